This is an optimization exercise on Yosys and OpenROAD, whose aim is small area, a short achievable clock period and few clock cycles per item, not a production implementation.
At most, simulation tests tie the RTL to the original design; equivalence was not proved.
Order is by start time. A run may have started before the one above it ended, and the first run may already hold edits.
Some runs may be left out. An edit can pass the tests and still lose a function that they never use.
For runs 2 and 9, only the layout was checked, not whether the RTL still works.

--- run.sh ---
#!/bin/bash
# synth_recipe.tcl (not shown) runs the flow's synth.tcl, then flattens the netlist and writes it again
# the make line also repeats each setting of config.mk as NAME=value (left out here)
make -C /OpenROAD-flow-scripts/flow DESIGN_CONFIG=/design/flow/config.mk WORK_HOME=/design/flow/orfs CLKGATE_MAP_FILE= SYNTH_SCRIPT=/design/flow/synth_recipe.tcl finish
--- config.mk ---
export PLATFORM = sky130hd
export DESIGN_NAME = conv_stage
export DESIGN_NICKNAME = conv_stage
export VERILOG_FILES = /design/flow/design.v
export SDC_FILE = /design/flow/constraint.sdc
export NUM_CORES = 4
export LEC_CHECK = 0
export CAP_MARGIN = 20
export CORE_MARGIN = 2
export CORE_UTILIZATION = 40
export SLEW_MARGIN = 20
--- constraint.sdc ---
create_clock -name core_clock -period 13.0 [get_ports {clk}]
set_input_delay 2.6000 -clock core_clock [delete_from_list [all_inputs] [get_ports {clk}]]
set_output_delay 2.6000 -clock core_clock [all_outputs]
set_load 0.01 [all_outputs]
--- design.v ---
package conv_pkg;
  localparam int CHANNELS = 4;
  localparam int TAPS = 25;
  localparam int PIXEL_W = 4;
  localparam int PRODUCT_W = 8;
  localparam int PARTIAL_W = 13;
  localparam int SUM_W = 15;
  localparam int TREE_LEAVES = 32;
  typedef logic [PIXEL_W-1:0] pixel_t;
  typedef pixel_t [0:TAPS-1] window_t;
  typedef window_t [0:CHANNELS-1] channel_windows_t;
  typedef logic [PARTIAL_W-1:0] partial_t;
  typedef partial_t [0:CHANNELS-1] partials_t;
  typedef logic [SUM_W-1:0] sum_t;
endpackage
`timescale 1ns/10ps
module conv_mac_array (
  input  logic                        clk,
  input  logic                        rst,
  input  logic                        in_valid,
  output logic                        in_ready,
  input  conv_pkg::channel_windows_t  act,
  input  conv_pkg::channel_windows_t  kernel,
  output logic                        part_valid,
  input  logic                        part_ready,
  output conv_pkg::partials_t         part_partials
);
  conv_pkg::partials_t sums;
  conv_pkg::partials_t partials_q;
  logic                valid_q;
  logic                accept;
  localparam int ITEMS = conv_pkg::CHANNELS * conv_pkg::TAPS;
  logic [ITEMS*conv_pkg::PIXEL_W-1:0]                act_flat;
  logic [ITEMS*conv_pkg::PIXEL_W-1:0]                kernel_flat;
  logic [conv_pkg::CHANNELS*conv_pkg::PARTIAL_W-1:0] sums_flat;
  assign act_flat    = act;
  assign kernel_flat = kernel;
  assign sums        = sums_flat;
  for (genvar c = 0; c < conv_pkg::CHANNELS; c++) begin : g_chan
    logic [(2*conv_pkg::TREE_LEAVES-1)*conv_pkg::PARTIAL_W-1:0] node;
    for (genvar k = 0; k < conv_pkg::TREE_LEAVES; k++) begin : g_leaf
      if (k < conv_pkg::TAPS) begin : g_tap
        logic [conv_pkg::PIXEL_W-1:0]   a;
        logic [conv_pkg::PIXEL_W-1:0]   w;
        logic [conv_pkg::PRODUCT_W-1:0] prod;
        assign a    = act_flat[(ITEMS-1-(c*conv_pkg::TAPS+k))*conv_pkg::PIXEL_W +: conv_pkg::PIXEL_W];
        assign w    = kernel_flat[(ITEMS-1-(c*conv_pkg::TAPS+k))*conv_pkg::PIXEL_W +: conv_pkg::PIXEL_W];
        assign prod = a * w;
        assign node[(conv_pkg::TREE_LEAVES-1+k)*conv_pkg::PARTIAL_W +: conv_pkg::PARTIAL_W] =
          conv_pkg::PARTIAL_W'(prod);
      end else begin : g_pad
        assign node[(conv_pkg::TREE_LEAVES-1+k)*conv_pkg::PARTIAL_W +: conv_pkg::PARTIAL_W] = '0;
      end
    end
    for (genvar n = 0; n < conv_pkg::TREE_LEAVES-1; n++) begin : g_node
      assign node[n*conv_pkg::PARTIAL_W +: conv_pkg::PARTIAL_W] =
        node[(2*n+1)*conv_pkg::PARTIAL_W +: conv_pkg::PARTIAL_W] +
        node[(2*n+2)*conv_pkg::PARTIAL_W +: conv_pkg::PARTIAL_W];
    end
    assign sums_flat[(conv_pkg::CHANNELS-1-c)*conv_pkg::PARTIAL_W +: conv_pkg::PARTIAL_W] =
      node[0 +: conv_pkg::PARTIAL_W];
  end
  assign in_ready = part_ready | ~valid_q;
  assign accept   = in_valid & in_ready;
  always_ff @(posedge clk) begin
    if (rst) begin
      valid_q <= 1'b0;
    end else if (accept) begin
      valid_q <= 1'b1;
    end else if (part_ready) begin
      valid_q <= 1'b0;
    end
  end
  always_ff @(posedge clk) begin
    if (accept) begin
      partials_q <= sums;
    end
  end
  assign part_valid    = valid_q;
  assign part_partials = partials_q;
endmodule
`timescale 1ns/10ps
module conv_result (
  input  logic                clk,
  input  logic                rst,
  input  logic                part_valid,
  output logic                part_ready,
  input  conv_pkg::partials_t part_partials,
  output logic                out_valid,
  input  logic                out_ready,
  output conv_pkg::sum_t      conv_sum
);
  conv_pkg::sum_t total;
  logic           load;
  logic [conv_pkg::CHANNELS*conv_pkg::PARTIAL_W-1:0] part_partials_flat;
  assign part_partials_flat = part_partials;
  always_comb begin
    total = '0;
    for (int c = 0; c < conv_pkg::CHANNELS; c++) begin
      total = total + conv_pkg::SUM_W'(part_partials_flat[(conv_pkg::CHANNELS-1-c)*conv_pkg::PARTIAL_W +: conv_pkg::PARTIAL_W]);
    end
  end
  assign part_ready = out_ready | ~out_valid;
  assign load       = part_valid & part_ready;
  always_ff @(posedge clk) begin
    if (rst) begin
      out_valid <= 1'b0;
    end else if (load) begin
      out_valid <= 1'b1;
    end else if (out_ready) begin
      out_valid <= 1'b0;
    end
  end
  always_ff @(posedge clk) begin
    if (load) begin
      conv_sum <= total;
    end
  end
endmodule
`timescale 1ns/10ps
module conv_stage (
  input  logic                        clk,
  input  logic                        rst,
  input  logic                        in_valid,
  output logic                        in_ready,
  input  conv_pkg::channel_windows_t  act,
  input  conv_pkg::channel_windows_t  kernel,
  output logic                        out_valid,
  input  logic                        out_ready,
  output conv_pkg::sum_t              conv_sum
);
  logic                part_valid;
  logic                part_ready;
  conv_pkg::partials_t part_partials;
  conv_mac_array conv_mac_array_i (
    .clk      (clk),
    .rst      (rst),
    .in_valid (in_valid),
    .in_ready (in_ready),
    .act      (act),
    .kernel   (kernel),
    .part_valid    (part_valid),
    .part_ready    (part_ready),
    .part_partials (part_partials)
  );
  conv_result conv_result_i (
    .clk       (clk),
    .rst       (rst),
    .part_valid    (part_valid),
    .part_ready    (part_ready),
    .part_partials (part_partials),
    .out_valid (out_valid),
    .out_ready (out_ready),
    .conv_sum  (conv_sum)
  );
endmodule
==> results of run 1 <==
how the worst min path moves through the flow:
stage / from / endpoint / slack (ns) / cells after the start
after floorplan: conv_mac_array_i.valid_q / conv_result_i.out_valid / 0.48 / 2
after CTS: conv_mac_array_i.valid_q / conv_result_i.out_valid / 0.53 / 2
after detailed placement: conv_mac_array_i.valid_q / conv_result_i.out_valid / 0.51 / 2
final: conv_mac_array_i.valid_q / conv_result_i.out_valid / 0.53 / 2
after global routing: conv_mac_array_i.valid_q / conv_mac_array_i.valid_q / 0.57 / 2
after global placement: conv_mac_array_i.valid_q / conv_result_i.out_valid / 0.50 / 2
synth_stat cells, types with 8 or more instances:
cell / number
sky130_fd_sc_hd__a21o_1: 27
sky130_fd_sc_hd__a21oi_1: 59
sky130_fd_sc_hd__and2_1: 1059
sky130_fd_sc_hd__edfxtp_1: 67
sky130_fd_sc_hd__fa_1: 1508
sky130_fd_sc_hd__ha_1: 883
sky130_fd_sc_hd__inv_1: 1861
sky130_fd_sc_hd__nand2_1: 563
sky130_fd_sc_hd__nor2_1: 46
sky130_fd_sc_hd__nor2b_1: 18
sky130_fd_sc_hd__nor3_1: 14
sky130_fd_sc_hd__o21ai_0: 33
sky130_fd_sc_hd__o21bai_1: 8
sky130_fd_sc_hd__xnor2_1: 43
sky130_fd_sc_hd__xor2_1: 16
cells by family (layout without fill, tap and decap cells):
group | count (synthesis) | in the layout | synth area share [%]
adders and majority gates | 2391 | 2391 | 67.3
buffers and inverters | 1863 | 2735 | 11.4
and+or+nand+nor | 1733 | 1733 | 15.2
AOI/OAI and AO/OA | 175 | 175 | 1.83
DFF | 69 | 69 | 3.35
xor gates and xnor gates | 59 | 59 | 0.844
muxes | 2 | 2 | 0.0368
other | 0 | 48 | 0
state kept, by name, summed over array words and instances, names as in the netlist:
signal / flops
conv_mac_array_i.partials_q: 52
conv_result_i.conv_sum: 15
conv_result_i.out_valid: 1
conv_mac_array_i.valid_q: 1
per-layer routing:
layer  vias to the layer above  global-route usage (%)  share of wire [%]
met5                         -                       0              0.073
met4                        20                    7.79                3.4
met3                       215                    1.92                3.0
met2                       773                    40.3                 49
met1                     21800                    32.1                 45
li1                      20100                       -                  -
worst max-delay path: cells and delay by family:
family,cells,cell delay [ns]
XOR/XNOR,1,0.13
AND/OR/NAND/NOR,1,0.08
adder cells (fa/ha/maj),16,7.56
buffers and inverters,11,0.99
AO/OA/AOI/OAI,7,1.25
layout make-up:
type | count | area [µm²] | area share, %
diodes | 48 | 120 | 0.165
clock buffers | 9 | 225 | 0.310
clock inverters | 7 | 91.3 | 0.126
inverters | 1861 | 6990 | 9.60
multi-input cells | 4360 | 52200 | 71.8
flip-flops and latches | 69 | 2050 | 2.82
well taps | 2030 | 2540 | 3.49
repair buffers | 858 | 8490 | 11.7
through the flow:
stage / setup TNS (ns) / hold slack (ns) / cells
2_1_floorplan: 0 / 0.478 / 6292
3_3_place_gp: -0.0568 / 0.497 / 9178
3_5_place_dp: -0.105 / 0.513 / 9178
4_1_cts: 0 / 0.525 / 9194
5_1_grt: 0 / 0.572 / 9239
6_report: 0 / 0.525 / 9242
repair_timing:
item / in CTS / in global routing
gates resized for setup: 0 / 5
setup endpoints to repair: 0 / 6
hold endpoints to repair: 0 / 0
==> flow_results.xml, run 1 <==
<?xml version="1.0" encoding="UTF-8"?>
<metrics>
  <group name="outcome">
    <metric name="status" unit="">no timing/DRC/antenna violations</metric>
  </group>
  <group name="timing">
    <metric name="period_needed" unit="ns">12.52</metric>
    <metric name="maxSlewViolCount" unit="">0</metric>
    <metric name="grt_setup_unrepaired" unit="">false</metric>
    <metric name="pin_slew_with_the_least_headroom_to_its_limit" unit="ns">0.807</metric>
    <metric name="fin_crit_sh" unit="%">96.3</metric>
    <metric name="layout_setup_ws" unit="ns">0.480</metric>
    <metric name="timing.max_slew.rel_slack" unit="%">46.2</metric>
    <metric name="report.final.hold_viol_count" unit="">0</metric>
    <metric name="timing.fmax" unit="GHz">0.0799</metric>
    <metric name="finalSetupViolations" unit="">0</metric>
    <metric name="clock_skew" unit="ns">0.0175</metric>
  </group>
  <group name="synth">
    <metric name="mappedNetlistNets" unit="">9487</metric>
    <metric name="edff_count_synth" unit="">67</metric>
    <metric name="ys_top_cells_by_area" unit="">sky130_fd_sc_hd__fa_1 49%, sky130_fd_sc_hd__ha_1 18%, sky130_fd_sc_hd__inv_1 11%</metric>
    <metric name="synthCells" unit="">6292</metric>
    <metric name="synth_flop_cell" unit="">sky130_fd_sc_hd__edfxtp_1</metric>
    <metric name="ys_seq_area_share" unit="%">3.35</metric>
    <metric name="ys_ff_latch" unit="">69</metric>
    <metric name="synth_cell_type_count" unit="">52</metric>
    <metric name="synthesis.area_per_instance" unit="µm²">9.73</metric>
    <metric name="synthDominantCellAreaShare" unit="%">49.3</metric>
    <metric name="synth_top_area_cell" unit="">sky130_fd_sc_hd__fa_1</metric>
    <metric name="synth.cell_area" unit="µm²">61200</metric>
    <metric name="async_reset_ff_share" unit="%">0</metric>
    <metric name="yosys_warnings" unit="">2</metric>
  </group>
  <group name="cells_and_area">
    <metric name="nFillCells" unit="">14600</metric>
    <metric name="layout-area-overhead-vs-synth" unit="%">18.7</metric>
    <metric name="drive_above_1_share" unit="%">0.893</metric>
    <metric name="stdcell_area" unit="µm²">72700</metric>
    <metric name="mostFrequentLayoutCells" unit="">1861 x sky130_fd_sc_hd__inv_1, 1508 x sky130_fd_sc_hd__fa_1, 1058 x sky130_fd_sc_hd__and2_1</metric>
    <metric name="mostFrequentLayoutCell" unit="">sky130_fd_sc_hd__inv_1</metric>
    <metric name="finish.utilization" unit="%">47.8</metric>
    <metric name="layout.nets" unit="">10400</metric>
  </group>
  <group name="clock_tree">
    <metric name="cts-buffers-inserted" unit="">9</metric>
    <metric name="clkLatencyLatePin" unit="ns">0.37</metric>
    <metric name="postCtsSetupBuffers" unit="">0</metric>
    <metric name="number_of_h_tree_levels" unit="">3</metric>
    <metric name="cts_max_path_buffers" unit="">2</metric>
    <metric name="cts_hold_repair.buffers" unit="">0</metric>
    <metric name="cts_root_buf" unit="">sky130_fd_sc_hd__clkbuf_16</metric>
    <metric name="clk_pin_slew" unit="ns">0.07</metric>
    <metric name="cts_tree" unit="">built</metric>
    <metric name="clock_sink_count" unit="">69</metric>
  </group>
  <group name="critical_path">
    <metric name="criticalPathCategory" unit="">primary input to flip-flop</metric>
    <metric name="cp.required" unit="ns">13.12</metric>
    <metric name="startpoint_type" unit="">primary input</metric>
    <metric name="timing.reg2reg.setup_slack" unit="ns">8.67</metric>
    <metric name="endpoint_kind" unit="">flip-flop</metric>
    <metric name="path_max_fanout" unit="">3</metric>
    <metric name="crit_path_end" unit="">conv_mac_array_i.partials_q[12]</metric>
    <metric name="critical_path.startpoint" unit="">kernel[26]</metric>
    <metric name="reg2regPathDepth" unit="">14</metric>
    <metric name="critical_path.slowest_cell" unit="">sky130_fd_sc_hd__fa_1</metric>
    <metric name="critical-path-max-stage-delay" unit="ns">0.57</metric>
    <metric name="cp.arrival" unit="ns">12.64</metric>
    <metric name="worstReg2RegStart" unit="">conv_mac_array_i.partials_q[26]</metric>
    <metric name="critical-path-top-cell-by-count" unit="">sky130_fd_sc_hd__fa_1</metric>
    <metric name="worstReg2RegEnd" unit="">conv_result_i.conv_sum[10]</metric>
  </group>
  <group name="routing">
    <metric name="drt_iter0_drc" unit="">1816</metric>
    <metric name="ant_nets" unit="">0</metric>
    <metric name="dr_total_vias" unit="">42900</metric>
    <metric name="wl_per_cell" unit="µm">19.4</metric>
    <metric name="drc" unit="">0</metric>
    <metric name="via_per_inst" unit="">4.64</metric>
    <metric name="dr.pass1.iters" unit="">5</metric>
    <metric name="drt_wl_total" unit="µm">180000</metric>
  </group>
  <group name="grt">
    <metric name="grt-ovfl-total" unit="">0</metric>
    <metric name="antenna_found_initial" unit="">84</metric>
    <metric name="grt_max_degree" unit="">53</metric>
    <metric name="first_global_vias" unit="">48700</metric>
    <metric name="gr_usage_total" unit="%">23.7</metric>
    <metric name="wire_length_of_the_first_global_routing_pass" unit="µm">282000</metric>
  </group>
  <group name="die">
    <metric name="floorplan.die.width" unit="µm">395</metric>
    <metric name="ioPinCount" unit="">821</metric>
    <metric name="die_area" unit="µm²">156000</metric>
    <metric name="placementRows" unit="">143</metric>
    <metric name="coreArea" unit="µm²">152000</metric>
    <metric name="die_height" unit="µm">395</metric>
    <metric name="floorplan.initialDensity" unit="%">40.3</metric>
  </group>
  <group name="place">
    <metric name="post_dp_cell_area" unit="µm²">72300</metric>
    <metric name="detailedPlace.worstSlack" unit="ns">-0.0898</metric>
    <metric name="place_congestion" unit="">0.936</metric>
    <metric name="dp.final_hpwl" unit="µm">173000</metric>
    <metric name="portBuffers" unit="">820</metric>
  </group>
  <group name="flow_run">
    <metric name="max_cap_violations" unit="">0</metric>
  </group>
  <group name="hold_path">
    <metric name="hp-class" unit="">flip-flop to flip-flop</metric>
  </group>
</metrics>
Testbench counts, summed over its fixed seeds: cycles 4,112, items 4,096.
Power of run 1 is not shown: default switching activity piles up to over one toggle a cycle in this logic, so the estimate is an artifact.
--- run 2: outline of the changes from run 1 ---
design.v: 156 -> 4092 lines; modules unchanged: 0
  conv_fa: new, 10 lines
  conv_ha: new, 9 lines
  conv_stage: edited, 36 -> 4056 lines, shown in part
  removed: conv_mac_array, conv_result
  code outside the modules changed too, not shown
==> module conv_fa as of run 2 <==
module conv_fa (
  input  logic a,
  input  logic b,
  input  logic c,
  output logic s,
  output logic co
);
  assign s  = a ^ b ^ c;
  assign co = (a & b) | (a & c) | (b & c);
endmodule
==> module conv_ha as of run 2 <==
module conv_ha (
  input  logic a,
  input  logic b,
  output logic s,
  output logic co
);
  assign s  = a ^ b;
  assign co = a & b;
endmodule
==> module conv_stage, changes in run 2, first 48 of 4090 lines <==
@@ -1,36 +1,4056 @@
 module conv_stage (
-  input  logic                        clk,
-  input  logic                        rst,
-  input  logic                        in_valid,
-  output logic                        in_ready,
-  input  conv_pkg::channel_windows_t  act,
-  input  conv_pkg::channel_windows_t  kernel,
-  output logic                        out_valid,
-  input  logic                        out_ready,
-  output conv_pkg::sum_t              conv_sum
+  input  logic         clk,
+  input  logic         rst,
+  input  logic         in_valid,
+  output logic         in_ready,
+  input  logic [399:0] act,
+  input  logic [399:0] kernel,
+  output logic         out_valid,
+  input  logic         out_ready,
+  output logic [14:0]  conv_sum
 );
-  logic                part_valid;
-  logic                part_ready;
-  conv_pkg::partials_t part_partials;
-  conv_mac_array conv_mac_array_i (
-    .clk      (clk),
-    .rst      (rst),
-    .in_valid (in_valid),
-    .in_ready (in_ready),
-    .act      (act),
-    .kernel   (kernel),
-    .part_valid    (part_valid),
-    .part_ready    (part_ready),
-    .part_partials (part_partials)
-  );
-  conv_result conv_result_i (
-    .clk       (clk),
-    .rst       (rst),
-    .part_valid    (part_valid),
-    .part_ready    (part_ready),
-    .part_partials (part_partials),
-    .out_valid (out_valid),
-    .out_ready (out_ready),
-    .conv_sum  (conv_sum)
-  );
+  logic n1, n2, n3, n4, n5, n6, n7, n8, n9, n10, n11, n12, n13, n14, n15, n16, n17, n18, n19, n20;
+  logic n21, n22, n23, n24, n25, n26, n27, n28, n29, n30, n31, n32, n33, n34, n35, n36, n37, n38, n39, n40;
+  logic n41, n42, n43, n44, n45, n46, n47, n48, n49, n50, n51, n52, n53, n54, n55, n56, n57, n58, n59, n60;
--- a/config.mk
+++ b/config.mk
@@ -11 +11,3 @@
 export SLEW_MARGIN = 20
+export SYNTH_HIERARCHICAL = 1
+export SYNTH_MINIMUM_KEEP_SIZE = 0
==> run 2 against run 1 <==
Effect of this change: synthesized area fell by 16%; critical path type unchanged; critical path depth fell by 26; highest routed layer is now met4; critical endpoint is now mc[2]; largest cell class unchanged; clock-buffer cell count rose by 66.
==> flow_results.xml, run 2 <==
<?xml version="1.0" encoding="UTF-8"?>
<metrics>
  <group name="timing">
    <metric name="maxSlewViolCount" unit="">0</metric>
    <metric name="fin_crit_sh" unit="%">37.1</metric>
    <metric name="period_needed" unit="ns">4.82</metric>
    <metric name="report.final.hold_viol_count" unit="">0</metric>
    <metric name="timing.setup.tns" unit="ns">0</metric>
    <metric name="timing.fmax" unit="GHz">0.207</metric>
    <metric name="grt_setup_unrepaired" unit="">false</metric>
    <metric name="clock_skew" unit="ns">0.0314</metric>
    <metric name="pin_slew_with_the_least_headroom_to_its_limit" unit="ns">1.00</metric>
    <metric name="finalSetupViolations" unit="">0</metric>
    <metric name="timing.max_slew.rel_slack" unit="%">33.2</metric>
  </group>
  <group name="clock_tree">
    <metric name="cts_hold_repair.buffers" unit="">0</metric>
    <metric name="cts-buffers-inserted" unit="">59</metric>
    <metric name="clkLatencyLatePin" unit="ns">0.64</metric>
    <metric name="number_of_h_tree_levels" unit="">2</metric>
    <metric name="cts_tree" unit="">built</metric>
    <metric name="postCtsSetupBuffers" unit="">0</metric>
    <metric name="cts_max_path_buffers" unit="">3</metric>
    <metric name="clk_pin_slew" unit="ns">0.06</metric>
    <metric name="clock_sink_count" unit="">595</metric>
    <metric name="cts_root_buf" unit="">sky130_fd_sc_hd__clkbuf_16</metric>
    <metric name="cts_resized" unit="">0</metric>
  </group>
  <group name="synth">
    <metric name="synth_cell_type_count" unit="">36</metric>
    <metric name="synth.cell_area" unit="µm²">51600</metric>
    <metric name="mappedNetlistNets" unit="">6401</metric>
    <metric name="synth_top_area_cell" unit="">sky130_fd_sc_hd__fa_1</metric>
    <metric name="ys_top_cells_by_area" unit="">sky130_fd_sc_hd__fa_1 61%, sky130_fd_sc_hd__dfxtp_1 21%, sky130_fd_sc_hd__nand2_1 12%</metric>
    <metric name="synthCells" unit="">3992</metric>
    <metric name="yosys_warnings" unit="">7</metric>
    <metric name="synth_flop_cell" unit="">sky130_fd_sc_hd__dfxtp_1</metric>
    <metric name="synthDominantCellAreaShare" unit="%">61.4</metric>
    <metric name="synthesis.area_per_instance" unit="µm²">12.9</metric>
    <metric name="synth_commonest_cells" unit="">1622 x sky130_fd_sc_hd__nand2_1, 1580 x sky130_fd_sc_hd__fa_1, 535 x sky130_fd_sc_hd__dfxtp_1</metric>
    <metric name="yosysMostFrequentCell" unit="">sky130_fd_sc_hd__nand2_1</metric>
    <metric name="async_reset_ff_share" unit="%">0</metric>
    <metric name="ys_ff_latch" unit="">595</metric>
    <metric name="ys_seq_area_share" unit="%">24.3</metric>
    <metric name="edff_count_synth" unit="">60</metric>
  </group>
  <group name="critical_path">
    <metric name="path_max_fanout" unit="">18</metric>
    <metric name="criticalPathCategory" unit="">primary input to flip-flop</metric>
    <metric name="crit_chain" unit="">clkdlybuf4s50_1 &gt; nand2b_1 &gt; o21ai_1 &gt; mux2i_1 &gt; ha_1 &gt; inv_1 &gt; fa_1 &gt; xor2_1 &gt; xnor2_1 &gt; nor2_1</metric>
    <metric name="endpoint_kind" unit="">flip-flop</metric>
    <metric name="cp_num_buf_inv" unit="">2</metric>
    <metric name="cp.required" unit="ns">13.50</metric>
    <metric name="timing.reg2reg.setup_slack" unit="ns">8.76</metric>
    <metric name="critical_path.slowest_cell" unit="">sky130_fd_sc_hd__nand2b_1</metric>
    <metric name="startpoint_type" unit="">primary input</metric>
    <metric name="cp.arrival" unit="ns">5.32</metric>
    <metric name="critical-path-top-delay-family" unit="">simple AND/OR/NAND/NOR gates</metric>
    <metric name="critical-path-max-stage-delay" unit="ns">0.66</metric>
  </group>
  <group name="cells_and_area">
    <metric name="layout.nets" unit="">7276</metric>
    <metric name="largest_registers" unit="">mem x45, conv_sum x15</metric>
    <metric name="layout-area-overhead-vs-synth" unit="%">23.8</metric>
    <metric name="drive_above_1_share" unit="%">2.22</metric>
    <metric name="finish.cell_count_without_fillers" unit="">6579</metric>
    <metric name="largest_register_ff_count" unit="">45</metric>
    <metric name="register_containing_the_most_flip_flops_in_the_final_layout" unit="">mem</metric>
    <metric name="mostFrequentLayoutCell" unit="">sky130_fd_sc_hd__nand2_1</metric>
    <metric name="mostFrequentLayoutCells" unit="">1622 x sky130_fd_sc_hd__nand2_1, 1580 x sky130_fd_sc_hd__fa_1, 820 x sky130_fd_sc_hd__clkdlybuf4s50_1</metric>
  </group>
  <group name="grt">
    <metric name="gr_usage_total" unit="%">32.1</metric>
    <metric name="grt_max_degree" unit="">31</metric>
    <metric name="antenna_found_initial" unit="">7</metric>
    <metric name="wire_length_of_the_first_global_routing_pass" unit="µm">292000</metric>
    <metric name="first_global_vias" unit="">39900</metric>
    <metric name="grt-ovfl-total" unit="">0</metric>
  </group>
  <group name="routing">
    <metric name="drt_iter0_drc" unit="">3390</metric>
    <metric name="via_per_inst" unit="">5.24</metric>
    <metric name="drc" unit="">0</metric>
    <metric name="dr.pass1.iters" unit="">9</metric>
    <metric name="drt_wl_total" unit="µm">207000</metric>
    <metric name="ant_nets" unit="">0</metric>
    <metric name="dr_total_vias" unit="">34500</metric>
    <metric name="wl_per_cell" unit="µm">31.5</metric>
  </group>
  <group name="hold_path">
    <metric name="hp-class" unit="">flip-flop to flip-flop</metric>
  </group>
  <group name="place">
    <metric name="portBuffers" unit="">820</metric>
    <metric name="dp.final_hpwl" unit="µm">191000</metric>
    <metric name="place_congestion" unit="">1.03</metric>
    <metric name="post-place-cells" unit="">6468</metric>
  </group>
  <group name="die">
    <metric name="floorplan.die.width" unit="µm">363</metric>
    <metric name="placementRows" unit="">131</metric>
    <metric name="ioPinCount" unit="">821</metric>
    <metric name="die_height" unit="µm">363</metric>
    <metric name="floorplan.initialDensity" unit="%">40.4</metric>
    <metric name="die_area" unit="µm²">132000</metric>
    <metric name="coreArea" unit="µm²">128000</metric>
  </group>
  <group name="outcome">
    <metric name="status" unit="">no timing/DRC/antenna violations</metric>
  </group>
  <group name="flow_run">
    <metric name="max_cap_violations" unit="">0</metric>
  </group>
</metrics>
run 2: changes by cell type in the layout (fill, tap and decap cells not counted), sizes merged, moves of 28 or more:
cell / delta
inv: -1824
nor2: -28
a21oi: -41
ha: -858
diode: -44
fa: +72
dfxtp: +533
nand2: +1059
and2: -1049
xnor2: -38
buf: -34
clkbuf: +66
run 2: cell type report:
cell class,count,area [µm²]
diodes,4,10.0
clock buffers,75,1640
clock inverters,32,334
fillers,11300,63900
inverters,29,109
multi-input cells,3358,38900
flip-flops and latches,595,12500
well taps,1662,2080
repair buffers,824,8240
run 2: final timing paths:
kind,startpoint,to,cells after the start
min,pv[0],pv[1],1
min reg2reg,pv[0],pv[1],1
max,out_ready,mc[2],10
max reg2reg,n2774_q,n4493_q,7
run 2: kinds of logic after synthesis:
group / after synthesis / synth area share (%)
muxes: 18 / 0.354
DFF: 595 / 24.3
AOI/OAI and AO/OA: 52 / 0.597
and+or+nand+nor: 1672 / 12.3
buffers and inverters: 39 / 0.303
xor gates and xnor gates: 11 / 0.187
adders and majority gates: 1605 / 62.0
run 2: through the flow:
stage	util (%)	setup WS, ns	hold slack, ns	area (µm²)
5_1_grt	50.0	7.91	0.475	63800
3_3_place_gp	48.4	7.55	0.443	61800
6_report	50.0	8.18	0.464	63800
3_5_place_dp	48.4	7.56	0.434	61800
4_1_cts	50.0	8.21	0.465	63800
2_1_floorplan	-	8.47	0.414	51600
run 2: Yosys stat by module (local to each module, per instance):
module | cells | copies in the design | area, µm² | flops+latches
conv_ha | 1 | 8 | 12.5 | 0
conv_stage | 2407 | 1 | 19900 | 595
conv_fa | 1 | 1577 | 20.0 | 0
run 2: routing by layer:
metal / up-vias / share of wire [%] / track usage, %
met2: 1570 / 51 / 55.4
met3: 309 / 6.4 / 4.67
met5: - / 0 / 0
met1: 18600 / 39 / 42.2
li1: 13900 / - / -
met4: 0 / 3.6 / 9.73
Power of run 2 is left out for the same reason.
==> inputs of run 3 (changes only) <==
--- a/design.v
+++ b/design.v
@@ -4054,8 +4054,10 @@
   localparam int M = 3;
+  localparam int D = 4;
   logic [14:0]   mem [M];
   logic [2-1:0] wr, rd;
-  logic [3-1:0] mc;         
-  logic          load, from_mem;
-  assign load     = ~out_valid | out_ready;
-  assign from_mem = mc != '0;
+  logic [M-1:0]  mc;         
+  logic          load, avail, take;
+  assign load  = ~out_valid | out_ready;
+  assign avail = mc[0] | push;
+  assign take  = load & avail;
   always_ff @(posedge clk) begin
@@ -4071,13 +4073,19 @@
       if (push) wr <= (wr == 2'(M-1)) ? '0 : wr + 1'b1;
-      if (load & (from_mem | push)) rd <= (rd == 2'(M-1)) ? '0 : rd + 1'b1;
-      mc <= mc + 3'(push) - 3'(load & (from_mem | push));
-      if (load) out_valid <= from_mem | push;
+      if (take) rd <= (rd == 2'(M-1)) ? '0 : rd + 1'b1;
+      if (push & ~take)      mc <= {mc[1:0], 1'b1};
+      else if (~push & take) mc <= {1'b0, mc[2:1]};
+      if (load) out_valid <= avail;
     end
   end
+  logic [14:0] head_next;
+  assign head_next = mc[0] ? mem[rd] : res;
   always_ff @(posedge clk) begin
-    if (load) conv_sum <= from_mem ? mem[rd] : res;
+    if (load) conv_sum <= head_next;
+  end
+  logic [D-1:0] oc, oc_n;
+  always_comb begin
+    oc_n = oc;
+    if (acc & ~pop)      oc_n = {oc[2:0], 1'b1};
+    else if (~acc & pop) oc_n = {1'b0, oc[3:1]};
   end
-  localparam int D = 4;
-  logic [3-1:0] oc, oc_n;
-  assign oc_n = oc + 3'(acc) - 3'(pop);
   always_ff @(posedge clk) begin
@@ -4088,3 +4096,3 @@
       oc       <= oc_n;
-      in_ready <= (oc_n < 3'(D));
+      in_ready <= ~oc_n[D-1];
     end
==> flow/run.sh (new file) <==
#!/bin/bash
# Own layout flow: the standard synthesis and ORFS steps, with the port
# buffers made from the smallest buffer (buf_1) instead of the delay buffer
# that buffer_ports picks by default. Each step's full output goes to a log
# file of its own in this folder.
set -euo pipefail
ARGS=("BUFFER_PORTS_ARGS=-buffer_cell sky130_fd_sc_hd__buf_1")
if [[ -f flow/extra.mk.args ]]; then
  while IFS= read -r line; do [[ -n "$line" ]] && ARGS+=("$line"); done < flow/extra.mk.args
fi
bash standard.sh synth > synth.log 2>&1
for step in floorplan place cts route finish; do
  bash standard.sh "${ARGS[@]}" $step > $step.log 2>&1
done
test -f out/final.def
==> standard.sh (new file) <==
#!/bin/bash
# synth_recipe.tcl (not shown) runs the flow's synth.tcl, then flattens the netlist and writes it again
# the make line also repeats each setting of config.mk as NAME=value (left out here)
make -C /OpenROAD-flow-scripts/flow DESIGN_CONFIG=/design/flow/config.mk WORK_HOME=/design/flow/orfs CLKGATE_MAP_FILE= SYNTH_SCRIPT=/design/flow/synth_recipe.tcl "${@:-finish}"
removed: run.sh
==> run 3 against run 2 <==
Effect of this change: cell count grew 0.41%; largest cell class unchanged; setup slack gained 0.45 ns; synthesized cell count grew 0.15%; routed wire length grew 0.86%; critical path type is now flip-flop to flip-flop; global-route usage grew 0.26 points; fmax grew 10%.
==> flow_results.xml, run 3 <==
<?xml version="1.0" encoding="UTF-8"?>
<metrics>
  <group name="critical_path">
    <metric name="criticalPathCategory" unit="">flip-flop to flip-flop</metric>
    <metric name="cp.required" unit="ns">13.49</metric>
    <metric name="critical-path-top-cell-by-count" unit="">sky130_fd_sc_hd__fa_1</metric>
    <metric name="cp.arrival" unit="ns">4.86</metric>
    <metric name="critical_path.slowest_cell" unit="">sky130_fd_sc_hd__fa_1</metric>
    <metric name="path_max_fanout" unit="">1</metric>
    <metric name="endpoint_kind" unit="">flip-flop</metric>
    <metric name="crit_chain" unit="">fa_1 &gt; fa_1 &gt; fa_1 &gt; fa_1 &gt; fa_1 &gt; fa_1 &gt; fa_1</metric>
    <metric name="critical-path-max-stage-delay" unit="ns">0.78</metric>
    <metric name="startpoint_type" unit="">flip-flop</metric>
  </group>
  <group name="synth">
    <metric name="synthDominantCellAreaShare" unit="%">61.3</metric>
    <metric name="ys_seq_area_share" unit="%">24.3</metric>
    <metric name="synthCells" unit="">3998</metric>
    <metric name="synthesis.area_per_instance" unit="µm²">12.9</metric>
    <metric name="synth_commonest_cells" unit="">1625 x sky130_fd_sc_hd__nand2_1, 1578 x sky130_fd_sc_hd__fa_1, 536 x sky130_fd_sc_hd__dfxtp_1</metric>
    <metric name="ys_ff_latch" unit="">596</metric>
    <metric name="yosys_warnings" unit="">7</metric>
    <metric name="yosysMostFrequentCell" unit="">sky130_fd_sc_hd__nand2_1</metric>
    <metric name="mappedNetlistNets" unit="">6405</metric>
    <metric name="edff_count_synth" unit="">60</metric>
    <metric name="async_reset_ff_share" unit="%">0</metric>
    <metric name="synth_flop_cell" unit="">sky130_fd_sc_hd__dfxtp_1</metric>
    <metric name="ys_top_cells_by_area" unit="">sky130_fd_sc_hd__fa_1 61%, sky130_fd_sc_hd__dfxtp_1 21%, sky130_fd_sc_hd__nand2_1 12%</metric>
    <metric name="synth_cell_type_count" unit="">38</metric>
    <metric name="synth_top_area_cell" unit="">sky130_fd_sc_hd__fa_1</metric>
    <metric name="synth.cell_area" unit="µm²">51500</metric>
  </group>
  <group name="timing">
    <metric name="finalSetupViolations" unit="">0</metric>
    <metric name="pin_slew_with_the_least_headroom_to_its_limit" unit="ns">1.09</metric>
    <metric name="grt_setup_unrepaired" unit="">false</metric>
    <metric name="hold-worst-slack" unit="ns">0.445</metric>
    <metric name="timing.max_slew.rel_slack" unit="%">27.6</metric>
    <metric name="timing.setup.tns" unit="ns">0</metric>
    <metric name="period_needed" unit="ns">4.37</metric>
    <metric name="clock_skew" unit="ns">0.0292</metric>
    <metric name="fin_crit_sh" unit="%">33.6</metric>
    <metric name="maxSlewViolCount" unit="">0</metric>
    <metric name="timing.fmax" unit="GHz">0.229</metric>
    <metric name="report.final.hold_viol_count" unit="">0</metric>
  </group>
  <group name="clock_tree">
    <metric name="number_of_h_tree_levels" unit="">3</metric>
    <metric name="cts_hold_repair.buffers" unit="">0</metric>
    <metric name="cts_max_path_buffers" unit="">3</metric>
    <metric name="cts_tree" unit="">built</metric>
    <metric name="postCtsSetupBuffers" unit="">0</metric>
    <metric name="clock_sink_count" unit="">596</metric>
    <metric name="cts_root_buf" unit="">sky130_fd_sc_hd__clkbuf_16</metric>
    <metric name="clkLatencyLatePin" unit="ns">0.63</metric>
    <metric name="cts-buffers-inserted" unit="">67</metric>
    <metric name="cts_resized" unit="">0</metric>
    <metric name="clk_pin_slew" unit="ns">0.06</metric>
  </group>
  <group name="cells_and_area">
    <metric name="nFillCells" unit="">11800</metric>
    <metric name="mostFrequentLayoutCells" unit="">1625 x sky130_fd_sc_hd__nand2_1, 1578 x sky130_fd_sc_hd__fa_1, 820 x sky130_fd_sc_hd__buf_1</metric>
    <metric name="layout-area-overhead-vs-synth" unit="%">14.5</metric>
    <metric name="finish.utilization" unit="%">46.2</metric>
    <metric name="mostFrequentLayoutCell" unit="">sky130_fd_sc_hd__nand2_1</metric>
    <metric name="largest_register_ff_count" unit="">45</metric>
    <metric name="largest_registers" unit="">mem x45, conv_sum x15, oc x4</metric>
    <metric name="layout.nets" unit="">7285</metric>
    <metric name="register_containing_the_most_flip_flops_in_the_final_layout" unit="">mem</metric>
    <metric name="stdcell_area" unit="µm²">59000</metric>
    <metric name="drive_above_1_share" unit="%">2.47</metric>
  </group>
  <group name="grt">
    <metric name="first_global_vias" unit="">39700</metric>
    <metric name="wire_length_of_the_first_global_routing_pass" unit="µm">292000</metric>
    <metric name="grt_max_degree" unit="">35</metric>
    <metric name="antenna_found_initial" unit="">16</metric>
    <metric name="gr_usage_total" unit="%">32.4</metric>
    <metric name="grt-ovfl-total" unit="">0</metric>
  </group>
  <group name="place">
    <metric name="portBuffers" unit="">820</metric>
    <metric name="post_dp_cell_area" unit="µm²">56700</metric>
    <metric name="place_congestion" unit="">1.00</metric>
    <metric name="dp.final_hpwl" unit="µm">192000</metric>
  </group>
  <group name="routing">
    <metric name="drt_wl_total" unit="µm">209000</metric>
    <metric name="dr.pass1.iters" unit="">8</metric>
    <metric name="drc" unit="">0</metric>
    <metric name="drt_iter0_drc" unit="">3281</metric>
    <metric name="wl_per_cell" unit="µm">31.6</metric>
    <metric name="via_per_inst" unit="">5.27</metric>
    <metric name="dr_total_vias" unit="">34800</metric>
    <metric name="ant_nets" unit="">0</metric>
  </group>
  <group name="hold_path">
    <metric name="hp-class" unit="">flip-flop to flip-flop</metric>
  </group>
  <group name="die">
    <metric name="floorplan.initialDensity" unit="%">40.4</metric>
    <metric name="ioPinCount" unit="">821</metric>
    <metric name="coreArea" unit="µm²">128000</metric>
    <metric name="placementRows" unit="">131</metric>
    <metric name="die_area" unit="µm²">132000</metric>
    <metric name="die_height" unit="µm">363</metric>
    <metric name="floorplan.die.width" unit="µm">363</metric>
  </group>
  <group name="flow_run">
    <metric name="max_cap_violations" unit="">0</metric>
  </group>
  <group name="outcome">
    <metric name="status" unit="">no timing/DRC/antenna violations</metric>
  </group>
</metrics>
## run 3: cell families after synthesis
family / after synthesis / share of synthesized area (%)
flops: 596 / 24.3
compound gates: 64 / 0.752
xor+xnor: 5 / 0.0850
buf+inv: 38 / 0.282
simple gates: 1675 / 12.3
mux: 17 / 0.333
fa+ha+maj: 1603 / 61.9
## run 3: area by class of cell
type	count	area, µm²	share of cell area (%)
multi-input combinational	3364	38900	65.9
sequential	596	12500	21.2
timing repair buffer	821	3090	5.23
tap	1662	2080	3.52
clock buffer	87	1920	3.25
clock inverter	36	403	0.682
inverter	28	105	0.178
antenna	12	30.0	0.0509
## run 3: per-module statistics from Yosys, one instance, submodules excluded
| module | cells inside | area [µm²] |
|---|---|---|
| conv_ha | 1 | 12.5 |
| conv_fa | 1 | 20.0 |
| conv_stage | 2413 | 19900 |
## run 3: stage by stage
stage,cells,setup WS [ns]
after floorplan,3998,8.74
after global placement,6471,8.06
after detailed placement,6471,8.08
after CTS,6594,8.64
after global routing,6600,8.58
final,6606,8.63
## run 3: path summary, 6_finish.rpt
path                            slack [ns]      end     from  cells after the start
worst min-delay path                  0.44    pv[1]    pv[0]                      1
worst max register to register        8.63  n4493_q  n3214_q                      7
worst max-delay path                  8.63  n4493_q  n3214_q                      7
worst min register to register        0.44    pv[1]    pv[0]                      1
## run 3: metal layers
layer	wire (µm)	global-route usage [%]
met3	13500	5.77
met1	78800	40.2
met4	9410	12.3
met2	107000	56.5
met5	62	0
## run 3: critical path, delay by kind of cell (launching register included)
family | cells | cell delay [ns]
flip-flops | 1 | 0.37
adder cells (fa/ha/maj) | 7 | 3.88
Testbench counts for the RTL of run 3, summed over its fixed seeds: cycles 4,120, items 4,096.
Power of run 3 is left out for the same reason.
==> inputs of run 4 (changes only) <==
==> flow/extra.mk.args (new file) <==
SETUP_SLACK_MARGIN=9.2
==> run 4 against run 3 <==
Effect of this change: die area stayed put; non-clock buffer count up 6; clock-buffer cell count rose by 3; first-iteration DRC count is 16% lower; synthesized area did not move; synthesized cell count is the same; hold slack gained 0.021 ns; final area grew 29%; highest routed layer unchanged.
==> flow_results.xml, run 4 <==
<?xml version="1.0" encoding="UTF-8"?>
<metrics>
  <group name="clock_tree">
    <metric name="cts_hold_repair.buffers" unit="">0</metric>
    <metric name="cts-buffers-inserted" unit="">67</metric>
    <metric name="cts_max_path_buffers" unit="">3</metric>
    <metric name="clk_pin_slew" unit="ns">0.06</metric>
    <metric name="cts_tree" unit="">built</metric>
    <metric name="cts_root_buf" unit="">sky130_fd_sc_hd__clkbuf_16</metric>
    <metric name="clock_sink_count" unit="">596</metric>
    <metric name="number_of_h_tree_levels" unit="">3</metric>
    <metric name="clkLatencyLatePin" unit="ns">0.63</metric>
  </group>
  <group name="cells_and_area">
    <metric name="layout-area-overhead-vs-synth" unit="%">47.2</metric>
    <metric name="nFillCells" unit="">9652</metric>
    <metric name="mostFrequentLayoutCells" unit="">1224 x sky130_fd_sc_hd__fa_2, 735 x sky130_fd_sc_hd__nand2_2, 462 x sky130_fd_sc_hd__nand2_1</metric>
    <metric name="drive_above_1_share" unit="%">70.1</metric>
    <metric name="layout.nets" unit="">7291</metric>
    <metric name="multi_input_area" unit="µm²">48300</metric>
    <metric name="largest_registers" unit="">mem x45, conv_sum x15, oc x4</metric>
    <metric name="largest_register_ff_count" unit="">45</metric>
    <metric name="stdcell_area" unit="µm²">75900</metric>
    <metric name="regArea" unit="µm²">12800</metric>
    <metric name="register_containing_the_most_flip_flops_in_the_final_layout" unit="">mem</metric>
    <metric name="finish.utilization" unit="%">59.4</metric>
    <metric name="mostFrequentLayoutCell" unit="">sky130_fd_sc_hd__fa_2</metric>
  </group>
  <group name="synth">
    <metric name="synth_commonest_cells" unit="">1625 x sky130_fd_sc_hd__nand2_1, 1578 x sky130_fd_sc_hd__fa_1, 536 x sky130_fd_sc_hd__dfxtp_1</metric>
    <metric name="async_reset_ff_share" unit="%">0</metric>
    <metric name="yosysMostFrequentCell" unit="">sky130_fd_sc_hd__nand2_1</metric>
    <metric name="synth.cell_area" unit="µm²">51500</metric>
    <metric name="synth_cell_type_count" unit="">38</metric>
    <metric name="ys_seq_area_share" unit="%">24.3</metric>
    <metric name="mappedNetlistNets" unit="">6405</metric>
    <metric name="ys_ff_latch" unit="">596</metric>
    <metric name="yosys_warnings" unit="">7</metric>
    <metric name="synthDominantCellAreaShare" unit="%">61.3</metric>
    <metric name="synthesis.area_per_instance" unit="µm²">12.9</metric>
    <metric name="synth_flop_cell" unit="">sky130_fd_sc_hd__dfxtp_1</metric>
    <metric name="edff_count_synth" unit="">60</metric>
    <metric name="ys_top_cells_by_area" unit="">sky130_fd_sc_hd__fa_1 61%, sky130_fd_sc_hd__dfxtp_1 21%, sky130_fd_sc_hd__nand2_1 12%</metric>
    <metric name="synth_top_area_cell" unit="">sky130_fd_sc_hd__fa_1</metric>
    <metric name="synthCells" unit="">3998</metric>
  </group>
  <group name="grt">
    <metric name="gr_usage_total" unit="%">32.9</metric>
    <metric name="first_global_vias" unit="">41100</metric>
    <metric name="antenna_found_initial" unit="">10</metric>
    <metric name="grt_max_degree" unit="">36</metric>
    <metric name="wire_length_of_the_first_global_routing_pass" unit="µm">298000</metric>
    <metric name="grt-ovfl-total" unit="">0</metric>
  </group>
  <group name="routing">
    <metric name="dr.pass1.iters" unit="">5</metric>
    <metric name="ant_nets" unit="">0</metric>
    <metric name="drt_wl_total" unit="µm">214000</metric>
    <metric name="via_per_inst" unit="">5.34</metric>
    <metric name="drc" unit="">0</metric>
    <metric name="dr_total_vias" unit="">35200</metric>
    <metric name="drt_iter0_drc" unit="">2740</metric>
    <metric name="wl_per_cell" unit="µm">32.5</metric>
  </group>
  <group name="critical_path">
    <metric name="startpoint_type" unit="">flip-flop</metric>
    <metric name="endpoint_kind" unit="">flip-flop</metric>
    <metric name="criticalPathCategory" unit="">flip-flop to flip-flop</metric>
    <metric name="cp.required" unit="ns">13.50</metric>
    <metric name="cp.arrival" unit="ns">4.59</metric>
    <metric name="timing.reg2reg.setup_slack" unit="ns">8.92</metric>
    <metric name="path_max_fanout" unit="">1</metric>
  </group>
  <group name="place">
    <metric name="portBuffers" unit="">820</metric>
    <metric name="place_congestion" unit="">1.02</metric>
    <metric name="post_dp_cell_area" unit="µm²">63000</metric>
    <metric name="dp.final_hpwl" unit="µm">191000</metric>
  </group>
  <group name="die">
    <metric name="ioPinCount" unit="">821</metric>
    <metric name="coreArea" unit="µm²">128000</metric>
    <metric name="die_height" unit="µm">363</metric>
    <metric name="floorplan.die.width" unit="µm">363</metric>
    <metric name="floorplan.initialDensity" unit="%">40.4</metric>
    <metric name="die_area" unit="µm²">132000</metric>
    <metric name="placementRows" unit="">131</metric>
  </group>
  <group name="hold_path">
    <metric name="hp-class" unit="">flip-flop to flip-flop</metric>
  </group>
  <group name="timing">
    <metric name="finalSetupViolations" unit="">0</metric>
    <metric name="fin_crit_sh" unit="%">31.4</metric>
    <metric name="clock_skew" unit="ns">0.0374</metric>
    <metric name="timing.setup.tns" unit="ns">0</metric>
    <metric name="maxSlewViolCount" unit="">0</metric>
    <metric name="period_needed" unit="ns">4.08</metric>
    <metric name="timing.fmax" unit="GHz">0.245</metric>
    <metric name="timing.max_slew.rel_slack" unit="%">31.8</metric>
    <metric name="hold-worst-slack" unit="ns">0.466</metric>
    <metric name="grt_setup_unrepaired" unit="">true</metric>
    <metric name="report.final.hold_viol_count" unit="">0</metric>
    <metric name="pin_slew_with_the_least_headroom_to_its_limit" unit="ns">1.02</metric>
  </group>
  <group name="outcome">
    <metric name="status" unit="">no timing/DRC/antenna violations</metric>
  </group>
  <group name="flow_run">
    <metric name="max_cap_violations" unit="">0</metric>
  </group>
</metrics>
## run 4: changes by cell type in the layout (fill, tap and decap cells not counted), sizes merged, moves of 3 or more
cell	change
diode	-8
buf	+5
clkinv	-5
inv	-5
clkbuf	+4
clkinvlp	+3
## run 4: modules after synthesis (local to each module, per instance)
module	times used	cells inside	cell area, µm²
conv_stage	1	2413	19900
conv_fa	1577	1	20.0
conv_ha	8	1	12.5
## run 4: final timing paths
path              depth (start not counted)    start  endpoint
setup / recovery                          7  n3513_q   n4493_q
hold / removal                            1    pv[0]     pv[1]
setup reg to reg                          7  n3513_q   n4493_q
hold reg to reg                           1    pv[0]     pv[1]
## run 4: through the flow
step	worst slack (ns)	cells
2_1_floorplan	8.75	3998
5_1_grt	8.90	6599
6_report	8.92	6599
3_3_place_gp	7.94	6472
3_5_place_dp	7.94	6472
4_1_cts	8.93	6592
## run 4: logic make-up after synthesis
kind of cell,share of synthesized area [%]
compound gates,0.752
xor+xnor,0.0850
fa+ha+maj,61.9
buf+inv,0.282
flops,24.3
mux,0.333
simple gates,12.3
## run 4: area by class of cell
type | count | share of cell area [%]
tap | 1662 | 2.74
inverter | 28 | 0.138
clock inverter | 28 | 0.411
clock buffer | 90 | 2.50
timing repair buffer | 827 | 13.7
sequential | 596 | 16.8
antenna | 4 | 0.0132
multi-input combinational | 3364 | 63.7
## run 4: worst max-delay path, stage by stage (launching register included)
cell	delay, ns
sky130_fd_sc_hd__dfxtp_2	0.34
sky130_fd_sc_hd__fa_2	0.67
sky130_fd_sc_hd__fa_2	0.47
sky130_fd_sc_hd__fa_2	0.60
sky130_fd_sc_hd__fa_2	0.47
sky130_fd_sc_hd__fa_2	0.37
sky130_fd_sc_hd__fa_2	0.62
sky130_fd_sc_hd__fa_1	0.41
## run 4: metal layers
layer | global-route usage, % | vias to the layer above | wire (µm)
li1 | - | 14100 | -
met1 | 41.3 | 19100 | 80500
met4 | 13.5 | 2 | 12300
met5 | 0 | - | 13
met2 | 57.2 | 1537 | 110000
met3 | 4.65 | 512 | 11900
## run 4: repair_timing
action	in CTS	in global routing
endpoints found under the hold margin	0	0
endpoints found under the setup margin	493	132
gates resized for setup	3020	891
setup buffers	2	3
pin swaps	610	579
Power of run 4 is left out for the same reason.
==> inputs of run 5 (changes only) <==
--- a/config.mk
+++ b/config.mk
@@ -9,3 +9,4 @@
 export CORE_MARGIN = 2
-export CORE_UTILIZATION = 40
+export CORE_UTILIZATION = 55
+export CTS_BUF_LIST = sky130_fd_sc_hd__clkbuf_4 sky130_fd_sc_hd__clkbuf_8
 export SLEW_MARGIN = 20
removed: flow/extra.mk.args
==> run 5 against run 4 <==
Effect of this change: still clean; setup slack got worse by 0.15 ns; routed wire length fell by 12%; final area fell by 23%; via count rose by 0.18%; utilization rose by 3.3 points.
==> flow_results.xml, run 5 <==
<?xml version="1.0" encoding="UTF-8"?>
<metrics>
  <group name="outcome">
    <metric name="status" unit="">no timing/DRC/antenna violations</metric>
  </group>
  <group name="timing">
    <metric name="clock_skew" unit="ns">0.0346</metric>
    <metric name="pin_slew_with_the_least_headroom_to_its_limit" unit="ns">1.10</metric>
    <metric name="timing.setup.tns" unit="ns">0</metric>
    <metric name="hold-worst-slack" unit="ns">0.436</metric>
    <metric name="maxSlewViolCount" unit="">0</metric>
    <metric name="grt_setup_unrepaired" unit="">false</metric>
    <metric name="timing.max_slew.rel_slack" unit="%">26.4</metric>
    <metric name="timing.fmax" unit="GHz">0.236</metric>
    <metric name="report.final.hold_viol_count" unit="">0</metric>
    <metric name="fin_crit_sh" unit="%">32.6</metric>
    <metric name="period_needed" unit="ns">4.23</metric>
    <metric name="finalSetupViolations" unit="">0</metric>
  </group>
  <group name="critical_path">
    <metric name="critical-path-max-stage-delay" unit="ns">0.61</metric>
    <metric name="crit_chain" unit="">fa_1 &gt; fa_1 &gt; fa_1 &gt; fa_1 &gt; fa_1 &gt; fa_1 &gt; fa_1</metric>
    <metric name="cp_num_buf_inv" unit="">0</metric>
    <metric name="path_max_fanout" unit="">1</metric>
    <metric name="endpoint_kind" unit="">flip-flop</metric>
    <metric name="startpoint_type" unit="">flip-flop</metric>
    <metric name="reg2regPathDepth" unit="">7</metric>
    <metric name="criticalPathCategory" unit="">flip-flop to flip-flop</metric>
    <metric name="cp.arrival" unit="ns">4.80</metric>
    <metric name="critical-path-top-delay-family" unit="">adder cells</metric>
    <metric name="critical-path-top-cell-by-count" unit="">sky130_fd_sc_hd__fa_1</metric>
    <metric name="cp.required" unit="ns">13.57</metric>
    <metric name="cp.depth" unit="">7</metric>
    <metric name="critical_path.slowest_cell" unit="">sky130_fd_sc_hd__fa_1</metric>
  </group>
  <group name="routing">
    <metric name="drc" unit="">0</metric>
    <metric name="dr.pass1.iters" unit="">8</metric>
    <metric name="ant_nets" unit="">0</metric>
    <metric name="dr_total_vias" unit="">35300</metric>
    <metric name="via_per_inst" unit="">5.65</metric>
    <metric name="wl_per_cell" unit="µm">30.2</metric>
    <metric name="drt_wl_total" unit="µm">189000</metric>
    <metric name="drt_iter0_drc" unit="">3943</metric>
  </group>
  <group name="grt">
    <metric name="grt-ovfl-total" unit="">0</metric>
    <metric name="grt_max_degree" unit="">35</metric>
    <metric name="gr_usage_total" unit="%">40.9</metric>
    <metric name="first_global_vias" unit="">38700</metric>
    <metric name="wire_length_of_the_first_global_routing_pass" unit="µm">268000</metric>
    <metric name="antenna_found_initial" unit="">12</metric>
  </group>
  <group name="cells_and_area">
    <metric name="multi_input_area" unit="µm²">38900</metric>
    <metric name="regArea" unit="µm²">12500</metric>
    <metric name="layout-area-overhead-vs-synth" unit="%">13.2</metric>
    <metric name="largest_register_ff_count" unit="">45</metric>
    <metric name="mostFrequentLayoutCell" unit="">sky130_fd_sc_hd__nand2_1</metric>
    <metric name="drive_above_1_share" unit="%">3.67</metric>
    <metric name="mostFrequentLayoutCells" unit="">1625 x sky130_fd_sc_hd__nand2_1, 1578 x sky130_fd_sc_hd__fa_1, 820 x sky130_fd_sc_hd__buf_1</metric>
    <metric name="largest_registers" unit="">mem x45, conv_sum x15, oc x4</metric>
    <metric name="layout.nets" unit="">7315</metric>
    <metric name="nFillCells" unit="">7607</metric>
    <metric name="register_containing_the_most_flip_flops_in_the_final_layout" unit="">mem</metric>
  </group>
  <group name="synth">
    <metric name="async_reset_ff_share" unit="%">0</metric>
    <metric name="mappedNetlistNets" unit="">6405</metric>
    <metric name="synth_flop_cell" unit="">sky130_fd_sc_hd__dfxtp_1</metric>
    <metric name="edff_count_synth" unit="">60</metric>
    <metric name="synthDominantCellAreaShare" unit="%">61.3</metric>
    <metric name="synth_cell_type_count" unit="">38</metric>
    <metric name="yosys_warnings" unit="">7</metric>
    <metric name="synthCells" unit="">3998</metric>
    <metric name="synth_top_area_cell" unit="">sky130_fd_sc_hd__fa_1</metric>
    <metric name="ys_top_cells_by_area" unit="">sky130_fd_sc_hd__fa_1 61%, sky130_fd_sc_hd__dfxtp_1 21%, sky130_fd_sc_hd__nand2_1 12%</metric>
    <metric name="synthesis.area_per_instance" unit="µm²">12.9</metric>
    <metric name="ys_ff_latch" unit="">596</metric>
    <metric name="synth.cell_area" unit="µm²">51500</metric>
    <metric name="ys_seq_area_share" unit="%">24.3</metric>
    <metric name="synth_commonest_cells" unit="">1625 x sky130_fd_sc_hd__nand2_1, 1578 x sky130_fd_sc_hd__fa_1, 536 x sky130_fd_sc_hd__dfxtp_1</metric>
    <metric name="yosysMostFrequentCell" unit="">sky130_fd_sc_hd__nand2_1</metric>
  </group>
  <group name="place">
    <metric name="dp.final_hpwl" unit="µm">172000</metric>
    <metric name="portBuffers" unit="">820</metric>
    <metric name="place_congestion" unit="">1.03</metric>
  </group>
  <group name="flow_run">
    <metric name="max_cap_violations" unit="">0</metric>
  </group>
  <group name="hold_path">
    <metric name="hp-class" unit="">flip-flop to flip-flop</metric>
    <metric name="hold-path-cell-count" unit="">1</metric>
  </group>
  <group name="die">
    <metric name="die_height" unit="µm">310</metric>
    <metric name="floorplan.initialDensity" unit="%">55.4</metric>
    <metric name="die_area" unit="µm²">96200</metric>
    <metric name="coreArea" unit="µm²">93000</metric>
    <metric name="placementRows" unit="">112</metric>
    <metric name="floorplan.die.width" unit="µm">310</metric>
    <metric name="ioPinCount" unit="">821</metric>
  </group>
  <group name="clock_tree">
    <metric name="postCtsSetupBuffers" unit="">0</metric>
    <metric name="clock_sink_count" unit="">596</metric>
    <metric name="cts_root_buf" unit="">sky130_fd_sc_hd__clkbuf_8</metric>
    <metric name="cts_resized" unit="">0</metric>
    <metric name="cts-buffers-inserted" unit="">95</metric>
    <metric name="clk_pin_slew" unit="ns">0.06</metric>
    <metric name="cts_hold_repair.buffers" unit="">0</metric>
    <metric name="number_of_h_tree_levels" unit="">3</metric>
    <metric name="cts_tree" unit="">built</metric>
    <metric name="cts_max_path_buffers" unit="">3</metric>
    <metric name="clkLatencyLatePin" unit="ns">0.72</metric>
  </group>
</metrics>
run 5: kinds of logic (layout without fill, tap and decap cells):
kind of cell / Yosys count / after routing / synth area share [%]
AOI/OAI and AO/OA: 64 / 64 / 0.752
xor gates and xnor gates: 5 / 5 / 0.0850
adders and majority gates: 1603 / 1603 / 61.9
buffers and inverters: 38 / 1022 / 0.282
DFF: 596 / 596 / 24.3
muxes: 17 / 17 / 0.333
other: 0 / 8 / 0
and+or+nand+nor: 1675 / 1675 / 12.3
run 5: per-module statistics from Yosys (local to each module, per instance):
module	flops+latches	cell area, µm²	times used
conv_fa	0	20.0	1577
conv_stage	596	19900	1
conv_ha	0	12.5	8
run 5: final timing paths:
| path | from | endpoint | slack, ns |
|---|---|---|---|
| max | n2745_q | n4493_q | 8.77 |
| min | pv[0] | pv[1] | 0.44 |
| max reg2reg | n2745_q | n4493_q | 8.77 |
| min reg2reg | pv[0] | pv[1] | 0.44 |
run 5: layout make-up:
type                    count  share of cell area [%]
inverters                  28                   0.180
clock inverters            26                   0.510
repair buffers            823                    5.31
clock buffers             145                    3.16
well taps                1254                    2.69
multi-input cells        3364                    66.6
diodes                      8                  0.0343
flip-flops and latches    596                    21.5
run 5: routing by layer:
| metal | track usage (%) | up-vias | wire, µm |
|---|---|---|---|
| li1 | - | 14100 | - |
| met1 | 57.1 | 18800 | 73400 |
| met2 | 66.2 | 2113 | 92000 |
| met3 | 7.25 | 299 | 16400 |
| met4 | 13.3 | 4 | 7130 |
| met5 | 0 | - | 22 |
run 5: metrics by stage:
stage / cell area [µm²] / instances / setup WS [ns] / utilization (%)
after floorplan: 51500 / 3998 / 8.74 / -
after global placement: 56200 / 6065 / 8.13 / 60.4
after detailed placement: 56200 / 6065 / 8.15 / 60.4
after CTS: 58300 / 6236 / 8.75 / 62.7
after global routing: 58300 / 6242 / 8.71 / 62.7
final: 58400 / 6244 / 8.77 / 62.7
Power of run 5 is left out for the same reason.
==> inputs of run 6 (changes only) <==
--- a/config.mk
+++ b/config.mk
@@ -10,3 +10,2 @@
 export CORE_UTILIZATION = 55
-export CTS_BUF_LIST = sky130_fd_sc_hd__clkbuf_4 sky130_fd_sc_hd__clkbuf_8
 export SLEW_MARGIN = 20
==> run 6 against run 5 <==
Effect of this change: register-to-register slack hardly changed; critical path type unchanged; highest routed layer unchanged; routed wire length decreased by 0.15%; first-iteration DRC count up 0.86%; clock-buffer cell count shrank 60; hold slack got worse by 0.0014 ns; via count is 0.71% lower.
==> flow_results.xml, run 6 <==
<?xml version="1.0" encoding="UTF-8"?>
<metrics>
  <group name="grt">
    <metric name="first_global_vias" unit="">38400</metric>
    <metric name="grt-ovfl-total" unit="">0</metric>
    <metric name="grt_max_degree" unit="">35</metric>
    <metric name="antenna_found_initial" unit="">9</metric>
    <metric name="gr_usage_total" unit="%">40.9</metric>
    <metric name="wire_length_of_the_first_global_routing_pass" unit="µm">268000</metric>
  </group>
  <group name="outcome">
    <metric name="status" unit="">no timing/DRC/antenna violations</metric>
  </group>
  <group name="synth">
    <metric name="ys_top_cells_by_area" unit="">sky130_fd_sc_hd__fa_1 61%, sky130_fd_sc_hd__dfxtp_1 21%, sky130_fd_sc_hd__nand2_1 12%</metric>
    <metric name="synth_top_area_cell" unit="">sky130_fd_sc_hd__fa_1</metric>
    <metric name="ys_seq_area_share" unit="%">24.3</metric>
    <metric name="yosysMostFrequentCell" unit="">sky130_fd_sc_hd__nand2_1</metric>
    <metric name="async_reset_ff_share" unit="%">0</metric>
    <metric name="synthDominantCellAreaShare" unit="%">61.3</metric>
    <metric name="synth.cell_area" unit="µm²">51500</metric>
    <metric name="synthesis.area_per_instance" unit="µm²">12.9</metric>
    <metric name="ys_ff_latch" unit="">596</metric>
    <metric name="synth_flop_cell" unit="">sky130_fd_sc_hd__dfxtp_1</metric>
    <metric name="synth_cell_type_count" unit="">38</metric>
    <metric name="synth_commonest_cells" unit="">1625 x sky130_fd_sc_hd__nand2_1, 1578 x sky130_fd_sc_hd__fa_1, 536 x sky130_fd_sc_hd__dfxtp_1</metric>
    <metric name="mappedNetlistNets" unit="">6405</metric>
    <metric name="synthCells" unit="">3998</metric>
    <metric name="yosys_warnings" unit="">7</metric>
    <metric name="edff_count_synth" unit="">60</metric>
  </group>
  <group name="timing">
    <metric name="timing.setup.tns" unit="ns">0</metric>
    <metric name="hold-worst-slack" unit="ns">0.434</metric>
    <metric name="maxSlewViolCount" unit="">0</metric>
    <metric name="clock_skew" unit="ns">0.0213</metric>
    <metric name="fin_crit_sh" unit="%">32.7</metric>
    <metric name="report.final.hold_viol_count" unit="">0</metric>
    <metric name="timing.fmax" unit="GHz">0.236</metric>
    <metric name="timing.max_slew.rel_slack" unit="%">23.3</metric>
    <metric name="period_needed" unit="ns">4.24</metric>
    <metric name="grt_setup_unrepaired" unit="">false</metric>
    <metric name="pin_slew_with_the_least_headroom_to_its_limit" unit="ns">1.15</metric>
    <metric name="finalSetupViolations" unit="">0</metric>
  </group>
  <group name="critical_path">
    <metric name="worstReg2RegEnd" unit="">n4493_q</metric>
    <metric name="timing.reg2reg.setup_slack" unit="ns">8.76</metric>
    <metric name="path_max_fanout" unit="">1</metric>
    <metric name="cp.required" unit="ns">13.48</metric>
    <metric name="endpoint_kind" unit="">flip-flop</metric>
    <metric name="cp.arrival" unit="ns">4.73</metric>
    <metric name="worstReg2RegStart" unit="">n2745_q</metric>
    <metric name="criticalPathCategory" unit="">flip-flop to flip-flop</metric>
    <metric name="reg2regPathDepth" unit="">7</metric>
    <metric name="startpoint_type" unit="">flip-flop</metric>
  </group>
  <group name="clock_tree">
    <metric name="cts_tree" unit="">built</metric>
    <metric name="cts_root_buf" unit="">sky130_fd_sc_hd__clkbuf_16</metric>
    <metric name="clock_sink_count" unit="">596</metric>
    <metric name="clkLatencyLatePin" unit="ns">0.62</metric>
    <metric name="cts_max_path_buffers" unit="">3</metric>
    <metric name="cts_hold_repair.buffers" unit="">0</metric>
    <metric name="cts-buffers-inserted" unit="">67</metric>
    <metric name="cts_resized" unit="">0</metric>
    <metric name="postCtsSetupBuffers" unit="">0</metric>
    <metric name="number_of_h_tree_levels" unit="">3</metric>
    <metric name="clk_pin_slew" unit="ns">0.06</metric>
  </group>
  <group name="routing">
    <metric name="dr_total_vias" unit="">35100</metric>
    <metric name="ant_nets" unit="">0</metric>
    <metric name="drt_wl_total" unit="µm">189000</metric>
    <metric name="via_per_inst" unit="">5.66</metric>
    <metric name="wl_per_cell" unit="µm">30.5</metric>
    <metric name="drt_iter0_drc" unit="">3977</metric>
    <metric name="drc" unit="">0</metric>
    <metric name="dr.pass1.iters" unit="">7</metric>
  </group>
  <group name="cells_and_area">
    <metric name="finish.utilization" unit="%">62.8</metric>
    <metric name="stdcell_area" unit="µm²">58400</metric>
    <metric name="layout.nets" unit="">7287</metric>
    <metric name="largest_registers" unit="">mem x45, conv_sum x15, oc x4</metric>
    <metric name="mostFrequentLayoutCells" unit="">1625 x sky130_fd_sc_hd__nand2_1, 1578 x sky130_fd_sc_hd__fa_1, 820 x sky130_fd_sc_hd__buf_1</metric>
    <metric name="mostFrequentLayoutCell" unit="">sky130_fd_sc_hd__nand2_1</metric>
    <metric name="drive_above_1_share" unit="%">2.47</metric>
    <metric name="layout-area-overhead-vs-synth" unit="%">13.4</metric>
    <metric name="largest_register_ff_count" unit="">45</metric>
    <metric name="register_containing_the_most_flip_flops_in_the_final_layout" unit="">mem</metric>
  </group>
  <group name="place">
    <metric name="portBuffers" unit="">820</metric>
    <metric name="dp.final_hpwl" unit="µm">172000</metric>
    <metric name="place_congestion" unit="">1.03</metric>
    <metric name="post_dp_cell_area" unit="µm²">56200</metric>
  </group>
  <group name="die">
    <metric name="die_area" unit="µm²">96200</metric>
    <metric name="coreArea" unit="µm²">93000</metric>
    <metric name="floorplan.die.width" unit="µm">310</metric>
    <metric name="floorplan.initialDensity" unit="%">55.4</metric>
    <metric name="placementRows" unit="">112</metric>
    <metric name="ioPinCount" unit="">821</metric>
    <metric name="die_height" unit="µm">310</metric>
  </group>
  <group name="hold_path">
    <metric name="hp-class" unit="">flip-flop to flip-flop</metric>
    <metric name="min_delay_worst_endpoint" unit="">pv[1]</metric>
    <metric name="hold-path-cell-count" unit="">1</metric>
    <metric name="min-delay-start" unit="">pv[0]</metric>
  </group>
  <group name="flow_run">
    <metric name="max_cap_violations" unit="">0</metric>
  </group>
</metrics>
run 6: worst max-delay path by stage:
stage / startpoint / to / slack [ns] / depth (start not counted)
2_1_floorplan: act[8] / n1691_q / 8.74 / 4
3_5_place_dp: act[351] / n3789_q / 8.15 / 5
5_1_grt: n3767_q / n4717_q / 8.72 / 7
4_1_cts: n2745_q / n4493_q / 8.76 / 7
6_report: n2745_q / n4493_q / 8.76 / 7
3_3_place_gp: act[351] / n3789_q / 8.13 / 5
run 6: area by class of cell:
| cell class | count | area (µm²) |
|---|---|---|
| multi-input combinational | 3364 | 38900 |
| sequential | 596 | 12500 |
| clock inverter | 35 | 392 |
| fill | 7576 | 34600 |
| clock buffer | 85 | 1850 |
| inverter | 28 | 105 |
| tap | 1254 | 1570 |
| antenna | 7 | 17.5 |
| timing repair buffer | 823 | 3100 |
run 6: worst max-delay path, stage by stage (launching register included):
cell	delay, ns
sky130_fd_sc_hd__dfxtp_1	0.38
sky130_fd_sc_hd__fa_1	0.60
sky130_fd_sc_hd__fa_1	0.56
sky130_fd_sc_hd__fa_1	0.54
sky130_fd_sc_hd__fa_1	0.47
sky130_fd_sc_hd__fa_1	0.47
sky130_fd_sc_hd__fa_1	0.62
sky130_fd_sc_hd__fa_1	0.47
run 6: cell families (layout without fill, tap and decap cells):
family	Yosys count	count (layout)	share of synthesized area [%]
AND/OR/NAND/NOR	1675	1675	12.3
multiplexers	17	17	0.333
buffers and inverters	38	971	0.282
other	0	7	0
XOR/XNOR	5	5	0.0850
adder cells (fa/ha/maj)	1603	1603	61.9
AO/OA/AOI/OAI	64	64	0.752
flip-flops	596	596	24.3
run 6: per-layer routing:
| metal | vias up | track usage (%) | part of all wire (%) |
|---|---|---|---|
| li1 | 14000 | - | - |
| met4 | 4 | 14.8 | 4.3 |
| met2 | 2114 | 65.4 | 48 |
| met3 | 325 | 6.44 | 8.6 |
| met5 | - | 0 | 0.014 |
| met1 | 18600 | 57.6 | 39 |
run 6: per-module statistics from Yosys (local to each module, per instance):
module / copies in the design / flip-flops and latches / cells
conv_stage: 1 / 596 / 2413
conv_fa: 1577 / 0 / 1
conv_ha: 8 / 0 / 1
run 6: metrics by stage:
stage,worst slack [ns],instances
4_1_cts,8.76,6185
6_report,8.76,6192
5_1_grt,8.72,6190
3_3_place_gp,8.13,6065
3_5_place_dp,8.15,6065
2_1_floorplan,8.74,3998
Power of run 6 is left out for the same reason.
==> inputs of run 7 (changes only) <==
--- a/design.v
+++ b/design.v
@@ -4074,4 +4074,3 @@
       if (take) rd <= (rd == 2'(M-1)) ? '0 : rd + 1'b1;
-      if (push & ~take)      mc <= {mc[1:0], 1'b1};
-      else if (~push & take) mc <= {1'b0, mc[2:1]};
+      mc <= push ? (take ? mc : {mc[1:0], 1'b1}) : (take ? {1'b0, mc[2:1]} : mc);
       if (load) out_valid <= avail;
@@ -4085,7 +4084,3 @@
   logic [D-1:0] oc, oc_n;
-  always_comb begin
-    oc_n = oc;
-    if (acc & ~pop)      oc_n = {oc[2:0], 1'b1};
-    else if (~acc & pop) oc_n = {1'b0, oc[3:1]};
-  end
+  assign oc_n = acc ? (pop ? oc : {oc[2:0], 1'b1}) : (pop ? {1'b0, oc[3:1]} : oc);
   always_ff @(posedge clk) begin
==> flow/extra.mk.args (new file) <==
CTS_ARGS=-sink_clustering_enable -repair_clock_nets -dont_use_dummy_load -buf_list {sky130_fd_sc_hd__clkbuf_8 sky130_fd_sc_hd__clkbuf_16} -sink_clustering_size 16 -sink_clustering_max_diameter 50
==> run 7 against run 6 <==
Effect of this change: register-to-register slack improved by 0.04 ns; global-route usage decreased by 0.12 points; non-clock buffer count stayed put; clock-buffer cell count down 16; critical path type is now primary input to flip-flop; largest cell class unchanged; highest routed layer unchanged.
==> flow_results.xml, run 7 <==
<?xml version="1.0" encoding="UTF-8"?>
<metrics>
  <group name="outcome">
    <metric name="status" unit="">no timing/DRC/antenna violations</metric>
  </group>
  <group name="critical_path">
    <metric name="critical_path.slowest_cell" unit="">sky130_fd_sc_hd__fa_1</metric>
    <metric name="crit_chain" unit="">buf_1 &gt; nand2_1 &gt; fa_1 &gt; fa_1 &gt; fa_1</metric>
    <metric name="path_max_fanout" unit="">4</metric>
    <metric name="worstReg2RegEnd" unit="">n4493_q</metric>
    <metric name="critical-path-top-cell-by-count" unit="">sky130_fd_sc_hd__fa_1</metric>
    <metric name="cp.required" unit="ns">13.44</metric>
    <metric name="critical-path-max-stage-delay" unit="ns">0.66</metric>
    <metric name="criticalPathCategory" unit="">primary input to flip-flop</metric>
    <metric name="worstReg2RegStart" unit="">n3207_q</metric>
    <metric name="timing.reg2reg.setup_slack" unit="ns">8.80</metric>
    <metric name="reg2regPathDepth" unit="">7</metric>
    <metric name="endpoint_kind" unit="">flip-flop</metric>
    <metric name="startpoint_type" unit="">primary input</metric>
    <metric name="cp.arrival" unit="ns">4.71</metric>
  </group>
  <group name="synth">
    <metric name="synthDominantCellAreaShare" unit="%">61.3</metric>
    <metric name="synth_cell_type_count" unit="">42</metric>
    <metric name="ys_ff_latch" unit="">596</metric>
    <metric name="edff_count_synth" unit="">60</metric>
    <metric name="ys_seq_area_share" unit="%">24.3</metric>
    <metric name="yosysMostFrequentCell" unit="">sky130_fd_sc_hd__nand2_1</metric>
    <metric name="async_reset_ff_share" unit="%">0</metric>
    <metric name="synthCells" unit="">3994</metric>
    <metric name="mappedNetlistNets" unit="">6398</metric>
    <metric name="synthesis.area_per_instance" unit="µm²">12.9</metric>
    <metric name="synth_flop_cell" unit="">sky130_fd_sc_hd__dfxtp_1</metric>
    <metric name="synth_commonest_cells" unit="">1626 x sky130_fd_sc_hd__nand2_1, 1578 x sky130_fd_sc_hd__fa_1, 536 x sky130_fd_sc_hd__dfxtp_1</metric>
    <metric name="ys_top_cells_by_area" unit="">sky130_fd_sc_hd__fa_1 61%, sky130_fd_sc_hd__dfxtp_1 21%, sky130_fd_sc_hd__nand2_1 12%</metric>
    <metric name="synth.cell_area" unit="µm²">51500</metric>
    <metric name="synth_top_area_cell" unit="">sky130_fd_sc_hd__fa_1</metric>
    <metric name="yosys_warnings" unit="">7</metric>
  </group>
  <group name="cells_and_area">
    <metric name="nFillCells" unit="">7702</metric>
    <metric name="mostFrequentLayoutCell" unit="">sky130_fd_sc_hd__nand2_1</metric>
    <metric name="largest_register_ff_count" unit="">45</metric>
    <metric name="register_containing_the_most_flip_flops_in_the_final_layout" unit="">mem</metric>
    <metric name="layout.nets" unit="">7281</metric>
    <metric name="mostFrequentLayoutCells" unit="">1626 x sky130_fd_sc_hd__nand2_1, 1578 x sky130_fd_sc_hd__fa_1, 820 x sky130_fd_sc_hd__buf_1</metric>
    <metric name="finish.cell_count_without_fillers" unit="">6136</metric>
    <metric name="largest_registers" unit="">mem x45, conv_sum x15, oc x4</metric>
    <metric name="multi_input_area" unit="µm²">38800</metric>
    <metric name="drive_above_1_share" unit="%">1.62</metric>
    <metric name="layout-area-overhead-vs-synth" unit="%">12.4</metric>
    <metric name="regArea" unit="µm²">12500</metric>
  </group>
  <group name="grt">
    <metric name="wire_length_of_the_first_global_routing_pass" unit="µm">267000</metric>
    <metric name="antenna_found_initial" unit="">9</metric>
    <metric name="gr_usage_total" unit="%">40.8</metric>
    <metric name="grt-ovfl-total" unit="">0</metric>
    <metric name="grt_max_degree" unit="">38</metric>
    <metric name="first_global_vias" unit="">38400</metric>
  </group>
  <group name="clock_tree">
    <metric name="postCtsSetupBuffers" unit="">0</metric>
    <metric name="cts_hold_repair.buffers" unit="">0</metric>
    <metric name="clk_pin_slew" unit="ns">0.07</metric>
    <metric name="cts-buffers-inserted" unit="">69</metric>
    <metric name="cts_tree" unit="">built</metric>
    <metric name="cts_root_buf" unit="">sky130_fd_sc_hd__clkbuf_16</metric>
    <metric name="cts_max_path_buffers" unit="">3</metric>
    <metric name="cts_resized" unit="">0</metric>
    <metric name="number_of_h_tree_levels" unit="">3</metric>
    <metric name="clock_sink_count" unit="">596</metric>
    <metric name="clkLatencyLatePin" unit="ns">0.61</metric>
  </group>
  <group name="die">
    <metric name="floorplan.initialDensity" unit="%">55.4</metric>
    <metric name="ioPinCount" unit="">821</metric>
    <metric name="die_area" unit="µm²">96100</metric>
    <metric name="floorplan.die.width" unit="µm">310</metric>
    <metric name="die_height" unit="µm">310</metric>
    <metric name="coreArea" unit="µm²">93000</metric>
    <metric name="placementRows" unit="">112</metric>
  </group>
  <group name="timing">
    <metric name="finalSetupViolations" unit="">0</metric>
    <metric name="pin_slew_with_the_least_headroom_to_its_limit" unit="ns">1.00</metric>
    <metric name="clock_skew" unit="ns">0.0779</metric>
    <metric name="report.final.hold_viol_count" unit="">0</metric>
    <metric name="timing.setup.tns" unit="ns">0</metric>
    <metric name="maxSlewViolCount" unit="">0</metric>
    <metric name="period_needed" unit="ns">4.27</metric>
    <metric name="fin_crit_sh" unit="%">32.8</metric>
    <metric name="timing.fmax" unit="GHz">0.234</metric>
    <metric name="grt_setup_unrepaired" unit="">false</metric>
    <metric name="timing.max_slew.rel_slack" unit="%">33.0</metric>
  </group>
  <group name="routing">
    <metric name="dr_total_vias" unit="">35100</metric>
    <metric name="drt_wl_total" unit="µm">189000</metric>
    <metric name="drt_iter0_drc" unit="">3608</metric>
    <metric name="wl_per_cell" unit="µm">30.8</metric>
    <metric name="dr.pass1.iters" unit="">8</metric>
    <metric name="via_per_inst" unit="">5.73</metric>
    <metric name="drc" unit="">0</metric>
    <metric name="ant_nets" unit="">0</metric>
  </group>
  <group name="place">
    <metric name="post-place-cells" unit="">6060</metric>
    <metric name="place_congestion" unit="">1.01</metric>
    <metric name="portBuffers" unit="">820</metric>
    <metric name="dp.final_hpwl" unit="µm">173000</metric>
  </group>
  <group name="hold_path">
    <metric name="hp-class" unit="">flip-flop to flip-flop</metric>
    <metric name="min-delay-start" unit="">pv[0]</metric>
    <metric name="hold-path-cell-count" unit="">1</metric>
    <metric name="min_delay_worst_endpoint" unit="">pv[1]</metric>
  </group>
  <group name="flow_run">
    <metric name="max_cap_violations" unit="">0</metric>
  </group>
</metrics>
run 7: cell types whose count changed in the layout (fill, tap and decap cells not counted), moves of 5 or more:
cell                         delta
sky130_fd_sc_hd__clkinvlp_4     -5
sky130_fd_sc_hd__clkbuf_8       -8
sky130_fd_sc_hd__bufinv_16      -5
sky130_fd_sc_hd__nor2_1         -7
sky130_fd_sc_hd__clkinv_2      -10
sky130_fd_sc_hd__inv_6          -6
sky130_fd_sc_hd__clkbuf_1       -9
run 7: critical path: cells and delay by family:
family        cells  cell delay (ns)
fa+ha+maj         3             1.77
buf+inv           1             0.20
simple gates      1             0.13
run 7: worst max path at each step:
stage | end | slack, ns | cells after the start | from
finish | n3789_q | 8.73 | 5 | act[375]
CTS | n3789_q | 8.74 | 5 | act[375]
global route | n1691_q | 8.71 | 5 | act[92]
floorplan | n1691_q | 8.74 | 4 | act[8]
detailed placement | n3789_q | 8.16 | 5 | act[375]
global placement | n3789_q | 8.12 | 5 | kernel[351]
run 7: area by class of cell:
cell class	count	share of cell area [%]
repair buffers	823	5.36
multi-input cells	3359	67.1
diodes	7	0.0303
clock buffers	69	2.98
inverters	28	0.182
flip-flops and latches	596	21.6
well taps	1254	2.71
run 7: kinds of logic after synthesis:
group,after synthesis,synth area share (%)
AOI/OAI and AO/OA,69,0.833
xor gates and xnor gates,5,0.0850
adders and majority gates,1600,61.8
buffers and inverters,39,0.304
DFF,596,24.3
muxes,16,0.313
and+or+nand+nor,1669,12.3
run 7: modules after synthesis, one instance, submodules excluded:
module      area, µm²  times used  flops+latches  cells inside
conv_fa          20.0        1577              0             1
conv_ha          12.5           8              0             1
conv_stage      19900           1            596          2409
run 7: routing by layer:
layer / wire length (µm) / global-route usage (%) / vias to the layer above
met1: 72600 / 56.5 / 18800
met4: 8020 / 14.3 / 4
met3: 16800 / 7.23 / 325
met5: 21 / 0 / -
li1: - / - / 14000
met2: 91400 / 65.8 / 2070
run 7: through the flow:
step                setup WS [ns]  utilization, %  instance area (µm²)  hold slack (ns)
global placement             8.12            60.3                56200            0.424
CTS                          8.74            62.2                57900            0.451
global route                 8.71            62.2                57900            0.471
detailed placement           8.16            60.3                56200            0.448
finish                       8.73            62.2                57900            0.444
floorplan                    8.74               -                51500            0.414
Testbench counts for the RTL of run 7, summed over its fixed seeds: cycles 4,120, items 4,096.
Power of run 7 is left out for the same reason.
==> inputs of run 8 (changes only) <==
--- a/config.mk
+++ b/config.mk
@@ -9,3 +9,3 @@
 export CORE_MARGIN = 2
-export CORE_UTILIZATION = 55
+export CORE_UTILIZATION = 70
 export SLEW_MARGIN = 20
removed: flow/extra.mk.args
==> run 8 against run 7 <==
Effect of this change: still clean on timing, DRC and antenna; highest routed layer unchanged; fmax is 4.8% lower; clock skew is 0.044 ns lower; global-route usage is 13 points higher; setup slack worse by 0.21 ns; clock-buffer cell count is 10 higher; cell count is 4.1% lower; synthesized area stayed put; utilization is 17 points higher; hold slack better by 0.020 ns.
==> flow_results.xml, run 8 <==
<?xml version="1.0" encoding="UTF-8"?>
<metrics>
  <group name="grt">
    <metric name="grt.met1_usage" unit="%">66.3</metric>
    <metric name="gr_usage_total" unit="%">54.1</metric>
    <metric name="first_global_vias" unit="">41500</metric>
    <metric name="wire_length_of_the_first_global_routing_pass" unit="µm">278000</metric>
    <metric name="met3_usage" unit="%">20.0</metric>
    <metric name="grt-ovfl-total" unit="">0</metric>
    <metric name="global_route.peak_usage_layer" unit="">met2</metric>
    <metric name="grt_max_degree" unit="">38</metric>
    <metric name="met2_capacity_usage_during_global_routing" unit="%">77.8</metric>
    <metric name="antenna_found_initial" unit="">28</metric>
  </group>
  <group name="synth">
    <metric name="synth_cell_type_count" unit="">42</metric>
    <metric name="muxShareOfSynthArea" unit="%">0.313</metric>
    <metric name="synthDominantCellAreaShare" unit="%">61.3</metric>
    <metric name="synthesis.area_per_instance" unit="µm²">12.9</metric>
    <metric name="edff_count_synth" unit="">60</metric>
    <metric name="synth_comb_area_leader" unit="">adder cells</metric>
    <metric name="ys_top_cells_by_area" unit="">sky130_fd_sc_hd__fa_1 61%, sky130_fd_sc_hd__dfxtp_1 21%, sky130_fd_sc_hd__nand2_1 12%</metric>
    <metric name="mappedNetlistNets" unit="">6398</metric>
    <metric name="yosysMostFrequentCell" unit="">sky130_fd_sc_hd__nand2_1</metric>
    <metric name="synth_commonest_cells" unit="">1626 x sky130_fd_sc_hd__nand2_1, 1578 x sky130_fd_sc_hd__fa_1, 536 x sky130_fd_sc_hd__dfxtp_1</metric>
    <metric name="synthCells" unit="">3994</metric>
    <metric name="share_of_synthesized_cell_area_in_and_or_nand_and_nor_gates" unit="%">12.3</metric>
    <metric name="synth_top_area_cell" unit="">sky130_fd_sc_hd__fa_1</metric>
    <metric name="async_reset_ff_share" unit="%">0</metric>
    <metric name="synth_xor_area_share" unit="%">0.0850</metric>
    <metric name="yosys_warnings" unit="">7</metric>
    <metric name="synth_flop_cell" unit="">sky130_fd_sc_hd__dfxtp_1</metric>
    <metric name="ys_seq_area_share" unit="%">24.3</metric>
    <metric name="synth.cell_area" unit="µm²">51500</metric>
    <metric name="yosys.area_share.adder" unit="%">61.8</metric>
    <metric name="ys_ff_latch" unit="">596</metric>
    <metric name="synth_compound_area_share" unit="%">0.833</metric>
  </group>
  <group name="timing">
    <metric name="maxSlewViolCount" unit="">0</metric>
    <metric name="clock_skew" unit="ns">0.0338</metric>
    <metric name="pin_slew_with_the_least_headroom_to_its_limit" unit="ns">1.08</metric>
    <metric name="fin_crit_sh" unit="%">34.5</metric>
    <metric name="report.final.hold_viol_count" unit="">0</metric>
    <metric name="finalSetupViolations" unit="">0</metric>
    <metric name="period_needed" unit="ns">4.48</metric>
    <metric name="timing.setup.tns" unit="ns">0</metric>
    <metric name="timing.max_slew.rel_slack" unit="%">28.1</metric>
    <metric name="grt_setup_unrepaired" unit="">false</metric>
    <metric name="timing.fmax" unit="GHz">0.223</metric>
  </group>
  <group name="critical_path">
    <metric name="critical_path.slowest_cell" unit="">sky130_fd_sc_hd__fa_1</metric>
    <metric name="startpoint_type" unit="">flip-flop</metric>
    <metric name="critical-path-top-cell-by-count" unit="">sky130_fd_sc_hd__fa_1</metric>
    <metric name="cp.arrival" unit="ns">5.01</metric>
    <metric name="endpoint_kind" unit="">flip-flop</metric>
    <metric name="criticalPathCategory" unit="">flip-flop to flip-flop</metric>
    <metric name="critical-path-max-stage-delay" unit="ns">1.02</metric>
    <metric name="cp.required" unit="ns">13.53</metric>
    <metric name="path_max_fanout" unit="">1</metric>
    <metric name="crit_chain" unit="">fa_1 &gt; fa_1 &gt; fa_1 &gt; fa_1 &gt; fa_1 &gt; fa_1 &gt; fa_1</metric>
  </group>
  <group name="clock_tree">
    <metric name="number_of_h_tree_levels" unit="">2</metric>
    <metric name="clock_sink_count" unit="">596</metric>
    <metric name="cts_hold_repair.buffers" unit="">0</metric>
    <metric name="cts_tree" unit="">built</metric>
    <metric name="cts_max_path_buffers" unit="">3</metric>
    <metric name="postCtsSetupBuffers" unit="">0</metric>
    <metric name="cts_resized" unit="">0</metric>
    <metric name="clk_pin_slew" unit="ns">0.07</metric>
    <metric name="cts_root_buf" unit="">sky130_fd_sc_hd__clkbuf_16</metric>
    <metric name="clkLatencyLatePin" unit="ns">0.66</metric>
    <metric name="cts-buffers-inserted" unit="">59</metric>
  </group>
  <group name="cells_and_area">
    <metric name="mostFrequentLayoutCells" unit="">1626 x sky130_fd_sc_hd__nand2_1, 1578 x sky130_fd_sc_hd__fa_1, 820 x sky130_fd_sc_hd__buf_1</metric>
    <metric name="layout.nets" unit="">7272</metric>
    <metric name="finish.utilization" unit="%">79.4</metric>
    <metric name="drive_above_1_share" unit="%">2.30</metric>
    <metric name="mostFrequentLayoutCell" unit="">sky130_fd_sc_hd__nand2_1</metric>
    <metric name="layout-area-overhead-vs-synth" unit="%">12.4</metric>
    <metric name="largest_register_ff_count" unit="">45</metric>
    <metric name="finish.cell_count_without_fillers" unit="">5887</metric>
    <metric name="largest_registers" unit="">mem x45, conv_sum x15, oc x4</metric>
    <metric name="stdcell_area" unit="µm²">57900</metric>
    <metric name="register_containing_the_most_flip_flops_in_the_final_layout" unit="">mem</metric>
  </group>
  <group name="routing">
    <metric name="dr.pass1.iters" unit="">8</metric>
    <metric name="dr_total_vias" unit="">38600</metric>
    <metric name="wl_per_cell" unit="µm">33.3</metric>
    <metric name="ant_nets" unit="">0</metric>
    <metric name="drc" unit="">0</metric>
    <metric name="drt_wl_total" unit="µm">196000</metric>
    <metric name="drt_iter0_drc" unit="">5487</metric>
    <metric name="via_per_inst" unit="">6.56</metric>
  </group>
  <group name="die">
    <metric name="die_area" unit="µm²">75800</metric>
    <metric name="floorplan.die.width" unit="µm">275</metric>
    <metric name="ioPinCount" unit="">821</metric>
    <metric name="placementRows" unit="">99</metric>
    <metric name="floorplan.initialDensity" unit="%">70.6</metric>
    <metric name="die_height" unit="µm">275</metric>
    <metric name="coreArea" unit="µm²">73000</metric>
  </group>
  <group name="flow_run">
    <metric name="max_cap_violations" unit="">0</metric>
  </group>
  <group name="place">
    <metric name="dp.final_hpwl" unit="µm">167000</metric>
    <metric name="place_congestion" unit="">1.11</metric>
    <metric name="post-place-cells" unit="">5766</metric>
    <metric name="post_dp_cell_area" unit="µm²">55800</metric>
    <metric name="portBuffers" unit="">820</metric>
  </group>
  <group name="outcome">
    <metric name="status" unit="">no timing/DRC/antenna violations</metric>
  </group>
  <group name="hold_path">
    <metric name="hp-class" unit="">flip-flop to flip-flop</metric>
  </group>
</metrics>
## run 8: cell counts after synthesis
Identical to the previous run, type by type.
## run 8: metal layers
layer	part of all wire, %	routed length, µm
met5	0.079	155
met2	44	85600
met3	15	29700
met1	30	59600
met4	11	21100
## run 8: worst paths after layout
path / slack (ns) / depth (start not counted) / start / end
hold reg to reg: 0.46 / 1 / pv[0] / pv[1]
hold / removal: 0.46 / 1 / pv[0] / pv[1]
setup / recovery: 8.52 / 7 / n2794_q / n4493_q
setup reg to reg: 8.52 / 7 / n2794_q / n4493_q
## run 8: layout make-up
cell class                      count  area, µm²
Multi-Input combinational cell   3359      38800
Fill cell                        4358      15100
Sequential cell                   596      12500
Timing Repair Buffer              824       3110
Clock buffer                       79       1700
Tap cell                          959       1200
Clock inverter                     31        377
Inverter                           28        105
Antenna cell                       11       27.5
## run 8: critical path: cells and delay by family, from the launching register on
kind | cells | cell delay [ns]
adder cells (fa/ha/maj) | 7 | 4.02
flip-flops | 1 | 0.35
## run 8: modules after synthesis (local to each module, per instance)
| module | area (µm²) | times used | flops+latches |
|---|---|---|---|
| conv_ha | 12.5 | 8 | 0 |
| conv_fa | 20.0 | 1577 | 0 |
| conv_stage | 19900 | 1 | 596 |
## run 8: cells by family after synthesis
group,after synthesis
AO/OA/AOI/OAI,69
XOR/XNOR,5
adder cells (fa/ha/maj),1600
buffers and inverters,39
flip-flops,596
multiplexers,16
AND/OR/NAND/NOR,1669
## run 8: metrics by stage
stage	hold slack (ns)	setup slack (ns)
6_report	0.465	8.52
5_1_grt	0.469	8.53
4_1_cts	0.466	8.70
3_5_place_dp	0.454	8.19
3_3_place_gp	0.425	8.17
2_1_floorplan	0.414	8.74
Power of run 8 is left out for the same reason.
==> inputs of run 9 (changes only) <==
--- a/design.v
+++ b/design.v
@@ -317,5 +317,6 @@
   logic n3820_q, n3822_q, n3824_q, n3826_q, n3828_q, n3830_q, n3832_q, n3834_q, n3836_q, n3838_q, n3840_q, n3841_q, n3843_q, n3845_q, n3842_q, n3844_q;
-  logic n3846_q, n3849_q, n3869_q, n3923_q, n4025_q, n4171_q, n4337_q, n4172_q, n4339_q, n4338_q, n4491_q, n4340_q, n4493_q, n4607_q, n4492_q, n4609_q;
-  logic n4494_q, n4611_q, n4679_q, n4608_q, n4610_q, n4681_q, n4612_q, n4683_q, n4680_q, n4682_q, n4715_q, n4684_q, n4717_q, n4714_q, n4727_q, n4716_q;
-  logic n4729_q, n4718_q, n4728_q, n4733_q, n4730_q, n4732_q, n4734_q;
+  logic n3846_q, n3849_q, n3869_q, n3923_q, n4025_q, n4167_q, n4026_q, n4169_q, n4327_q, n4329_q, n4168_q, n4331_q, n4333_q, n4170_q, n4477_q, n4332_q;
+  logic n4334_q, n4479_q, n4481_q, n4483_q, n4587_q, n4589_q, n4478_q, n4480_q, n4482_q, n4591_q, n4593_q, n4595_q, n4484_q, n4657_q, n4592_q, n4594_q;
+  logic n4596_q, n4659_q, n4661_q, n4663_q, n4658_q, n4689_q, n4660_q, n4691_q, n4662_q, n4693_q, n4664_q, n4690_q, n4701_q, n4692_q, n4694_q, n4703_q;
+  logic n4700_q, n4705_q, n4702_q, n4704_q, n4706_q;
   assign n1 = ~(act[0] & kernel[0]);
@@ -3209,307 +3210,307 @@
   conv_fa u_n4169 (.a(n4024), .b(n4163), .c(n4165), .s(n4169), .co(n4170));
-  conv_fa u_n4171 (.a(n4167), .b(n4026), .c(n4169), .s(n4171), .co(n4172));
-  conv_fa u_n4173 (.a(n3507_q), .b(n3509_q), .c(n3164_q), .s(n4173), .co(n4174));
-  conv_fa u_n4175 (.a(n3166_q), .b(n3168_q), .c(n3170_q), .s(n4175), .co(n4176));
-  conv_fa u_n4177 (.a(n3172_q), .b(n3174_q), .c(n3176_q), .s(n4177), .co(n4178));
-  conv_fa u_n4179 (.a(n3178_q), .b(n3180_q), .c(n3182_q), .s(n4179), .co(n4180));
-  conv_fa u_n4181 (.a(n3184_q), .b(n3186_q), .c(n3188_q), .s(n4181), .co(n4182));
-  conv_fa u_n4183 (.a(n3190_q), .b(n3192_q), .c(n3194_q), .s(n4183), .co(n4184));
-  conv_fa u_n4185 (.a(n3196_q), .b(n3198_q), .c(n3200_q), .s(n4185), .co(n4186));
-  conv_fa u_n4187 (.a(n3202_q), .b(n3204_q), .c(n3206_q), .s(n4187), .co(n4188));
-  conv_fa u_n4189 (.a(n3208_q), .b(n3210_q), .c(n3212_q), .s(n4189), .co(n4190));
-  conv_fa u_n4191 (.a(n3214_q), .b(n3216_q), .c(n3218_q), .s(n4191), .co(n4192));
-  conv_fa u_n4193 (.a(n3220_q), .b(n3222_q), .c(n3224_q), .s(n4193), .co(n4194));
-  conv_fa u_n4195 (.a(n3226_q), .b(n3228_q), .c(n3230_q), .s(n4195), .co(n4196));
-  conv_fa u_n4197 (.a(n3232_q), .b(n3234_q), .c(n3236_q), .s(n4197), .co(n4198));
-  conv_fa u_n4199 (.a(n3238_q), .b(n3240_q), .c(n3242_q), .s(n4199), .co(n4200));
-  conv_fa u_n4201 (.a(n3511_q), .b(n3513_q), .c(n3515_q), .s(n4201), .co(n4202));
-  conv_fa u_n4203 (.a(n3517_q), .b(n3519_q), .c(n3521_q), .s(n4203), .co(n4204));
-  conv_fa u_n4205 (.a(n3523_q), .b(n3525_q), .c(n3527_q), .s(n4205), .co(n4206));
-  conv_fa u_n4207 (.a(n3529_q), .b(n3531_q), .c(n3533_q), .s(n4207), .co(n4208));
-  conv_fa u_n4209 (.a(n3535_q), .b(n3537_q), .c(n3244_q), .s(n4209), .co(n4210));
-  conv_fa u_n4211 (.a(n3246_q), .b(n3248_q), .c(n3250_q), .s(n4211), .co(n4212));
-  conv_fa u_n4213 (.a(n3252_q), .b(n3254_q), .c(n3256_q), .s(n4213), .co(n4214));
-  conv_fa u_n4215 (.a(n3258_q), .b(n3260_q), .c(n3262_q), .s(n4215), .co(n4216));
-  conv_fa u_n4217 (.a(n3264_q), .b(n3266_q), .c(n3539_q), .s(n4217), .co(n4218));
-  conv_fa u_n4219 (.a(n3541_q), .b(n3543_q), .c(n3545_q), .s(n4219), .co(n4220));
-  conv_fa u_n4221 (.a(n3547_q), .b(n3549_q), .c(n3551_q), .s(n4221), .co(n4222));
-  conv_fa u_n4223 (.a(n3553_q), .b(n3555_q), .c(n3557_q), .s(n4223), .co(n4224));
-  conv_fa u_n4225 (.a(n3559_q), .b(n3561_q), .c(n3563_q), .s(n4225), .co(n4226));
-  conv_fa u_n4227 (.a(n3565_q), .b(n3567_q), .c(n3569_q), .s(n4227), .co(n4228));
-  conv_fa u_n4229 (.a(n3571_q), .b(n3573_q), .c(n3575_q), .s(n4229), .co(n4230));
-  conv_fa u_n4231 (.a(n3577_q), .b(n3579_q), .c(n3581_q), .s(n4231), .co(n4232));
-  conv_fa u_n4233 (.a(n3583_q), .b(n3585_q), .c(n3587_q), .s(n4233), .co(n4234));
-  conv_fa u_n4235 (.a(n3589_q), .b(n3591_q), .c(n3593_q), .s(n4235), .co(n4236));
-  conv_fa u_n4237 (.a(n3595_q), .b(n3597_q), .c(n4028), .s(n4237), .co(n4238));
-  conv_fa u_n4239 (.a(n4030), .b(n4032), .c(n4034), .s(n4239), .co(n4240));
-  conv_fa u_n4241 (.a(n4036), .b(n4038), .c(n4040), .s(n4241), .co(n4242));
-  conv_fa u_n4243 (.a(n4042), .b(n4044), .c(n4046), .s(n4243), .co(n4244));
-  conv_fa u_n4245 (.a(n4048), .b(n4050), .c(n4052), .s(n4245), .co(n4246));
-  conv_fa u_n4247 (.a(n4054), .b(n4056), .c(n4058), .s(n4247), .co(n4248));
-  conv_fa u_n4249 (.a(n4060), .b(n4062), .c(n4064), .s(n4249), .co(n4250));
-  conv_fa u_n4251 (.a(n4066), .b(n4068), .c(n4070), .s(n4251), .co(n4252));
-  conv_fa u_n4253 (.a(n4072), .b(n4074), .c(n4076), .s(n4253), .co(n4254));
-  conv_fa u_n4255 (.a(n4078), .b(n4080), .c(n4082), .s(n4255), .co(n4256));
-  conv_fa u_n4257 (.a(n4084), .b(n4086), .c(n4088), .s(n4257), .co(n4258));
-  conv_fa u_n4259 (.a(n4090), .b(n4173), .c(n4175), .s(n4259), .co(n4260));
-  conv_fa u_n4261 (.a(n4177), .b(n4179), .c(n4181), .s(n4261), .co(n4262));
-  conv_fa u_n4263 (.a(n4183), .b(n4185), .c(n4187), .s(n4263), .co(n4264));
-  conv_fa u_n4265 (.a(n4189), .b(n4191), .c(n4193), .s(n4265), .co(n4266));
-  conv_fa u_n4267 (.a(n4195), .b(n4197), .c(n4199), .s(n4267), .co(n4268));
-  conv_fa u_n4269 (.a(n4201), .b(n4203), .c(n4205), .s(n4269), .co(n4270));
-  conv_fa u_n4271 (.a(n4207), .b(n4209), .c(n4211), .s(n4271), .co(n4272));
-  conv_fa u_n4273 (.a(n4213), .b(n4215), .c(n4217), .s(n4273), .co(n4274));
-  conv_fa u_n4275 (.a(n4219), .b(n4221), .c(n4223), .s(n4275), .co(n4276));
-  conv_fa u_n4277 (.a(n4225), .b(n4227), .c(n4229), .s(n4277), .co(n4278));
-  conv_fa u_n4279 (.a(n4231), .b(n4233), .c(n4235), .s(n4279), .co(n4280));
-  conv_fa u_n4281 (.a(n4092), .b(n4094), .c(n4096), .s(n4281), .co(n4282));
-  conv_fa u_n4283 (.a(n4098), .b(n4100), .c(n4102), .s(n4283), .co(n4284));
-  conv_fa u_n4285 (.a(n4104), .b(n4106), .c(n4108), .s(n4285), .co(n4286));
-  conv_fa u_n4287 (.a(n4110), .b(n4112), .c(n4114), .s(n4287), .co(n4288));
-  conv_fa u_n4289 (.a(n4116), .b(n4118), .c(n4120), .s(n4289), .co(n4290));
-  conv_fa u_n4291 (.a(n4122), .b(n4124), .c(n4126), .s(n4291), .co(n4292));
-  conv_fa u_n4293 (.a(n4128), .b(n4237), .c(n4239), .s(n4293), .co(n4294));
-  conv_fa u_n4295 (.a(n4241), .b(n4243), .c(n4245), .s(n4295), .co(n4296));
-  conv_fa u_n4297 (.a(n4247), .b(n4249), .c(n4251), .s(n4297), .co(n4298));
-  conv_fa u_n4299 (.a(n4253), .b(n4255), .c(n4257), .s(n4299), .co(n4300));
-  conv_fa u_n4301 (.a(n4259), .b(n4261), .c(n4263), .s(n4301), .co(n4302));
-  conv_fa u_n4303 (.a(n4265), .b(n4267), .c(n4269), .s(n4303), .co(n4304));
-  conv_fa u_n4305 (.a(n4271), .b(n4273), .c(n4275), .s(n4305), .co(n4306));
-  conv_fa u_n4307 (.a(n4277), .b(n4279), .c(n4130), .s(n4307), .co(n4308));
-  conv_fa u_n4309 (.a(n4132), .b(n4134), .c(n4136), .s(n4309), .co(n4310));
-  conv_fa u_n4311 (.a(n4138), .b(n4140), .c(n4142), .s(n4311), .co(n4312));
-  conv_fa u_n4313 (.a(n4281), .b(n4283), .c(n4144), .s(n4313), .co(n4314));
-  conv_fa u_n4315 (.a(n4146), .b(n4148), .c(n4285), .s(n4315), .co(n4316));
-  conv_fa u_n4317 (.a(n4287), .b(n4289), .c(n4291), .s(n4317), .co(n4318));
-  conv_fa u_n4319 (.a(n4293), .b(n4295), .c(n4297), .s(n4319), .co(n4320));
-  conv_fa u_n4321 (.a(n4299), .b(n4301), .c(n4303), .s(n4321), .co(n4322));
-  conv_fa u_n4323 (.a(n4305), .b(n4150), .c(n4152), .s(n4323), .co(n4324));
-  conv_fa u_n4325 (.a(n4307), .b(n4154), .c(n4156), .s(n4325), .co(n4326));
-  conv_fa u_n4327 (.a(n4158), .b(n4309), .c(n4311), .s(n4327), .co(n4328));
-  conv_fa u_n4329 (.a(n4160), .b(n4313), .c(n4315), .s(n4329), .co(n4330));
-  conv_fa u_n4331 (.a(n4317), .b(n4319), .c(n4321), .s(n4331), .co(n4332));
-  conv_fa u_n4333 (.a(n4162), .b(n4323), .c(n4164), .s(n4333), .co(n4334));
-  conv_fa u_n4335 (.a(n4166), .b(n4325), .c(n4327), .s(n4335), .co(n4336));
-  conv_fa u_n4337 (.a(n4329), .b(n4331), .c(n4168), .s(n4337), .co(n4338));
-  conv_fa u_n4339 (.a(n4333), .b(n4335), .c(n4170), .s(n4339), .co(n4340));
-  conv_fa u_n4341 (.a(n3512_q), .b(n3514_q), .c(n3516_q), .s(n4341), .co(n4342));
-  conv_fa u_n4343 (.a(n3518_q), .b(n3520_q), .c(n3522_q), .s(n4343), .co(n4344));
-  conv_fa u_n4345 (.a(n3524_q), .b(n3526_q), .c(n3528_q), .s(n4345), .co(n4346));
-  conv_fa u_n4347 (.a(n3530_q), .b(n3532_q), .c(n3534_q), .s(n4347), .co(n4348));
-  conv_fa u_n4349 (.a(n3536_q), .b(n3538_q), .c(n3540_q), .s(n4349), .co(n4350));
-  conv_fa u_n4351 (.a(n3542_q), .b(n3544_q), .c(n3546_q), .s(n4351), .co(n4352));
-  conv_fa u_n4353 (.a(n3548_q), .b(n3550_q), .c(n3552_q), .s(n4353), .co(n4354));
-  conv_fa u_n4355 (.a(n3554_q), .b(n3556_q), .c(n3558_q), .s(n4355), .co(n4356));
-  conv_fa u_n4357 (.a(n3560_q), .b(n3562_q), .c(n3564_q), .s(n4357), .co(n4358));
-  conv_fa u_n4359 (.a(n3566_q), .b(n3568_q), .c(n3570_q), .s(n4359), .co(n4360));
-  conv_fa u_n4361 (.a(n3572_q), .b(n3574_q), .c(n3576_q), .s(n4361), .co(n4362));
-  conv_fa u_n4363 (.a(n3578_q), .b(n3580_q), .c(n3582_q), .s(n4363), .co(n4364));
-  conv_fa u_n4365 (.a(n3584_q), .b(n3731_q), .c(n3733_q), .s(n4365), .co(n4366));
-  conv_fa u_n4367 (.a(n3735_q), .b(n3737_q), .c(n3739_q), .s(n4367), .co(n4368));
-  conv_fa u_n4369 (.a(n3741_q), .b(n3743_q), .c(n3745_q), .s(n4369), .co(n4370));
-  conv_fa u_n4371 (.a(n3747_q), .b(n3749_q), .c(n3751_q), .s(n4371), .co(n4372));
-  conv_fa u_n4373 (.a(n3586_q), .b(n3588_q), .c(n3590_q), .s(n4373), .co(n4374));
-  conv_fa u_n4375 (.a(n3592_q), .b(n3594_q), .c(n3596_q), .s(n4375), .co(n4376));
-  conv_fa u_n4377 (.a(n3598_q), .b(n3753_q), .c(n3755_q), .s(n4377), .co(n4378));
-  conv_fa u_n4379 (.a(n3757_q), .b(n3759_q), .c(n3761_q), .s(n4379), .co(n4380));
-  conv_fa u_n4381 (.a(n3763_q), .b(n3765_q), .c(n3767_q), .s(n4381), .co(n4382));
-  conv_fa u_n4383 (.a(n3769_q), .b(n3771_q), .c(n3773_q), .s(n4383), .co(n4384));
-  conv_fa u_n4385 (.a(n3775_q), .b(n3777_q), .c(n3779_q), .s(n4385), .co(n4386));
-  conv_fa u_n4387 (.a(n3781_q), .b(n3783_q), .c(n3785_q), .s(n4387), .co(n4388));
-  conv_fa u_n4389 (.a(n3787_q), .b(n3789_q), .c(n4174), .s(n4389), .co(n4390));
-  conv_fa u_n4391 (.a(n4176), .b(n4178), .c(n4180), .s(n4391), .co(n4392));
-  conv_fa u_n4393 (.a(n4182), .b(n4184), .c(n4186), .s(n4393), .co(n4394));
-  conv_fa u_n4395 (.a(n4188), .b(n4190), .c(n4192), .s(n4395), .co(n4396));
-  conv_fa u_n4397 (.a(n4194), .b(n4196), .c(n4198), .s(n4397), .co(n4398));
-  conv_fa u_n4399 (.a(n4200), .b(n4202), .c(n4204), .s(n4399), .co(n4400));
-  conv_fa u_n4401 (.a(n4206), .b(n4208), .c(n4210), .s(n4401), .co(n4402));
-  conv_fa u_n4403 (.a(n4212), .b(n4214), .c(n4216), .s(n4403), .co(n4404));
-  conv_fa u_n4405 (.a(n4218), .b(n4220), .c(n4222), .s(n4405), .co(n4406));
-  conv_fa u_n4407 (.a(n4224), .b(n4226), .c(n4228), .s(n4407), .co(n4408));
-  conv_fa u_n4409 (.a(n4230), .b(n4232), .c(n4234), .s(n4409), .co(n4410));
-  conv_fa u_n4411 (.a(n4236), .b(n4341), .c(n4343), .s(n4411), .co(n4412));
-  conv_fa u_n4413 (.a(n4345), .b(n4347), .c(n4349), .s(n4413), .co(n4414));
-  conv_fa u_n4415 (.a(n4351), .b(n4353), .c(n4355), .s(n4415), .co(n4416));
-  conv_fa u_n4417 (.a(n4357), .b(n4359), .c(n4361), .s(n4417), .co(n4418));
-  conv_fa u_n4419 (.a(n4363), .b(n4365), .c(n4367), .s(n4419), .co(n4420));
-  conv_fa u_n4421 (.a(n4369), .b(n4371), .c(n4373), .s(n4421), .co(n4422));
-  conv_fa u_n4423 (.a(n4375), .b(n4377), .c(n4379), .s(n4423), .co(n4424));
-  conv_fa u_n4425 (.a(n4381), .b(n4383), .c(n4385), .s(n4425), .co(n4426));
-  conv_fa u_n4427 (.a(n4387), .b(n4238), .c(n4240), .s(n4427), .co(n4428));
-  conv_fa u_n4429 (.a(n4242), .b(n4244), .c(n4246), .s(n4429), .co(n4430));
-  conv_fa u_n4431 (.a(n4248), .b(n4250), .c(n4252), .s(n4431), .co(n4432));
-  conv_fa u_n4433 (.a(n4254), .b(n4256), .c(n4258), .s(n4433), .co(n4434));
-  conv_fa u_n4435 (.a(n4260), .b(n4262), .c(n4264), .s(n4435), .co(n4436));
-  conv_fa u_n4437 (.a(n4266), .b(n4268), .c(n4270), .s(n4437), .co(n4438));
-  conv_fa u_n4439 (.a(n4272), .b(n4274), .c(n4276), .s(n4439), .co(n4440));
-  conv_fa u_n4441 (.a(n4278), .b(n4280), .c(n4389), .s(n4441), .co(n4442));
-  conv_fa u_n4443 (.a(n4391), .b(n4393), .c(n4395), .s(n4443), .co(n4444));
-  conv_fa u_n4445 (.a(n4397), .b(n4399), .c(n4401), .s(n4445), .co(n4446));
-  conv_fa u_n4447 (.a(n4403), .b(n4405), .c(n4407), .s(n4447), .co(n4448));
-  conv_fa u_n4449 (.a(n4409), .b(n4411), .c(n4413), .s(n4449), .co(n4450));
-  conv_fa u_n4451 (.a(n4415), .b(n4417), .c(n4419), .s(n4451), .co(n4452));
-  conv_fa u_n4453 (.a(n4421), .b(n4423), .c(n4425), .s(n4453), .co(n4454));
-  conv_fa u_n4455 (.a(n4282), .b(n4284), .c(n4286), .s(n4455), .co(n4456));
-  conv_fa u_n4457 (.a(n4288), .b(n4290), .c(n4292), .s(n4457), .co(n4458));
-  conv_fa u_n4459 (.a(n4294), .b(n4296), .c(n4298), .s(n4459), .co(n4460));
-  conv_fa u_n4461 (.a(n4300), .b(n4427), .c(n4429), .s(n4461), .co(n4462));
-  conv_fa u_n4463 (.a(n4431), .b(n4433), .c(n4302), .s(n4463), .co(n4464));
-  conv_fa u_n4465 (.a(n4304), .b(n4306), .c(n4435), .s(n4465), .co(n4466));
-  conv_fa u_n4467 (.a(n4437), .b(n4439), .c(n4441), .s(n4467), .co(n4468));
-  conv_fa u_n4469 (.a(n4443), .b(n4445), .c(n4447), .s(n4469), .co(n4470));
-  conv_fa u_n4471 (.a(n4449), .b(n4451), .c(n4453), .s(n4471), .co(n4472));
-  conv_fa u_n4473 (.a(n4308), .b(n4310), .c(n4312), .s(n4473), .co(n4474));
-  conv_fa u_n4475 (.a(n4314), .b(n4316), .c(n4318), .s(n4475), .co(n4476));
-  conv_fa u_n4477 (.a(n4320), .b(n4455), .c(n4457), .s(n4477), .co(n4478));
-  conv_fa u_n4479 (.a(n4459), .b(n4461), .c(n4322), .s(n4479), .co(n4480));
-  conv_fa u_n4481 (.a(n4463), .b(n4465), .c(n4467), .s(n4481), .co(n4482));
-  conv_fa u_n4483 (.a(n4469), .b(n4471), .c(n4324), .s(n4483), .co(n4484));
-  conv_fa u_n4485 (.a(n4473), .b(n4326), .c(n4328), .s(n4485), .co(n4486));
-  conv_fa u_n4487 (.a(n4330), .b(n4475), .c(n4477), .s(n4487), .co(n4488));
-  conv_fa u_n4489 (.a(n4332), .b(n4479), .c(n4481), .s(n4489), .co(n4490));
-  conv_fa u_n4491 (.a(n4483), .b(n4334), .c(n4336), .s(n4491), .co(n4492));
-  conv_fa u_n4493 (.a(n4485), .b(n4487), .c(n4489), .s(n4493), .co(n4494));
-  conv_fa u_n4495 (.a(n3809_q), .b(n3811_q), .c(n3732_q), .s(n4495), .co(n4496));
-  conv_fa u_n4497 (.a(n3734_q), .b(n3736_q), .c(n3738_q), .s(n4497), .co(n4498));
-  conv_fa u_n4499 (.a(n3740_q), .b(n3742_q), .c(n3744_q), .s(n4499), .co(n4500));
-  conv_fa u_n4501 (.a(n3746_q), .b(n3748_q), .c(n3750_q), .s(n4501), .co(n4502));
-  conv_fa u_n4503 (.a(n3752_q), .b(n3754_q), .c(n3756_q), .s(n4503), .co(n4504));
-  conv_fa u_n4505 (.a(n3758_q), .b(n3760_q), .c(n3762_q), .s(n4505), .co(n4506));
-  conv_fa u_n4507 (.a(n3764_q), .b(n3766_q), .c(n3768_q), .s(n4507), .co(n4508));
-  conv_fa u_n4509 (.a(n3770_q), .b(n3772_q), .c(n3774_q), .s(n4509), .co(n4510));
-  conv_fa u_n4511 (.a(n3776_q), .b(n3778_q), .c(n3780_q), .s(n4511), .co(n4512));
-  conv_fa u_n4513 (.a(n3782_q), .b(n3813_q), .c(n3815_q), .s(n4513), .co(n4514));
-  conv_fa u_n4515 (.a(n3817_q), .b(n3819_q), .c(n3821_q), .s(n4515), .co(n4516));
-  conv_fa u_n4517 (.a(n3823_q), .b(n3825_q), .c(n3784_q), .s(n4517), .co(n4518));
-  conv_fa u_n4519 (.a(n3786_q), .b(n3788_q), .c(n3790_q), .s(n4519), .co(n4520));
-  conv_fa u_n4521 (.a(n3827_q), .b(n3829_q), .c(n3831_q), .s(n4521), .co(n4522));
-  conv_fa u_n4523 (.a(n3833_q), .b(n3835_q), .c(n3837_q), .s(n4523), .co(n4524));
-  conv_fa u_n4525 (.a(n3839_q), .b(n4342), .c(n4344), .s(n4525), .co(n4526));
-  conv_fa u_n4527 (.a(n4346), .b(n4348), .c(n4350), .s(n4527), .co(n4528));
-  conv_fa u_n4529 (.a(n4352), .b(n4354), .c(n4356), .s(n4529), .co(n4530));
-  conv_fa u_n4531 (.a(n4358), .b(n4360), .c(n4362), .s(n4531), .co(n4532));
-  conv_fa u_n4533 (.a(n4364), .b(n4366), .c(n4368), .s(n4533), .co(n4534));
-  conv_fa u_n4535 (.a(n4370), .b(n4372), .c(n4374), .s(n4535), .co(n4536));
-  conv_fa u_n4537 (.a(n4376), .b(n4378), .c(n4380), .s(n4537), .co(n4538));
-  conv_fa u_n4539 (.a(n4382), .b(n4384), .c(n4386), .s(n4539), .co(n4540));
-  conv_fa u_n4541 (.a(n4388), .b(n4495), .c(n4497), .s(n4541), .co(n4542));
-  conv_fa u_n4543 (.a(n4499), .b(n4501), .c(n4503), .s(n4543), .co(n4544));
-  conv_fa u_n4545 (.a(n4505), .b(n4507), .c(n4509), .s(n4545), .co(n4546));
-  conv_fa u_n4547 (.a(n4511), .b(n4513), .c(n4515), .s(n4547), .co(n4548));
-  conv_fa u_n4549 (.a(n4517), .b(n4519), .c(n4521), .s(n4549), .co(n4550));
-  conv_fa u_n4551 (.a(n4523), .b(n4390), .c(n4392), .s(n4551), .co(n4552));
-  conv_fa u_n4553 (.a(n4394), .b(n4396), .c(n4398), .s(n4553), .co(n4554));
-  conv_fa u_n4555 (.a(n4400), .b(n4402), .c(n4404), .s(n4555), .co(n4556));
-  conv_fa u_n4557 (.a(n4406), .b(n4408), .c(n4410), .s(n4557), .co(n4558));
-  conv_fa u_n4559 (.a(n4412), .b(n4414), .c(n4416), .s(n4559), .co(n4560));
-  conv_fa u_n4561 (.a(n4418), .b(n4420), .c(n4422), .s(n4561), .co(n4562));
-  conv_fa u_n4563 (.a(n4424), .b(n4426), .c(n4525), .s(n4563), .co(n4564));
-  conv_fa u_n4565 (.a(n4527), .b(n4529), .c(n4531), .s(n4565), .co(n4566));
-  conv_fa u_n4567 (.a(n4533), .b(n4535), .c(n4537), .s(n4567), .co(n4568));
-  conv_fa u_n4569 (.a(n4539), .b(n4541), .c(n4543), .s(n4569), .co(n4570));
-  conv_fa u_n4571 (.a(n4545), .b(n4547), .c(n4549), .s(n4571), .co(n4572));
-  conv_fa u_n4573 (.a(n4428), .b(n4430), .c(n4432), .s(n4573), .co(n4574));
-  conv_fa u_n4575 (.a(n4434), .b(n4436), .c(n4438), .s(n4575), .co(n4576));
-  conv_fa u_n4577 (.a(n4440), .b(n4442), .c(n4444), .s(n4577), .co(n4578));
-  conv_fa u_n4579 (.a(n4446), .b(n4448), .c(n4551), .s(n4579), .co(n4580));
-  conv_fa u_n4581 (.a(n4553), .b(n4555), .c(n4557), .s(n4581), .co(n4582));
-  conv_fa u_n4583 (.a(n4450), .b(n4452), .c(n4454), .s(n4583), .co(n4584));
-  conv_fa u_n4585 (.a(n4559), .b(n4561), .c(n4563), .s(n4585), .co(n4586));
-  conv_fa u_n4587 (.a(n4565), .b(n4567), .c(n4569), .s(n4587), .co(n4588));
-  conv_fa u_n4589 (.a(n4571), .b(n4456), .c(n4458), .s(n4589), .co(n4590));
-  conv_fa u_n4591 (.a(n4460), .b(n4462), .c(n4573), .s(n4591), .co(n4592));
-  conv_fa u_n4593 (.a(n4464), .b(n4466), .c(n4468), .s(n4593), .co(n4594));
-  conv_fa u_n4595 (.a(n4470), .b(n4575), .c(n4577), .s(n4595), .co(n4596));
-  conv_fa u_n4597 (.a(n4579), .b(n4581), .c(n4472), .s(n4597), .co(n4598));
-  conv_fa u_n4599 (.a(n4583), .b(n4585), .c(n4587), .s(n4599), .co(n4600));
-  conv_fa u_n4601 (.a(n4474), .b(n4589), .c(n4476), .s(n4601), .co(n4602));
-  conv_fa u_n4603 (.a(n4478), .b(n4591), .c(n4480), .s(n4603), .co(n4604));
-  conv_fa u_n4605 (.a(n4482), .b(n4593), .c(n4595), .s(n4605), .co(n4606));
-  conv_fa u_n4607 (.a(n4597), .b(n4599), .c(n4484), .s(n4607), .co(n4608));
-  conv_fa u_n4609 (.a(n4486), .b(n4488), .c(n4601), .s(n4609), .co(n4610));
-  conv_fa u_n4611 (.a(n4603), .b(n4605), .c(n4490), .s(n4611), .co(n4612));
-  conv_fa u_n4613 (.a(n3810_q), .b(n3812_q), .c(n3814_q), .s(n4613), .co(n4614));
-  conv_fa u_n4615 (.a(n3816_q), .b(n3818_q), .c(n3820_q), .s(n4615), .co(n4616));
-  conv_fa u_n4617 (.a(n3822_q), .b(n3824_q), .c(n3826_q), .s(n4617), .co(n4618));
-  conv_fa u_n4619 (.a(n3828_q), .b(n3830_q), .c(n3832_q), .s(n4619), .co(n4620));
-  conv_fa u_n4621 (.a(n3834_q), .b(n3836_q), .c(n3838_q), .s(n4621), .co(n4622));
-  conv_fa u_n4623 (.a(n3840_q), .b(n3841_q), .c(n3843_q), .s(n4623), .co(n4624));
-  conv_fa u_n4625 (.a(n3845_q), .b(n4496), .c(n4498), .s(n4625), .co(n4626));
-  conv_fa u_n4627 (.a(n4500), .b(n4502), .c(n4504), .s(n4627), .co(n4628));
-  conv_fa u_n4629 (.a(n4506), .b(n4508), .c(n4510), .s(n4629), .co(n4630));
-  conv_fa u_n4631 (.a(n4512), .b(n4514), .c(n4516), .s(n4631), .co(n4632));
-  conv_fa u_n4633 (.a(n4518), .b(n4520), .c(n4522), .s(n4633), .co(n4634));
-  conv_fa u_n4635 (.a(n4524), .b(n4613), .c(n4615), .s(n4635), .co(n4636));
-  conv_fa u_n4637 (.a(n4617), .b(n4619), .c(n4621), .s(n4637), .co(n4638));
-  conv_fa u_n4639 (.a(n4623), .b(n4526), .c(n4528), .s(n4639), .co(n4640));
-  conv_fa u_n4641 (.a(n4530), .b(n4532), .c(n4534), .s(n4641), .co(n4642));
-  conv_fa u_n4643 (.a(n4536), .b(n4538), .c(n4540), .s(n4643), .co(n4644));
-  conv_fa u_n4645 (.a(n4542), .b(n4544), .c(n4546), .s(n4645), .co(n4646));
-  conv_fa u_n4647 (.a(n4548), .b(n4550), .c(n4625), .s(n4647), .co(n4648));
-  conv_fa u_n4649 (.a(n4627), .b(n4629), .c(n4631), .s(n4649), .co(n4650));
-  conv_fa u_n4651 (.a(n4633), .b(n4635), .c(n4637), .s(n4651), .co(n4652));
-  conv_fa u_n4653 (.a(n4552), .b(n4554), .c(n4556), .s(n4653), .co(n4654));
-  conv_fa u_n4655 (.a(n4558), .b(n4560), .c(n4562), .s(n4655), .co(n4656));
-  conv_fa u_n4657 (.a(n4564), .b(n4566), .c(n4568), .s(n4657), .co(n4658));
-  conv_fa u_n4659 (.a(n4639), .b(n4641), .c(n4643), .s(n4659), .co(n4660));
-  conv_fa u_n4661 (.a(n4570), .b(n4572), .c(n4645), .s(n4661), .co(n4662));
-  conv_fa u_n4663 (.a(n4647), .b(n4649), .c(n4651), .s(n4663), .co(n4664));
-  conv_fa u_n4665 (.a(n4574), .b(n4576), .c(n4578), .s(n4665), .co(n4666));
-  conv_fa u_n4667 (.a(n4580), .b(n4582), .c(n4653), .s(n4667), .co(n4668));
-  conv_fa u_n4669 (.a(n4584), .b(n4586), .c(n4655), .s(n4669), .co(n4670));
-  conv_fa u_n4671 (.a(n4657), .b(n4659), .c(n4588), .s(n4671), .co(n4672));
-  conv_fa u_n4673 (.a(n4661), .b(n4663), .c(n4590), .s(n4673), .co(n4674));
-  conv_fa u_n4675 (.a(n4592), .b(n4665), .c(n4594), .s(n4675), .co(n4676));
-  conv_fa u_n4677 (.a(n4596), .b(n4667), .c(n4598), .s(n4677), .co(n4678));
-  conv_fa u_n4679 (.a(n4669), .b(n4600), .c(n4671), .s(n4679), .co(n4680));
-  conv_fa u_n4681 (.a(n4673), .b(n4602), .c(n4604), .s(n4681), .co(n4682));
-  conv_fa u_n4683 (.a(n4606), .b(n4675), .c(n4677), .s(n4683), .co(n4684));
-  conv_fa u_n4685 (.a(n3842_q), .b(n3844_q), .c(n3846_q), .s(n4685), .co(n4686));
-  conv_fa u_n4687 (.a(n4614), .b(n4616), .c(n4618), .s(n4687), .co(n4688));
-  conv_fa u_n4689 (.a(n4620), .b(n4622), .c(n4624), .s(n4689), .co(n4690));
-  conv_fa u_n4691 (.a(n4685), .b(n4626), .c(n4628), .s(n4691), .co(n4692));
-  conv_fa u_n4693 (.a(n4630), .b(n4632), .c(n4634), .s(n4693), .co(n4694));
-  conv_fa u_n4695 (.a(n4636), .b(n4638), .c(n4687), .s(n4695), .co(n4696));
-  conv_fa u_n4697 (.a(n4689), .b(n4640), .c(n4642), .s(n4697), .co(n4698));
-  conv_fa u_n4699 (.a(n4644), .b(n4646), .c(n4648), .s(n4699), .co(n4700));
-  conv_fa u_n4701 (.a(n4650), .b(n4691), .c(n4693), .s(n4701), .co(n4702));
-  conv_fa u_n4703 (.a(n4652), .b(n4695), .c(n4654), .s(n4703), .co(n4704));
-  conv_fa u_n4705 (.a(n4656), .b(n4658), .c(n4660), .s(n4705), .co(n4706));
-  conv_fa u_n4707 (.a(n4697), .b(n4662), .c(n4699), .s(n4707), .co(n4708));
-  conv_fa u_n4709 (.a(n4701), .b(n4664), .c(n4666), .s(n4709), .co(n4710));
-  conv_fa u_n4711 (.a(n4703), .b(n4668), .c(n4705), .s(n4711), .co(n4712));
-  conv_fa u_n4713 (.a(n4670), .b(n4672), .c(n4707), .s(n4713), .co(n4714));
-  conv_fa u_n4715 (.a(n4674), .b(n4709), .c(n4676), .s(n4715), .co(n4716));
-  conv_fa u_n4717 (.a(n4711), .b(n4678), .c(n4713), .s(n4717), .co(n4718));
-  conv_fa u_n4719 (.a(n4686), .b(n4688), .c(n4690), .s(n4719), .co(n4720));
-  conv_fa u_n4721 (.a(n4692), .b(n4694), .c(n4696), .s(n4721), .co(n4722));
-  conv_fa u_n4723 (.a(n4719), .b(n4698), .c(n4700), .s(n4723), .co(n4724));
-  conv_fa u_n4725 (.a(n4702), .b(n4721), .c(n4704), .s(n4725), .co(n4726));
-  conv_fa u_n4727 (.a(n4706), .b(n4723), .c(n4708), .s(n4727), .co(n4728));
-  conv_fa u_n4729 (.a(n4710), .b(n4725), .c(n4712), .s(n4729), .co(n4730));
-  assign n4731 = ~(n4720 ^ n4722);
-  assign n4732 = n4720 | n4722;
-  conv_fa u_n4733 (.a(n4724), .b(n4731), .c(n4726), .s(n4733), .co(n4734));
-  conv_ha u_n4735 (.a(n4337_q), .b(n4172_q), .s(n4735), .co(n4736));
-  conv_fa u_n4737 (.a(n4338_q), .b(n4491_q), .c(n4340_q), .s(n4737), .co(n4738));
-  conv_ha u_n4739 (.a(n4493_q), .b(n4736), .s(n4739), .co(n4740));
-  conv_fa u_n4741 (.a(n4607_q), .b(n4492_q), .c(n4609_q), .s(n4741), .co(n4742));
-  conv_fa u_n4743 (.a(n4494_q), .b(n4611_q), .c(n4738), .s(n4743), .co(n4744));
-  conv_ha u_n4745 (.a(n4741), .b(n4740), .s(n4745), .co(n4746));
-  conv_fa u_n4747 (.a(n4679_q), .b(n4608_q), .c(n4610_q), .s(n4747), .co(n4748));
-  conv_fa u_n4749 (.a(n4681_q), .b(n4612_q), .c(n4683_q), .s(n4749), .co(n4750));
-  conv_fa u_n4751 (.a(n4742), .b(n4747), .c(n4749), .s(n4751), .co(n4752));
-  conv_ha u_n4753 (.a(n4746), .b(n4744), .s(n4753), .co(n4754));
-  conv_fa u_n4755 (.a(n4680_q), .b(n4682_q), .c(n4715_q), .s(n4755), .co(n4756));
-  conv_fa u_n4757 (.a(n4684_q), .b(n4717_q), .c(n4748), .s(n4757), .co(n4758));
-  conv_fa u_n4759 (.a(n4750), .b(n4755), .c(n4752), .s(n4759), .co(n4760));
-  conv_ha u_n4761 (.a(n4757), .b(n4754), .s(n4761), .co(n4762));
-  conv_fa u_n4763 (.a(n4714_q), .b(n4727_q), .c(n4716_q), .s(n4763), .co(n4764));
-  conv_fa u_n4765 (.a(n4729_q), .b(n4718_q), .c(n4756), .s(n4765), .co(n4766));
-  conv_fa u_n4767 (.a(n4763), .b(n4758), .c(n4765), .s(n4767), .co(n4768));
-  conv_ha u_n4769 (.a(n4760), .b(n4767), .s(n4769), .co(n4770));
-  conv_fa u_n4771 (.a(n4728_q), .b(n4733_q), .c(n4730_q), .s(n4771), .co(n4772));
-  conv_fa u_n4773 (.a(n4764), .b(n4771), .c(n4766), .s(n4773), .co(n4774));
-  conv_ha u_n4775 (.a(n4768), .b(n4773), .s(n4775), .co(n4776));
-  conv_fa u_n4777 (.a(n4732_q), .b(n4734_q), .c(n4772), .s(n4777), .co(n4778));
+  conv_fa u_n4171 (.a(n3507_q), .b(n3509_q), .c(n3164_q), .s(n4171), .co(n4172));
+  conv_fa u_n4173 (.a(n3166_q), .b(n3168_q), .c(n3170_q), .s(n4173), .co(n4174));
+  conv_fa u_n4175 (.a(n3172_q), .b(n3174_q), .c(n3176_q), .s(n4175), .co(n4176));
+  conv_fa u_n4177 (.a(n3178_q), .b(n3180_q), .c(n3182_q), .s(n4177), .co(n4178));
+  conv_fa u_n4179 (.a(n3184_q), .b(n3186_q), .c(n3188_q), .s(n4179), .co(n4180));
+  conv_fa u_n4181 (.a(n3190_q), .b(n3192_q), .c(n3194_q), .s(n4181), .co(n4182));
+  conv_fa u_n4183 (.a(n3196_q), .b(n3198_q), .c(n3200_q), .s(n4183), .co(n4184));
+  conv_fa u_n4185 (.a(n3202_q), .b(n3204_q), .c(n3206_q), .s(n4185), .co(n4186));
+  conv_fa u_n4187 (.a(n3208_q), .b(n3210_q), .c(n3212_q), .s(n4187), .co(n4188));
+  conv_fa u_n4189 (.a(n3214_q), .b(n3216_q), .c(n3218_q), .s(n4189), .co(n4190));
+  conv_fa u_n4191 (.a(n3220_q), .b(n3222_q), .c(n3224_q), .s(n4191), .co(n4192));
+  conv_fa u_n4193 (.a(n3226_q), .b(n3228_q), .c(n3230_q), .s(n4193), .co(n4194));
+  conv_fa u_n4195 (.a(n3232_q), .b(n3234_q), .c(n3236_q), .s(n4195), .co(n4196));
+  conv_fa u_n4197 (.a(n3238_q), .b(n3240_q), .c(n3242_q), .s(n4197), .co(n4198));
+  conv_fa u_n4199 (.a(n3511_q), .b(n3513_q), .c(n3515_q), .s(n4199), .co(n4200));
+  conv_fa u_n4201 (.a(n3517_q), .b(n3519_q), .c(n3521_q), .s(n4201), .co(n4202));
+  conv_fa u_n4203 (.a(n3523_q), .b(n3525_q), .c(n3527_q), .s(n4203), .co(n4204));
+  conv_fa u_n4205 (.a(n3529_q), .b(n3531_q), .c(n3533_q), .s(n4205), .co(n4206));
+  conv_fa u_n4207 (.a(n3535_q), .b(n3537_q), .c(n3244_q), .s(n4207), .co(n4208));
+  conv_fa u_n4209 (.a(n3246_q), .b(n3248_q), .c(n3250_q), .s(n4209), .co(n4210));
+  conv_fa u_n4211 (.a(n3252_q), .b(n3254_q), .c(n3256_q), .s(n4211), .co(n4212));
+  conv_fa u_n4213 (.a(n3258_q), .b(n3260_q), .c(n3262_q), .s(n4213), .co(n4214));
+  conv_fa u_n4215 (.a(n3264_q), .b(n3266_q), .c(n3539_q), .s(n4215), .co(n4216));
+  conv_fa u_n4217 (.a(n3541_q), .b(n3543_q), .c(n3545_q), .s(n4217), .co(n4218));
+  conv_fa u_n4219 (.a(n3547_q), .b(n3549_q), .c(n3551_q), .s(n4219), .co(n4220));
+  conv_fa u_n4221 (.a(n3553_q), .b(n3555_q), .c(n3557_q), .s(n4221), .co(n4222));
+  conv_fa u_n4223 (.a(n3559_q), .b(n3561_q), .c(n3563_q), .s(n4223), .co(n4224));
+  conv_fa u_n4225 (.a(n3565_q), .b(n3567_q), .c(n3569_q), .s(n4225), .co(n4226));
+  conv_fa u_n4227 (.a(n3571_q), .b(n3573_q), .c(n3575_q), .s(n4227), .co(n4228));
+  conv_fa u_n4229 (.a(n3577_q), .b(n3579_q), .c(n3581_q), .s(n4229), .co(n4230));
+  conv_fa u_n4231 (.a(n3583_q), .b(n3585_q), .c(n3587_q), .s(n4231), .co(n4232));
+  conv_fa u_n4233 (.a(n3589_q), .b(n3591_q), .c(n3593_q), .s(n4233), .co(n4234));
+  conv_fa u_n4235 (.a(n3595_q), .b(n3597_q), .c(n4028), .s(n4235), .co(n4236));
+  conv_fa u_n4237 (.a(n4030), .b(n4032), .c(n4034), .s(n4237), .co(n4238));
+  conv_fa u_n4239 (.a(n4036), .b(n4038), .c(n4040), .s(n4239), .co(n4240));
+  conv_fa u_n4241 (.a(n4042), .b(n4044), .c(n4046), .s(n4241), .co(n4242));
+  conv_fa u_n4243 (.a(n4048), .b(n4050), .c(n4052), .s(n4243), .co(n4244));
+  conv_fa u_n4245 (.a(n4054), .b(n4056), .c(n4058), .s(n4245), .co(n4246));
+  conv_fa u_n4247 (.a(n4060), .b(n4062), .c(n4064), .s(n4247), .co(n4248));
+  conv_fa u_n4249 (.a(n4066), .b(n4068), .c(n4070), .s(n4249), .co(n4250));
+  conv_fa u_n4251 (.a(n4072), .b(n4074), .c(n4076), .s(n4251), .co(n4252));
+  conv_fa u_n4253 (.a(n4078), .b(n4080), .c(n4082), .s(n4253), .co(n4254));
+  conv_fa u_n4255 (.a(n4084), .b(n4086), .c(n4088), .s(n4255), .co(n4256));
+  conv_fa u_n4257 (.a(n4090), .b(n4171), .c(n4173), .s(n4257), .co(n4258));
+  conv_fa u_n4259 (.a(n4175), .b(n4177), .c(n4179), .s(n4259), .co(n4260));
+  conv_fa u_n4261 (.a(n4181), .b(n4183), .c(n4185), .s(n4261), .co(n4262));
+  conv_fa u_n4263 (.a(n4187), .b(n4189), .c(n4191), .s(n4263), .co(n4264));
+  conv_fa u_n4265 (.a(n4193), .b(n4195), .c(n4197), .s(n4265), .co(n4266));
+  conv_fa u_n4267 (.a(n4199), .b(n4201), .c(n4203), .s(n4267), .co(n4268));
+  conv_fa u_n4269 (.a(n4205), .b(n4207), .c(n4209), .s(n4269), .co(n4270));
+  conv_fa u_n4271 (.a(n4211), .b(n4213), .c(n4215), .s(n4271), .co(n4272));
+  conv_fa u_n4273 (.a(n4217), .b(n4219), .c(n4221), .s(n4273), .co(n4274));
+  conv_fa u_n4275 (.a(n4223), .b(n4225), .c(n4227), .s(n4275), .co(n4276));
+  conv_fa u_n4277 (.a(n4229), .b(n4231), .c(n4233), .s(n4277), .co(n4278));
+  conv_fa u_n4279 (.a(n4092), .b(n4094), .c(n4096), .s(n4279), .co(n4280));
+  conv_fa u_n4281 (.a(n4098), .b(n4100), .c(n4102), .s(n4281), .co(n4282));
+  conv_fa u_n4283 (.a(n4104), .b(n4106), .c(n4108), .s(n4283), .co(n4284));
+  conv_fa u_n4285 (.a(n4110), .b(n4112), .c(n4114), .s(n4285), .co(n4286));
+  conv_fa u_n4287 (.a(n4116), .b(n4118), .c(n4120), .s(n4287), .co(n4288));
+  conv_fa u_n4289 (.a(n4122), .b(n4124), .c(n4126), .s(n4289), .co(n4290));
+  conv_fa u_n4291 (.a(n4128), .b(n4235), .c(n4237), .s(n4291), .co(n4292));
+  conv_fa u_n4293 (.a(n4239), .b(n4241), .c(n4243), .s(n4293), .co(n4294));
+  conv_fa u_n4295 (.a(n4245), .b(n4247), .c(n4249), .s(n4295), .co(n4296));
+  conv_fa u_n4297 (.a(n4251), .b(n4253), .c(n4255), .s(n4297), .co(n4298));
+  conv_fa u_n4299 (.a(n4257), .b(n4259), .c(n4261), .s(n4299), .co(n4300));
+  conv_fa u_n4301 (.a(n4263), .b(n4265), .c(n4267), .s(n4301), .co(n4302));
+  conv_fa u_n4303 (.a(n4269), .b(n4271), .c(n4273), .s(n4303), .co(n4304));
+  conv_fa u_n4305 (.a(n4275), .b(n4277), .c(n4130), .s(n4305), .co(n4306));
+  conv_fa u_n4307 (.a(n4132), .b(n4134), .c(n4136), .s(n4307), .co(n4308));
+  conv_fa u_n4309 (.a(n4138), .b(n4140), .c(n4142), .s(n4309), .co(n4310));
+  conv_fa u_n4311 (.a(n4279), .b(n4281), .c(n4144), .s(n4311), .co(n4312));
+  conv_fa u_n4313 (.a(n4146), .b(n4148), .c(n4283), .s(n4313), .co(n4314));
+  conv_fa u_n4315 (.a(n4285), .b(n4287), .c(n4289), .s(n4315), .co(n4316));
+  conv_fa u_n4317 (.a(n4291), .b(n4293), .c(n4295), .s(n4317), .co(n4318));
+  conv_fa u_n4319 (.a(n4297), .b(n4299), .c(n4301), .s(n4319), .co(n4320));
+  conv_fa u_n4321 (.a(n4303), .b(n4150), .c(n4152), .s(n4321), .co(n4322));
+  conv_fa u_n4323 (.a(n4305), .b(n4154), .c(n4156), .s(n4323), .co(n4324));
+  conv_fa u_n4325 (.a(n4158), .b(n4307), .c(n4309), .s(n4325), .co(n4326));
+  conv_fa u_n4327 (.a(n4160), .b(n4311), .c(n4313), .s(n4327), .co(n4328));
+  conv_fa u_n4329 (.a(n4315), .b(n4317), .c(n4319), .s(n4329), .co(n4330));
+  conv_fa u_n4331 (.a(n4162), .b(n4321), .c(n4164), .s(n4331), .co(n4332));
+  conv_fa u_n4333 (.a(n4166), .b(n4323), .c(n4325), .s(n4333), .co(n4334));
+  conv_fa u_n4335 (.a(n3512_q), .b(n3514_q), .c(n3516_q), .s(n4335), .co(n4336));
+  conv_fa u_n4337 (.a(n3518_q), .b(n3520_q), .c(n3522_q), .s(n4337), .co(n4338));
+  conv_fa u_n4339 (.a(n3524_q), .b(n3526_q), .c(n3528_q), .s(n4339), .co(n4340));
+  conv_fa u_n4341 (.a(n3530_q), .b(n3532_q), .c(n3534_q), .s(n4341), .co(n4342));
+  conv_fa u_n4343 (.a(n3536_q), .b(n3538_q), .c(n3540_q), .s(n4343), .co(n4344));
+  conv_fa u_n4345 (.a(n3542_q), .b(n3544_q), .c(n3546_q), .s(n4345), .co(n4346));
+  conv_fa u_n4347 (.a(n3548_q), .b(n3550_q), .c(n3552_q), .s(n4347), .co(n4348));
+  conv_fa u_n4349 (.a(n3554_q), .b(n3556_q), .c(n3558_q), .s(n4349), .co(n4350));
+  conv_fa u_n4351 (.a(n3560_q), .b(n3562_q), .c(n3564_q), .s(n4351), .co(n4352));
+  conv_fa u_n4353 (.a(n3566_q), .b(n3568_q), .c(n3570_q), .s(n4353), .co(n4354));
+  conv_fa u_n4355 (.a(n3572_q), .b(n3574_q), .c(n3576_q), .s(n4355), .co(n4356));
+  conv_fa u_n4357 (.a(n3578_q), .b(n3580_q), .c(n3582_q), .s(n4357), .co(n4358));
+  conv_fa u_n4359 (.a(n3584_q), .b(n3731_q), .c(n3733_q), .s(n4359), .co(n4360));
+  conv_fa u_n4361 (.a(n3735_q), .b(n3737_q), .c(n3739_q), .s(n4361), .co(n4362));
+  conv_fa u_n4363 (.a(n3741_q), .b(n3743_q), .c(n3745_q), .s(n4363), .co(n4364));
+  conv_fa u_n4365 (.a(n3747_q), .b(n3749_q), .c(n3751_q), .s(n4365), .co(n4366));
+  conv_fa u_n4367 (.a(n3586_q), .b(n3588_q), .c(n3590_q), .s(n4367), .co(n4368));
+  conv_fa u_n4369 (.a(n3592_q), .b(n3594_q), .c(n3596_q), .s(n4369), .co(n4370));
+  conv_fa u_n4371 (.a(n3598_q), .b(n3753_q), .c(n3755_q), .s(n4371), .co(n4372));
+  conv_fa u_n4373 (.a(n3757_q), .b(n3759_q), .c(n3761_q), .s(n4373), .co(n4374));
+  conv_fa u_n4375 (.a(n3763_q), .b(n3765_q), .c(n3767_q), .s(n4375), .co(n4376));
+  conv_fa u_n4377 (.a(n3769_q), .b(n3771_q), .c(n3773_q), .s(n4377), .co(n4378));
+  conv_fa u_n4379 (.a(n3775_q), .b(n3777_q), .c(n3779_q), .s(n4379), .co(n4380));
+  conv_fa u_n4381 (.a(n3781_q), .b(n3783_q), .c(n3785_q), .s(n4381), .co(n4382));
+  conv_fa u_n4383 (.a(n3787_q), .b(n3789_q), .c(n4172), .s(n4383), .co(n4384));
+  conv_fa u_n4385 (.a(n4174), .b(n4176), .c(n4178), .s(n4385), .co(n4386));
+  conv_fa u_n4387 (.a(n4180), .b(n4182), .c(n4184), .s(n4387), .co(n4388));
+  conv_fa u_n4389 (.a(n4186), .b(n4188), .c(n4190), .s(n4389), .co(n4390));
+  conv_fa u_n4391 (.a(n4192), .b(n4194), .c(n4196), .s(n4391), .co(n4392));
+  conv_fa u_n4393 (.a(n4198), .b(n4200), .c(n4202), .s(n4393), .co(n4394));
+  conv_fa u_n4395 (.a(n4204), .b(n4206), .c(n4208), .s(n4395), .co(n4396));
+  conv_fa u_n4397 (.a(n4210), .b(n4212), .c(n4214), .s(n4397), .co(n4398));
+  conv_fa u_n4399 (.a(n4216), .b(n4218), .c(n4220), .s(n4399), .co(n4400));
+  conv_fa u_n4401 (.a(n4222), .b(n4224), .c(n4226), .s(n4401), .co(n4402));
+  conv_fa u_n4403 (.a(n4228), .b(n4230), .c(n4232), .s(n4403), .co(n4404));
+  conv_fa u_n4405 (.a(n4234), .b(n4335), .c(n4337), .s(n4405), .co(n4406));
+  conv_fa u_n4407 (.a(n4339), .b(n4341), .c(n4343), .s(n4407), .co(n4408));
+  conv_fa u_n4409 (.a(n4345), .b(n4347), .c(n4349), .s(n4409), .co(n4410));
+  conv_fa u_n4411 (.a(n4351), .b(n4353), .c(n4355), .s(n4411), .co(n4412));
+  conv_fa u_n4413 (.a(n4357), .b(n4359), .c(n4361), .s(n4413), .co(n4414));
+  conv_fa u_n4415 (.a(n4363), .b(n4365), .c(n4367), .s(n4415), .co(n4416));
+  conv_fa u_n4417 (.a(n4369), .b(n4371), .c(n4373), .s(n4417), .co(n4418));
+  conv_fa u_n4419 (.a(n4375), .b(n4377), .c(n4379), .s(n4419), .co(n4420));
+  conv_fa u_n4421 (.a(n4381), .b(n4236), .c(n4238), .s(n4421), .co(n4422));
+  conv_fa u_n4423 (.a(n4240), .b(n4242), .c(n4244), .s(n4423), .co(n4424));
+  conv_fa u_n4425 (.a(n4246), .b(n4248), .c(n4250), .s(n4425), .co(n4426));
+  conv_fa u_n4427 (.a(n4252), .b(n4254), .c(n4256), .s(n4427), .co(n4428));
+  conv_fa u_n4429 (.a(n4258), .b(n4260), .c(n4262), .s(n4429), .co(n4430));
+  conv_fa u_n4431 (.a(n4264), .b(n4266), .c(n4268), .s(n4431), .co(n4432));
+  conv_fa u_n4433 (.a(n4270), .b(n4272), .c(n4274), .s(n4433), .co(n4434));
+  conv_fa u_n4435 (.a(n4276), .b(n4278), .c(n4383), .s(n4435), .co(n4436));
+  conv_fa u_n4437 (.a(n4385), .b(n4387), .c(n4389), .s(n4437), .co(n4438));
+  conv_fa u_n4439 (.a(n4391), .b(n4393), .c(n4395), .s(n4439), .co(n4440));
+  conv_fa u_n4441 (.a(n4397), .b(n4399), .c(n4401), .s(n4441), .co(n4442));
+  conv_fa u_n4443 (.a(n4403), .b(n4405), .c(n4407), .s(n4443), .co(n4444));
+  conv_fa u_n4445 (.a(n4409), .b(n4411), .c(n4413), .s(n4445), .co(n4446));
+  conv_fa u_n4447 (.a(n4415), .b(n4417), .c(n4419), .s(n4447), .co(n4448));
+  conv_fa u_n4449 (.a(n4280), .b(n4282), .c(n4284), .s(n4449), .co(n4450));
+  conv_fa u_n4451 (.a(n4286), .b(n4288), .c(n4290), .s(n4451), .co(n4452));
+  conv_fa u_n4453 (.a(n4292), .b(n4294), .c(n4296), .s(n4453), .co(n4454));
+  conv_fa u_n4455 (.a(n4298), .b(n4421), .c(n4423), .s(n4455), .co(n4456));
+  conv_fa u_n4457 (.a(n4425), .b(n4427), .c(n4300), .s(n4457), .co(n4458));
+  conv_fa u_n4459 (.a(n4302), .b(n4304), .c(n4429), .s(n4459), .co(n4460));
+  conv_fa u_n4461 (.a(n4431), .b(n4433), .c(n4435), .s(n4461), .co(n4462));
+  conv_fa u_n4463 (.a(n4437), .b(n4439), .c(n4441), .s(n4463), .co(n4464));
+  conv_fa u_n4465 (.a(n4443), .b(n4445), .c(n4447), .s(n4465), .co(n4466));
+  conv_fa u_n4467 (.a(n4306), .b(n4308), .c(n4310), .s(n4467), .co(n4468));
+  conv_fa u_n4469 (.a(n4312), .b(n4314), .c(n4316), .s(n4469), .co(n4470));
+  conv_fa u_n4471 (.a(n4318), .b(n4449), .c(n4451), .s(n4471), .co(n4472));
+  conv_fa u_n4473 (.a(n4453), .b(n4455), .c(n4320), .s(n4473), .co(n4474));
+  conv_fa u_n4475 (.a(n4457), .b(n4459), .c(n4461), .s(n4475), .co(n4476));
+  conv_fa u_n4477 (.a(n4463), .b(n4465), .c(n4322), .s(n4477), .co(n4478));
+  conv_fa u_n4479 (.a(n4467), .b(n4324), .c(n4326), .s(n4479), .co(n4480));
+  conv_fa u_n4481 (.a(n4328), .b(n4469), .c(n4471), .s(n4481), .co(n4482));
+  conv_fa u_n4483 (.a(n4330), .b(n4473), .c(n4475), .s(n4483), .co(n4484));
+  conv_fa u_n4485 (.a(n3809_q), .b(n3811_q), .c(n3732_q), .s(n4485), .co(n4486));
+  conv_fa u_n4487 (.a(n3734_q), .b(n3736_q), .c(n3738_q), .s(n4487), .co(n4488));
+  conv_fa u_n4489 (.a(n3740_q), .b(n3742_q), .c(n3744_q), .s(n4489), .co(n4490));
+  conv_fa u_n4491 (.a(n3746_q), .b(n3748_q), .c(n3750_q), .s(n4491), .co(n4492));
+  conv_fa u_n4493 (.a(n3752_q), .b(n3754_q), .c(n3756_q), .s(n4493), .co(n4494));
+  conv_fa u_n4495 (.a(n3758_q), .b(n3760_q), .c(n3762_q), .s(n4495), .co(n4496));
+  conv_fa u_n4497 (.a(n3764_q), .b(n3766_q), .c(n3768_q), .s(n4497), .co(n4498));
+  conv_fa u_n4499 (.a(n3770_q), .b(n3772_q), .c(n3774_q), .s(n4499), .co(n4500));
+  conv_fa u_n4501 (.a(n3776_q), .b(n3778_q), .c(n3780_q), .s(n4501), .co(n4502));
+  conv_fa u_n4503 (.a(n3782_q), .b(n3813_q), .c(n3815_q), .s(n4503), .co(n4504));
+  conv_fa u_n4505 (.a(n3817_q), .b(n3819_q), .c(n3821_q), .s(n4505), .co(n4506));
+  conv_fa u_n4507 (.a(n3823_q), .b(n3825_q), .c(n3784_q), .s(n4507), .co(n4508));
+  conv_fa u_n4509 (.a(n3786_q), .b(n3788_q), .c(n3790_q), .s(n4509), .co(n4510));
+  conv_fa u_n4511 (.a(n3827_q), .b(n3829_q), .c(n3831_q), .s(n4511), .co(n4512));
+  conv_fa u_n4513 (.a(n3833_q), .b(n3835_q), .c(n3837_q), .s(n4513), .co(n4514));
+  conv_fa u_n4515 (.a(n3839_q), .b(n4336), .c(n4338), .s(n4515), .co(n4516));
+  conv_fa u_n4517 (.a(n4340), .b(n4342), .c(n4344), .s(n4517), .co(n4518));
+  conv_fa u_n4519 (.a(n4346), .b(n4348), .c(n4350), .s(n4519), .co(n4520));
+  conv_fa u_n4521 (.a(n4352), .b(n4354), .c(n4356), .s(n4521), .co(n4522));
+  conv_fa u_n4523 (.a(n4358), .b(n4360), .c(n4362), .s(n4523), .co(n4524));
+  conv_fa u_n4525 (.a(n4364), .b(n4366), .c(n4368), .s(n4525), .co(n4526));
+  conv_fa u_n4527 (.a(n4370), .b(n4372), .c(n4374), .s(n4527), .co(n4528));
+  conv_fa u_n4529 (.a(n4376), .b(n4378), .c(n4380), .s(n4529), .co(n4530));
+  conv_fa u_n4531 (.a(n4382), .b(n4485), .c(n4487), .s(n4531), .co(n4532));
+  conv_fa u_n4533 (.a(n4489), .b(n4491), .c(n4493), .s(n4533), .co(n4534));
+  conv_fa u_n4535 (.a(n4495), .b(n4497), .c(n4499), .s(n4535), .co(n4536));
+  conv_fa u_n4537 (.a(n4501), .b(n4503), .c(n4505), .s(n4537), .co(n4538));
+  conv_fa u_n4539 (.a(n4507), .b(n4509), .c(n4511), .s(n4539), .co(n4540));
+  conv_fa u_n4541 (.a(n4513), .b(n4384), .c(n4386), .s(n4541), .co(n4542));
+  conv_fa u_n4543 (.a(n4388), .b(n4390), .c(n4392), .s(n4543), .co(n4544));
+  conv_fa u_n4545 (.a(n4394), .b(n4396), .c(n4398), .s(n4545), .co(n4546));
+  conv_fa u_n4547 (.a(n4400), .b(n4402), .c(n4404), .s(n4547), .co(n4548));
+  conv_fa u_n4549 (.a(n4406), .b(n4408), .c(n4410), .s(n4549), .co(n4550));
+  conv_fa u_n4551 (.a(n4412), .b(n4414), .c(n4416), .s(n4551), .co(n4552));
+  conv_fa u_n4553 (.a(n4418), .b(n4420), .c(n4515), .s(n4553), .co(n4554));
+  conv_fa u_n4555 (.a(n4517), .b(n4519), .c(n4521), .s(n4555), .co(n4556));
+  conv_fa u_n4557 (.a(n4523), .b(n4525), .c(n4527), .s(n4557), .co(n4558));
+  conv_fa u_n4559 (.a(n4529), .b(n4531), .c(n4533), .s(n4559), .co(n4560));
+  conv_fa u_n4561 (.a(n4535), .b(n4537), .c(n4539), .s(n4561), .co(n4562));
+  conv_fa u_n4563 (.a(n4422), .b(n4424), .c(n4426), .s(n4563), .co(n4564));
+  conv_fa u_n4565 (.a(n4428), .b(n4430), .c(n4432), .s(n4565), .co(n4566));
+  conv_fa u_n4567 (.a(n4434), .b(n4436), .c(n4438), .s(n4567), .co(n4568));
+  conv_fa u_n4569 (.a(n4440), .b(n4442), .c(n4541), .s(n4569), .co(n4570));
+  conv_fa u_n4571 (.a(n4543), .b(n4545), .c(n4547), .s(n4571), .co(n4572));
+  conv_fa u_n4573 (.a(n4444), .b(n4446), .c(n4448), .s(n4573), .co(n4574));
+  conv_fa u_n4575 (.a(n4549), .b(n4551), .c(n4553), .s(n4575), .co(n4576));
+  conv_fa u_n4577 (.a(n4555), .b(n4557), .c(n4559), .s(n4577), .co(n4578));
+  conv_fa u_n4579 (.a(n4561), .b(n4450), .c(n4452), .s(n4579), .co(n4580));
+  conv_fa u_n4581 (.a(n4454), .b(n4456), .c(n4563), .s(n4581), .co(n4582));
+  conv_fa u_n4583 (.a(n4458), .b(n4460), .c(n4462), .s(n4583), .co(n4584));
+  conv_fa u_n4585 (.a(n4464), .b(n4565), .c(n4567), .s(n4585), .co(n4586));
+  conv_fa u_n4587 (.a(n4569), .b(n4571), .c(n4466), .s(n4587), .co(n4588));
+  conv_fa u_n4589 (.a(n4573), .b(n4575), .c(n4577), .s(n4589), .co(n4590));
+  conv_fa u_n4591 (.a(n4468), .b(n4579), .c(n4470), .s(n4591), .co(n4592));
+  conv_fa u_n4593 (.a(n4472), .b(n4581), .c(n4474), .s(n4593), .co(n4594));
+  conv_fa u_n4595 (.a(n4476), .b(n4583), .c(n4585), .s(n4595), .co(n4596));
+  conv_fa u_n4597 (.a(n3810_q), .b(n3812_q), .c(n3814_q), .s(n4597), .co(n4598));
+  conv_fa u_n4599 (.a(n3816_q), .b(n3818_q), .c(n3820_q), .s(n4599), .co(n4600));
+  conv_fa u_n4601 (.a(n3822_q), .b(n3824_q), .c(n3826_q), .s(n4601), .co(n4602));
+  conv_fa u_n4603 (.a(n3828_q), .b(n3830_q), .c(n3832_q), .s(n4603), .co(n4604));
+  conv_fa u_n4605 (.a(n3834_q), .b(n3836_q), .c(n3838_q), .s(n4605), .co(n4606));
+  conv_fa u_n4607 (.a(n3840_q), .b(n3841_q), .c(n3843_q), .s(n4607), .co(n4608));
+  conv_fa u_n4609 (.a(n3845_q), .b(n4486), .c(n4488), .s(n4609), .co(n4610));
+  conv_fa u_n4611 (.a(n4490), .b(n4492), .c(n4494), .s(n4611), .co(n4612));
+  conv_fa u_n4613 (.a(n4496), .b(n4498), .c(n4500), .s(n4613), .co(n4614));
+  conv_fa u_n4615 (.a(n4502), .b(n4504), .c(n4506), .s(n4615), .co(n4616));
+  conv_fa u_n4617 (.a(n4508), .b(n4510), .c(n4512), .s(n4617), .co(n4618));
+  conv_fa u_n4619 (.a(n4514), .b(n4597), .c(n4599), .s(n4619), .co(n4620));
+  conv_fa u_n4621 (.a(n4601), .b(n4603), .c(n4605), .s(n4621), .co(n4622));
+  conv_fa u_n4623 (.a(n4607), .b(n4516), .c(n4518), .s(n4623), .co(n4624));
+  conv_fa u_n4625 (.a(n4520), .b(n4522), .c(n4524), .s(n4625), .co(n4626));
+  conv_fa u_n4627 (.a(n4526), .b(n4528), .c(n4530), .s(n4627), .co(n4628));
+  conv_fa u_n4629 (.a(n4532), .b(n4534), .c(n4536), .s(n4629), .co(n4630));
+  conv_fa u_n4631 (.a(n4538), .b(n4540), .c(n4609), .s(n4631), .co(n4632));
+  conv_fa u_n4633 (.a(n4611), .b(n4613), .c(n4615), .s(n4633), .co(n4634));
+  conv_fa u_n4635 (.a(n4617), .b(n4619), .c(n4621), .s(n4635), .co(n4636));
+  conv_fa u_n4637 (.a(n4542), .b(n4544), .c(n4546), .s(n4637), .co(n4638));
+  conv_fa u_n4639 (.a(n4548), .b(n4550), .c(n4552), .s(n4639), .co(n4640));
+  conv_fa u_n4641 (.a(n4554), .b(n4556), .c(n4558), .s(n4641), .co(n4642));
+  conv_fa u_n4643 (.a(n4623), .b(n4625), .c(n4627), .s(n4643), .co(n4644));
+  conv_fa u_n4645 (.a(n4560), .b(n4562), .c(n4629), .s(n4645), .co(n4646));
+  conv_fa u_n4647 (.a(n4631), .b(n4633), .c(n4635), .s(n4647), .co(n4648));
+  conv_fa u_n4649 (.a(n4564), .b(n4566), .c(n4568), .s(n4649), .co(n4650));
+  conv_fa u_n4651 (.a(n4570), .b(n4572), .c(n4637), .s(n4651), .co(n4652));
+  conv_fa u_n4653 (.a(n4574), .b(n4576), .c(n4639), .s(n4653), .co(n4654));
+  conv_fa u_n4655 (.a(n4641), .b(n4643), .c(n4578), .s(n4655), .co(n4656));
+  conv_fa u_n4657 (.a(n4645), .b(n4647), .c(n4580), .s(n4657), .co(n4658));
+  conv_fa u_n4659 (.a(n4582), .b(n4649), .c(n4584), .s(n4659), .co(n4660));
+  conv_fa u_n4661 (.a(n4586), .b(n4651), .c(n4588), .s(n4661), .co(n4662));
+  conv_fa u_n4663 (.a(n4653), .b(n4590), .c(n4655), .s(n4663), .co(n4664));
+  conv_fa u_n4665 (.a(n3842_q), .b(n3844_q), .c(n3846_q), .s(n4665), .co(n4666));
+  conv_fa u_n4667 (.a(n4598), .b(n4600), .c(n4602), .s(n4667), .co(n4668));
+  conv_fa u_n4669 (.a(n4604), .b(n4606), .c(n4608), .s(n4669), .co(n4670));
+  conv_fa u_n4671 (.a(n4665), .b(n4610), .c(n4612), .s(n4671), .co(n4672));
+  conv_fa u_n4673 (.a(n4614), .b(n4616), .c(n4618), .s(n4673), .co(n4674));
+  conv_fa u_n4675 (.a(n4620), .b(n4622), .c(n4667), .s(n4675), .co(n4676));
+  conv_fa u_n4677 (.a(n4669), .b(n4624), .c(n4626), .s(n4677), .co(n4678));
+  conv_fa u_n4679 (.a(n4628), .b(n4630), .c(n4632), .s(n4679), .co(n4680));
+  conv_fa u_n4681 (.a(n4634), .b(n4671), .c(n4673), .s(n4681), .co(n4682));
+  conv_fa u_n4683 (.a(n4636), .b(n4675), .c(n4638), .s(n4683), .co(n4684));
+  conv_fa u_n4685 (.a(n4640), .b(n4642), .c(n4644), .s(n4685), .co(n4686));
+  conv_fa u_n4687 (.a(n4677), .b(n4646), .c(n4679), .s(n4687), .co(n4688));
+  conv_fa u_n4689 (.a(n4681), .b(n4648), .c(n4650), .s(n4689), .co(n4690));
+  conv_fa u_n4691 (.a(n4683), .b(n4652), .c(n4685), .s(n4691), .co(n4692));
+  conv_fa u_n4693 (.a(n4654), .b(n4656), .c(n4687), .s(n4693), .co(n4694));
+  conv_fa u_n4695 (.a(n4666), .b(n4668), .c(n4670), .s(n4695), .co(n4696));
+  conv_fa u_n4697 (.a(n4672), .b(n4674), .c(n4676), .s(n4697), .co(n4698));
+  conv_fa u_n4699 (.a(n4695), .b(n4678), .c(n4680), .s(n4699), .co(n4700));
+  conv_fa u_n4701 (.a(n4682), .b(n4697), .c(n4684), .s(n4701), .co(n4702));
+  conv_fa u_n4703 (.a(n4686), .b(n4699), .c(n4688), .s(n4703), .co(n4704));
+  assign n4705 = ~(n4696 ^ n4698);
+  assign n4706 = n4696 | n4698;
+  conv_ha u_n4707 (.a(n4167_q), .b(n4026_q), .s(n4707), .co(n4708));
+  conv_fa u_n4709 (.a(n4327_q), .b(n4329_q), .c(n4168_q), .s(n4709), .co(n4710));
+  conv_fa u_n4711 (.a(n4331_q), .b(n4333_q), .c(n4170_q), .s(n4711), .co(n4712));
+  conv_ha u_n4713 (.a(n4708), .b(n4709), .s(n4713), .co(n4714));
+  conv_fa u_n4715 (.a(n4477_q), .b(n4332_q), .c(n4334_q), .s(n4715), .co(n4716));
+  conv_fa u_n4717 (.a(n4479_q), .b(n4481_q), .c(n4483_q), .s(n4717), .co(n4718));
+  conv_fa u_n4719 (.a(n4710), .b(n4712), .c(n4715), .s(n4719), .co(n4720));
+  conv_ha u_n4721 (.a(n4717), .b(n4714), .s(n4721), .co(n4722));
+  conv_fa u_n4723 (.a(n4587_q), .b(n4589_q), .c(n4478_q), .s(n4723), .co(n4724));
+  conv_fa u_n4725 (.a(n4480_q), .b(n4482_q), .c(n4591_q), .s(n4725), .co(n4726));
+  conv_fa u_n4727 (.a(n4593_q), .b(n4595_q), .c(n4484_q), .s(n4727), .co(n4728));
+  conv_fa u_n4729 (.a(n4716), .b(n4718), .c(n4723), .s(n4729), .co(n4730));
+  conv_fa u_n4731 (.a(n4725), .b(n4727), .c(n4720), .s(n4731), .co(n4732));
+  conv_ha u_n4733 (.a(n4729), .b(n4722), .s(n4733), .co(n4734));
+  conv_fa u_n4735 (.a(n4657_q), .b(n4592_q), .c(n4594_q), .s(n4735), .co(n4736));
+  conv_fa u_n4737 (.a(n4596_q), .b(n4659_q), .c(n4661_q), .s(n4737), .co(n4738));
+  conv_fa u_n4739 (.a(n4663_q), .b(n4724), .c(n4726), .s(n4739), .co(n4740));
+  conv_fa u_n4741 (.a(n4728), .b(n4735), .c(n4737), .s(n4741), .co(n4742));
+  conv_fa u_n4743 (.a(n4730), .b(n4739), .c(n4741), .s(n4743), .co(n4744));
+  conv_ha u_n4745 (.a(n4732), .b(n4734), .s(n4745), .co(n4746));
+  conv_fa u_n4747 (.a(n4658_q), .b(n4689_q), .c(n4660_q), .s(n4747), .co(n4748));
+  conv_fa u_n4749 (.a(n4691_q), .b(n4662_q), .c(n4693_q), .s(n4749), .co(n4750));
+  conv_fa u_n4751 (.a(n4664_q), .b(n4736), .c(n4738), .s(n4751), .co(n4752));
+  conv_fa u_n4753 (.a(n4747), .b(n4749), .c(n4740), .s(n4753), .co(n4754));
+  conv_fa u_n4755 (.a(n4742), .b(n4751), .c(n4753), .s(n4755), .co(n4756));
+  conv_ha u_n4757 (.a(n4744), .b(n4746), .s(n4757), .co(n4758));
+  conv_fa u_n4759 (.a(n4690_q), .b(n4701_q), .c(n4692_q), .s(n4759), .co(n4760));
+  conv_fa u_n4761 (.a(n4694_q), .b(n4703_q), .c(n4748), .s(n4761), .co(n4762));
+  conv_fa u_n4763 (.a(n4750), .b(n4759), .c(n4752), .s(n4763), .co(n4764));
+  conv_fa u_n4765 (.a(n4761), .b(n4754), .c(n4763), .s(n4765), .co(n4766));
+  conv_ha u_n4767 (.a(n4756), .b(n4765), .s(n4767), .co(n4768));
+  conv_fa u_n4769 (.a(n4700_q), .b(n4705_q), .c(n4702_q), .s(n4769), .co(n4770));
+  conv_fa u_n4771 (.a(n4704_q), .b(n4760), .c(n4769), .s(n4771), .co(n4772));
+  conv_fa u_n4773 (.a(n4762), .b(n4771), .c(n4764), .s(n4773), .co(n4774));
+  conv_ha u_n4775 (.a(n4766), .b(n4773), .s(n4775), .co(n4776));
+  conv_fa u_n4777 (.a(n4706_q), .b(n4770), .c(n4772), .s(n4777), .co(n4778));
   conv_ha u_n4779 (.a(n4777), .b(n4774), .s(n4779), .co(n4780));
@@ -4005,40 +4006,54 @@
     n4025_q <= n4025;
-    n4171_q <= n4171;
-    n4337_q <= n4337;
-    n4172_q <= n4172;
-    n4339_q <= n4339;
-    n4338_q <= n4338;
-    n4491_q <= n4491;
-    n4340_q <= n4340;
-    n4493_q <= n4493;
-    n4607_q <= n4607;
-    n4492_q <= n4492;
-    n4609_q <= n4609;
-    n4494_q <= n4494;
-    n4611_q <= n4611;
-    n4679_q <= n4679;
-    n4608_q <= n4608;
-    n4610_q <= n4610;
-    n4681_q <= n4681;
-    n4612_q <= n4612;
-    n4683_q <= n4683;
-    n4680_q <= n4680;
-    n4682_q <= n4682;
-    n4715_q <= n4715;
-    n4684_q <= n4684;
-    n4717_q <= n4717;
-    n4714_q <= n4714;
-    n4727_q <= n4727;
-    n4716_q <= n4716;
-    n4729_q <= n4729;
-    n4718_q <= n4718;
-    n4728_q <= n4728;
-    n4733_q <= n4733;
-    n4730_q <= n4730;
-    n4732_q <= n4732;
-    n4734_q <= n4734;
+    n4167_q <= n4167;
+    n4026_q <= n4026;
+    n4169_q <= n4169;
+    n4327_q <= n4327;
+    n4329_q <= n4329;
+    n4168_q <= n4168;
+    n4331_q <= n4331;
+    n4333_q <= n4333;
+    n4170_q <= n4170;
+    n4477_q <= n4477;
+    n4332_q <= n4332;
+    n4334_q <= n4334;
+    n4479_q <= n4479;
+    n4481_q <= n4481;
+    n4483_q <= n4483;
+    n4587_q <= n4587;
+    n4589_q <= n4589;
+    n4478_q <= n4478;
+    n4480_q <= n4480;
+    n4482_q <= n4482;
+    n4591_q <= n4591;
+    n4593_q <= n4593;
+    n4595_q <= n4595;
+    n4484_q <= n4484;
+    n4657_q <= n4657;
+    n4592_q <= n4592;
+    n4594_q <= n4594;
+    n4596_q <= n4596;
+    n4659_q <= n4659;
+    n4661_q <= n4661;
+    n4663_q <= n4663;
+    n4658_q <= n4658;
+    n4689_q <= n4689;
+    n4660_q <= n4660;
+    n4691_q <= n4691;
+    n4662_q <= n4662;
+    n4693_q <= n4693;
+    n4664_q <= n4664;
+    n4690_q <= n4690;
+    n4701_q <= n4701;
+    n4692_q <= n4692;
+    n4694_q <= n4694;
+    n4703_q <= n4703;
+    n4700_q <= n4700;
+    n4705_q <= n4705;
+    n4702_q <= n4702;
+    n4704_q <= n4704;
+    n4706_q <= n4706;
   end
   logic [14:0] row0, row1, res;
-  assign row0 = {n4782, n4780, n4776, n4770, n4762, n4759, n4751, n4743, n4737, n4339_q, n4171_q, n4025_q, n3923_q, n3869_q, n3849_q};
-  assign row1 = {1'b0, n4781, n4779, n4775, n4769, n4761, n4753, n4745, n4739, n4735, 1'b0, 1'b0, 1'b0, 1'b0, 1'b0};
+  assign row0 = {n4782, n4780, n4776, n4768, n4758, n4755, n4743, n4731, n4719, n4711, n4169_q, n4025_q, n3923_q, n3869_q, n3849_q};
+  assign row1 = {1'b0, n4781, n4779, n4775, n4767, n4757, n4745, n4733, n4721, n4713, n4707, 1'b0, 1'b0, 1'b0, 1'b0};
   assign res  = ~(row0 + row1);
==> flow/extra.mk.args (new file) <==
CTS_ARGS=-sink_clustering_enable -repair_clock_nets -dont_use_dummy_load -buf_list {sky130_fd_sc_hd__clkbuf_8 sky130_fd_sc_hd__clkbuf_16} -sink_clustering_size 16 -sink_clustering_max_diameter 50
--- a/config.mk
+++ b/config.mk
@@ -9,3 +9,3 @@
 export CORE_MARGIN = 2
-export CORE_UTILIZATION = 70
+export CORE_UTILIZATION = 55
 export SLEW_MARGIN = 20
==> run 9 against run 8 <==
Effect of this change: synthesized cell count rose by 0.55%; largest cell class unchanged; final area rose by 0.40%; hold slack got worse by 0.042 ns; register-to-register slack better by 0.27 ns.
==> flow_results.xml, run 9 <==
<?xml version="1.0" encoding="UTF-8"?>
<metrics>
  <group name="outcome">
    <metric name="status" unit="">no timing/DRC/antenna violations</metric>
  </group>
  <group name="cells_and_area">
    <metric name="largest_register_ff_count" unit="">45</metric>
    <metric name="layout-area-overhead-vs-synth" unit="%">12.2</metric>
    <metric name="finish.utilization" unit="%">62.3</metric>
    <metric name="largest_registers" unit="">mem x45, conv_sum x15, oc x4</metric>
    <metric name="stdcell_area" unit="µm²">58100</metric>
    <metric name="drive_above_1_share" unit="%">1.53</metric>
    <metric name="mostFrequentLayoutCells" unit="">1627 x sky130_fd_sc_hd__nand2_1, 1577 x sky130_fd_sc_hd__fa_1, 820 x sky130_fd_sc_hd__buf_1</metric>
    <metric name="register_containing_the_most_flip_flops_in_the_final_layout" unit="">mem</metric>
    <metric name="nFillCells" unit="">7730</metric>
    <metric name="mostFrequentLayoutCell" unit="">sky130_fd_sc_hd__nand2_1</metric>
    <metric name="layout.nets" unit="">7300</metric>
  </group>
  <group name="routing">
    <metric name="drt_wl_total" unit="µm">191000</metric>
    <metric name="wl_per_cell" unit="µm">31.0</metric>
    <metric name="ant_nets" unit="">0</metric>
    <metric name="drc" unit="">0</metric>
    <metric name="dr_total_vias" unit="">35100</metric>
    <metric name="via_per_inst" unit="">5.71</metric>
    <metric name="drt_iter0_drc" unit="">3917</metric>
    <metric name="dr.pass1.iters" unit="">5</metric>
  </group>
  <group name="timing">
    <metric name="timing.fmax" unit="GHz">0.230</metric>
    <metric name="grt_setup_unrepaired" unit="">false</metric>
    <metric name="pin_slew_with_the_least_headroom_to_its_limit" unit="ns">1.11</metric>
    <metric name="finalSetupViolations" unit="">0</metric>
    <metric name="fin_crit_sh" unit="%">33.5</metric>
    <metric name="timing.setup.tns" unit="ns">0</metric>
    <metric name="timing.max_slew.rel_slack" unit="%">26.2</metric>
    <metric name="maxSlewViolCount" unit="">0</metric>
    <metric name="period_needed" unit="ns">4.35</metric>
    <metric name="report.final.hold_viol_count" unit="">0</metric>
    <metric name="clock_skew" unit="ns">0.0912</metric>
  </group>
  <group name="die">
    <metric name="ioPinCount" unit="">821</metric>
    <metric name="die_height" unit="µm">311</metric>
    <metric name="die_area" unit="µm²">96700</metric>
    <metric name="floorplan.die.width" unit="µm">311</metric>
    <metric name="placementRows" unit="">112</metric>
    <metric name="floorplan.initialDensity" unit="%">55.5</metric>
    <metric name="coreArea" unit="µm²">93300</metric>
  </group>
  <group name="clock_tree">
    <metric name="cts_hold_repair.buffers" unit="">0</metric>
    <metric name="clock_sink_count" unit="">610</metric>
    <metric name="clk_pin_slew" unit="ns">0.05</metric>
    <metric name="cts_max_path_buffers" unit="">3</metric>
    <metric name="cts-buffers-inserted" unit="">66</metric>
    <metric name="cts_root_buf" unit="">sky130_fd_sc_hd__clkbuf_16</metric>
    <metric name="clkLatencyLatePin" unit="ns">0.64</metric>
    <metric name="postCtsSetupBuffers" unit="">0</metric>
    <metric name="number_of_h_tree_levels" unit="">3</metric>
    <metric name="cts_resized" unit="">0</metric>
    <metric name="cts_tree" unit="">built</metric>
  </group>
  <group name="synth">
    <metric name="mappedNetlistNets" unit="">6421</metric>
    <metric name="synth_top_area_cell" unit="">sky130_fd_sc_hd__fa_1</metric>
    <metric name="yosys_warnings" unit="">7</metric>
    <metric name="async_reset_ff_share" unit="%">0</metric>
    <metric name="synth_flop_cell" unit="">sky130_fd_sc_hd__dfxtp_1</metric>
    <metric name="synth.cell_area" unit="µm²">51800</metric>
    <metric name="synth_commonest_cells" unit="">1627 x sky130_fd_sc_hd__nand2_1, 1577 x sky130_fd_sc_hd__fa_1, 550 x sky130_fd_sc_hd__dfxtp_1</metric>
    <metric name="synthCells" unit="">4016</metric>
    <metric name="ys_ff_latch" unit="">610</metric>
    <metric name="share_of_synthesized_cell_area_in_and_or_nand_and_nor_gates" unit="%">12.2</metric>
    <metric name="synth_xor_area_share" unit="%">0.135</metric>
    <metric name="synthDominantCellAreaShare" unit="%">60.9</metric>
    <metric name="muxShareOfSynthArea" unit="%">0.331</metric>
    <metric name="synth_compound_area_share" unit="%">0.838</metric>
    <metric name="synth_cell_type_count" unit="">36</metric>
    <metric name="synthesis.area_per_instance" unit="µm²">12.9</metric>
    <metric name="yosys.area_share.adder" unit="%">61.5</metric>
    <metric name="synth_comb_area_leader" unit="">adder cells</metric>
    <metric name="ys_top_cells_by_area" unit="">sky130_fd_sc_hd__fa_1 61%, sky130_fd_sc_hd__dfxtp_1 21%, sky130_fd_sc_hd__nand2_1 12%</metric>
    <metric name="yosysMostFrequentCell" unit="">sky130_fd_sc_hd__nand2_1</metric>
    <metric name="ys_seq_area_share" unit="%">24.7</metric>
    <metric name="edff_count_synth" unit="">60</metric>
  </group>
  <group name="critical_path">
    <metric name="crit_chain" unit="">buf_1 &gt; nand2_1 &gt; fa_1 &gt; fa_1 &gt; fa_1</metric>
    <metric name="worstReg2RegStart" unit="">n4587_q</metric>
    <metric name="reg2regPathDepth" unit="">10</metric>
    <metric name="worstReg2RegEnd" unit="">conv_sum[12]</metric>
    <metric name="cp.required" unit="ns">13.41</metric>
    <metric name="path_max_fanout" unit="">4</metric>
    <metric name="critical_path.slowest_cell" unit="">sky130_fd_sc_hd__fa_1</metric>
    <metric name="startpoint_type" unit="">primary input</metric>
    <metric name="endpoint_kind" unit="">flip-flop</metric>
    <metric name="cp.arrival" unit="ns">4.76</metric>
    <metric name="criticalPathCategory" unit="">primary input to flip-flop</metric>
    <metric name="timing.reg2reg.setup_slack" unit="ns">8.79</metric>
    <metric name="cp_num_buf_inv" unit="">1</metric>
    <metric name="critical-path-top-cell-by-count" unit="">sky130_fd_sc_hd__fa_1</metric>
    <metric name="critical-path-max-stage-delay" unit="ns">0.64</metric>
    <metric name="critical-path-top-delay-family" unit="">adder cells</metric>
  </group>
  <group name="hold_path">
    <metric name="hp-class" unit="">flip-flop to flip-flop</metric>
    <metric name="min-delay-start" unit="">pv[0]</metric>
    <metric name="min_delay_worst_endpoint" unit="">pv[1]</metric>
    <metric name="hold-path-cell-count" unit="">1</metric>
  </group>
  <group name="grt">
    <metric name="grt-ovfl-total" unit="">0</metric>
    <metric name="gr_usage_total" unit="%">40.8</metric>
    <metric name="first_global_vias" unit="">39300</metric>
    <metric name="wire_length_of_the_first_global_routing_pass" unit="µm">273000</metric>
    <metric name="grt_max_degree" unit="">33</metric>
    <metric name="antenna_found_initial" unit="">12</metric>
  </group>
  <group name="place">
    <metric name="post_dp_cell_area" unit="µm²">56500</metric>
    <metric name="portBuffers" unit="">820</metric>
    <metric name="place_congestion" unit="">1.04</metric>
    <metric name="dp.final_hpwl" unit="µm">174000</metric>
  </group>
  <group name="flow_run">
    <metric name="max_cap_violations" unit="">0</metric>
  </group>
</metrics>
-- run 9: cell count changes in the layout (fill, tap and decap cells not counted), moves of 3 or more --
cell	before	now
sky130_fd_sc_hd__clkbuf_16	61	66
sky130_fd_sc_hd__o31a_1	3	0
sky130_fd_sc_hd__clkinv_2	14	0
sky130_fd_sc_hd__a21oi_1	22	26
sky130_fd_sc_hd__o21ai_0	19	24
sky130_fd_sc_hd__clkbuf_1	7	0
sky130_fd_sc_hd__clkbuf_8	11	0
sky130_fd_sc_hd__bufinv_16	7	0
sky130_fd_sc_hd__dfxtp_1	536	550
sky130_fd_sc_hd__diode_2	11	5
sky130_fd_sc_hd__inv_6	5	0
-- run 9: layout make-up --
type                       count  area (µm²)  share of cell area (%)
tap                         1254        1570                    2.70
multi-input combinational   3369       38900                    66.9
clock buffer                  66        1650                    2.84
timing repair buffer         822        3090                    5.32
antenna                        5        12.5                  0.0215
sequential                   610       12800                    22.0
inverter                      26        97.6                   0.168
-- run 9: Yosys stat by module (local to each module, per instance) --
module      cell area [µm²]  flip-flops and latches
conv_ha                12.5                       0
conv_fa                20.0                       0
conv_stage            20200                     610
-- run 9: worst max path at each step --
stage | depth (start not counted) | slack [ns] | from | end
after floorplan | 4 | 8.74 | act[8] | n1691_q
after global placement | 5 | 8.09 | act[350] | n3768_q
after detailed placement | 5 | 8.05 | act[350] | n3768_q
after CTS | 5 | 8.70 | act[350] | n3768_q
after global routing | 5 | 8.64 | act[350] | n3768_q
final | 5 | 8.65 | act[350] | n3768_q
-- run 9: cell families after synthesis --
family,count (synthesis)
AO/OA/AOI/OAI,72
XOR/XNOR,8
adder cells (fa/ha/maj),1601
buffers and inverters,37
flip-flops,610
multiplexers,17
AND/OR/NAND/NOR,1671
-- run 9: stage by stage --
stage / cells / hold slack [ns] / setup slack (ns)
after floorplan: 4016 / 0.414 / 8.74
after global placement: 6081 / 0.422 / 8.09
after detailed placement: 6081 / 0.424 / 8.05
after CTS: 6147 / 0.423 / 8.70
after global routing: 6152 / 0.437 / 8.64
final: 6152 / 0.423 / 8.65
-- run 9: routing by layer --
layer  wire, µm  GRT usage, %
met5         46             0
met4       7550          13.8
met3      17500          7.47
met2      93400          66.8
met1      72100          55.7
Power of run 9 is not shown: the default activity estimate is doubtful for this run.
==> inputs of run 10 (changes only) <==
==> design.v: back to that of run 7 <==
==> flow/extra.mk.args (replaced) <==
CTS_ARGS=-sink_clustering_enable -repair_clock_nets -dont_use_dummy_load -buf_list {sky130_fd_sc_hd__clkbuf_8 sky130_fd_sc_hd__clkbuf_16} -sink_clustering_size 16 -sink_clustering_max_diameter 50
SETUP_SLACK_MARGIN=8.85
==> run 10 against run 9 <==
Effect of this change: fmax rose by 4.3%; global-route usage rose by 0.098 points; critical path depth did not move; via count fell by 1.2%; hold slack improved by 0.023 ns; highest routed layer unchanged; setup slack improved by 0.18 ns; largest cell class unchanged; routed wire length fell by 1.5%; non-clock buffer count did not move; die area fell by 0.58%.
==> flow_results.xml, run 10 <==
<?xml version="1.0" encoding="UTF-8"?>
<metrics>
  <group name="critical_path">
    <metric name="reg2regPathDepth" unit="">7</metric>
    <metric name="worstReg2RegStart" unit="">n3534_q</metric>
    <metric name="cp.required" unit="ns">13.46</metric>
    <metric name="critical_path.startpoint" unit="">kernel[88]</metric>
    <metric name="startpoint_type" unit="">primary input</metric>
    <metric name="timing.reg2reg.setup_slack" unit="ns">8.87</metric>
    <metric name="cp.arrival" unit="ns">4.63</metric>
    <metric name="criticalPathCategory" unit="">primary input to flip-flop</metric>
    <metric name="path_max_fanout" unit="">4</metric>
    <metric name="endpoint_kind" unit="">flip-flop</metric>
    <metric name="worstReg2RegEnd" unit="">n4717_q</metric>
  </group>
  <group name="die">
    <metric name="placementRows" unit="">112</metric>
    <metric name="die_height" unit="µm">310</metric>
    <metric name="die_area" unit="µm²">96100</metric>
    <metric name="floorplan.die.width" unit="µm">310</metric>
    <metric name="coreArea" unit="µm²">93000</metric>
    <metric name="ioPinCount" unit="">821</metric>
    <metric name="floorplan.initialDensity" unit="%">55.4</metric>
  </group>
  <group name="cells_and_area">
    <metric name="layout-area-overhead-vs-synth" unit="%">18.2</metric>
    <metric name="largest_registers" unit="">mem x45, conv_sum x15, oc x4</metric>
    <metric name="mostFrequentLayoutCell" unit="">sky130_fd_sc_hd__nand2_1</metric>
    <metric name="register_containing_the_most_flip_flops_in_the_final_layout" unit="">mem</metric>
    <metric name="mostFrequentLayoutCells" unit="">1343 x sky130_fd_sc_hd__nand2_1, 1166 x sky130_fd_sc_hd__fa_1, 702 x sky130_fd_sc_hd__buf_1</metric>
    <metric name="nFillCells" unit="">7350</metric>
    <metric name="drive_above_1_share" unit="%">18.8</metric>
    <metric name="layout.nets" unit="">7282</metric>
    <metric name="largest_register_ff_count" unit="">45</metric>
  </group>
  <group name="hold_path">
    <metric name="min_delay_worst_endpoint" unit="">pv[1]</metric>
    <metric name="hold-path-cell-count" unit="">1</metric>
    <metric name="min-delay-start" unit="">pv[0]</metric>
    <metric name="hp-class" unit="">flip-flop to flip-flop</metric>
  </group>
  <group name="synth">
    <metric name="synth_flop_cell" unit="">sky130_fd_sc_hd__dfxtp_1</metric>
    <metric name="synthDominantCellAreaShare" unit="%">61.3</metric>
    <metric name="synth_top_area_cell" unit="">sky130_fd_sc_hd__fa_1</metric>
    <metric name="ys_ff_latch" unit="">596</metric>
    <metric name="synth.cell_area" unit="µm²">51500</metric>
    <metric name="yosys_warnings" unit="">7</metric>
    <metric name="yosysMostFrequentCell" unit="">sky130_fd_sc_hd__nand2_1</metric>
    <metric name="synth_cell_type_count" unit="">42</metric>
    <metric name="mappedNetlistNets" unit="">6398</metric>
    <metric name="synthCells" unit="">3994</metric>
    <metric name="async_reset_ff_share" unit="%">0</metric>
    <metric name="synthesis.area_per_instance" unit="µm²">12.9</metric>
    <metric name="edff_count_synth" unit="">60</metric>
    <metric name="ys_seq_area_share" unit="%">24.3</metric>
    <metric name="ys_top_cells_by_area" unit="">sky130_fd_sc_hd__fa_1 61%, sky130_fd_sc_hd__dfxtp_1 21%, sky130_fd_sc_hd__nand2_1 12%</metric>
    <metric name="synth_commonest_cells" unit="">1626 x sky130_fd_sc_hd__nand2_1, 1578 x sky130_fd_sc_hd__fa_1, 536 x sky130_fd_sc_hd__dfxtp_1</metric>
  </group>
  <group name="timing">
    <metric name="layout_setup_ws" unit="ns">8.83</metric>
    <metric name="pin_slew_with_the_least_headroom_to_its_limit" unit="ns">0.984</metric>
    <metric name="fin_crit_sh" unit="%">32.1</metric>
    <metric name="timing.setup.tns" unit="ns">0</metric>
    <metric name="period_needed" unit="ns">4.17</metric>
    <metric name="clock_skew" unit="ns">0.0644</metric>
    <metric name="finalSetupViolations" unit="">0</metric>
    <metric name="timing.max_slew.rel_slack" unit="%">34.3</metric>
    <metric name="report.final.hold_viol_count" unit="">0</metric>
    <metric name="grt_setup_unrepaired" unit="">true</metric>
    <metric name="timing.fmax" unit="GHz">0.240</metric>
    <metric name="maxSlewViolCount" unit="">0</metric>
  </group>
  <group name="routing">
    <metric name="drc" unit="">0</metric>
    <metric name="drt_iter0_drc" unit="">3507</metric>
    <metric name="dr_total_vias" unit="">34700</metric>
    <metric name="drt_wl_total" unit="µm">188000</metric>
    <metric name="dr.pass1.iters" unit="">5</metric>
    <metric name="via_per_inst" unit="">5.66</metric>
    <metric name="ant_nets" unit="">0</metric>
    <metric name="wl_per_cell" unit="µm">30.6</metric>
  </group>
  <group name="grt">
    <metric name="gr_usage_total" unit="%">40.9</metric>
    <metric name="first_global_vias" unit="">38500</metric>
    <metric name="antenna_found_initial" unit="">2</metric>
    <metric name="grt_max_degree" unit="">38</metric>
    <metric name="grt-ovfl-total" unit="">0</metric>
    <metric name="wire_length_of_the_first_global_routing_pass" unit="µm">268000</metric>
  </group>
  <group name="place">
    <metric name="place_congestion" unit="">1.03</metric>
    <metric name="portBuffers" unit="">820</metric>
    <metric name="detailedPlace.worstSlack" unit="ns">8.07</metric>
    <metric name="dp.final_hpwl" unit="µm">172000</metric>
  </group>
  <group name="clock_tree">
    <metric name="number_of_h_tree_levels" unit="">3</metric>
    <metric name="clk_pin_slew" unit="ns">0.07</metric>
    <metric name="cts_hold_repair.buffers" unit="">0</metric>
    <metric name="clock_sink_count" unit="">596</metric>
    <metric name="cts-buffers-inserted" unit="">71</metric>
    <metric name="cts_root_buf" unit="">sky130_fd_sc_hd__clkbuf_16</metric>
    <metric name="clkLatencyLatePin" unit="ns">0.63</metric>
    <metric name="postCtsSetupBuffers" unit="">0</metric>
    <metric name="cts_max_path_buffers" unit="">3</metric>
    <metric name="cts_tree" unit="">built</metric>
  </group>
  <group name="outcome">
    <metric name="status" unit="">no timing/DRC/antenna violations</metric>
  </group>
  <group name="flow_run">
    <metric name="max_cap_violations" unit="">0</metric>
  </group>
</metrics>
-- run 10: changes by cell type after synthesis, sizes merged, moves of 2 or more --
cell | previous run | this run
ha | 24 | 22
dfxtp | 550 | 536
o211ai | 4 | 6
inv | 26 | 28
a21oi | 26 | 22
a2111o | 0 | 2
nor2 | 19 | 17
xnor2 | 4 | 2
o31a | 0 | 3
o21ai | 24 | 19
-- run 10: cells by family after synthesis --
logic type,after synthesis,synth area share (%)
AOI/OAI and AO/OA,69,0.833
xor gates and xnor gates,5,0.0850
adders and majority gates,1600,61.8
buffers and inverters,39,0.304
DFF,596,24.3
muxes,16,0.313
and+or+nand+nor,1669,12.3
-- run 10: worst max-delay path by stage --
stage,to,cells after the start,slack [ns]
floorplan,n1691_q,4,8.74
CTS,n3787_q,5,8.85
global placement,n1915_q,5,8.06
global route,n2291_q,5,8.83
finish,n1915_q,5,8.83
detailed placement,n1915_q,5,8.07
-- run 10: worst max-delay path, cell delays in order --
cell and delay (ns):
sky130_fd_sc_hd__buf_1 0.24, sky130_fd_sc_hd__nand2_1 0.15, sky130_fd_sc_hd__fa_2 0.56, sky130_fd_sc_hd__fa_2 0.48, sky130_fd_sc_hd__fa_1 0.59
-- run 10: Yosys stat by module, one instance, submodules excluded --
module / cell area, µm² / times used
conv_fa: 20.0 / 1577
conv_ha: 12.5 / 8
conv_stage: 19900 / 1
-- run 10: cell type report --
| class | instances | area [µm²] | share of cell area, % |
|---|---|---|---|
| multi-input combinational | 3359 | 41600 | 68.4 |
| sequential | 596 | 12600 | 20.6 |
| timing repair buffer | 822 | 3240 | 5.32 |
| clock buffer | 71 | 1780 | 2.92 |
| tap | 1254 | 1570 | 2.58 |
| inverter | 28 | 105 | 0.173 |
| antenna | 2 | 5.00 | 0.00822 |
-- run 10: what timing repair did --
action	in CTS	in global routing
pin swaps	2	28
cloned	0	0
gates resized for setup	44	159
endpoints found under the setup margin	25	87
-- run 10: per-stage QoR --
stage	instances	cell area [µm²]	utilization, %	hold slack [ns]
6_report	6132	60900	65.4	0.446
3_3_place_gp	6059	58800	63.2	0.427
4_1_cts	6130	60600	65.2	0.445
3_5_place_dp	6059	58800	63.2	0.440
5_1_grt	6130	60900	65.4	0.464
2_1_floorplan	3994	54200	-	0.414
-- run 10: metal layers --
metal	up-vias	GRT usage (%)	wire, µm
li1	14000	-	-
met1	18400	54.7	70900
met2	1941	66.8	91900
met3	392	7.73	15600
met4	2	16.3	9200
met5	-	0	15
Testbench counts for the RTL of run 10, summed over its fixed seeds: cycles 4,120, items 4,096.
Power of run 10 is not shown: default switching activity piles up to over one toggle a cycle in this logic, so the estimate is an artifact.
==> inputs of run 11 (changes only) <==
==> flow/extra.mk.args (replaced) <==
CTS_ARGS=-sink_clustering_enable -repair_clock_nets -dont_use_dummy_load -buf_list {sky130_fd_sc_hd__clkbuf_8 sky130_fd_sc_hd__clkbuf_16} -sink_clustering_size 16 -sink_clustering_max_diameter 50
--- a/config.mk
+++ b/config.mk
@@ -10,2 +10,3 @@
 export CORE_UTILIZATION = 55
+export PLACE_DENSITY = 0.72
 export SLEW_MARGIN = 20
==> run 11 against run 10 <==
Effect of this change: utilization is 3.2 points lower; clock-buffer cell count is 2 lower; sequential share of layout area rose by 1.0 points; sequential cell count is the same; via count up 2.6%; final area shrank 4.9%.
==> flow_results.xml, run 11 <==
<?xml version="1.0" encoding="UTF-8"?>
<metrics>
  <group name="cells_and_area">
    <metric name="register_containing_the_most_flip_flops_in_the_final_layout" unit="">mem</metric>
    <metric name="stdcell_area" unit="µm²">57900</metric>
    <metric name="mostFrequentLayoutCell" unit="">sky130_fd_sc_hd__nand2_1</metric>
    <metric name="finish.cell_count_without_fillers" unit="">6132</metric>
    <metric name="layout.nets" unit="">7281</metric>
    <metric name="layout-area-overhead-vs-synth" unit="%">12.3</metric>
    <metric name="mostFrequentLayoutCells" unit="">1626 x sky130_fd_sc_hd__nand2_1, 1578 x sky130_fd_sc_hd__fa_1, 820 x sky130_fd_sc_hd__buf_1</metric>
    <metric name="drive_above_1_share" unit="%">1.62</metric>
    <metric name="largest_registers" unit="">mem x45, conv_sum x15, oc x4</metric>
    <metric name="largest_register_ff_count" unit="">45</metric>
  </group>
  <group name="clock_tree">
    <metric name="clkLatencyLatePin" unit="ns">0.63</metric>
    <metric name="clock_sink_count" unit="">596</metric>
    <metric name="cts-buffers-inserted" unit="">69</metric>
    <metric name="clk_pin_slew" unit="ns">0.07</metric>
    <metric name="cts_hold_repair.buffers" unit="">0</metric>
    <metric name="cts_resized" unit="">0</metric>
    <metric name="postCtsSetupBuffers" unit="">0</metric>
    <metric name="cts_root_buf" unit="">sky130_fd_sc_hd__clkbuf_16</metric>
    <metric name="cts_tree" unit="">built</metric>
    <metric name="cts_max_path_buffers" unit="">3</metric>
    <metric name="number_of_h_tree_levels" unit="">3</metric>
  </group>
  <group name="die">
    <metric name="coreArea" unit="µm²">93000</metric>
    <metric name="floorplan.initialDensity" unit="%">55.4</metric>
    <metric name="ioPinCount" unit="">821</metric>
    <metric name="die_height" unit="µm">310</metric>
    <metric name="placementRows" unit="">112</metric>
    <metric name="floorplan.die.width" unit="µm">310</metric>
    <metric name="die_area" unit="µm²">96100</metric>
  </group>
  <group name="hold_path">
    <metric name="min_delay_worst_endpoint" unit="">pv[1]</metric>
    <metric name="min-delay-start" unit="">pv[0]</metric>
    <metric name="hp-class" unit="">flip-flop to flip-flop</metric>
    <metric name="hold-path-cell-count" unit="">1</metric>
  </group>
  <group name="timing">
    <metric name="maxSlewViolCount" unit="">0</metric>
    <metric name="timing.fmax" unit="GHz">0.229</metric>
    <metric name="clock_skew" unit="ns">0.0889</metric>
    <metric name="finalSetupViolations" unit="">0</metric>
    <metric name="report.final.hold_viol_count" unit="">0</metric>
    <metric name="timing.max_slew.rel_slack" unit="%">35.2</metric>
    <metric name="fin_crit_sh" unit="%">33.6</metric>
    <metric name="pin_slew_with_the_least_headroom_to_its_limit" unit="ns">0.971</metric>
    <metric name="period_needed" unit="ns">4.37</metric>
    <metric name="grt_setup_unrepaired" unit="">false</metric>
    <metric name="timing.setup.tns" unit="ns">0</metric>
  </group>
  <group name="synth">
    <metric name="synth_commonest_cells" unit="">1626 x sky130_fd_sc_hd__nand2_1, 1578 x sky130_fd_sc_hd__fa_1, 536 x sky130_fd_sc_hd__dfxtp_1</metric>
    <metric name="synth.cell_area" unit="µm²">51500</metric>
    <metric name="synth_top_area_cell" unit="">sky130_fd_sc_hd__fa_1</metric>
    <metric name="async_reset_ff_share" unit="%">0</metric>
    <metric name="synth_flop_cell" unit="">sky130_fd_sc_hd__dfxtp_1</metric>
    <metric name="synthesis.area_per_instance" unit="µm²">12.9</metric>
    <metric name="synth_cell_type_count" unit="">42</metric>
    <metric name="synthCells" unit="">3994</metric>
    <metric name="synthDominantCellAreaShare" unit="%">61.3</metric>
    <metric name="ys_top_cells_by_area" unit="">sky130_fd_sc_hd__fa_1 61%, sky130_fd_sc_hd__dfxtp_1 21%, sky130_fd_sc_hd__nand2_1 12%</metric>
    <metric name="yosys_warnings" unit="">7</metric>
    <metric name="mappedNetlistNets" unit="">6398</metric>
    <metric name="yosysMostFrequentCell" unit="">sky130_fd_sc_hd__nand2_1</metric>
    <metric name="edff_count_synth" unit="">60</metric>
    <metric name="ys_seq_area_share" unit="%">24.3</metric>
    <metric name="ys_ff_latch" unit="">596</metric>
  </group>
  <group name="grt">
    <metric name="wire_length_of_the_first_global_routing_pass" unit="µm">273000</metric>
    <metric name="first_global_vias" unit="">39100</metric>
    <metric name="antenna_found_initial" unit="">4</metric>
    <metric name="grt_max_degree" unit="">38</metric>
    <metric name="gr_usage_total" unit="%">41.8</metric>
    <metric name="grt-ovfl-total" unit="">0</metric>
  </group>
  <group name="place">
    <metric name="post_dp_cell_area" unit="µm²">56200</metric>
    <metric name="place_congestion" unit="">1.08</metric>
    <metric name="dp.final_hpwl" unit="µm">177000</metric>
    <metric name="portBuffers" unit="">820</metric>
    <metric name="post-place-cells" unit="">6060</metric>
  </group>
  <group name="critical_path">
    <metric name="reg2regPathDepth" unit="">7</metric>
    <metric name="cp_num_buf_inv" unit="">0</metric>
    <metric name="worstReg2RegStart" unit="">n3208_q</metric>
    <metric name="crit_chain" unit="">fa_1 &gt; fa_1 &gt; fa_1 &gt; fa_1 &gt; fa_1 &gt; fa_1 &gt; fa_1</metric>
    <metric name="timing.reg2reg.setup_slack" unit="ns">8.63</metric>
    <metric name="endpoint_kind" unit="">flip-flop</metric>
    <metric name="criticalPathCategory" unit="">flip-flop to flip-flop</metric>
    <metric name="critical-path-max-stage-delay" unit="ns">0.84</metric>
    <metric name="critical-path-top-cell-by-count" unit="">sky130_fd_sc_hd__fa_1</metric>
    <metric name="worstReg2RegEnd" unit="">n4493_q</metric>
    <metric name="critical-path-top-delay-family" unit="">adder cells</metric>
    <metric name="cp.arrival" unit="ns">4.87</metric>
    <metric name="critical_path.slowest_cell" unit="">sky130_fd_sc_hd__fa_1</metric>
    <metric name="path_max_fanout" unit="">1</metric>
    <metric name="cp.required" unit="ns">13.50</metric>
    <metric name="critical_path.startpoint" unit="">n3208_q</metric>
    <metric name="startpoint_type" unit="">flip-flop</metric>
  </group>
  <group name="routing">
    <metric name="dr_total_vias" unit="">35600</metric>
    <metric name="drc" unit="">0</metric>
    <metric name="wl_per_cell" unit="µm">31.6</metric>
    <metric name="ant_nets" unit="">0</metric>
    <metric name="dr.pass1.iters" unit="">6</metric>
    <metric name="drt_wl_total" unit="µm">194000</metric>
    <metric name="via_per_inst" unit="">5.81</metric>
    <metric name="drt_iter0_drc" unit="">3940</metric>
  </group>
  <group name="outcome">
    <metric name="status" unit="">no timing/DRC/antenna violations</metric>
  </group>
  <group name="flow_run">
    <metric name="max_cap_violations" unit="">0</metric>
  </group>
</metrics>
==> run 11: cell counts after synthesis <==
Identical to the previous run, type by type.
==> run 11: area by class of cell <==
| type | instances | area [µm²] |
|---|---|---|
| Inverter | 28 | 105 |
| Antenna cell | 3 | 7.51 |
| Multi-Input combinational cell | 3359 | 38800 |
| Clock buffer | 69 | 1730 |
| Tap cell | 1254 | 1570 |
| Sequential cell | 596 | 12500 |
| Timing Repair Buffer | 823 | 3100 |
| Fill cell | 7690 | 35200 |
==> run 11: worst max path at each step <==
stage          endpoint  slack (ns)  cells after the start
2_1_floorplan   n1691_q        8.74                      4
3_3_place_gp    n1919_q        8.13                      5
3_5_place_dp    n2291_q        8.15                      5
4_1_cts         n4493_q        8.69                      7
5_1_grt         n4493_q        8.59                      7
6_report        n4493_q        8.63                      7
==> run 11: metrics by stage <==
| stage | hold slack (ns) | util, % | worst slack (ns) |
|---|---|---|---|
| floorplan | 0.414 | - | 8.74 |
| global placement | 0.459 | 60.3 | 8.13 |
| detailed placement | 0.468 | 60.3 | 8.15 |
| CTS | 0.464 | 62.2 | 8.69 |
| global route | 0.465 | 62.2 | 8.59 |
| finish | 0.468 | 62.2 | 8.63 |
==> run 11: Yosys stat by module (local to each module, per instance) <==
| module | times used | flip-flops and latches |
|---|---|---|
| conv_fa | 1577 | 0 |
| conv_ha | 8 | 0 |
| conv_stage | 1 | 596 |
==> run 11: metal layers <==
| metal | wire length (µm) | up-vias | track usage, % |
|---|---|---|---|
| li1 | - | 13900 | - |
| met1 | 72500 | 19000 | 56.5 |
| met2 | 93200 | 2253 | 67.0 |
| met3 | 18400 | 423 | 8.58 |
| met4 | 9670 | 2 | 17.3 |
| met5 | 13 | - | 0 |
==> run 11: kinds of logic after synthesis <==
family / Yosys count / synth area share, %
AO/OA/AOI/OAI: 69 / 0.833
XOR/XNOR: 5 / 0.0850
adder cells (fa/ha/maj): 1600 / 61.8
buffers and inverters: 39 / 0.304
flip-flops: 596 / 24.3
multiplexers: 16 / 0.313
AND/OR/NAND/NOR: 1669 / 12.3
Power of run 11 is left out for the same reason.
==> inputs of run 12 (changes only) <==
==> flow/run.sh (replaced) <==
#!/bin/bash
# Own layout flow: the standard synthesis and the standard ORFS steps,
# with the port buffers made from the smallest buffer (buf_1) instead of the
# delay buffer that buffer_ports picks by default. Extra make arguments, one
# per line, come from flow/extra.mk.args (every step) and
# flow/extra.<step>.args (that step only). Each step's full output goes to a
# log file of its own in this folder.
set -euo pipefail
read_args() {
  local f=$1
  if [[ -f $f ]]; then
    while IFS= read -r line; do [[ -n "$line" ]] && ARGS+=("$line"); done < "$f"
  fi
  return 0
}
bash standard.sh synth > synth.log 2>&1
for step in floorplan place cts route finish; do
  ARGS=("BUFFER_PORTS_ARGS=-buffer_cell sky130_fd_sc_hd__buf_1")
  read_args flow/extra.mk.args
  read_args flow/extra.$step.args
  bash standard.sh "${ARGS[@]}" $step > $step.log 2>&1
done
test -f out/final.def
==> flow/extra.cts.args (new file) <==
SETUP_SLACK_MARGIN=9.25
==> flow/extra.route.args (new file) <==
SETUP_SLACK_MARGIN=9.25
--- a/config.mk
+++ b/config.mk
@@ -10,3 +10,2 @@
 export CORE_UTILIZATION = 55
-export PLACE_DENSITY = 0.72
 export SLEW_MARGIN = 20
==> run 12 against run 11 <==
Effect of this change: still clean on timing, DRC and antenna; largest cell class unchanged; hold slack worse by 0.0098 ns; sequential share of layout area shrank 4.3 points; synthesized cell count unchanged; fmax up 8.8%; clock skew is 0.014 ns lower; clock-buffer cell count unchanged.
==> flow_results.xml, run 12 <==
<?xml version="1.0" encoding="UTF-8"?>
<metrics>
  <group name="timing">
    <metric name="timing.setup.tns" unit="ns">0</metric>
    <metric name="maxSlewViolCount" unit="">0</metric>
    <metric name="timing.fmax" unit="GHz">0.249</metric>
    <metric name="fin_crit_sh" unit="%">30.9</metric>
    <metric name="pin_slew_with_the_least_headroom_to_its_limit" unit="ns">1.00</metric>
    <metric name="grt_setup_unrepaired" unit="">true</metric>
    <metric name="finalSetupViolations" unit="">0</metric>
    <metric name="report.final.hold_viol_count" unit="">0</metric>
    <metric name="clock_skew" unit="ns">0.0754</metric>
    <metric name="period_needed" unit="ns">4.01</metric>
    <metric name="timing.max_slew.rel_slack" unit="%">33.0</metric>
    <metric name="layout_setup_ws" unit="ns">8.99</metric>
  </group>
  <group name="cells_and_area">
    <metric name="layout-area-overhead-vs-synth" unit="%">41.9</metric>
    <metric name="drive_above_1_share" unit="%">64.1</metric>
    <metric name="regArea" unit="µm²">12700</metric>
    <metric name="finish.cell_count_without_fillers" unit="">6156</metric>
    <metric name="finish.utilization" unit="%">78.6</metric>
    <metric name="largest_register_ff_count" unit="">45</metric>
    <metric name="largest_registers" unit="">mem x45, conv_sum x15, oc x4</metric>
    <metric name="register_containing_the_most_flip_flops_in_the_final_layout" unit="">mem</metric>
    <metric name="mostFrequentLayoutCells" unit="">1011 x sky130_fd_sc_hd__fa_2, 694 x sky130_fd_sc_hd__nand2_2, 567 x sky130_fd_sc_hd__fa_1</metric>
    <metric name="mostFrequentLayoutCell" unit="">sky130_fd_sc_hd__fa_2</metric>
    <metric name="layout.nets" unit="">7304</metric>
    <metric name="nFillCells" unit="">5202</metric>
    <metric name="multi_input_area" unit="µm²">46200</metric>
  </group>
  <group name="critical_path">
    <metric name="endpoint_kind" unit="">flip-flop</metric>
    <metric name="timing.reg2reg.setup_slack" unit="ns">8.99</metric>
    <metric name="critical-path-top-cell-by-count" unit="">sky130_fd_sc_hd__fa_2</metric>
    <metric name="critical-path-max-stage-delay" unit="ns">0.70</metric>
    <metric name="cp.required" unit="ns">13.47</metric>
    <metric name="cp_num_buf_inv" unit="">1</metric>
    <metric name="startpoint_type" unit="">primary input</metric>
    <metric name="crit_chain" unit="">buf_6 &gt; nand2_2 &gt; fa_2 &gt; fa_2 &gt; fa_2</metric>
    <metric name="criticalPathCategory" unit="">primary input to flip-flop</metric>
    <metric name="path_max_fanout" unit="">4</metric>
    <metric name="critical-path-top-delay-family" unit="">adder cells</metric>
    <metric name="cp.arrival" unit="ns">4.48</metric>
    <metric name="critical_path.slowest_cell" unit="">sky130_fd_sc_hd__fa_2</metric>
  </group>
  <group name="synth">
    <metric name="synth_top_area_cell" unit="">sky130_fd_sc_hd__fa_1</metric>
    <metric name="ys_top_cells_by_area" unit="">sky130_fd_sc_hd__fa_1 61%, sky130_fd_sc_hd__dfxtp_1 21%, sky130_fd_sc_hd__nand2_1 12%</metric>
    <metric name="synth_flop_cell" unit="">sky130_fd_sc_hd__dfxtp_1</metric>
    <metric name="ys_seq_area_share" unit="%">24.3</metric>
    <metric name="synthCells" unit="">3994</metric>
    <metric name="synth_cell_type_count" unit="">42</metric>
    <metric name="synthesis.area_per_instance" unit="µm²">12.9</metric>
    <metric name="ys_ff_latch" unit="">596</metric>
    <metric name="synthDominantCellAreaShare" unit="%">61.3</metric>
    <metric name="synth.cell_area" unit="µm²">51500</metric>
    <metric name="yosys_warnings" unit="">7</metric>
    <metric name="mappedNetlistNets" unit="">6398</metric>
    <metric name="edff_count_synth" unit="">60</metric>
    <metric name="synth_commonest_cells" unit="">1626 x sky130_fd_sc_hd__nand2_1, 1578 x sky130_fd_sc_hd__fa_1, 536 x sky130_fd_sc_hd__dfxtp_1</metric>
    <metric name="async_reset_ff_share" unit="%">0</metric>
    <metric name="yosysMostFrequentCell" unit="">sky130_fd_sc_hd__nand2_1</metric>
  </group>
  <group name="grt">
    <metric name="grt_max_degree" unit="">38</metric>
    <metric name="wire_length_of_the_first_global_routing_pass" unit="µm">279000</metric>
    <metric name="grt-ovfl-total" unit="">0</metric>
    <metric name="first_global_vias" unit="">40500</metric>
    <metric name="gr_usage_total" unit="%">42.4</metric>
    <metric name="antenna_found_initial" unit="">10</metric>
  </group>
  <group name="die">
    <metric name="floorplan.die.width" unit="µm">310</metric>
    <metric name="ioPinCount" unit="">821</metric>
    <metric name="coreArea" unit="µm²">93000</metric>
    <metric name="placementRows" unit="">112</metric>
    <metric name="die_height" unit="µm">310</metric>
    <metric name="die_area" unit="µm²">96100</metric>
    <metric name="floorplan.initialDensity" unit="%">55.4</metric>
  </group>
  <group name="clock_tree">
    <metric name="cts_max_path_buffers" unit="">3</metric>
    <metric name="clkLatencyLatePin" unit="ns">0.62</metric>
    <metric name="number_of_h_tree_levels" unit="">3</metric>
    <metric name="cts_root_buf" unit="">sky130_fd_sc_hd__clkbuf_16</metric>
    <metric name="clk_pin_slew" unit="ns">0.07</metric>
    <metric name="cts_tree" unit="">built</metric>
    <metric name="cts-buffers-inserted" unit="">69</metric>
    <metric name="clock_sink_count" unit="">596</metric>
  </group>
  <group name="place">
    <metric name="place_congestion" unit="">1.01</metric>
    <metric name="dp.final_hpwl" unit="µm">173000</metric>
    <metric name="detailedPlace.worstSlack" unit="ns">8.16</metric>
    <metric name="post-place-cells" unit="">6060</metric>
    <metric name="portBuffers" unit="">820</metric>
  </group>
  <group name="routing">
    <metric name="dr_total_vias" unit="">37300</metric>
    <metric name="ant_nets" unit="">0</metric>
    <metric name="drt_iter0_drc" unit="">3911</metric>
    <metric name="drt_wl_total" unit="µm">209000</metric>
    <metric name="wl_per_cell" unit="µm">34.0</metric>
    <metric name="via_per_inst" unit="">6.06</metric>
    <metric name="dr.pass1.iters" unit="">6</metric>
    <metric name="drc" unit="">0</metric>
  </group>
  <group name="hold_path">
    <metric name="hp-class" unit="">flip-flop to flip-flop</metric>
  </group>
  <group name="outcome">
    <metric name="status" unit="">no timing/DRC/antenna violations</metric>
  </group>
  <group name="flow_run">
    <metric name="max_cap_violations" unit="">0</metric>
  </group>
</metrics>
-- run 12: cell families after synthesis --
family	count (synthesis)	synth area share, %
AOI/OAI and AO/OA	69	0.833
xor gates and xnor gates	5	0.0850
adders and majority gates	1600	61.8
DFF	596	24.3
muxes	16	0.313
and+or+nand+nor	1669	12.3
buffers and inverters	39	0.304
-- run 12: timing repair --
action                     in CTS  in global routing
pin swaps                    1080                749
resized for setup            4139               1276
setup endpoints to repair     507                313
setup buffers                  10                 12
cloned                          0                  1
hold buffers                    0                  0
-- run 12: through the flow --
stage	hold slack, ns	instance area, µm²
after floorplan	0.414	51500
after CTS	0.451	68600
final	0.459	73100
after global placement	0.424	56200
after global routing	0.467	73100
after detailed placement	0.448	56200
-- run 12: cell type report --
cell class	instances	share of cell area, %
flip-flops and latches	596	17.4
repair inverters	1	0.00684
multi-input cells	3359	63.2
clock buffers	69	2.36
well taps	1254	2.15
repair buffers	845	14.8
diodes	4	0.0137
inverters	28	0.149
-- run 12: final timing paths --
kind / start / end / depth (start not counted)
setup / recovery: kernel[92] / n1691_q / 5
hold / removal: pv[0] / pv[1] / 1
setup reg to reg: n3208_q / n4493_q / 7
hold reg to reg: pv[0] / pv[1] / 1
-- run 12: Yosys stat by module, one instance, submodules excluded --
module      times used  cell area (µm²)
conv_stage           1            19900
conv_fa           1577             20.0
conv_ha              8             12.5
-- run 12: layer usage --
metal	global-route usage, %	up-vias	part of all wire [%]
met5	0	-	0.021
met2	69.2	2720	48
met3	7.89	795	9.6
met4	17.7	6	6.7
li1	-	14100	-
met1	56.6	19800	35
Power of run 12 is not shown: the default activity estimate is doubtful for this run.
==> inputs of run 13 (changes only) <==
==> flow/extra.cts.args (replaced) <==
SETUP_SLACK_MARGIN=9.0
==> flow/extra.route.args (replaced) <==
SETUP_SLACK_MARGIN=9.0
==> run 13 against run 12 <==
Effect of this change: die area did not move; fmax fell by 0.50%; cell count fell by 0.31%; hold slack got worse by 0.014 ns.
==> flow_results.xml, run 13 <==
<?xml version="1.0" encoding="UTF-8"?>
<metrics>
  <group name="cells_and_area">
    <metric name="nFillCells" unit="">7494</metric>
    <metric name="mostFrequentLayoutCell" unit="">sky130_fd_sc_hd__nand2_1</metric>
    <metric name="mostFrequentLayoutCells" unit="">1565 x sky130_fd_sc_hd__nand2_1, 1325 x sky130_fd_sc_hd__fa_1, 485 x sky130_fd_sc_hd__dfxtp_1</metric>
    <metric name="register_containing_the_most_flip_flops_in_the_final_layout" unit="">mem</metric>
    <metric name="drive_above_1_share" unit="%">22.8</metric>
    <metric name="layout-area-overhead-vs-synth" unit="%">16.0</metric>
    <metric name="largest_register_ff_count" unit="">45</metric>
    <metric name="largest_registers" unit="">mem x45, conv_sum x15, oc x4</metric>
    <metric name="layout.nets" unit="">7281</metric>
  </group>
  <group name="die">
    <metric name="coreArea" unit="µm²">93000</metric>
    <metric name="floorplan.initialDensity" unit="%">55.4</metric>
    <metric name="die_height" unit="µm">310</metric>
    <metric name="floorplan.die.width" unit="µm">310</metric>
    <metric name="ioPinCount" unit="">821</metric>
    <metric name="die_area" unit="µm²">96100</metric>
    <metric name="placementRows" unit="">112</metric>
  </group>
  <group name="synth">
    <metric name="synthDominantCellAreaShare" unit="%">61.3</metric>
    <metric name="synth_flop_cell" unit="">sky130_fd_sc_hd__dfxtp_1</metric>
    <metric name="synth_top_area_cell" unit="">sky130_fd_sc_hd__fa_1</metric>
    <metric name="ys_seq_area_share" unit="%">24.3</metric>
    <metric name="ys_top_cells_by_area" unit="">sky130_fd_sc_hd__fa_1 61%, sky130_fd_sc_hd__dfxtp_1 21%, sky130_fd_sc_hd__nand2_1 12%</metric>
    <metric name="yosys_warnings" unit="">7</metric>
    <metric name="edff_count_synth" unit="">60</metric>
    <metric name="mappedNetlistNets" unit="">6398</metric>
    <metric name="synth_commonest_cells" unit="">1626 x sky130_fd_sc_hd__nand2_1, 1578 x sky130_fd_sc_hd__fa_1, 536 x sky130_fd_sc_hd__dfxtp_1</metric>
    <metric name="synth_cell_type_count" unit="">42</metric>
    <metric name="ys_ff_latch" unit="">596</metric>
    <metric name="synth.cell_area" unit="µm²">51500</metric>
    <metric name="synthCells" unit="">3994</metric>
    <metric name="synthesis.area_per_instance" unit="µm²">12.9</metric>
    <metric name="async_reset_ff_share" unit="%">0</metric>
    <metric name="yosysMostFrequentCell" unit="">sky130_fd_sc_hd__nand2_1</metric>
  </group>
  <group name="grt">
    <metric name="gr_usage_total" unit="%">40.8</metric>
    <metric name="first_global_vias" unit="">38600</metric>
    <metric name="grt-ovfl-total" unit="">0</metric>
    <metric name="grt_max_degree" unit="">38</metric>
    <metric name="wire_length_of_the_first_global_routing_pass" unit="µm">268000</metric>
    <metric name="antenna_found_initial" unit="">12</metric>
  </group>
  <group name="flow_run">
    <metric name="max_cap_violations" unit="">0</metric>
  </group>
  <group name="clock_tree">
    <metric name="clkLatencyLatePin" unit="ns">0.61</metric>
    <metric name="clock_sink_count" unit="">596</metric>
    <metric name="clk_pin_slew" unit="ns">0.07</metric>
    <metric name="cts_tree" unit="">built</metric>
    <metric name="cts_max_path_buffers" unit="">3</metric>
    <metric name="number_of_h_tree_levels" unit="">3</metric>
    <metric name="cts-buffers-inserted" unit="">69</metric>
    <metric name="postCtsSetupBuffers" unit="">0</metric>
    <metric name="cts_root_buf" unit="">sky130_fd_sc_hd__clkbuf_16</metric>
    <metric name="cts_hold_repair.buffers" unit="">0</metric>
  </group>
  <group name="hold_path">
    <metric name="hp-class" unit="">flip-flop to flip-flop</metric>
    <metric name="min-delay-start" unit="">pv[0]</metric>
    <metric name="min_delay_worst_endpoint" unit="">pv[1]</metric>
    <metric name="hold-path-cell-count" unit="">1</metric>
  </group>
  <group name="routing">
    <metric name="drt_iter0_drc" unit="">3610</metric>
    <metric name="drc" unit="">0</metric>
    <metric name="dr.pass1.iters" unit="">6</metric>
    <metric name="via_per_inst" unit="">5.77</metric>
    <metric name="dr_total_vias" unit="">35400</metric>
    <metric name="ant_nets" unit="">0</metric>
    <metric name="drt_wl_total" unit="µm">189000</metric>
    <metric name="wl_per_cell" unit="µm">30.9</metric>
  </group>
  <group name="critical_path">
    <metric name="criticalPathCategory" unit="">primary input to flip-flop</metric>
    <metric name="timing.reg2reg.setup_slack" unit="ns">8.98</metric>
    <metric name="cp.arrival" unit="ns">4.49</metric>
    <metric name="worstReg2RegEnd" unit="">n4717_q</metric>
    <metric name="endpoint_kind" unit="">flip-flop</metric>
    <metric name="reg2regPathDepth" unit="">7</metric>
    <metric name="startpoint_type" unit="">primary input</metric>
    <metric name="path_max_fanout" unit="">4</metric>
    <metric name="worstReg2RegStart" unit="">n3586_q</metric>
    <metric name="cp.required" unit="ns">13.45</metric>
  </group>
  <group name="timing">
    <metric name="fin_crit_sh" unit="%">31.0</metric>
    <metric name="report.final.hold_viol_count" unit="">0</metric>
    <metric name="clock_skew" unit="ns">0.0729</metric>
    <metric name="period_needed" unit="ns">4.03</metric>
    <metric name="finalSetupViolations" unit="">0</metric>
    <metric name="timing.setup.tns" unit="ns">0</metric>
    <metric name="timing.max_slew.rel_slack" unit="%">33.3</metric>
    <metric name="pin_slew_with_the_least_headroom_to_its_limit" unit="ns">0.999</metric>
    <metric name="maxSlewViolCount" unit="">0</metric>
    <metric name="timing.fmax" unit="GHz">0.248</metric>
    <metric name="grt_setup_unrepaired" unit="">true</metric>
  </group>
  <group name="place">
    <metric name="dp.final_hpwl" unit="µm">173000</metric>
    <metric name="portBuffers" unit="">820</metric>
    <metric name="place_congestion" unit="">1.01</metric>
  </group>
  <group name="outcome">
    <metric name="status" unit="">no timing/DRC/antenna violations</metric>
  </group>
</metrics>
[run 13: cell types whose count changed in the layout (fill, tap and decap cells not counted), moves of 388 or more]
| cell | before | now |
|---|---|---|
| sky130_fd_sc_hd__nand2_1 | 521 | 1565 |
| sky130_fd_sc_hd__fa_1 | 567 | 1325 |
| sky130_fd_sc_hd__fa_2 | 1011 | 253 |
| sky130_fd_sc_hd__nand2_2 | 694 | 55 |
| sky130_fd_sc_hd__nand2_4 | 411 | 6 |
| sky130_fd_sc_hd__buf_6 | 396 | 8 |
[run 13: what timing repair did]
| item | in CTS | in global routing |
|---|---|---|
| resized for setup | 548 | 577 |
| setup endpoints to repair | 188 | 179 |
| pin swaps | 105 | 173 |
[run 13: per-module statistics from Yosys, one instance, submodules excluded]
module      cells inside  flops+latches  copies in the design
conv_ha                1              0                     8
conv_stage          2409            596                     1
conv_fa                1              0                  1577
[run 13: layout make-up]
class	count	area [µm²]	share of cell area [%]
Multi-Input combinational cell	3359	39700	66.3
Tap cell	1254	1570	2.62
Sequential cell	596	12600	21.1
Timing Repair Buffer	823	4100	6.86
Inverter	28	105	0.176
Clock buffer	69	1730	2.89
Antenna cell	8	20.0	0.0335
[run 13: kinds of logic after synthesis]
kind of cell	Yosys count	synth area share, %
buffers and inverters	39	0.304
adders and majority gates	1600	61.8
xor gates and xnor gates	5	0.0850
DFF	596	24.3
muxes	16	0.313
AOI/OAI and AO/OA	69	0.833
and+or+nand+nor	1669	12.3
[run 13: metal layers]
layer / routed length (µm) / share of wire (%) / up-vias / global-route usage (%)
li1: - / - / 14000 / -
met1: 72500 / 38 / 19000 / 56.4
met2: 91900 / 48 / 2091 / 66.3
met3: 16700 / 8.8 / 347 / 7.32
met4: 8360 / 4.4 / 6 / 14.1
met5: 35 / 0.018 / - / 0
[run 13: per-stage QoR]
step	hold WS [ns]	cell area, µm²	instances	util [%]	setup slack (ns)
CTS	0.451	58800	6129	63.2	8.92
detailed placement	0.448	56200	6060	60.3	8.16
global route	0.471	59800	6133	64.2	8.94
finish	0.445	59800	6137	64.3	8.97
floorplan	0.414	51500	3994	-	8.74
global placement	0.424	56200	6060	60.3	8.12
[run 13: how the worst max path moves through the flow]
stage / startpoint / to / slack [ns] / cells after the start
CTS: kernel[375] / n3789_q / 8.92 / 5
global route: n3811_q / n4717_q / 8.94 / 7
global placement: kernel[351] / n3789_q / 8.12 / 5
detailed placement: act[375] / n3789_q / 8.16 / 5
finish: kernel[351] / n3789_q / 8.97 / 5
floorplan: act[8] / n1691_q / 8.74 / 4
[run 13: critical path: stages]
cell	delay (ns)
sky130_fd_sc_hd__buf_2	0.13
sky130_fd_sc_hd__nand2_1	0.08
sky130_fd_sc_hd__fa_1	0.49
sky130_fd_sc_hd__fa_2	0.68
sky130_fd_sc_hd__fa_2	0.49
Power of run 13 is left out: the tool's default activity adds up to more than one toggle a clock period on the data nets, which glitch-free logic cannot reach.
==> inputs of run 14 (changes only) <==
==> flow/extra.cts.args (replaced) <==
SETUP_SLACK_MARGIN=9.1
==> flow/extra.route.args (replaced) <==
SETUP_SLACK_MARGIN=9.1
==> run 14 against run 13 <==
Effect of this change: critical endpoint unchanged; non-clock buffer count rose by 6; via count is 0.18% higher; largest cell class unchanged; sequential cell count unchanged; setup slack better by 0.014 ns; first-iteration DRC count shrank 3.3%; sequential share of layout area shrank 1.6 points; fmax is 0.35% higher; hold slack is essentially flat.
==> flow_results.xml, run 14 <==
<?xml version="1.0" encoding="UTF-8"?>
<metrics>
  <group name="outcome">
    <metric name="status" unit="">no timing/DRC/antenna violations</metric>
  </group>
  <group name="timing">
    <metric name="timing.max_slew.rel_slack" unit="%">32.2</metric>
    <metric name="layout_setup_ws" unit="ns">8.98</metric>
    <metric name="timing.setup.tns" unit="ns">0</metric>
    <metric name="timing.fmax" unit="GHz">0.249</metric>
    <metric name="finalSetupViolations" unit="">0</metric>
    <metric name="pin_slew_with_the_least_headroom_to_its_limit" unit="ns">1.01</metric>
    <metric name="report.final.hold_viol_count" unit="">0</metric>
    <metric name="maxSlewViolCount" unit="">0</metric>
    <metric name="fin_crit_sh" unit="%">30.9</metric>
    <metric name="grt_setup_unrepaired" unit="">true</metric>
    <metric name="clock_skew" unit="ns">0.0753</metric>
    <metric name="period_needed" unit="ns">4.02</metric>
  </group>
  <group name="cells_and_area">
    <metric name="layout.nets" unit="">7288</metric>
    <metric name="register_containing_the_most_flip_flops_in_the_final_layout" unit="">mem</metric>
    <metric name="stdcell_area" unit="µm²">64900</metric>
    <metric name="mostFrequentLayoutCells" unit="">1128 x sky130_fd_sc_hd__fa_1, 1006 x sky130_fd_sc_hd__nand2_1, 520 x sky130_fd_sc_hd__nand2_2</metric>
    <metric name="largest_registers" unit="">mem x45, conv_sum x15, oc x4</metric>
    <metric name="largest_register_ff_count" unit="">45</metric>
    <metric name="layout-area-overhead-vs-synth" unit="%">26.0</metric>
    <metric name="mostFrequentLayoutCell" unit="">sky130_fd_sc_hd__fa_1</metric>
    <metric name="drive_above_1_share" unit="%">41.7</metric>
  </group>
  <group name="grt">
    <metric name="antenna_found_initial" unit="">8</metric>
    <metric name="grt_max_degree" unit="">38</metric>
    <metric name="wire_length_of_the_first_global_routing_pass" unit="µm">269000</metric>
    <metric name="gr_usage_total" unit="%">41.0</metric>
    <metric name="first_global_vias" unit="">38900</metric>
    <metric name="grt-ovfl-total" unit="">0</metric>
  </group>
  <group name="synth">
    <metric name="yosys_warnings" unit="">7</metric>
    <metric name="synth.cell_area" unit="µm²">51500</metric>
    <metric name="ys_seq_area_share" unit="%">24.3</metric>
    <metric name="synth_commonest_cells" unit="">1626 x sky130_fd_sc_hd__nand2_1, 1578 x sky130_fd_sc_hd__fa_1, 536 x sky130_fd_sc_hd__dfxtp_1</metric>
    <metric name="yosysMostFrequentCell" unit="">sky130_fd_sc_hd__nand2_1</metric>
    <metric name="edff_count_synth" unit="">60</metric>
    <metric name="synth_cell_type_count" unit="">42</metric>
    <metric name="ys_ff_latch" unit="">596</metric>
    <metric name="mappedNetlistNets" unit="">6398</metric>
    <metric name="synthCells" unit="">3994</metric>
    <metric name="ys_top_cells_by_area" unit="">sky130_fd_sc_hd__fa_1 61%, sky130_fd_sc_hd__dfxtp_1 21%, sky130_fd_sc_hd__nand2_1 12%</metric>
    <metric name="synth_flop_cell" unit="">sky130_fd_sc_hd__dfxtp_1</metric>
    <metric name="async_reset_ff_share" unit="%">0</metric>
    <metric name="synthesis.area_per_instance" unit="µm²">12.9</metric>
    <metric name="synthDominantCellAreaShare" unit="%">61.3</metric>
    <metric name="synth_top_area_cell" unit="">sky130_fd_sc_hd__fa_1</metric>
  </group>
  <group name="clock_tree">
    <metric name="cts_tree" unit="">built</metric>
    <metric name="number_of_h_tree_levels" unit="">3</metric>
    <metric name="cts-buffers-inserted" unit="">69</metric>
    <metric name="clk_pin_slew" unit="ns">0.07</metric>
    <metric name="clkLatencyLatePin" unit="ns">0.61</metric>
    <metric name="cts_max_path_buffers" unit="">3</metric>
    <metric name="cts_root_buf" unit="">sky130_fd_sc_hd__clkbuf_16</metric>
    <metric name="clock_sink_count" unit="">596</metric>
  </group>
  <group name="die">
    <metric name="die_area" unit="µm²">96100</metric>
    <metric name="floorplan.die.width" unit="µm">310</metric>
    <metric name="ioPinCount" unit="">821</metric>
    <metric name="floorplan.initialDensity" unit="%">55.4</metric>
    <metric name="placementRows" unit="">112</metric>
    <metric name="die_height" unit="µm">310</metric>
    <metric name="coreArea" unit="µm²">93000</metric>
  </group>
  <group name="routing">
    <metric name="via_per_inst" unit="">5.77</metric>
    <metric name="wl_per_cell" unit="µm">31.5</metric>
    <metric name="drt_wl_total" unit="µm">193000</metric>
    <metric name="drt_iter0_drc" unit="">3491</metric>
    <metric name="dr.pass1.iters" unit="">5</metric>
    <metric name="dr_total_vias" unit="">35400</metric>
    <metric name="drc" unit="">0</metric>
    <metric name="ant_nets" unit="">0</metric>
  </group>
  <group name="critical_path">
    <metric name="cp.required" unit="ns">13.52</metric>
    <metric name="critical_path.startpoint" unit="">act[379]</metric>
    <metric name="timing.reg2reg.setup_slack" unit="ns">8.99</metric>
    <metric name="startpoint_type" unit="">primary input</metric>
    <metric name="criticalPathCategory" unit="">primary input to flip-flop</metric>
    <metric name="reg2regPathDepth" unit="">7</metric>
    <metric name="worstReg2RegStart" unit="">n3210_q</metric>
    <metric name="worstReg2RegEnd" unit="">n4493_q</metric>
    <metric name="endpoint_kind" unit="">flip-flop</metric>
    <metric name="path_max_fanout" unit="">3</metric>
    <metric name="cp.arrival" unit="ns">4.54</metric>
    <metric name="crit_path_end" unit="">n3789_q</metric>
  </group>
  <group name="place">
    <metric name="portBuffers" unit="">820</metric>
    <metric name="post_dp_cell_area" unit="µm²">56200</metric>
    <metric name="dp.final_hpwl" unit="µm">173000</metric>
    <metric name="detailedPlace.worstSlack" unit="ns">8.16</metric>
    <metric name="place_congestion" unit="">1.01</metric>
  </group>
  <group name="flow_run">
    <metric name="max_cap_violations" unit="">0</metric>
  </group>
  <group name="hold_path">
    <metric name="hp-class" unit="">flip-flop to flip-flop</metric>
  </group>
</metrics>
[run 14: cell count changes in the layout (fill, tap and decap cells not counted), sizes merged]
cell	before	now
buf	491	813
clkbuf	401	85
diode	8	3
clkinvlp	0	2
inv	28	27
[run 14: metal layers]
| metal | wire [µm] | global-route usage, % | vias to the layer above |
|---|---|---|---|
| met5 | 27 | 0 | - |
| met4 | 8720 | 14.2 | 4 |
| met3 | 17100 | 7.74 | 403 |
| met2 | 94600 | 67.0 | 2098 |
| met1 | 72800 | 56.0 | 18900 |
| li1 | - | - | 14000 |
[run 14: critical path, stage by stage]
cell and delay (ns):
sky130_fd_sc_hd__buf_8 0.09, sky130_fd_sc_hd__nand2_4 0.04, sky130_fd_sc_hd__fa_2 0.63, sky130_fd_sc_hd__fa_2 0.53, sky130_fd_sc_hd__fa_2 0.64
[run 14: area by class of cell]
| class | count | area [µm²] |
|---|---|---|
| well taps | 1254 | 1570 |
| repair buffers | 829 | 6840 |
| flip-flops and latches | 596 | 12700 |
| inverters | 28 | 109 |
| multi-input cells | 3359 | 42000 |
| diodes | 3 | 7.51 |
| repair inverters | 1 | 5.00 |
| clock buffers | 69 | 1730 |
| fillers | 6790 | 28100 |
[run 14: how the worst min path moves through the flow]
stage               startpoint     to  slack, ns  cells after the start
floorplan                pv[0]  pv[1]       0.41                      1
global placement         pv[0]  pv[1]       0.42                      1
detailed placement       pv[0]  pv[1]       0.45                      1
CTS                      pv[0]  pv[1]       0.45                      1
global route             pv[0]  pv[1]       0.47                      1
finish                   pv[0]  pv[1]       0.44                      1
[run 14: logic make-up (layout without fill, tap and decap cells)]
kind of cell / after synthesis / count (layout) / synth area share [%]
buf+inv: 39 / 927 / 0.304
xor+xnor: 5 / 5 / 0.0850
flops: 596 / 596 / 24.3
other cells: 0 / 3 / 0
simple gates: 1669 / 1669 / 12.3
compound gates: 69 / 69 / 0.833
fa+ha+maj: 1600 / 1600 / 61.8
mux: 16 / 16 / 0.313
[run 14: what timing repair did]
item | 4_1_cts | 5_1_grt
pin swaps | 473 | 622
hold buffers | 0 | 0
gates resized for setup | 1726 | 1293
setup endpoints to repair | 404 | 196
cloned | 0 | 1
setup buffers | 3 | 3
[run 14: metrics by stage]
| stage | hold WS (ns) | cells | util (%) |
|---|---|---|---|
| floorplan | 0.414 | 3994 | - |
| global placement | 0.424 | 6060 | 60.3 |
| detailed placement | 0.448 | 6060 | 60.3 |
| CTS | 0.451 | 6132 | 65.9 |
| global route | 0.471 | 6139 | 69.8 |
| finish | 0.445 | 6139 | 69.8 |
[run 14: per-module statistics from Yosys, one instance, submodules excluded]
module	cells inside	copies in the design
conv_fa	1	1577
conv_stage	2409	1
conv_ha	1	8
Power of run 14 is left out for the same reason.
==> inputs of run 15 (changes only) <==
==> flow/extra.route.args (replaced) <==
SETUP_SLACK_MARGIN=9.0
removed: flow/extra.cts.args
==> run 15 against run 14 <==
Effect of this change: still clean on timing, DRC and antenna; fmax shrank 1.6%; non-clock buffer count shrank 6; cell count is essentially flat; clock skew grew 0.0021 ns; clock-buffer cell count is the same; via count shrank 1.4%; global-route usage shrank 0.26 points; register-to-register slack lost 0.03 ns; setup slack lost 0.066 ns; synthesized cell count is the same; largest cell class unchanged; highest routed layer unchanged.
==> flow_results.xml, run 15 <==
<?xml version="1.0" encoding="UTF-8"?>
<metrics>
  <group name="clock_tree">
    <metric name="clock_sink_count" unit="">596</metric>
    <metric name="cts_tree" unit="">built</metric>
    <metric name="number_of_h_tree_levels" unit="">3</metric>
    <metric name="clkLatencyLatePin" unit="ns">0.61</metric>
    <metric name="postCtsSetupBuffers" unit="">0</metric>
    <metric name="cts_resized" unit="">0</metric>
    <metric name="cts-buffers-inserted" unit="">69</metric>
    <metric name="clk_pin_slew" unit="ns">0.07</metric>
    <metric name="cts_max_path_buffers" unit="">3</metric>
    <metric name="cts_root_buf" unit="">sky130_fd_sc_hd__clkbuf_16</metric>
    <metric name="cts_hold_repair.buffers" unit="">0</metric>
  </group>
  <group name="place">
    <metric name="post_dp_cell_area" unit="µm²">56200</metric>
    <metric name="portBuffers" unit="">820</metric>
    <metric name="place_congestion" unit="">1.01</metric>
    <metric name="dp.final_hpwl" unit="µm">173000</metric>
  </group>
  <group name="routing">
    <metric name="drt_wl_total" unit="µm">189000</metric>
    <metric name="drc" unit="">0</metric>
    <metric name="dr_total_vias" unit="">34900</metric>
    <metric name="via_per_inst" unit="">5.70</metric>
    <metric name="wl_per_cell" unit="µm">30.9</metric>
    <metric name="ant_nets" unit="">0</metric>
    <metric name="dr.pass1.iters" unit="">6</metric>
    <metric name="drt_iter0_drc" unit="">3582</metric>
  </group>
  <group name="grt">
    <metric name="grt_max_degree" unit="">38</metric>
    <metric name="antenna_found_initial" unit="">11</metric>
    <metric name="first_global_vias" unit="">38400</metric>
    <metric name="grt-ovfl-total" unit="">0</metric>
    <metric name="wire_length_of_the_first_global_routing_pass" unit="µm">267000</metric>
    <metric name="gr_usage_total" unit="%">40.8</metric>
  </group>
  <group name="timing">
    <metric name="pin_slew_with_the_least_headroom_to_its_limit" unit="ns">0.995</metric>
    <metric name="report.final.hold_viol_count" unit="">0</metric>
    <metric name="grt_setup_unrepaired" unit="">true</metric>
    <metric name="finalSetupViolations" unit="">0</metric>
    <metric name="timing.max_slew.rel_slack" unit="%">33.6</metric>
    <metric name="period_needed" unit="ns">4.09</metric>
    <metric name="timing.fmax" unit="GHz">0.245</metric>
    <metric name="timing.setup.tns" unit="ns">0</metric>
    <metric name="clock_skew" unit="ns">0.0774</metric>
    <metric name="maxSlewViolCount" unit="">0</metric>
    <metric name="fin_crit_sh" unit="%">31.4</metric>
  </group>
  <group name="cells_and_area">
    <metric name="largest_registers" unit="">mem x45, conv_sum x15, oc x4</metric>
    <metric name="mostFrequentLayoutCells" unit="">1576 x sky130_fd_sc_hd__nand2_1, 1325 x sky130_fd_sc_hd__fa_1, 605 x sky130_fd_sc_hd__clkbuf_2</metric>
    <metric name="layout.nets" unit="">7281</metric>
    <metric name="layout-area-overhead-vs-synth" unit="%">15.7</metric>
    <metric name="stdcell_area" unit="µm²">59600</metric>
    <metric name="drive_above_1_share" unit="%">22.0</metric>
    <metric name="mostFrequentLayoutCell" unit="">sky130_fd_sc_hd__nand2_1</metric>
    <metric name="register_containing_the_most_flip_flops_in_the_final_layout" unit="">mem</metric>
    <metric name="largest_register_ff_count" unit="">45</metric>
  </group>
  <group name="die">
    <metric name="die_area" unit="µm²">96100</metric>
    <metric name="placementRows" unit="">112</metric>
    <metric name="die_height" unit="µm">310</metric>
    <metric name="coreArea" unit="µm²">93000</metric>
    <metric name="floorplan.die.width" unit="µm">310</metric>
    <metric name="floorplan.initialDensity" unit="%">55.4</metric>
    <metric name="ioPinCount" unit="">821</metric>
  </group>
  <group name="synth">
    <metric name="edff_count_synth" unit="">60</metric>
    <metric name="synthesis.area_per_instance" unit="µm²">12.9</metric>
    <metric name="synth_top_area_cell" unit="">sky130_fd_sc_hd__fa_1</metric>
    <metric name="synth_cell_type_count" unit="">42</metric>
    <metric name="ys_seq_area_share" unit="%">24.3</metric>
    <metric name="synthCells" unit="">3994</metric>
    <metric name="synth.cell_area" unit="µm²">51500</metric>
    <metric name="mappedNetlistNets" unit="">6398</metric>
    <metric name="synth_commonest_cells" unit="">1626 x sky130_fd_sc_hd__nand2_1, 1578 x sky130_fd_sc_hd__fa_1, 536 x sky130_fd_sc_hd__dfxtp_1</metric>
    <metric name="synthDominantCellAreaShare" unit="%">61.3</metric>
    <metric name="synth_flop_cell" unit="">sky130_fd_sc_hd__dfxtp_1</metric>
    <metric name="ys_ff_latch" unit="">596</metric>
    <metric name="yosysMostFrequentCell" unit="">sky130_fd_sc_hd__nand2_1</metric>
    <metric name="async_reset_ff_share" unit="%">0</metric>
    <metric name="ys_top_cells_by_area" unit="">sky130_fd_sc_hd__fa_1 61%, sky130_fd_sc_hd__dfxtp_1 21%, sky130_fd_sc_hd__nand2_1 12%</metric>
    <metric name="yosys_warnings" unit="">7</metric>
  </group>
  <group name="flow_run">
    <metric name="max_cap_violations" unit="">0</metric>
  </group>
  <group name="critical_path">
    <metric name="path_max_fanout" unit="">4</metric>
    <metric name="critical_path.slowest_cell" unit="">sky130_fd_sc_hd__fa_2</metric>
    <metric name="critical-path-top-cell-by-count" unit="">sky130_fd_sc_hd__fa_2</metric>
    <metric name="startpoint_type" unit="">primary input</metric>
    <metric name="reg2regPathDepth" unit="">7</metric>
    <metric name="endpoint_kind" unit="">flip-flop</metric>
    <metric name="cp.arrival" unit="ns">4.56</metric>
    <metric name="criticalPathCategory" unit="">primary input to flip-flop</metric>
    <metric name="cp.required" unit="ns">13.47</metric>
    <metric name="crit_chain" unit="">buf_1 &gt; nand2_1 &gt; fa_1 &gt; fa_2 &gt; fa_2</metric>
    <metric name="critical-path-max-stage-delay" unit="ns">0.66</metric>
  </group>
  <group name="hold_path">
    <metric name="hp-class" unit="">flip-flop to flip-flop</metric>
    <metric name="hold-path-cell-count" unit="">1</metric>
  </group>
  <group name="outcome">
    <metric name="status" unit="">no timing/DRC/antenna violations</metric>
  </group>
</metrics>
-- run 15: cell counts after synthesis --
Identical to the previous run, type by type.
-- run 15: final timing paths --
kind                            slack (ns)      end  startpoint
worst min-delay path                  0.44    pv[1]       pv[0]
worst max register to register        8.96  n4493_q     n2726_q
worst min register to register        0.44    pv[1]       pv[0]
worst max-delay path                  8.91  n1691_q  kernel[48]
-- run 15: stage by stage --
stage	hold slack, ns	cells	util [%]	setup WS (ns)
floorplan	0.414	3994	-	8.74
global placement	0.424	6060	60.3	8.12
detailed placement	0.448	6060	60.3	8.16
CTS	0.451	6129	62.2	8.74
global route	0.471	6134	64.0	8.89
finish	0.444	6135	64.0	8.91
-- run 15: final cells by class --
| cell class | count | area (µm²) |
|---|---|---|
| multi-input combinational | 3359 | 39600 |
| fill | 7540 | 33500 |
| sequential | 596 | 12600 |
| timing repair buffer | 823 | 3970 |
| clock buffer | 69 | 1730 |
| tap | 1254 | 1570 |
| inverter | 28 | 105 |
| antenna | 6 | 15.0 |
-- run 15: routing by layer --
metal | track usage (%) | wire (µm)
met5 | 0 | 21
met4 | 14.3 | 8220
met3 | 7.23 | 17000
met2 | 65.8 | 91800
met1 | 56.5 | 72500
-- run 15: logic make-up after synthesis --
family          Yosys count  synth area share, %
simple gates           1669                 12.3
fa+ha+maj              1600                 61.8
flops                   596                 24.3
compound gates           69                0.833
buf+inv                  39                0.304
mux                      16                0.313
xor+xnor                  5               0.0850
-- run 15: critical path: cells and delay by family --
family	cells	cell delay [ns]
adders and majority gates	3	1.67
and+or+nand+nor	1	0.11
buffers and inverters	1	0.18
-- run 15: per-module statistics from Yosys, one instance, submodules excluded --
module	cells	times used	area, µm²
conv_stage	2409	1	19900
conv_fa	1	1577	20.0
conv_ha	1	8	12.5
Power of run 15 is left out for the same reason.
==> inputs of run 16 (changes only) <==
==> flow/extra.cts.args (new file) <==
SETUP_SLACK_MARGIN=9.0
==> flow/extra.mk.args (replaced) <==
CTS_ARGS=-sink_clustering_enable -repair_clock_nets -dont_use_dummy_load -buf_list {sky130_fd_sc_hd__clkbuf_8} -sink_clustering_size 16 -sink_clustering_max_diameter 50
==> run 16 against run 15 <==
Effect of this change: still clean on timing, DRC and antenna; clock-buffer cell count did not move; cell count about the same; global-route usage barely moved; synthesized area is the same; sequential cell count unchanged; highest routed layer unchanged; die area unchanged; register-to-register slack about the same; setup slack improved by 0.047 ns; non-clock buffer count did not move.
==> flow_results.xml, run 16 <==
<?xml version="1.0" encoding="UTF-8"?>
<metrics>
  <group name="synth">
    <metric name="synth_xor_area_share" unit="%">0.0850</metric>
    <metric name="ys_top_cells_by_area" unit="">sky130_fd_sc_hd__fa_1 61%, sky130_fd_sc_hd__dfxtp_1 21%, sky130_fd_sc_hd__nand2_1 12%</metric>
    <metric name="edff_count_synth" unit="">60</metric>
    <metric name="synth_comb_area_leader" unit="">adder cells</metric>
    <metric name="async_reset_ff_share" unit="%">0</metric>
    <metric name="yosys.area_share.adder" unit="%">61.8</metric>
    <metric name="ys_seq_area_share" unit="%">24.3</metric>
    <metric name="ys_ff_latch" unit="">596</metric>
    <metric name="yosys_warnings" unit="">7</metric>
    <metric name="share_of_synthesized_cell_area_in_and_or_nand_and_nor_gates" unit="%">12.3</metric>
    <metric name="synth_top_area_cell" unit="">sky130_fd_sc_hd__fa_1</metric>
    <metric name="synthCells" unit="">3994</metric>
    <metric name="synthDominantCellAreaShare" unit="%">61.3</metric>
    <metric name="mappedNetlistNets" unit="">6398</metric>
    <metric name="synth_cell_type_count" unit="">42</metric>
    <metric name="synth_compound_area_share" unit="%">0.833</metric>
    <metric name="muxShareOfSynthArea" unit="%">0.313</metric>
    <metric name="synth_flop_cell" unit="">sky130_fd_sc_hd__dfxtp_1</metric>
    <metric name="yosysMostFrequentCell" unit="">sky130_fd_sc_hd__nand2_1</metric>
    <metric name="synth.cell_area" unit="µm²">51500</metric>
    <metric name="synth_commonest_cells" unit="">1626 x sky130_fd_sc_hd__nand2_1, 1578 x sky130_fd_sc_hd__fa_1, 536 x sky130_fd_sc_hd__dfxtp_1</metric>
    <metric name="synthesis.area_per_instance" unit="µm²">12.9</metric>
  </group>
  <group name="timing">
    <metric name="clock_skew" unit="ns">0.0975</metric>
    <metric name="timing.fmax" unit="GHz">0.248</metric>
    <metric name="timing.max_slew.rel_slack" unit="%">32.6</metric>
    <metric name="timing.setup.tns" unit="ns">0</metric>
    <metric name="pin_slew_with_the_least_headroom_to_its_limit" unit="ns">1.01</metric>
    <metric name="period_needed" unit="ns">4.04</metric>
    <metric name="grt_setup_unrepaired" unit="">true</metric>
    <metric name="finalSetupViolations" unit="">0</metric>
    <metric name="report.final.hold_viol_count" unit="">0</metric>
    <metric name="fin_crit_sh" unit="%">31.1</metric>
    <metric name="maxSlewViolCount" unit="">0</metric>
  </group>
  <group name="clock_tree">
    <metric name="clock_sink_count" unit="">596</metric>
    <metric name="clk_pin_slew" unit="ns">0.09</metric>
    <metric name="cts_hold_repair.buffers" unit="">0</metric>
    <metric name="number_of_h_tree_levels" unit="">3</metric>
    <metric name="clkLatencyLatePin" unit="ns">0.68</metric>
    <metric name="cts_max_path_buffers" unit="">3</metric>
    <metric name="cts_tree" unit="">built</metric>
    <metric name="cts_root_buf" unit="">sky130_fd_sc_hd__clkbuf_8</metric>
    <metric name="postCtsSetupBuffers" unit="">0</metric>
    <metric name="cts-buffers-inserted" unit="">69</metric>
  </group>
  <group name="cells_and_area">
    <metric name="nFillCells" unit="">7701</metric>
    <metric name="layout-area-overhead-vs-synth" unit="%">12.8</metric>
    <metric name="drive_above_1_share" unit="%">12.9</metric>
    <metric name="regArea" unit="µm²">12600</metric>
    <metric name="mostFrequentLayoutCells" unit="">1614 x sky130_fd_sc_hd__nand2_1, 1367 x sky130_fd_sc_hd__fa_1, 547 x sky130_fd_sc_hd__buf_1</metric>
    <metric name="largest_registers" unit="">mem x45, conv_sum x15, oc x4</metric>
    <metric name="mostFrequentLayoutCell" unit="">sky130_fd_sc_hd__nand2_1</metric>
    <metric name="largest_register_ff_count" unit="">45</metric>
    <metric name="layout.nets" unit="">7281</metric>
    <metric name="multi_input_area" unit="µm²">39400</metric>
    <metric name="register_containing_the_most_flip_flops_in_the_final_layout" unit="">mem</metric>
  </group>
  <group name="die">
    <metric name="die_area" unit="µm²">96100</metric>
    <metric name="floorplan.initialDensity" unit="%">55.4</metric>
    <metric name="coreArea" unit="µm²">93000</metric>
    <metric name="placementRows" unit="">112</metric>
    <metric name="floorplan.die.width" unit="µm">310</metric>
    <metric name="die_height" unit="µm">310</metric>
    <metric name="ioPinCount" unit="">821</metric>
  </group>
  <group name="critical_path">
    <metric name="worstReg2RegStart" unit="">n3586_q</metric>
    <metric name="crit_path_end" unit="">n4717_q</metric>
    <metric name="timing.reg2reg.setup_slack" unit="ns">8.96</metric>
    <metric name="criticalPathCategory" unit="">flip-flop to flip-flop</metric>
    <metric name="worstReg2RegEnd" unit="">n4717_q</metric>
    <metric name="startpoint_type" unit="">flip-flop</metric>
    <metric name="endpoint_kind" unit="">flip-flop</metric>
    <metric name="path_max_fanout" unit="">1</metric>
    <metric name="cp.required" unit="ns">13.53</metric>
    <metric name="reg2regPathDepth" unit="">7</metric>
    <metric name="cp.arrival" unit="ns">4.57</metric>
    <metric name="critical_path.startpoint" unit="">n3586_q</metric>
  </group>
  <group name="routing">
    <metric name="dr_total_vias" unit="">34900</metric>
    <metric name="ant_nets" unit="">0</metric>
    <metric name="drt_wl_total" unit="µm">189000</metric>
    <metric name="dr.pass1.iters" unit="">6</metric>
    <metric name="drc" unit="">0</metric>
    <metric name="via_per_inst" unit="">5.69</metric>
    <metric name="wl_per_cell" unit="µm">30.7</metric>
    <metric name="drt_iter0_drc" unit="">3569</metric>
  </group>
  <group name="place">
    <metric name="portBuffers" unit="">820</metric>
    <metric name="dp.final_hpwl" unit="µm">173000</metric>
    <metric name="place_congestion" unit="">1.01</metric>
  </group>
  <group name="flow_run">
    <metric name="max_cap_violations" unit="">0</metric>
  </group>
  <group name="grt">
    <metric name="gr_usage_total" unit="%">40.7</metric>
    <metric name="antenna_found_initial" unit="">12</metric>
    <metric name="first_global_vias" unit="">38400</metric>
    <metric name="grt-ovfl-total" unit="">0</metric>
    <metric name="grt_max_degree" unit="">38</metric>
    <metric name="wire_length_of_the_first_global_routing_pass" unit="µm">267000</metric>
  </group>
  <group name="hold_path">
    <metric name="hp-class" unit="">flip-flop to flip-flop</metric>
  </group>
  <group name="outcome">
    <metric name="status" unit="">no timing/DRC/antenna violations</metric>
  </group>
</metrics>
[run 16: kinds of logic (layout without fill, tap and decap cells)]
logic type,Yosys count,count (layout)
and+or+nand+nor,1669,1669
adders and majority gates,1600,1600
DFF,596,596
AOI/OAI and AO/OA,69,69
buffers and inverters,39,920
muxes,16,16
xor gates and xnor gates,5,5
other,0,9
[run 16: worst min-delay path by stage]
stage                     startpoint     to  slack [ns]  cells past startpoint
after floorplan                pv[0]  pv[1]        0.41                      1
after global placement         pv[0]  pv[1]        0.42                      1
after detailed placement       pv[0]  pv[1]        0.45                      1
after CTS                      pv[0]  pv[1]        0.45                      1
after global routing           pv[0]  pv[1]        0.48                      1
final                          pv[0]  pv[1]        0.45                      1
[run 16: modules after synthesis, one instance, submodules excluded]
module,cell area (µm²),cells,copies in the design
conv_fa,20.0,1,1577
conv_ha,12.5,1,8
conv_stage,19900,2409,1
[run 16: cell type report]
type	instances	share of cell area, %
Antenna cell	9	0.0388
Multi-Input combinational cell	3359	67.8
Clock buffer	69	1.63
Timing Repair Buffer	823	5.93
Sequential cell	596	21.7
Tap cell	1254	2.70
Inverter	28	0.181
[run 16: layer usage]
| layer | routed length (µm) | part of all wire [%] | track usage (%) |
|---|---|---|---|
| met1 | 72200 | 38 | 56.2 |
| met3 | 17000 | 9.0 | 7.29 |
| met5 | 48 | 0.025 | 0 |
| met2 | 90700 | 48 | 65.7 |
| met4 | 8790 | 4.7 | 15.0 |
[run 16: worst max-delay path, cell delays in order (launching register included)]
cell	delay, ns
sky130_fd_sc_hd__dfxtp_1	0.39
sky130_fd_sc_hd__fa_2	0.69
sky130_fd_sc_hd__fa_1	0.46
sky130_fd_sc_hd__fa_1	0.45
sky130_fd_sc_hd__fa_1	0.40
sky130_fd_sc_hd__fa_1	0.48
sky130_fd_sc_hd__fa_1	0.58
sky130_fd_sc_hd__fa_1	0.44
[run 16: what timing repair did]
item | in CTS | in global routing
resized for setup | 171 | 386
endpoints found under the setup margin | 55 | 126
pin swaps | 35 | 82
[run 16: stage by stage]
stage	instance area [µm²]	hold slack (ns)	std cells	setup WS [ns]	utilization, %
2_1_floorplan	51500	0.414	3994	8.74	-
3_3_place_gp	56200	0.424	6060	8.12	60.3
3_5_place_dp	56200	0.448	6060	8.16	60.3
4_1_cts	57400	0.454	6129	8.95	61.7
5_1_grt	58100	0.475	6135	8.91	62.4
6_report	58100	0.449	6138	8.96	62.4
Power of run 16 is left out for the same reason.
==> inputs of run 17 (changes only) <==
==> flow/extra.mk.args (replaced) <==
CTS_ARGS=-sink_clustering_enable -repair_clock_nets -dont_use_dummy_load -buf_list {sky130_fd_sc_hd__clkbuf_4} -sink_clustering_size 10 -sink_clustering_max_diameter 35
==> run 17 against run 16 <==
Effect of this change: via count up 0.64%; hold slack better by 0.00093 ns; utilization down 0.70 points; critical path type is now flip-flop to output port; critical endpoint is now conv_sum[14].
==> flow_results.xml, run 17 <==
<?xml version="1.0" encoding="UTF-8"?>
<metrics>
  <group name="synth">
    <metric name="muxShareOfSynthArea" unit="%">0.313</metric>
    <metric name="ys_top_cells_by_area" unit="">sky130_fd_sc_hd__fa_1 61%, sky130_fd_sc_hd__dfxtp_1 21%, sky130_fd_sc_hd__nand2_1 12%</metric>
    <metric name="async_reset_ff_share" unit="%">0</metric>
    <metric name="synthesis.area_per_instance" unit="µm²">12.9</metric>
    <metric name="edff_count_synth" unit="">60</metric>
    <metric name="synth_comb_area_leader" unit="">adder cells</metric>
    <metric name="mappedNetlistNets" unit="">6398</metric>
    <metric name="synthDominantCellAreaShare" unit="%">61.3</metric>
    <metric name="yosysMostFrequentCell" unit="">sky130_fd_sc_hd__nand2_1</metric>
    <metric name="synth_compound_area_share" unit="%">0.833</metric>
    <metric name="synth_commonest_cells" unit="">1626 x sky130_fd_sc_hd__nand2_1, 1578 x sky130_fd_sc_hd__fa_1, 536 x sky130_fd_sc_hd__dfxtp_1</metric>
    <metric name="ys_ff_latch" unit="">596</metric>
    <metric name="synthCells" unit="">3994</metric>
    <metric name="ys_seq_area_share" unit="%">24.3</metric>
    <metric name="synth_top_area_cell" unit="">sky130_fd_sc_hd__fa_1</metric>
    <metric name="share_of_synthesized_cell_area_in_and_or_nand_and_nor_gates" unit="%">12.3</metric>
    <metric name="yosys.area_share.adder" unit="%">61.8</metric>
    <metric name="yosys_warnings" unit="">7</metric>
    <metric name="synth_cell_type_count" unit="">42</metric>
    <metric name="synth.cell_area" unit="µm²">51500</metric>
    <metric name="synth_xor_area_share" unit="%">0.0850</metric>
    <metric name="synth_flop_cell" unit="">sky130_fd_sc_hd__dfxtp_1</metric>
  </group>
  <group name="clock_tree">
    <metric name="clkLatencyLatePin" unit="ns">0.89</metric>
    <metric name="cts_max_path_buffers" unit="">3</metric>
    <metric name="cts-buffers-inserted" unit="">97</metric>
    <metric name="clock_sink_count" unit="">596</metric>
    <metric name="cts_root_buf" unit="">sky130_fd_sc_hd__clkbuf_4</metric>
    <metric name="cts_tree" unit="">built</metric>
    <metric name="clk_pin_slew" unit="ns">0.11</metric>
    <metric name="number_of_h_tree_levels" unit="">3</metric>
  </group>
  <group name="place">
    <metric name="post-place-cells" unit="">6060</metric>
    <metric name="place_congestion" unit="">1.01</metric>
    <metric name="portBuffers" unit="">820</metric>
    <metric name="dp.final_hpwl" unit="µm">173000</metric>
  </group>
  <group name="critical_path">
    <metric name="endpoint_kind" unit="">output port</metric>
    <metric name="reg2regPathDepth" unit="">7</metric>
    <metric name="critical_path.startpoint" unit="">conv_sum[14]</metric>
    <metric name="criticalPathCategory" unit="">flip-flop to output port</metric>
    <metric name="path_max_fanout" unit="">1</metric>
    <metric name="worstReg2RegStart" unit="">n3210_q</metric>
    <metric name="critical_path.slowest_cell" unit="">sky130_fd_sc_hd__edfxtp_1</metric>
    <metric name="cp_num_buf_inv" unit="">1</metric>
    <metric name="crit_chain" unit="">buf_1</metric>
    <metric name="crit_path_end" unit="">conv_sum[14]</metric>
    <metric name="timing.reg2reg.setup_slack" unit="ns">8.95</metric>
    <metric name="worstReg2RegEnd" unit="">n4493_q</metric>
    <metric name="critical-path-top-delay-family" unit="">flip-flops</metric>
    <metric name="cp.arrival" unit="ns">1.53</metric>
    <metric name="cp.depth" unit="">1</metric>
    <metric name="critical-path-max-stage-delay" unit="ns">0.48</metric>
    <metric name="startpoint_type" unit="">flip-flop</metric>
    <metric name="cp.required" unit="ns">10.40</metric>
  </group>
  <group name="grt">
    <metric name="antenna_found_initial" unit="">11</metric>
    <metric name="first_global_vias" unit="">38500</metric>
    <metric name="wire_length_of_the_first_global_routing_pass" unit="µm">267000</metric>
    <metric name="grt_max_degree" unit="">38</metric>
    <metric name="gr_usage_total" unit="%">40.8</metric>
    <metric name="grt-ovfl-total" unit="">0</metric>
  </group>
  <group name="timing">
    <metric name="period_needed" unit="ns">4.13</metric>
    <metric name="grt_setup_unrepaired" unit="">true</metric>
    <metric name="pin_slew_with_the_least_headroom_to_its_limit" unit="ns">1.02</metric>
    <metric name="timing.max_slew.rel_slack" unit="%">31.6</metric>
    <metric name="finalSetupViolations" unit="">0</metric>
    <metric name="timing.fmax" unit="GHz">0.242</metric>
    <metric name="clock_skew" unit="ns">0.113</metric>
    <metric name="maxSlewViolCount" unit="">0</metric>
    <metric name="timing.setup.tns" unit="ns">0</metric>
    <metric name="report.final.hold_viol_count" unit="">0</metric>
    <metric name="fin_crit_sh" unit="%">31.8</metric>
  </group>
  <group name="cells_and_area">
    <metric name="nFillCells" unit="">7782</metric>
    <metric name="finish.utilization" unit="%">61.7</metric>
    <metric name="largest_register_ff_count" unit="">45</metric>
    <metric name="largest_registers" unit="">mem x45, conv_sum x15, oc x4</metric>
    <metric name="finish.cell_count_without_fillers" unit="">6168</metric>
    <metric name="layout-area-overhead-vs-synth" unit="%">11.5</metric>
    <metric name="register_containing_the_most_flip_flops_in_the_final_layout" unit="">mem</metric>
    <metric name="layout.nets" unit="">7309</metric>
    <metric name="mostFrequentLayoutCells" unit="">1626 x sky130_fd_sc_hd__nand2_1, 1416 x sky130_fd_sc_hd__fa_1, 806 x sky130_fd_sc_hd__buf_1</metric>
    <metric name="drive_above_1_share" unit="%">7.32</metric>
    <metric name="mostFrequentLayoutCell" unit="">sky130_fd_sc_hd__nand2_1</metric>
  </group>
  <group name="die">
    <metric name="die_area" unit="µm²">96100</metric>
    <metric name="floorplan.die.width" unit="µm">310</metric>
    <metric name="die_height" unit="µm">310</metric>
    <metric name="floorplan.initialDensity" unit="%">55.4</metric>
    <metric name="placementRows" unit="">112</metric>
    <metric name="coreArea" unit="µm²">93000</metric>
    <metric name="ioPinCount" unit="">821</metric>
  </group>
  <group name="routing">
    <metric name="ant_nets" unit="">0</metric>
    <metric name="via_per_inst" unit="">5.70</metric>
    <metric name="drt_iter0_drc" unit="">3554</metric>
    <metric name="wl_per_cell" unit="µm">30.6</metric>
    <metric name="dr.pass1.iters" unit="">8</metric>
    <metric name="dr_total_vias" unit="">35100</metric>
    <metric name="drc" unit="">0</metric>
    <metric name="drt_wl_total" unit="µm">189000</metric>
  </group>
  <group name="flow_run">
    <metric name="max_cap_violations" unit="">0</metric>
  </group>
  <group name="hold_path">
    <metric name="hp-class" unit="">flip-flop to flip-flop</metric>
  </group>
  <group name="outcome">
    <metric name="status" unit="">no timing/DRC/antenna violations</metric>
  </group>
</metrics>
-- run 17: cell counts after synthesis --
Identical to the previous run, type by type.
-- run 17: worst min path at each step --
stage          startpoint         to  cells past startpoint
2_1_floorplan       pv[0]      pv[1]                      1
3_3_place_gp        pv[0]      pv[1]                      1
3_5_place_dp        pv[0]      pv[1]                      1
4_1_cts           n4025_q  mem[2][3]                      1
5_1_grt           n4025_q  mem[2][3]                      1
6_report            pv[0]      pv[1]                      1
-- run 17: area by class of cell --
cell class,instances,area (µm²),share of cell area (%)
multi-input combinational,3359,39200,68.3
inverter,28,105,0.183
sequential,596,12600,22.0
timing repair buffer,823,3130,5.45
antenna,11,27.5,0.0479
tap,1254,1570,2.73
clock buffer,97,728,1.27
-- run 17: layer usage --
layer / vias up / share of wire [%] / track usage (%)
li1: 14000 / - / -
met4: 4 / 3.4 / 11.5
met1: 18800 / 38 / 56.0
met5: - / 0.0095 / 0
met3: 296 / 9.1 / 7.81
met2: 2011 / 49 / 67.3
-- run 17: metrics by stage --
stage | setup WS (ns) | instance area, µm² | hold slack [ns]
after global routing | 8.80 | 57400 | 0.461
after detailed placement | 8.16 | 56200 | 0.448
after CTS | 8.80 | 57100 | 0.445
final | 8.87 | 57500 | 0.450
after global placement | 8.12 | 56200 | 0.424
after floorplan | 8.74 | 51500 | 0.414
-- run 17: Yosys stat by module (local to each module, per instance) --
| module | copies in the design | area, µm² | flip-flops and latches | cells |
|---|---|---|---|---|
| conv_ha | 8 | 12.5 | 0 | 1 |
| conv_fa | 1577 | 20.0 | 0 | 1 |
| conv_stage | 1 | 19900 | 596 | 2409 |
-- run 17: kinds of logic (layout without fill, tap and decap cells) --
family	count (synthesis)	count (layout)
flops	596	596
fa+ha+maj	1600	1600
mux	16	16
other cells	0	11
simple gates	1669	1669
compound gates	69	69
buf+inv	39	948
xor+xnor	5	5
-- run 17: what timing repair did --
action | CTS | global route
hold buffers | 0 | 0
setup buffers | 0 | 0
gates resized for setup | 112 | 148
gates cloned | 0 | 0
endpoints found under the setup margin | 33 | 29
pin swaps | 27 | 63
Power of run 17 is left out for the same reason.

-- port drivers added, routing unchanged --
No port has a modelled driver above. Below, the same layouts with a new extraction and two added sets of constraints. Step 1 assumes that a clkbuf_16 drives the clock port and a buf_2 every other input. Step 2, shift: input delay + t, output delay - t, t = (earliest + latest rising clock arrival at the registers) / 2. This alone moves slack from input paths to output paths. a / b / c = no drivers / after step 1 / after step 2; a / b = the first two.
run | t, ns | slack for setup (ns) | latest minus earliest clock arrival (ns) | slew at the worst register clock pin (ns) | cell pins on the clock port's net
run 1 | 0.414 | 0.480 / 0.488 / 0.073 | 0.017 / 0.017 | 0.07 / 0.07 | 1
run 2 | 0.691 | 8.179 / 8.215 / 7.524 | 0.033 / 0.033 | 0.08 / 0.08 | 1
run 3 | 0.686 | 8.626 / 8.626 / 7.968 | 0.035 / 0.035 | 0.07 / 0.07 | 1
run 4 | 0.681 | 8.916 / 8.916 / 8.397 | 0.038 / 0.038 | 0.07 / 0.07 | 1
run 5 | 0.765 | 8.766 / 8.766 / 8.103 | 0.036 / 0.036 | 0.07 / 0.07 | 1
run 6 | 0.680 | 8.755 / 8.755 / 8.135 | 0.024 / 0.024 | 0.07 / 0.07 | 1
run 7 | 0.644 | 8.733 / 8.766 / 8.122 | 0.086 / 0.086 | 0.07 / 0.07 | 1
run 8 | 0.722 | 8.518 / 8.518 / 8.048 | 0.037 / 0.036 | 0.08 / 0.08 | 1
run 9 | 0.667 | 8.649 / 8.696 / 8.029 | 0.092 / 0.092 | 0.07 / 0.07 | 1
run 10 | 0.672 | 8.828 / 8.871 / 8.207 | 0.064 / 0.065 | 0.07 / 0.07 | 1
run 11 | 0.659 | 8.632 / 8.632 / 8.094 | 0.089 / 0.089 | 0.07 / 0.07 | 1
run 12 | 0.651 | 8.986 / 8.944 / 8.293 | 0.083 / 0.083 | 0.07 / 0.07 | 1
run 13 | 0.652 | 8.966 / 8.978 / 8.333 | 0.088 / 0.087 | 0.07 / 0.07 | 1
run 14 | 0.655 | 8.980 / 8.985 / 8.335 | 0.090 / 0.090 | 0.07 / 0.07 | 1
run 15 | 0.648 | 8.914 / 8.951 / 8.303 | 0.089 / 0.089 | 0.07 / 0.07 | 1
run 16 | 0.704 | 8.960 / 8.960 / 8.259 | 0.115 / 0.115 | 0.10 / 0.10 | 1
run 17 | 0.910 | 8.866 / 8.804 / 8.109 | 0.136 / 0.136 | 0.11 / 0.11 | 1
After both steps every run listed still meets setup and hold. For run 17, which loses most, drivers alone change the setup slack by -0.062 ns; drivers and shift together by -0.757 ns.
